Background: an optimization exercise with open tools, aiming at small area, a short achievable clock period and few clock cycles per item. Do not read the settings as production practice.
At most, simulation tests tie the RTL to the original design; equivalence was not proved.
Order is by start time. A run may have started before the one above it ended, and the first run may already hold edits.
The series may have gaps, and a smaller design here may also do less where the tests do not look.
For runs 3 to 5, only the layout was checked, not whether the RTL still works.
Power and IR drop assume default switching activity.

==> design.v <==
package irs_pkg;
    localparam int COUNT_BITS_DEF = 12;
    localparam int HIST_BINS_DEF  = 10;
    localparam int IN_W    = 23;
    localparam int SUM_W   = 41;
    localparam int SQ_W    = 64;
    localparam int DEV_W   = 22;
    localparam logic [IN_W-1:0] INTERVAL_LIMIT = 23'd6000000;
    typedef enum logic [1:0] {
        ST_OK        = 2'd0,
        ST_RANGE     = 2'd1,
        ST_SATURATED = 2'd2
    } status_t;
endpackage
import irs_pkg::*;
module irs_divider
#(
    parameter int COUNT_BITS = irs_pkg::COUNT_BITS_DEF
)
(
    input  logic                  clk,
    input  logic                  rst_n,
    input  logic                  start,
    input  logic [irs_pkg::SQ_W-1:0]       dividend,
    input  logic [COUNT_BITS-1:0] divisor,
    output logic                  done,
    output logic [irs_pkg::SQ_W-1:0]       quotient
);
    localparam int CNT_W = $clog2(SQ_W + 1);
    logic [SQ_W-1:0]       quo_reg;
    logic [COUNT_BITS:0]   rem_reg;
    logic [COUNT_BITS-1:0] div_reg;
    logic [CNT_W-1:0]      cnt_reg;
    logic                  busy_reg;
    logic                  done_reg;
    logic [COUNT_BITS+1:0] trial;
    assign trial = {rem_reg, quo_reg[SQ_W-1]} - {2'b00, div_reg};
    always_ff @(posedge clk or negedge rst_n)
    begin
        if (!rst_n)
        begin
            busy_reg <= 1'b0;
            done_reg <= 1'b0;
            cnt_reg  <= '0;
        end
        else
        begin
            done_reg <= busy_reg && (cnt_reg == CNT_W'(1));
            if (start)
            begin
                busy_reg <= 1'b1;
                cnt_reg  <= CNT_W'(SQ_W);
                quo_reg  <= dividend;
                rem_reg  <= '0;
                div_reg  <= divisor;
            end
            else if (busy_reg)
            begin
                if (!trial[COUNT_BITS+1])
                    rem_reg <= trial[COUNT_BITS:0];
                else
                    rem_reg <= {rem_reg[COUNT_BITS-1:0], quo_reg[SQ_W-1]};
                quo_reg <= {quo_reg[SQ_W-2:0], ~trial[COUNT_BITS+1]};
                cnt_reg <= cnt_reg - 1'b1;
                if (cnt_reg == CNT_W'(1))
                    busy_reg <= 1'b0;
            end
        end
    end
    assign done     = done_reg;
    assign quotient = quo_reg;
endmodule
import irs_pkg::*;
module interval_running_statistics
#(
    parameter int COUNT_BITS = irs_pkg::COUNT_BITS_DEF,
    parameter int HIST_BINS  = irs_pkg::HIST_BINS_DEF
)
(
    input  logic                  clk,
    input  logic                  rst_n,
    input  logic                  in_valid,
    output logic                  in_ready,
    input  logic [irs_pkg::IN_W-1:0]       interval,
    output logic                  out_valid,
    input  logic                  out_ready,
    output logic [1:0]            status,
    output logic [COUNT_BITS-1:0] sample_count,
    output logic [irs_pkg::IN_W-1:0]       least,
    output logic [irs_pkg::IN_W-1:0]       greatest,
    output logic [irs_pkg::IN_W-1:0]       mean,
    output logic [irs_pkg::DEV_W-1:0]      deviation,
    output logic [3:0]            mode_bin,
    output logic                  mode_valid
);
    typedef enum logic [3:0] {
        S_IDLE, S_SQUARE, S_BIN, S_DIV1, S_DIV1W, S_DIV2, S_DIV2W,
        S_MSQ, S_SQRT, S_MODE, S_OUT
    } state_t;
    localparam int BIN_IDX_W = $clog2(HIST_BINS);
    localparam logic [COUNT_BITS-1:0] COUNT_MAX = '1;
    state_t                state_reg;
    logic [IN_W-1:0]       x_reg;
    logic [COUNT_BITS-1:0] count_reg;
    logic [SUM_W-1:0]      sum_reg;
    logic [SQ_W-1:0]       sumsq_reg;
    logic [IN_W-1:0]       min_reg, max_reg;
    logic [COUNT_BITS-1:0] bins_reg [HIST_BINS];
    logic [5:0]            step_reg;
    logic [SQ_W-1:0]       acc_reg;
    logic [SQ_W-1:0]       mplier_reg;
    logic [IN_W-1:0]       mean_reg;
    logic [SQ_W-1:0]       msq_reg;
    logic [SQ_W-1:0]       rem_reg;
    logic [31:0]           root_reg;
    logic [BIN_IDX_W-1:0]  idx_reg;
    logic [COUNT_BITS-1:0] best_reg;
    logic [3:0]            mode_reg;
    logic [1:0]            status_reg;
    logic                  out_valid_reg;
    logic                  div_start;
    logic [SQ_W-1:0]       div_dividend;
    logic                  div_done;
    logic [SQ_W-1:0]       div_quo;
    logic [SQ_W+1:0]       sq_trial;
    logic [SQ_W-1:0]       rem_shift;
    logic [IN_W-1:0]       bin_upper;
    always_comb
    begin
        unique case (4'(idx_reg))
            4'd0: bin_upper = 23'd75;
            4'd1: bin_upper = 23'd150;
            4'd2: bin_upper = 23'd250;
            4'd3: bin_upper = 23'd350;
            4'd4: bin_upper = 23'd450;
            4'd5: bin_upper = 23'd650;
            4'd6: bin_upper = 23'd900;
            4'd7: bin_upper = 23'd1250;
            4'd8: bin_upper = 23'd2000;
            default: bin_upper = '1;
        endcase
    end
    irs_divider #(.COUNT_BITS(COUNT_BITS)) u_div (
        .clk      (clk),
        .rst_n    (rst_n),
        .start    (div_start),
        .dividend (div_dividend),
        .divisor  (count_reg),
        .done     (div_done),
        .quotient (div_quo)
    );
    assign div_start    = (state_reg == S_DIV1) || (state_reg == S_DIV2);
    assign div_dividend = (state_reg == S_DIV1) ? SQ_W'(sum_reg) : sumsq_reg;
    assign rem_shift = {rem_reg[SQ_W-3:0], acc_reg[SQ_W-1:SQ_W-2]};
    assign sq_trial  = {2'b00, rem_shift} - {{(SQ_W-32){1'b0}}, root_reg, 2'b01};
    assign in_ready  = (state_reg == S_IDLE);
    assign out_valid = out_valid_reg;
    always_ff @(posedge clk or negedge rst_n)
    begin
        if (!rst_n)
        begin
            state_reg     <= S_IDLE;
            out_valid_reg <= 1'b0;
            count_reg     <= '0;
            sum_reg       <= '0;
            sumsq_reg     <= '0;
            min_reg       <= '0;
            max_reg       <= '0;
            for (int i = 0; i < HIST_BINS; i++)
                bins_reg[i] <= '0;
        end
        else
        begin
            unique case (state_reg)
                S_IDLE:
                begin
                    if (in_valid)
                    begin
                        x_reg <= interval;
                        if (interval >= INTERVAL_LIMIT)
                        begin
                            status_reg <= ST_RANGE;
                            state_reg  <= S_DIV1;
                        end
                        else if (count_reg == COUNT_MAX)
                        begin
                            status_reg <= ST_SATURATED;
                            state_reg  <= S_DIV1;
                        end
                        else
                        begin
                            status_reg <= ST_OK;
                            acc_reg    <= '0;
                            mplier_reg <= SQ_W'(interval);
                            step_reg   <= '0;
                            state_reg  <= S_SQUARE;
                        end
                    end
                end
                S_SQUARE:
                begin
                    if (x_reg[step_reg[4:0]])
                        acc_reg <= acc_reg + (mplier_reg << step_reg);
                    step_reg <= step_reg + 1'b1;
                    if (step_reg == 6'(IN_W - 1))
                    begin
                        idx_reg   <= '0;
                        state_reg <= S_BIN;
                    end
                end
                S_BIN:
                begin
                    if (x_reg < bin_upper
                        || idx_reg == BIN_IDX_W'(HIST_BINS - 1))
                    begin
                        bins_reg[idx_reg] <= bins_reg[idx_reg] + 1'b1;
                        count_reg <= count_reg + 1'b1;
                        sum_reg   <= sum_reg + SUM_W'(x_reg);
                        sumsq_reg <= sumsq_reg + acc_reg;
                        if (count_reg == '0 || x_reg < min_reg)
                            min_reg <= x_reg;
                        if (count_reg == '0 || x_reg > max_reg)
                            max_reg <= x_reg;
                        state_reg <= S_DIV1;
                    end
                    else
                        idx_reg <= idx_reg + 1'b1;
                end
                S_DIV1:
                    state_reg <= S_DIV1W;
                S_DIV1W:
                begin
                    if (div_done)
                    begin
                        mean_reg  <= (count_reg == '0) ? '0 : div_quo[IN_W-1:0];
                        state_reg <= S_DIV2;
                    end
                end
                S_DIV2:
                    state_reg <= S_DIV2W;
                S_DIV2W:
                begin
                    if (div_done)
                    begin
                        msq_reg    <= div_quo;
                        acc_reg    <= '0;
                        mplier_reg <= SQ_W'(mean_reg);
                        step_reg   <= '0;
                        state_reg  <= S_MSQ;
                    end
                end
                S_MSQ:
                begin
                    if (step_reg == 6'(IN_W))
                    begin
                        if (count_reg >= COUNT_BITS'(2) && msq_reg > acc_reg)
                            acc_reg <= msq_reg - acc_reg;
                        else
                            acc_reg <= '0;
                        rem_reg   <= '0;
                        root_reg  <= '0;
                        step_reg  <= '0;
                        state_reg <= S_SQRT;
                    end
                    else
                    begin
                        if (mean_reg[step_reg[4:0]])
                            acc_reg <= acc_reg + (mplier_reg << step_reg);
                        step_reg <= step_reg + 1'b1;
                    end
                end
                S_SQRT:
                begin
                    acc_reg <= {acc_reg[SQ_W-3:0], 2'b00};
                    if (!sq_trial[SQ_W+1])
                    begin
                        rem_reg  <= sq_trial[SQ_W-1:0];
                        root_reg <= {root_reg[30:0], 1'b1};
                    end
                    else
                    begin
                        rem_reg  <= rem_shift;
                        root_reg <= {root_reg[30:0], 1'b0};
                    end
                    step_reg <= step_reg + 1'b1;
                    if (step_reg == 6'd31)
                    begin
                        idx_reg   <= '0;
                        best_reg  <= '0;
                        mode_reg  <= '0;
                        state_reg <= S_MODE;
                    end
                end
                S_MODE:
                begin
                    if (bins_reg[idx_reg] > best_reg)
                    begin
                        best_reg <= bins_reg[idx_reg];
                        mode_reg <= 4'(idx_reg);
                    end
                    idx_reg <= idx_reg + 1'b1;
                    if (idx_reg == BIN_IDX_W'(HIST_BINS - 1))
                    begin
                        out_valid_reg <= 1'b1;
                        state_reg     <= S_OUT;
                    end
                end
                S_OUT:
                begin
                    if (out_ready)
                    begin
                        out_valid_reg <= 1'b0;
                        state_reg     <= S_IDLE;
                    end
                end
                default:
                    state_reg <= S_IDLE;
            endcase
        end
    end
    assign status       = status_reg;
    assign sample_count = count_reg;
    assign least        = (count_reg == '0) ? '0 : min_reg;
    assign greatest     = (count_reg == '0) ? '0 : max_reg;
    assign mean         = mean_reg;
    assign deviation    = root_reg[DEV_W-1:0];
    assign mode_bin     = mode_reg;
    assign mode_valid   = (best_reg != '0);
endmodule
==> run.sh <==
#!/bin/bash
# synth_recipe.tcl (not shown) runs the flow's synth.tcl, then flattens the netlist and writes it again
# the make line also repeats each setting of config.mk as NAME=value (left out here)
make -C /OpenROAD-flow-scripts/flow DESIGN_CONFIG=/design/flow/config.mk WORK_HOME=/design/flow/orfs CLKGATE_MAP_FILE= SYNTH_SCRIPT=/design/flow/synth_recipe.tcl finish
==> config.mk <==
export PLATFORM = sky130hd
export DESIGN_NAME = interval_running_statistics
export DESIGN_NICKNAME = interval_running_statistics
export VERILOG_FILES = /design/flow/design.v
export SDC_FILE = /design/flow/constraint.sdc
export NUM_CORES = 4
export LEC_CHECK = 0
export CAP_MARGIN = 20
export CORE_MARGIN = 2
export CORE_UTILIZATION = 40
export SLEW_MARGIN = 20
==> constraint.sdc <==
create_clock -name core_clock -period 7.5 [get_ports {clk}]
set_input_delay 1.5000 -clock core_clock [delete_from_list [all_inputs] [get_ports {clk}]]
set_output_delay 1.5000 -clock core_clock [all_outputs]
set_load 0.01 [all_outputs]
==> impl_metrics.csv, run 1 <==
group,metric,value,unit
timing,finalCritPeriodShare,81.8,%
hold_path,min_from,"u_div.quo_reg[52]$_DFFE_PP_",
global_route,antenna_found_initial,3,
synthesis,synth_enable_flop_cells,408,
setup_path,cp_top_family,"compound AO/OA/AOI/OAI gates",
synthesis,synth_compound_area_share,19.1,%
setup_path,start_kind,"flop",
outcome,status,"timing/DRC/antenna clean",
floorplanning,io_pins,139,
synthesis,yosysUniqueCellTypes,92,
timing,slew_headroom,16.6,%
clocking,postCtsHoldBufs,0,
placed_design,dpl_cell_area,0.0514,mm2
power,irDropWorstVdd,0.209,mV
power,p_leak,23.2,nW
synthesis,async_flop_share,41.4,%
synthesis,netlist_instances,5103,
layout,nets,5495,
synthesis,synth_mux_area_share,6.90,%
setup_path,ff2ff_setup_slack,1360,ps
clocking,cts_tree,"built",
setup_path,crit_chain,"clkinv_1, a211oi_1, a21oi_1, mux2i_1, nor2_1, a21oi_1, nor2_1, ha_1, and4_1, and2_1, nand3_1, a31oi_1, a31oi_1, o21a_1, o31ai_1, a21boi_0, xnor2_1, a22oi_1, o21ai_0",
synthesis,synth_comb_area_leader,"compound AO/OA/AOI/OAI gates",
floorplanning,dieArea,0.124,mm2
power,p_comb_share,49.2,%
clocking,cts_buffer_depth,3,
power,clkPwrFrac,20.4,%
detailed_routing,drt_iter0_drc,3218,
clocking,clock-sinks,717,
placed_design,port-buffer-count,138,
detailed_routing,vias_per_cell,5.75,
timing,drv_slew,0,
hold_path,min_to,"msq_reg[52]$_DFFE_PP_",
power,power_per_cell_area,381,mW/mm2
synthesis,yosysTopAreaCell,"edfxtp_1",
timing,hold_viol,0,
setup_path,worstSetupPathType,"flop to flop",
global_route,grt_pass1_vias,37900,
floorplanning,die_w,352,um
detailed_routing,routedWlPerCell,22.2,um
power,p_seq_share,30.4,%
timing,grt_setup_unrepaired,"no",
hold_path,hold_class,"flop to flop",
timing,tightest_slew,1220,ps
clocking,h-tree-depth,3,
setup_path,regToRegStartpoint,"step_reg[0]$_SDFFCE_PN0P_",
clocking,clk_pin_slew,60,ps
timing,max_freq,163,MHz
setup_path,reg2reg_to,"acc_reg[47]$_SDFFCE_PN0P_",
synthesis,synth_fp_nets,5491,
floorplanning,fp.dieH,352,um
synthesis,synth_seq_cells,717,
setup_path,crit_slowest_cell,"o31ai_1",
synthesis,synth-simple-area-share,13.5,%
clocking,postCtsResizedCells,0,
layout,largest_register_ffs,120,
setup_path,cp_slowest_stage_delay,680,ps
power,p_int,11.7,mW
setup_path,end_kind,"flop",
setup_path,crit_fanout,18,
setup_path,cp.arrival,6560,ps
setup_path,cp_num_buf_inv,1,
setup_path,cp.required,7920,ps
layout,num-fill-cells,11600,
setup_path,r2r_cells,19,
run,timing.max_cap.violations,0,
layout,finalInstanceArea,0.0542,mm2
global_route,grt_pass1_wl,231000,um
hold_path,hold_depth,0,
timing,period_minus_slack,6140,ps
layout,layout_commonest_cell,"nand2_1",
power,switchingPower,8.88,mW
layout,area_growth_syn_to_layout,11.6,%
placed_design,hpwl,113000,um
timing,finClkSkew,39.6,ps
synthesis,yosys.area_share.adder,9.38,%
synthesis,synth_xor_area_share,5.70,%
detailed_routing,drc,0,
detailed_routing,via_count,39000,
layout,drive_gt1_share,8.76,%
synthesis,synth-seq-area-share,41.0,%
clocking,post_cts_buffers,0,
synthesis,netlist.area_leader.share,25.2,%
floorplanning,rows,127,
detailed_routing,dr.pass1.iters,8,
power,sw_frac_of_total,43.1,%
floorplanning,initial_core_util,40.4,%
placed_design,routabilityCongestion,0.971,
global_route,overflow,0,
clocking,clk_latency,720,ps
clocking,clockRootBuffer,"clkbuf_16",
detailed_routing,finalWirelength,151000,um
synthesis,syn-cell-area,0.0485,mm2
timing,tns,0,ps
clocking,cts_buffers,85,
synthesis,synthFlopType,"edfxtp_1",
layout,layout_common_cells,"nand2_1 (531), a21oi_1 (434), edfxtp_1 (408)",
synthesis,synth_warnings,3,
synthesis,syn_avg_cell_area,9.51,um2
synthesis,ys_top_cells_by_area,"edfxtp_1 (25%), dfrtp_1 (15%), ha_1 (9.2%), a21oi_1 (4.5%), mux2_2 (4.4%)",
global_route,grtUsageTotal,23.7,%
timing,setup_viol,0,
detailed_routing,ant_nets,0,
global_route,grt_max_degree,179,
floorplanning,core-area,0.120,mm2
-- worst register-to-register path, stage by stage, from the launching register on --
cell	delay, ps
edfxtp_1	650
clkinv_1	580
a211oi_1	380
a21oi_1	110
mux2i_1	210
nor2_1	70
a21oi_1	350
nor2_1	120
ha_1	380
and4_1	240
and2_1	130
nand3_1	100
a31oi_1	510
a31oi_1	360
o21a_1	320
o31ai_1	680
a21boi_0	250
xnor2_1	190
a22oi_1	150
o21ai_0	100
-- layer usage --
layer	track usage, %	vias to the layer above	wire length [um]
li1	-	18600	-
met4	7.10	2	4300
met3	4.30	209	9330
met5	0	-	13
met1	33.3	19100	69500
met2	37.2	1086	67600
-- per-stage QoR --
step / power, mW / hold slack [ps] / cells / util [%] / setup WS, ps
2_1_floorplan: 13.1 / 426 / 5103 / - / 326
6_report: 20.6 / 446 / 6793 / 45.1 / 1360
5_1_grt: 22.0 / 451 / 6792 / 45.1 / 822
3_3_place_gp: 16.3 / 434 / 6632 / 42.7 / 1570
4_1_cts: 20.6 / 447 / 6792 / 45.1 / 1500
3_5_place_dp: 16.3 / 434 / 6632 / 42.8 / 1560
-- worst max path at each step --
stage                              startpoint                         to  slack [ps]  cells past startpoint
floorplan                        interval[14]   acc_reg[0]$_SDFFCE_PN0P_         330                      8
global placement    step_reg[1]$_SDFFCE_PN0P_  acc_reg[47]$_SDFFCE_PN0P_        1570                     16
detailed placement  step_reg[1]$_SDFFCE_PN0P_  acc_reg[47]$_SDFFCE_PN0P_        1560                     16
CTS                  count_reg[9]$_DFFE_PN0P_                greatest[0]        1500                      6
global route        step_reg[1]$_SDFFCE_PN0P_  acc_reg[60]$_SDFFCE_PN0P_         820                     22
finish              step_reg[0]$_SDFFCE_PN0P_  acc_reg[47]$_SDFFCE_PN0P_        1360                     19
-- cell families after synthesis --
logic type                 after synthesis
and+or+nand+nor                       1410
DFF                                    717
adders and majority gates              361
xor gates and xnor gates               316
muxes                                  290
buffers and inverters                  540
AOI/OAI and AO/OA                     1469
-- area by class of cell --
| cell class | count | area, um2 | area share, % |
|---|---|---|---|
| Timing Repair Buffer | 189 | 1780 | 3.29 |
| Antenna cell | 1 | 2.50 | 0.00462 |
| Clock inverter | 38 | 360 | 0.665 |
| Inverter | 268 | 1010 | 1.86 |
| Tap cell | 1612 | 2020 | 3.72 |
| Sequential cell | 717 | 19900 | 36.8 |
| Multi-Input combinational cell | 3846 | 26600 | 49.2 |
| Clock buffer | 122 | 2450 | 4.52 |
-- synthesized netlist by cell type, drive strengths merged, types with 14 or more instances --
cell type and instances:
nand2 535, a21oi 437, edfxtp 408, o21ai 376
ha 356, nor2 340, dfrtp 297, inv 266
clkbuf 211, mux2 189, a21o 170, xnor2 169
xor2 147, nand4 107, mux2i 84, nand3 79
a22oi 69, buf 61, nor3 60, and2 59
nor2b 53, nand2b 52, o21bai 50, a211oi 47
a31oi 41, and3 30, o21a 29, o31ai 26
o22ai 25, or3 25, nor4 24, o221ai 24
o211ai 19, mux4 17, a211o 14, a21boi 14
a221oi 14
-- power by group through the flow --
stage	clock (mW)	sequential (mW)	combinational, mW
final	4.21	6.27	10.1
after global routing	4.44	6.37	11.2
after CTS	4.30	6.25	10.1
after detailed placement	0	6.32	9.98
after global placement	0	6.31	9.97
after floorplan	0	5.83	7.26
Testbench counts, summed over its fixed seeds: cycles 365,366, items 1,600.
==> inputs of run 2 (changes only) <==
==> design.v (replaced) <==
package irs_pkg;
    localparam int COUNT_BITS_DEF = 12;
    localparam int HIST_BINS_DEF  = 10;
    localparam int IN_W    = 23;
    localparam int SUM_W   = 41;
    localparam int SQ_W    = 64;
    localparam int DEV_W   = 22;
    localparam logic [IN_W-1:0] INTERVAL_LIMIT = 23'd6000000;
    typedef enum logic [1:0] {
        ST_OK        = 2'd0,
        ST_RANGE     = 2'd1,
        ST_SATURATED = 2'd2
    } status_t;
endpackage
import irs_pkg::*;
module interval_running_statistics
#(
    parameter int COUNT_BITS = irs_pkg::COUNT_BITS_DEF,
    parameter int HIST_BINS  = irs_pkg::HIST_BINS_DEF
)
(
    input  logic                  clk,
    input  logic                  rst_n,
    input  logic                  in_valid,
    output logic                  in_ready,
    input  logic [irs_pkg::IN_W-1:0]       interval,
    output logic                  out_valid,
    input  logic                  out_ready,
    output logic [1:0]            status,
    output logic [COUNT_BITS-1:0] sample_count,
    output logic [irs_pkg::IN_W-1:0]       least,
    output logic [irs_pkg::IN_W-1:0]       greatest,
    output logic [irs_pkg::IN_W-1:0]       mean,
    output logic [irs_pkg::DEV_W-1:0]      deviation,
    output logic [3:0]            mode_bin,
    output logic                  mode_valid
);
    localparam logic [1:0] MD_NORMAL = 2'd0, MD_UNDO = 2'd1, MD_REDO = 2'd2;
    logic        inj, inj_u, inj_h;
    logic [1:0]  md;
    logic        p_v;
    logic [22:0] p_x;
    logic        in_ready_r;
    logic        take_in, move_p;
    logic [0:0] si_u;
    logic [0:0] si_h;
    logic [0:0] si_a;
    logic [22:0] si_x;
    logic si_v;
    logic [0:0] sm_u;
    logic [0:0] sm_h;
    logic [0:0] sm_a;
    logic [22:0] sm_x;
    logic [0:0] sm_rg;
    logic [45:0] sm_sq;
    logic sm_v;
    logic [0:0] sa_u;
    logic [0:0] sa_h;
    logic [0:0] sa_a;
    logic [22:0] sa_x;
    logic sa_v;
    logic [11:0] n_acc;
    logic [34:0] s_acc;
    logic [57:0] q_acc;
    logic [0:0] sd0_u;
    logic [0:0] sd0_h;
    logic [0:0] sd0_a;
    logic [22:0] sd0_x;
    logic [11:0] sd0_n;
    logic [11:0] sd0_qr;
    logic [45:0] sd0_qd;
    logic [11:0] sd0_sr;
    logic [22:0] sd0_sd;
    logic sd0_v;
    logic [0:0] sd1_u;
    logic [0:0] sd1_h;
    logic [0:0] sd1_a;
    logic [22:0] sd1_x;
    logic [11:0] sd1_n;
    logic [11:0] sd1_qr;
    logic [45:0] sd1_qd;
    logic [11:0] sd1_sr;
    logic [22:0] sd1_sd;
    logic sd1_v;
    logic [0:0] sd2_u;
    logic [0:0] sd2_h;
    logic [0:0] sd2_a;
    logic [22:0] sd2_x;
    logic [11:0] sd2_n;
    logic [11:0] sd2_qr;
    logic [45:0] sd2_qd;
    logic [11:0] sd2_sr;
    logic [22:0] sd2_sd;
    logic sd2_v;
    logic [0:0] sd3_u;
    logic [0:0] sd3_h;
    logic [0:0] sd3_a;
    logic [22:0] sd3_x;
    logic [11:0] sd3_n;
    logic [11:0] sd3_qr;
    logic [45:0] sd3_qd;
    logic [11:0] sd3_sr;
    logic [22:0] sd3_sd;
    logic sd3_v;
    logic [0:0] sd4_u;
    logic [0:0] sd4_h;
    logic [0:0] sd4_a;
    logic [22:0] sd4_x;
    logic [11:0] sd4_n;
    logic [11:0] sd4_qr;
    logic [45:0] sd4_qd;
    logic [11:0] sd4_sr;
    logic [22:0] sd4_sd;
    logic sd4_v;
    logic [0:0] sd5_u;
    logic [0:0] sd5_h;
    logic [0:0] sd5_a;
    logic [22:0] sd5_x;
    logic [11:0] sd5_n;
    logic [11:0] sd5_qr;
    logic [45:0] sd5_qd;
    logic [11:0] sd5_sr;
    logic [22:0] sd5_sd;
    logic sd5_v;
    logic [0:0] sd6_u;
    logic [0:0] sd6_h;
    logic [0:0] sd6_a;
    logic [22:0] sd6_x;
    logic [11:0] sd6_n;
    logic [11:0] sd6_qr;
    logic [45:0] sd6_qd;
    logic [11:0] sd6_sr;
    logic [22:0] sd6_sd;
    logic sd6_v;
    logic [0:0] sd7_u;
    logic [0:0] sd7_h;
    logic [0:0] sd7_a;
    logic [22:0] sd7_x;
    logic [11:0] sd7_n;
    logic [11:0] sd7_qr;
    logic [45:0] sd7_qd;
    logic [11:0] sd7_sr;
    logic [22:0] sd7_sd;
    logic sd7_v;
    logic [0:0] sd8_u;
    logic [0:0] sd8_h;
    logic [0:0] sd8_a;
    logic [22:0] sd8_x;
    logic [11:0] sd8_n;
    logic [11:0] sd8_qr;
    logic [45:0] sd8_qd;
    logic [11:0] sd8_sr;
    logic [22:0] sd8_sd;
    logic sd8_v;
    logic [0:0] sd9_u;
    logic [0:0] sd9_h;
    logic [0:0] sd9_a;
    logic [22:0] sd9_x;
    logic [11:0] sd9_n;
    logic [11:0] sd9_qr;
    logic [45:0] sd9_qd;
    logic [11:0] sd9_sr;
    logic [22:0] sd9_sd;
    logic sd9_v;
    logic [0:0] sd10_u;
    logic [0:0] sd10_h;
    logic [0:0] sd10_a;
    logic [22:0] sd10_x;
    logic [11:0] sd10_n;
    logic [11:0] sd10_qr;
    logic [45:0] sd10_qd;
    logic [11:0] sd10_sr;
    logic [22:0] sd10_sd;
    logic sd10_v;
    logic [0:0] sd11_u;
    logic [0:0] sd11_h;
    logic [0:0] sd11_a;
    logic [22:0] sd11_x;
    logic [11:0] sd11_n;
    logic [11:0] sd11_qr;
    logic [45:0] sd11_qd;
    logic [22:0] sd11_m;
    logic sd11_v;
    logic [0:0] sd12_u;
    logic [0:0] sd12_h;
    logic [0:0] sd12_a;
    logic [22:0] sd12_x;
    logic [11:0] sd12_n;
    logic [11:0] sd12_qr;
    logic [45:0] sd12_qd;
    logic [22:0] sd12_m;
    logic sd12_v;
    logic [0:0] sd13_u;
    logic [0:0] sd13_h;
    logic [0:0] sd13_a;
    logic [22:0] sd13_x;
    logic [11:0] sd13_n;
    logic [11:0] sd13_qr;
    logic [45:0] sd13_qd;
    logic [22:0] sd13_m;
    logic sd13_v;
    logic [0:0] sd14_u;
    logic [0:0] sd14_h;
    logic [0:0] sd14_a;
    logic [22:0] sd14_x;
    logic [11:0] sd14_n;
    logic [11:0] sd14_qr;
    logic [45:0] sd14_qd;
    logic [22:0] sd14_m;
    logic sd14_v;
    logic [0:0] sd15_u;
    logic [0:0] sd15_h;
    logic [0:0] sd15_a;
    logic [22:0] sd15_x;
    logic [11:0] sd15_n;
    logic [11:0] sd15_qr;
    logic [45:0] sd15_qd;
    logic [22:0] sd15_m;
    logic sd15_v;
    logic [0:0] sd16_u;
    logic [0:0] sd16_h;
    logic [0:0] sd16_a;
    logic [22:0] sd16_x;
    logic [11:0] sd16_n;
    logic [11:0] sd16_qr;
    logic [45:0] sd16_qd;
    logic [22:0] sd16_m;
    logic sd16_v;
    logic [0:0] sd17_u;
    logic [0:0] sd17_h;
    logic [0:0] sd17_a;
    logic [22:0] sd17_x;
    logic [11:0] sd17_n;
    logic [11:0] sd17_qr;
    logic [45:0] sd17_qd;
    logic [22:0] sd17_m;
    logic sd17_v;
    logic [0:0] sd18_u;
    logic [0:0] sd18_h;
    logic [0:0] sd18_a;
    logic [22:0] sd18_x;
    logic [11:0] sd18_n;
    logic [11:0] sd18_qr;
    logic [45:0] sd18_qd;
    logic [22:0] sd18_m;
    logic sd18_v;
    logic [0:0] sd19_u;
    logic [0:0] sd19_h;
    logic [0:0] sd19_a;
    logic [22:0] sd19_x;
    logic [11:0] sd19_n;
    logic [11:0] sd19_qr;
    logic [45:0] sd19_qd;
    logic [22:0] sd19_m;
    logic sd19_v;
    logic [0:0] sd20_u;
    logic [0:0] sd20_h;
    logic [0:0] sd20_a;
    logic [22:0] sd20_x;
    logic [11:0] sd20_n;
    logic [11:0] sd20_qr;
    logic [45:0] sd20_qd;
    logic [22:0] sd20_m;
    logic sd20_v;
    logic [0:0] sd21_u;
    logic [0:0] sd21_h;
    logic [0:0] sd21_a;
    logic [22:0] sd21_x;
    logic [11:0] sd21_n;
    logic [11:0] sd21_qr;
    logic [45:0] sd21_qd;
    logic [22:0] sd21_m;
    logic sd21_v;
    logic [0:0] sd22_u;
    logic [0:0] sd22_h;
    logic [0:0] sd22_a;
    logic [22:0] sd22_x;
    logic [45:0] sd22_q;
    logic [45:0] sd22_msq;
    logic [22:0] sd22_m;
    logic sd22_v;
    logic [0:0] sr0_u;
    logic [0:0] sr0_h;
    logic [0:0] sr0_a;
    logic [22:0] sr0_x;
    logic [22:0] sr0_m;
    logic [1:0] sr0_rt;
    logic [2:0] sr0_rr;
    logic [39:0] sr0_rd;
    logic sr0_v;
    logic [0:0] sr1_u;
    logic [0:0] sr1_h;
    logic [0:0] sr1_a;
    logic [22:0] sr1_x;
    logic [22:0] sr1_m;
    logic [3:0] sr1_rt;
    logic [4:0] sr1_rr;
    logic [35:0] sr1_rd;
    logic sr1_v;
    logic [0:0] sr2_u;
    logic [0:0] sr2_h;
    logic [0:0] sr2_a;
    logic [22:0] sr2_x;
    logic [22:0] sr2_m;
    logic [5:0] sr2_rt;
    logic [6:0] sr2_rr;
    logic [31:0] sr2_rd;
    logic sr2_v;
    logic [0:0] sr3_u;
    logic [0:0] sr3_h;
    logic [0:0] sr3_a;
    logic [22:0] sr3_x;
    logic [22:0] sr3_m;
    logic [7:0] sr3_rt;
    logic [8:0] sr3_rr;
    logic [27:0] sr3_rd;
    logic sr3_v;
    logic [0:0] sr4_u;
    logic [0:0] sr4_h;
    logic [0:0] sr4_a;
    logic [22:0] sr4_x;
    logic [22:0] sr4_m;
    logic [9:0] sr4_rt;
    logic [10:0] sr4_rr;
    logic [23:0] sr4_rd;
    logic sr4_v;
    logic [0:0] sr5_u;
    logic [0:0] sr5_h;
    logic [0:0] sr5_a;
    logic [22:0] sr5_x;
    logic [22:0] sr5_m;
    logic [11:0] sr5_rt;
    logic [12:0] sr5_rr;
    logic [19:0] sr5_rd;
    logic sr5_v;
    logic [0:0] sr6_u;
    logic [0:0] sr6_h;
    logic [0:0] sr6_a;
    logic [22:0] sr6_x;
    logic [22:0] sr6_m;
    logic [13:0] sr6_rt;
    logic [14:0] sr6_rr;
    logic [15:0] sr6_rd;
    logic sr6_v;
    logic [0:0] sr7_u;
    logic [0:0] sr7_h;
    logic [0:0] sr7_a;
    logic [22:0] sr7_x;
    logic [22:0] sr7_m;
    logic [15:0] sr7_rt;
    logic [16:0] sr7_rr;
    logic [11:0] sr7_rd;
    logic sr7_v;
    logic [0:0] sr8_u;
    logic [0:0] sr8_h;
    logic [0:0] sr8_a;
    logic [22:0] sr8_x;
    logic [22:0] sr8_m;
    logic [17:0] sr8_rt;
    logic [18:0] sr8_rr;
    logic [7:0] sr8_rd;
    logic sr8_v;
    logic [0:0] sr9_u;
    logic [0:0] sr9_h;
    logic [0:0] sr9_a;
    logic [22:0] sr9_x;
    logic [22:0] sr9_m;
    logic [19:0] sr9_rt;
    logic [20:0] sr9_rr;
    logic [3:0] sr9_rd;
    logic sr9_v;
    logic [0:0] sr10_u;
    logic [0:0] sr10_h;
    logic [0:0] sr10_a;
    logic [22:0] sr10_x;
    logic [22:0] sr10_m;
    logic [21:0] sr10_rt;
    logic [22:0] sr10_rr;
    logic [3:0] sr10_bi;
    logic sr10_v;
    logic        out_valid_r;
    logic [1:0]  status_r;
    logic [22:0] mean_r;
    logic [21:0] dev_r;
    logic [11:0] n_back;
    logic [22:0] min_r, max_r;
    logic [11:0] bins_r [10];
    logic [11:0] best_r;
    logic [3:0]  mode_r;
    assign take_in = in_valid && in_ready_r;
    assign move_p  = p_v && (md == MD_NORMAL) && !inj;
    always_ff @(posedge clk or negedge rst_n)
        if (!rst_n) begin
            si_v <= 1'b0; p_v <= 1'b0; in_ready_r <= 1'b1;
        end else begin
            si_v <= inj || move_p || take_in;
            p_v  <= (p_v && !move_p) || (take_in && inj);
            in_ready_r <= !((p_v && !move_p) || (take_in && inj)) && (md_next == MD_NORMAL);
        end
    always_ff @(posedge clk) begin
        if (inj) begin
            si_x <= sr_last_x; si_a <= sr_last_a; si_u <= inj_u; si_h <= inj_h;
        end else if (move_p) begin
            si_x <= p_x; si_u <= 1'b0; si_h <= 1'b0; si_a <= 1'b0;
        end else begin
            si_x <= interval; si_u <= 1'b0; si_h <= 1'b0; si_a <= 1'b0;
        end
        if (take_in && inj) p_x <= interval;
    end
    assign in_ready = in_ready_r;
    logic [45:0] sq_c;
    assign sq_c = (({22'd0, {si_x[22:1], 2'b01} & {24{si_x[0]}}}) << 0)
        + (({23'd0, {si_x[22:2], 2'b01} & {23{si_x[1]}}}) << 2)
        + (({24'd0, {si_x[22:3], 2'b01} & {22{si_x[2]}}}) << 4)
        + (({25'd0, {si_x[22:4], 2'b01} & {21{si_x[3]}}}) << 6)
        + (({26'd0, {si_x[22:5], 2'b01} & {20{si_x[4]}}}) << 8)
        + (({27'd0, {si_x[22:6], 2'b01} & {19{si_x[5]}}}) << 10)
        + (({28'd0, {si_x[22:7], 2'b01} & {18{si_x[6]}}}) << 12)
        + (({29'd0, {si_x[22:8], 2'b01} & {17{si_x[7]}}}) << 14)
        + (({30'd0, {si_x[22:9], 2'b01} & {16{si_x[8]}}}) << 16)
        + (({31'd0, {si_x[22:10], 2'b01} & {15{si_x[9]}}}) << 18)
        + (({32'd0, {si_x[22:11], 2'b01} & {14{si_x[10]}}}) << 20)
        + (({33'd0, {si_x[22:12], 2'b01} & {13{si_x[11]}}}) << 22)
        + (({34'd0, {si_x[22:13], 2'b01} & {12{si_x[12]}}}) << 24)
        + (({35'd0, {si_x[22:14], 2'b01} & {11{si_x[13]}}}) << 26)
        + (({36'd0, {si_x[22:15], 2'b01} & {10{si_x[14]}}}) << 28)
        + (({37'd0, {si_x[22:16], 2'b01} & {9{si_x[15]}}}) << 30)
        + (({38'd0, {si_x[22:17], 2'b01} & {8{si_x[16]}}}) << 32)
        + (({39'd0, {si_x[22:18], 2'b01} & {7{si_x[17]}}}) << 34)
        + (({40'd0, {si_x[22:19], 2'b01} & {6{si_x[18]}}}) << 36)
        + (({41'd0, {si_x[22:20], 2'b01} & {5{si_x[19]}}}) << 38)
        + (({42'd0, {si_x[22:21], 2'b01} & {4{si_x[20]}}}) << 40)
        + (({43'd0, {si_x[22:22], 2'b01} & {3{si_x[21]}}}) << 42)
        + (({45'd0, 1'b1 & {1{si_x[22]}}}) << 44);
    always_ff @(posedge clk or negedge rst_n)
        if (!rst_n) sm_v <= 1'b0; else sm_v <= si_v;
    always_ff @(posedge clk) begin
        sm_x <= si_x; sm_u <= si_u; sm_h <= si_h; sm_a <= si_a;
        sm_rg <= (si_x >= INTERVAL_LIMIT);
        sm_sq <= sq_c;
    end
    logic a_new, a_upd;
    assign a_new = sm_u ? sm_a : (!sm_rg && (n_acc != 12'hfff));
    assign a_upd = sm_v && a_new;
    always_ff @(posedge clk or negedge rst_n)
        if (!rst_n) begin
            sa_v <= 1'b0; n_acc <= '0; s_acc <= '0; q_acc <= '0;
        end else begin
            sa_v <= sm_v;
            if (a_upd) begin
                if (sm_u) begin
                    n_acc <= n_acc - 1'b1;
                    s_acc <= s_acc - {12'd0, sm_x};
                    q_acc <= q_acc - {12'd0, sm_sq};
                end else begin
                    n_acc <= n_acc + 1'b1;
                    s_acc <= s_acc + {12'd0, sm_x};
                    q_acc <= q_acc + {12'd0, sm_sq};
                end
            end
        end
    always_ff @(posedge clk) begin
        sa_x <= sm_x; sa_u <= sm_u; sa_h <= sm_h; sa_a <= a_new;
    end
    logic [11:0] sd0_qr_c [3];
    logic [45:0] sd0_qd_c [3];
    logic [12:0] sd0_qt [2];
    assign sd0_qr_c[0] = q_acc[57:46];
    assign sd0_qd_c[0] = q_acc[45:0];
    assign sd0_qt[0] = {sd0_qr_c[0], sd0_qd_c[0][45]} - {1'b0, n_acc};
    assign sd0_qr_c[1] = sd0_qt[0][12] ? {sd0_qr_c[0][10:0], sd0_qd_c[0][45]} : sd0_qt[0][11:0];
    assign sd0_qd_c[1] = {sd0_qd_c[0][44:0], ~sd0_qt[0][12]};
    assign sd0_qt[1] = {sd0_qr_c[1], sd0_qd_c[1][45]} - {1'b0, n_acc};
    assign sd0_qr_c[2] = sd0_qt[1][12] ? {sd0_qr_c[1][10:0], sd0_qd_c[1][45]} : sd0_qt[1][11:0];
    assign sd0_qd_c[2] = {sd0_qd_c[1][44:0], ~sd0_qt[1][12]};
    logic [11:0] sd0_sr_c [3];
    logic [22:0] sd0_sd_c [3];
    logic [12:0] sd0_st [2];
    assign sd0_sr_c[0] = s_acc[34:23];
    assign sd0_sd_c[0] = s_acc[22:0];
    assign sd0_st[0] = {sd0_sr_c[0], sd0_sd_c[0][22]} - {1'b0, n_acc};
    assign sd0_sr_c[1] = sd0_st[0][12] ? {sd0_sr_c[0][10:0], sd0_sd_c[0][22]} : sd0_st[0][11:0];
    assign sd0_sd_c[1] = {sd0_sd_c[0][21:0], ~sd0_st[0][12]};
    assign sd0_st[1] = {sd0_sr_c[1], sd0_sd_c[1][22]} - {1'b0, n_acc};
    assign sd0_sr_c[2] = sd0_st[1][12] ? {sd0_sr_c[1][10:0], sd0_sd_c[1][22]} : sd0_st[1][11:0];
    assign sd0_sd_c[2] = {sd0_sd_c[1][21:0], ~sd0_st[1][12]};
    always_ff @(posedge clk or negedge rst_n)
        if (!rst_n) sd0_v <= 1'b0; else sd0_v <= sa_v;
    always_ff @(posedge clk) begin
        sd0_x <= sa_x; sd0_u <= sa_u; sd0_h <= sa_h; sd0_a <= sa_a;
        sd0_n <= n_acc;
        sd0_qr <= sd0_qr_c[2];
        sd0_qd <= sd0_qd_c[2];
        sd0_sr <= sd0_sr_c[2];
        sd0_sd <= sd0_sd_c[2];
    end
    logic [11:0] sd1_qr_c [3];
    logic [45:0] sd1_qd_c [3];
    logic [12:0] sd1_qt [2];
    assign sd1_qr_c[0] = sd0_qr;
    assign sd1_qd_c[0] = sd0_qd;
    assign sd1_qt[0] = {sd1_qr_c[0], sd1_qd_c[0][45]} - {1'b0, sd0_n};
    assign sd1_qr_c[1] = sd1_qt[0][12] ? {sd1_qr_c[0][10:0], sd1_qd_c[0][45]} : sd1_qt[0][11:0];
    assign sd1_qd_c[1] = {sd1_qd_c[0][44:0], ~sd1_qt[0][12]};
    assign sd1_qt[1] = {sd1_qr_c[1], sd1_qd_c[1][45]} - {1'b0, sd0_n};
    assign sd1_qr_c[2] = sd1_qt[1][12] ? {sd1_qr_c[1][10:0], sd1_qd_c[1][45]} : sd1_qt[1][11:0];
    assign sd1_qd_c[2] = {sd1_qd_c[1][44:0], ~sd1_qt[1][12]};
    logic [11:0] sd1_sr_c [3];
    logic [22:0] sd1_sd_c [3];
    logic [12:0] sd1_st [2];
    assign sd1_sr_c[0] = sd0_sr;
    assign sd1_sd_c[0] = sd0_sd;
    assign sd1_st[0] = {sd1_sr_c[0], sd1_sd_c[0][22]} - {1'b0, sd0_n};
    assign sd1_sr_c[1] = sd1_st[0][12] ? {sd1_sr_c[0][10:0], sd1_sd_c[0][22]} : sd1_st[0][11:0];
    assign sd1_sd_c[1] = {sd1_sd_c[0][21:0], ~sd1_st[0][12]};
    assign sd1_st[1] = {sd1_sr_c[1], sd1_sd_c[1][22]} - {1'b0, sd0_n};
    assign sd1_sr_c[2] = sd1_st[1][12] ? {sd1_sr_c[1][10:0], sd1_sd_c[1][22]} : sd1_st[1][11:0];
    assign sd1_sd_c[2] = {sd1_sd_c[1][21:0], ~sd1_st[1][12]};
    always_ff @(posedge clk or negedge rst_n)
        if (!rst_n) sd1_v <= 1'b0; else sd1_v <= sd0_v;
    always_ff @(posedge clk) begin
        sd1_x <= sd0_x; sd1_u <= sd0_u; sd1_h <= sd0_h; sd1_a <= sd0_a;
        sd1_n <= sd0_n;
        sd1_qr <= sd1_qr_c[2];
        sd1_qd <= sd1_qd_c[2];
        sd1_sr <= sd1_sr_c[2];
        sd1_sd <= sd1_sd_c[2];
    end
    logic [11:0] sd2_qr_c [3];
    logic [45:0] sd2_qd_c [3];
    logic [12:0] sd2_qt [2];
    assign sd2_qr_c[0] = sd1_qr;
    assign sd2_qd_c[0] = sd1_qd;
    assign sd2_qt[0] = {sd2_qr_c[0], sd2_qd_c[0][45]} - {1'b0, sd1_n};
    assign sd2_qr_c[1] = sd2_qt[0][12] ? {sd2_qr_c[0][10:0], sd2_qd_c[0][45]} : sd2_qt[0][11:0];
    assign sd2_qd_c[1] = {sd2_qd_c[0][44:0], ~sd2_qt[0][12]};
    assign sd2_qt[1] = {sd2_qr_c[1], sd2_qd_c[1][45]} - {1'b0, sd1_n};
    assign sd2_qr_c[2] = sd2_qt[1][12] ? {sd2_qr_c[1][10:0], sd2_qd_c[1][45]} : sd2_qt[1][11:0];
    assign sd2_qd_c[2] = {sd2_qd_c[1][44:0], ~sd2_qt[1][12]};
    logic [11:0] sd2_sr_c [3];
    logic [22:0] sd2_sd_c [3];
    logic [12:0] sd2_st [2];
    assign sd2_sr_c[0] = sd1_sr;
    assign sd2_sd_c[0] = sd1_sd;
    assign sd2_st[0] = {sd2_sr_c[0], sd2_sd_c[0][22]} - {1'b0, sd1_n};
    assign sd2_sr_c[1] = sd2_st[0][12] ? {sd2_sr_c[0][10:0], sd2_sd_c[0][22]} : sd2_st[0][11:0];
    assign sd2_sd_c[1] = {sd2_sd_c[0][21:0], ~sd2_st[0][12]};
    assign sd2_st[1] = {sd2_sr_c[1], sd2_sd_c[1][22]} - {1'b0, sd1_n};
    assign sd2_sr_c[2] = sd2_st[1][12] ? {sd2_sr_c[1][10:0], sd2_sd_c[1][22]} : sd2_st[1][11:0];
    assign sd2_sd_c[2] = {sd2_sd_c[1][21:0], ~sd2_st[1][12]};
    always_ff @(posedge clk or negedge rst_n)
        if (!rst_n) sd2_v <= 1'b0; else sd2_v <= sd1_v;
    always_ff @(posedge clk) begin
        sd2_x <= sd1_x; sd2_u <= sd1_u; sd2_h <= sd1_h; sd2_a <= sd1_a;
        sd2_n <= sd1_n;
        sd2_qr <= sd2_qr_c[2];
        sd2_qd <= sd2_qd_c[2];
        sd2_sr <= sd2_sr_c[2];
        sd2_sd <= sd2_sd_c[2];
    end
    logic [11:0] sd3_qr_c [3];
    logic [45:0] sd3_qd_c [3];
    logic [12:0] sd3_qt [2];
    assign sd3_qr_c[0] = sd2_qr;
    assign sd3_qd_c[0] = sd2_qd;
    assign sd3_qt[0] = {sd3_qr_c[0], sd3_qd_c[0][45]} - {1'b0, sd2_n};
    assign sd3_qr_c[1] = sd3_qt[0][12] ? {sd3_qr_c[0][10:0], sd3_qd_c[0][45]} : sd3_qt[0][11:0];
    assign sd3_qd_c[1] = {sd3_qd_c[0][44:0], ~sd3_qt[0][12]};
    assign sd3_qt[1] = {sd3_qr_c[1], sd3_qd_c[1][45]} - {1'b0, sd2_n};
    assign sd3_qr_c[2] = sd3_qt[1][12] ? {sd3_qr_c[1][10:0], sd3_qd_c[1][45]} : sd3_qt[1][11:0];
    assign sd3_qd_c[2] = {sd3_qd_c[1][44:0], ~sd3_qt[1][12]};
    logic [11:0] sd3_sr_c [3];
    logic [22:0] sd3_sd_c [3];
    logic [12:0] sd3_st [2];
    assign sd3_sr_c[0] = sd2_sr;
    assign sd3_sd_c[0] = sd2_sd;
    assign sd3_st[0] = {sd3_sr_c[0], sd3_sd_c[0][22]} - {1'b0, sd2_n};
    assign sd3_sr_c[1] = sd3_st[0][12] ? {sd3_sr_c[0][10:0], sd3_sd_c[0][22]} : sd3_st[0][11:0];
    assign sd3_sd_c[1] = {sd3_sd_c[0][21:0], ~sd3_st[0][12]};
    assign sd3_st[1] = {sd3_sr_c[1], sd3_sd_c[1][22]} - {1'b0, sd2_n};
    assign sd3_sr_c[2] = sd3_st[1][12] ? {sd3_sr_c[1][10:0], sd3_sd_c[1][22]} : sd3_st[1][11:0];
    assign sd3_sd_c[2] = {sd3_sd_c[1][21:0], ~sd3_st[1][12]};
    always_ff @(posedge clk or negedge rst_n)
        if (!rst_n) sd3_v <= 1'b0; else sd3_v <= sd2_v;
    always_ff @(posedge clk) begin
        sd3_x <= sd2_x; sd3_u <= sd2_u; sd3_h <= sd2_h; sd3_a <= sd2_a;
        sd3_n <= sd2_n;
        sd3_qr <= sd3_qr_c[2];
        sd3_qd <= sd3_qd_c[2];
        sd3_sr <= sd3_sr_c[2];
        sd3_sd <= sd3_sd_c[2];
    end
    logic [11:0] sd4_qr_c [3];
    logic [45:0] sd4_qd_c [3];
    logic [12:0] sd4_qt [2];
    assign sd4_qr_c[0] = sd3_qr;
    assign sd4_qd_c[0] = sd3_qd;
    assign sd4_qt[0] = {sd4_qr_c[0], sd4_qd_c[0][45]} - {1'b0, sd3_n};
    assign sd4_qr_c[1] = sd4_qt[0][12] ? {sd4_qr_c[0][10:0], sd4_qd_c[0][45]} : sd4_qt[0][11:0];
    assign sd4_qd_c[1] = {sd4_qd_c[0][44:0], ~sd4_qt[0][12]};
    assign sd4_qt[1] = {sd4_qr_c[1], sd4_qd_c[1][45]} - {1'b0, sd3_n};
    assign sd4_qr_c[2] = sd4_qt[1][12] ? {sd4_qr_c[1][10:0], sd4_qd_c[1][45]} : sd4_qt[1][11:0];
    assign sd4_qd_c[2] = {sd4_qd_c[1][44:0], ~sd4_qt[1][12]};
    logic [11:0] sd4_sr_c [3];
    logic [22:0] sd4_sd_c [3];
    logic [12:0] sd4_st [2];
    assign sd4_sr_c[0] = sd3_sr;
    assign sd4_sd_c[0] = sd3_sd;
    assign sd4_st[0] = {sd4_sr_c[0], sd4_sd_c[0][22]} - {1'b0, sd3_n};
    assign sd4_sr_c[1] = sd4_st[0][12] ? {sd4_sr_c[0][10:0], sd4_sd_c[0][22]} : sd4_st[0][11:0];
    assign sd4_sd_c[1] = {sd4_sd_c[0][21:0], ~sd4_st[0][12]};
    assign sd4_st[1] = {sd4_sr_c[1], sd4_sd_c[1][22]} - {1'b0, sd3_n};
    assign sd4_sr_c[2] = sd4_st[1][12] ? {sd4_sr_c[1][10:0], sd4_sd_c[1][22]} : sd4_st[1][11:0];
    assign sd4_sd_c[2] = {sd4_sd_c[1][21:0], ~sd4_st[1][12]};
    always_ff @(posedge clk or negedge rst_n)
        if (!rst_n) sd4_v <= 1'b0; else sd4_v <= sd3_v;
    always_ff @(posedge clk) begin
        sd4_x <= sd3_x; sd4_u <= sd3_u; sd4_h <= sd3_h; sd4_a <= sd3_a;
        sd4_n <= sd3_n;
        sd4_qr <= sd4_qr_c[2];
        sd4_qd <= sd4_qd_c[2];
        sd4_sr <= sd4_sr_c[2];
        sd4_sd <= sd4_sd_c[2];
    end
    logic [11:0] sd5_qr_c [3];
    logic [45:0] sd5_qd_c [3];
    logic [12:0] sd5_qt [2];
    assign sd5_qr_c[0] = sd4_qr;
    assign sd5_qd_c[0] = sd4_qd;
    assign sd5_qt[0] = {sd5_qr_c[0], sd5_qd_c[0][45]} - {1'b0, sd4_n};
    assign sd5_qr_c[1] = sd5_qt[0][12] ? {sd5_qr_c[0][10:0], sd5_qd_c[0][45]} : sd5_qt[0][11:0];
    assign sd5_qd_c[1] = {sd5_qd_c[0][44:0], ~sd5_qt[0][12]};
    assign sd5_qt[1] = {sd5_qr_c[1], sd5_qd_c[1][45]} - {1'b0, sd4_n};
    assign sd5_qr_c[2] = sd5_qt[1][12] ? {sd5_qr_c[1][10:0], sd5_qd_c[1][45]} : sd5_qt[1][11:0];
    assign sd5_qd_c[2] = {sd5_qd_c[1][44:0], ~sd5_qt[1][12]};
    logic [11:0] sd5_sr_c [3];
    logic [22:0] sd5_sd_c [3];
    logic [12:0] sd5_st [2];
    assign sd5_sr_c[0] = sd4_sr;
    assign sd5_sd_c[0] = sd4_sd;
    assign sd5_st[0] = {sd5_sr_c[0], sd5_sd_c[0][22]} - {1'b0, sd4_n};
    assign sd5_sr_c[1] = sd5_st[0][12] ? {sd5_sr_c[0][10:0], sd5_sd_c[0][22]} : sd5_st[0][11:0];
    assign sd5_sd_c[1] = {sd5_sd_c[0][21:0], ~sd5_st[0][12]};
    assign sd5_st[1] = {sd5_sr_c[1], sd5_sd_c[1][22]} - {1'b0, sd4_n};
    assign sd5_sr_c[2] = sd5_st[1][12] ? {sd5_sr_c[1][10:0], sd5_sd_c[1][22]} : sd5_st[1][11:0];
    assign sd5_sd_c[2] = {sd5_sd_c[1][21:0], ~sd5_st[1][12]};
    always_ff @(posedge clk or negedge rst_n)
        if (!rst_n) sd5_v <= 1'b0; else sd5_v <= sd4_v;
    always_ff @(posedge clk) begin
        sd5_x <= sd4_x; sd5_u <= sd4_u; sd5_h <= sd4_h; sd5_a <= sd4_a;
        sd5_n <= sd4_n;
        sd5_qr <= sd5_qr_c[2];
        sd5_qd <= sd5_qd_c[2];
        sd5_sr <= sd5_sr_c[2];
        sd5_sd <= sd5_sd_c[2];
    end
    logic [11:0] sd6_qr_c [3];
    logic [45:0] sd6_qd_c [3];
    logic [12:0] sd6_qt [2];
    assign sd6_qr_c[0] = sd5_qr;
    assign sd6_qd_c[0] = sd5_qd;
    assign sd6_qt[0] = {sd6_qr_c[0], sd6_qd_c[0][45]} - {1'b0, sd5_n};
    assign sd6_qr_c[1] = sd6_qt[0][12] ? {sd6_qr_c[0][10:0], sd6_qd_c[0][45]} : sd6_qt[0][11:0];
    assign sd6_qd_c[1] = {sd6_qd_c[0][44:0], ~sd6_qt[0][12]};
    assign sd6_qt[1] = {sd6_qr_c[1], sd6_qd_c[1][45]} - {1'b0, sd5_n};
    assign sd6_qr_c[2] = sd6_qt[1][12] ? {sd6_qr_c[1][10:0], sd6_qd_c[1][45]} : sd6_qt[1][11:0];
    assign sd6_qd_c[2] = {sd6_qd_c[1][44:0], ~sd6_qt[1][12]};
    logic [11:0] sd6_sr_c [3];
    logic [22:0] sd6_sd_c [3];
    logic [12:0] sd6_st [2];
    assign sd6_sr_c[0] = sd5_sr;
    assign sd6_sd_c[0] = sd5_sd;
    assign sd6_st[0] = {sd6_sr_c[0], sd6_sd_c[0][22]} - {1'b0, sd5_n};
    assign sd6_sr_c[1] = sd6_st[0][12] ? {sd6_sr_c[0][10:0], sd6_sd_c[0][22]} : sd6_st[0][11:0];
    assign sd6_sd_c[1] = {sd6_sd_c[0][21:0], ~sd6_st[0][12]};
    assign sd6_st[1] = {sd6_sr_c[1], sd6_sd_c[1][22]} - {1'b0, sd5_n};
    assign sd6_sr_c[2] = sd6_st[1][12] ? {sd6_sr_c[1][10:0], sd6_sd_c[1][22]} : sd6_st[1][11:0];
    assign sd6_sd_c[2] = {sd6_sd_c[1][21:0], ~sd6_st[1][12]};
    always_ff @(posedge clk or negedge rst_n)
        if (!rst_n) sd6_v <= 1'b0; else sd6_v <= sd5_v;
    always_ff @(posedge clk) begin
        sd6_x <= sd5_x; sd6_u <= sd5_u; sd6_h <= sd5_h; sd6_a <= sd5_a;
        sd6_n <= sd5_n;
        sd6_qr <= sd6_qr_c[2];
        sd6_qd <= sd6_qd_c[2];
        sd6_sr <= sd6_sr_c[2];
        sd6_sd <= sd6_sd_c[2];
    end
    logic [11:0] sd7_qr_c [3];
    logic [45:0] sd7_qd_c [3];
    logic [12:0] sd7_qt [2];
    assign sd7_qr_c[0] = sd6_qr;
    assign sd7_qd_c[0] = sd6_qd;
    assign sd7_qt[0] = {sd7_qr_c[0], sd7_qd_c[0][45]} - {1'b0, sd6_n};
    assign sd7_qr_c[1] = sd7_qt[0][12] ? {sd7_qr_c[0][10:0], sd7_qd_c[0][45]} : sd7_qt[0][11:0];
    assign sd7_qd_c[1] = {sd7_qd_c[0][44:0], ~sd7_qt[0][12]};
    assign sd7_qt[1] = {sd7_qr_c[1], sd7_qd_c[1][45]} - {1'b0, sd6_n};
    assign sd7_qr_c[2] = sd7_qt[1][12] ? {sd7_qr_c[1][10:0], sd7_qd_c[1][45]} : sd7_qt[1][11:0];
    assign sd7_qd_c[2] = {sd7_qd_c[1][44:0], ~sd7_qt[1][12]};
    logic [11:0] sd7_sr_c [3];
    logic [22:0] sd7_sd_c [3];
    logic [12:0] sd7_st [2];
    assign sd7_sr_c[0] = sd6_sr;
    assign sd7_sd_c[0] = sd6_sd;
    assign sd7_st[0] = {sd7_sr_c[0], sd7_sd_c[0][22]} - {1'b0, sd6_n};
    assign sd7_sr_c[1] = sd7_st[0][12] ? {sd7_sr_c[0][10:0], sd7_sd_c[0][22]} : sd7_st[0][11:0];
    assign sd7_sd_c[1] = {sd7_sd_c[0][21:0], ~sd7_st[0][12]};
    assign sd7_st[1] = {sd7_sr_c[1], sd7_sd_c[1][22]} - {1'b0, sd6_n};
    assign sd7_sr_c[2] = sd7_st[1][12] ? {sd7_sr_c[1][10:0], sd7_sd_c[1][22]} : sd7_st[1][11:0];
    assign sd7_sd_c[2] = {sd7_sd_c[1][21:0], ~sd7_st[1][12]};
    always_ff @(posedge clk or negedge rst_n)
        if (!rst_n) sd7_v <= 1'b0; else sd7_v <= sd6_v;
    always_ff @(posedge clk) begin
        sd7_x <= sd6_x; sd7_u <= sd6_u; sd7_h <= sd6_h; sd7_a <= sd6_a;
        sd7_n <= sd6_n;
        sd7_qr <= sd7_qr_c[2];
        sd7_qd <= sd7_qd_c[2];
        sd7_sr <= sd7_sr_c[2];
        sd7_sd <= sd7_sd_c[2];
    end
    logic [11:0] sd8_qr_c [3];
    logic [45:0] sd8_qd_c [3];
    logic [12:0] sd8_qt [2];
    assign sd8_qr_c[0] = sd7_qr;
    assign sd8_qd_c[0] = sd7_qd;
    assign sd8_qt[0] = {sd8_qr_c[0], sd8_qd_c[0][45]} - {1'b0, sd7_n};
    assign sd8_qr_c[1] = sd8_qt[0][12] ? {sd8_qr_c[0][10:0], sd8_qd_c[0][45]} : sd8_qt[0][11:0];
    assign sd8_qd_c[1] = {sd8_qd_c[0][44:0], ~sd8_qt[0][12]};
    assign sd8_qt[1] = {sd8_qr_c[1], sd8_qd_c[1][45]} - {1'b0, sd7_n};
    assign sd8_qr_c[2] = sd8_qt[1][12] ? {sd8_qr_c[1][10:0], sd8_qd_c[1][45]} : sd8_qt[1][11:0];
    assign sd8_qd_c[2] = {sd8_qd_c[1][44:0], ~sd8_qt[1][12]};
    logic [11:0] sd8_sr_c [3];
    logic [22:0] sd8_sd_c [3];
    logic [12:0] sd8_st [2];
    assign sd8_sr_c[0] = sd7_sr;
    assign sd8_sd_c[0] = sd7_sd;
    assign sd8_st[0] = {sd8_sr_c[0], sd8_sd_c[0][22]} - {1'b0, sd7_n};
    assign sd8_sr_c[1] = sd8_st[0][12] ? {sd8_sr_c[0][10:0], sd8_sd_c[0][22]} : sd8_st[0][11:0];
    assign sd8_sd_c[1] = {sd8_sd_c[0][21:0], ~sd8_st[0][12]};
    assign sd8_st[1] = {sd8_sr_c[1], sd8_sd_c[1][22]} - {1'b0, sd7_n};
    assign sd8_sr_c[2] = sd8_st[1][12] ? {sd8_sr_c[1][10:0], sd8_sd_c[1][22]} : sd8_st[1][11:0];
    assign sd8_sd_c[2] = {sd8_sd_c[1][21:0], ~sd8_st[1][12]};
    always_ff @(posedge clk or negedge rst_n)
        if (!rst_n) sd8_v <= 1'b0; else sd8_v <= sd7_v;
    always_ff @(posedge clk) begin
        sd8_x <= sd7_x; sd8_u <= sd7_u; sd8_h <= sd7_h; sd8_a <= sd7_a;
        sd8_n <= sd7_n;
        sd8_qr <= sd8_qr_c[2];
        sd8_qd <= sd8_qd_c[2];
        sd8_sr <= sd8_sr_c[2];
        sd8_sd <= sd8_sd_c[2];
    end
    logic [11:0] sd9_qr_c [3];
    logic [45:0] sd9_qd_c [3];
    logic [12:0] sd9_qt [2];
    assign sd9_qr_c[0] = sd8_qr;
    assign sd9_qd_c[0] = sd8_qd;
    assign sd9_qt[0] = {sd9_qr_c[0], sd9_qd_c[0][45]} - {1'b0, sd8_n};
    assign sd9_qr_c[1] = sd9_qt[0][12] ? {sd9_qr_c[0][10:0], sd9_qd_c[0][45]} : sd9_qt[0][11:0];
    assign sd9_qd_c[1] = {sd9_qd_c[0][44:0], ~sd9_qt[0][12]};
    assign sd9_qt[1] = {sd9_qr_c[1], sd9_qd_c[1][45]} - {1'b0, sd8_n};
    assign sd9_qr_c[2] = sd9_qt[1][12] ? {sd9_qr_c[1][10:0], sd9_qd_c[1][45]} : sd9_qt[1][11:0];
    assign sd9_qd_c[2] = {sd9_qd_c[1][44:0], ~sd9_qt[1][12]};
    logic [11:0] sd9_sr_c [3];
    logic [22:0] sd9_sd_c [3];
    logic [12:0] sd9_st [2];
    assign sd9_sr_c[0] = sd8_sr;
    assign sd9_sd_c[0] = sd8_sd;
    assign sd9_st[0] = {sd9_sr_c[0], sd9_sd_c[0][22]} - {1'b0, sd8_n};
    assign sd9_sr_c[1] = sd9_st[0][12] ? {sd9_sr_c[0][10:0], sd9_sd_c[0][22]} : sd9_st[0][11:0];
    assign sd9_sd_c[1] = {sd9_sd_c[0][21:0], ~sd9_st[0][12]};
    assign sd9_st[1] = {sd9_sr_c[1], sd9_sd_c[1][22]} - {1'b0, sd8_n};
    assign sd9_sr_c[2] = sd9_st[1][12] ? {sd9_sr_c[1][10:0], sd9_sd_c[1][22]} : sd9_st[1][11:0];
    assign sd9_sd_c[2] = {sd9_sd_c[1][21:0], ~sd9_st[1][12]};
    always_ff @(posedge clk or negedge rst_n)
        if (!rst_n) sd9_v <= 1'b0; else sd9_v <= sd8_v;
    always_ff @(posedge clk) begin
        sd9_x <= sd8_x; sd9_u <= sd8_u; sd9_h <= sd8_h; sd9_a <= sd8_a;
        sd9_n <= sd8_n;
        sd9_qr <= sd9_qr_c[2];
        sd9_qd <= sd9_qd_c[2];
        sd9_sr <= sd9_sr_c[2];
        sd9_sd <= sd9_sd_c[2];
    end
    logic [11:0] sd10_qr_c [3];
    logic [45:0] sd10_qd_c [3];
    logic [12:0] sd10_qt [2];
    assign sd10_qr_c[0] = sd9_qr;
    assign sd10_qd_c[0] = sd9_qd;
    assign sd10_qt[0] = {sd10_qr_c[0], sd10_qd_c[0][45]} - {1'b0, sd9_n};
    assign sd10_qr_c[1] = sd10_qt[0][12] ? {sd10_qr_c[0][10:0], sd10_qd_c[0][45]} : sd10_qt[0][11:0];
    assign sd10_qd_c[1] = {sd10_qd_c[0][44:0], ~sd10_qt[0][12]};
    assign sd10_qt[1] = {sd10_qr_c[1], sd10_qd_c[1][45]} - {1'b0, sd9_n};
    assign sd10_qr_c[2] = sd10_qt[1][12] ? {sd10_qr_c[1][10:0], sd10_qd_c[1][45]} : sd10_qt[1][11:0];
    assign sd10_qd_c[2] = {sd10_qd_c[1][44:0], ~sd10_qt[1][12]};
    logic [11:0] sd10_sr_c [3];
    logic [22:0] sd10_sd_c [3];
    logic [12:0] sd10_st [2];
    assign sd10_sr_c[0] = sd9_sr;
    assign sd10_sd_c[0] = sd9_sd;
    assign sd10_st[0] = {sd10_sr_c[0], sd10_sd_c[0][22]} - {1'b0, sd9_n};
    assign sd10_sr_c[1] = sd10_st[0][12] ? {sd10_sr_c[0][10:0], sd10_sd_c[0][22]} : sd10_st[0][11:0];
    assign sd10_sd_c[1] = {sd10_sd_c[0][21:0], ~sd10_st[0][12]};
    assign sd10_st[1] = {sd10_sr_c[1], sd10_sd_c[1][22]} - {1'b0, sd9_n};
    assign sd10_sr_c[2] = sd10_st[1][12] ? {sd10_sr_c[1][10:0], sd10_sd_c[1][22]} : sd10_st[1][11:0];
    assign sd10_sd_c[2] = {sd10_sd_c[1][21:0], ~sd10_st[1][12]};
    always_ff @(posedge clk or negedge rst_n)
        if (!rst_n) sd10_v <= 1'b0; else sd10_v <= sd9_v;
    always_ff @(posedge clk) begin
        sd10_x <= sd9_x; sd10_u <= sd9_u; sd10_h <= sd9_h; sd10_a <= sd9_a;
        sd10_n <= sd9_n;
        sd10_qr <= sd10_qr_c[2];
        sd10_qd <= sd10_qd_c[2];
        sd10_sr <= sd10_sr_c[2];
        sd10_sd <= sd10_sd_c[2];
    end
    logic [11:0] sd11_qr_c [3];
    logic [45:0] sd11_qd_c [3];
    logic [12:0] sd11_qt [2];
    assign sd11_qr_c[0] = sd10_qr;
    assign sd11_qd_c[0] = sd10_qd;
    assign sd11_qt[0] = {sd11_qr_c[0], sd11_qd_c[0][45]} - {1'b0, sd10_n};
    assign sd11_qr_c[1] = sd11_qt[0][12] ? {sd11_qr_c[0][10:0], sd11_qd_c[0][45]} : sd11_qt[0][11:0];
    assign sd11_qd_c[1] = {sd11_qd_c[0][44:0], ~sd11_qt[0][12]};
    assign sd11_qt[1] = {sd11_qr_c[1], sd11_qd_c[1][45]} - {1'b0, sd10_n};
    assign sd11_qr_c[2] = sd11_qt[1][12] ? {sd11_qr_c[1][10:0], sd11_qd_c[1][45]} : sd11_qt[1][11:0];
    assign sd11_qd_c[2] = {sd11_qd_c[1][44:0], ~sd11_qt[1][12]};
    logic [11:0] sd11_sr_c [2];
    logic [22:0] sd11_sd_c [2];
    logic [12:0] sd11_st [1];
    assign sd11_sr_c[0] = sd10_sr;
    assign sd11_sd_c[0] = sd10_sd;
    assign sd11_st[0] = {sd11_sr_c[0], sd11_sd_c[0][22]} - {1'b0, sd10_n};
    assign sd11_sr_c[1] = sd11_st[0][12] ? {sd11_sr_c[0][10:0], sd11_sd_c[0][22]} : sd11_st[0][11:0];
    assign sd11_sd_c[1] = {sd11_sd_c[0][21:0], ~sd11_st[0][12]};
    always_ff @(posedge clk or negedge rst_n)
        if (!rst_n) sd11_v <= 1'b0; else sd11_v <= sd10_v;
    always_ff @(posedge clk) begin
        sd11_x <= sd10_x; sd11_u <= sd10_u; sd11_h <= sd10_h; sd11_a <= sd10_a;
        sd11_n <= sd10_n;
        sd11_qr <= sd11_qr_c[2];
        sd11_qd <= sd11_qd_c[2];
        sd11_m <= sd11_sd_c[1];
    end
    logic [11:0] sd12_qr_c [3];
    logic [45:0] sd12_qd_c [3];
    logic [12:0] sd12_qt [2];
    assign sd12_qr_c[0] = sd11_qr;
    assign sd12_qd_c[0] = sd11_qd;
    assign sd12_qt[0] = {sd12_qr_c[0], sd12_qd_c[0][45]} - {1'b0, sd11_n};
    assign sd12_qr_c[1] = sd12_qt[0][12] ? {sd12_qr_c[0][10:0], sd12_qd_c[0][45]} : sd12_qt[0][11:0];
    assign sd12_qd_c[1] = {sd12_qd_c[0][44:0], ~sd12_qt[0][12]};
    assign sd12_qt[1] = {sd12_qr_c[1], sd12_qd_c[1][45]} - {1'b0, sd11_n};
    assign sd12_qr_c[2] = sd12_qt[1][12] ? {sd12_qr_c[1][10:0], sd12_qd_c[1][45]} : sd12_qt[1][11:0];
    assign sd12_qd_c[2] = {sd12_qd_c[1][44:0], ~sd12_qt[1][12]};
    always_ff @(posedge clk or negedge rst_n)
        if (!rst_n) sd12_v <= 1'b0; else sd12_v <= sd11_v;
    always_ff @(posedge clk) begin
        sd12_x <= sd11_x; sd12_u <= sd11_u; sd12_h <= sd11_h; sd12_a <= sd11_a;
        sd12_n <= sd11_n;
        sd12_qr <= sd12_qr_c[2];
        sd12_qd <= sd12_qd_c[2];
        sd12_m <= sd11_m;
    end
    logic [11:0] sd13_qr_c [3];
    logic [45:0] sd13_qd_c [3];
    logic [12:0] sd13_qt [2];
    assign sd13_qr_c[0] = sd12_qr;
    assign sd13_qd_c[0] = sd12_qd;
    assign sd13_qt[0] = {sd13_qr_c[0], sd13_qd_c[0][45]} - {1'b0, sd12_n};
    assign sd13_qr_c[1] = sd13_qt[0][12] ? {sd13_qr_c[0][10:0], sd13_qd_c[0][45]} : sd13_qt[0][11:0];
    assign sd13_qd_c[1] = {sd13_qd_c[0][44:0], ~sd13_qt[0][12]};
    assign sd13_qt[1] = {sd13_qr_c[1], sd13_qd_c[1][45]} - {1'b0, sd12_n};
    assign sd13_qr_c[2] = sd13_qt[1][12] ? {sd13_qr_c[1][10:0], sd13_qd_c[1][45]} : sd13_qt[1][11:0];
    assign sd13_qd_c[2] = {sd13_qd_c[1][44:0], ~sd13_qt[1][12]};
    always_ff @(posedge clk or negedge rst_n)
        if (!rst_n) sd13_v <= 1'b0; else sd13_v <= sd12_v;
    always_ff @(posedge clk) begin
        sd13_x <= sd12_x; sd13_u <= sd12_u; sd13_h <= sd12_h; sd13_a <= sd12_a;
        sd13_n <= sd12_n;
        sd13_qr <= sd13_qr_c[2];
        sd13_qd <= sd13_qd_c[2];
        sd13_m <= sd12_m;
    end
    logic [11:0] sd14_qr_c [3];
    logic [45:0] sd14_qd_c [3];
    logic [12:0] sd14_qt [2];
    assign sd14_qr_c[0] = sd13_qr;
    assign sd14_qd_c[0] = sd13_qd;
    assign sd14_qt[0] = {sd14_qr_c[0], sd14_qd_c[0][45]} - {1'b0, sd13_n};
    assign sd14_qr_c[1] = sd14_qt[0][12] ? {sd14_qr_c[0][10:0], sd14_qd_c[0][45]} : sd14_qt[0][11:0];
    assign sd14_qd_c[1] = {sd14_qd_c[0][44:0], ~sd14_qt[0][12]};
    assign sd14_qt[1] = {sd14_qr_c[1], sd14_qd_c[1][45]} - {1'b0, sd13_n};
    assign sd14_qr_c[2] = sd14_qt[1][12] ? {sd14_qr_c[1][10:0], sd14_qd_c[1][45]} : sd14_qt[1][11:0];
    assign sd14_qd_c[2] = {sd14_qd_c[1][44:0], ~sd14_qt[1][12]};
    always_ff @(posedge clk or negedge rst_n)
        if (!rst_n) sd14_v <= 1'b0; else sd14_v <= sd13_v;
    always_ff @(posedge clk) begin
        sd14_x <= sd13_x; sd14_u <= sd13_u; sd14_h <= sd13_h; sd14_a <= sd13_a;
        sd14_n <= sd13_n;
        sd14_qr <= sd14_qr_c[2];
        sd14_qd <= sd14_qd_c[2];
        sd14_m <= sd13_m;
    end
    logic [11:0] sd15_qr_c [3];
    logic [45:0] sd15_qd_c [3];
    logic [12:0] sd15_qt [2];
    assign sd15_qr_c[0] = sd14_qr;
    assign sd15_qd_c[0] = sd14_qd;
    assign sd15_qt[0] = {sd15_qr_c[0], sd15_qd_c[0][45]} - {1'b0, sd14_n};
    assign sd15_qr_c[1] = sd15_qt[0][12] ? {sd15_qr_c[0][10:0], sd15_qd_c[0][45]} : sd15_qt[0][11:0];
    assign sd15_qd_c[1] = {sd15_qd_c[0][44:0], ~sd15_qt[0][12]};
    assign sd15_qt[1] = {sd15_qr_c[1], sd15_qd_c[1][45]} - {1'b0, sd14_n};
    assign sd15_qr_c[2] = sd15_qt[1][12] ? {sd15_qr_c[1][10:0], sd15_qd_c[1][45]} : sd15_qt[1][11:0];
    assign sd15_qd_c[2] = {sd15_qd_c[1][44:0], ~sd15_qt[1][12]};
    always_ff @(posedge clk or negedge rst_n)
        if (!rst_n) sd15_v <= 1'b0; else sd15_v <= sd14_v;
    always_ff @(posedge clk) begin
        sd15_x <= sd14_x; sd15_u <= sd14_u; sd15_h <= sd14_h; sd15_a <= sd14_a;
        sd15_n <= sd14_n;
        sd15_qr <= sd15_qr_c[2];
        sd15_qd <= sd15_qd_c[2];
        sd15_m <= sd14_m;
    end
    logic [11:0] sd16_qr_c [3];
    logic [45:0] sd16_qd_c [3];
    logic [12:0] sd16_qt [2];
    assign sd16_qr_c[0] = sd15_qr;
    assign sd16_qd_c[0] = sd15_qd;
    assign sd16_qt[0] = {sd16_qr_c[0], sd16_qd_c[0][45]} - {1'b0, sd15_n};
    assign sd16_qr_c[1] = sd16_qt[0][12] ? {sd16_qr_c[0][10:0], sd16_qd_c[0][45]} : sd16_qt[0][11:0];
    assign sd16_qd_c[1] = {sd16_qd_c[0][44:0], ~sd16_qt[0][12]};
    assign sd16_qt[1] = {sd16_qr_c[1], sd16_qd_c[1][45]} - {1'b0, sd15_n};
    assign sd16_qr_c[2] = sd16_qt[1][12] ? {sd16_qr_c[1][10:0], sd16_qd_c[1][45]} : sd16_qt[1][11:0];
    assign sd16_qd_c[2] = {sd16_qd_c[1][44:0], ~sd16_qt[1][12]};
    always_ff @(posedge clk or negedge rst_n)
        if (!rst_n) sd16_v <= 1'b0; else sd16_v <= sd15_v;
    always_ff @(posedge clk) begin
        sd16_x <= sd15_x; sd16_u <= sd15_u; sd16_h <= sd15_h; sd16_a <= sd15_a;
        sd16_n <= sd15_n;
        sd16_qr <= sd16_qr_c[2];
        sd16_qd <= sd16_qd_c[2];
        sd16_m <= sd15_m;
    end
    logic [11:0] sd17_qr_c [3];
    logic [45:0] sd17_qd_c [3];
    logic [12:0] sd17_qt [2];
    assign sd17_qr_c[0] = sd16_qr;
    assign sd17_qd_c[0] = sd16_qd;
    assign sd17_qt[0] = {sd17_qr_c[0], sd17_qd_c[0][45]} - {1'b0, sd16_n};
    assign sd17_qr_c[1] = sd17_qt[0][12] ? {sd17_qr_c[0][10:0], sd17_qd_c[0][45]} : sd17_qt[0][11:0];
    assign sd17_qd_c[1] = {sd17_qd_c[0][44:0], ~sd17_qt[0][12]};
    assign sd17_qt[1] = {sd17_qr_c[1], sd17_qd_c[1][45]} - {1'b0, sd16_n};
    assign sd17_qr_c[2] = sd17_qt[1][12] ? {sd17_qr_c[1][10:0], sd17_qd_c[1][45]} : sd17_qt[1][11:0];
    assign sd17_qd_c[2] = {sd17_qd_c[1][44:0], ~sd17_qt[1][12]};
    always_ff @(posedge clk or negedge rst_n)
        if (!rst_n) sd17_v <= 1'b0; else sd17_v <= sd16_v;
    always_ff @(posedge clk) begin
        sd17_x <= sd16_x; sd17_u <= sd16_u; sd17_h <= sd16_h; sd17_a <= sd16_a;
        sd17_n <= sd16_n;
        sd17_qr <= sd17_qr_c[2];
        sd17_qd <= sd17_qd_c[2];
        sd17_m <= sd16_m;
    end
    logic [11:0] sd18_qr_c [3];
    logic [45:0] sd18_qd_c [3];
    logic [12:0] sd18_qt [2];
    assign sd18_qr_c[0] = sd17_qr;
    assign sd18_qd_c[0] = sd17_qd;
    assign sd18_qt[0] = {sd18_qr_c[0], sd18_qd_c[0][45]} - {1'b0, sd17_n};
    assign sd18_qr_c[1] = sd18_qt[0][12] ? {sd18_qr_c[0][10:0], sd18_qd_c[0][45]} : sd18_qt[0][11:0];
    assign sd18_qd_c[1] = {sd18_qd_c[0][44:0], ~sd18_qt[0][12]};
    assign sd18_qt[1] = {sd18_qr_c[1], sd18_qd_c[1][45]} - {1'b0, sd17_n};
    assign sd18_qr_c[2] = sd18_qt[1][12] ? {sd18_qr_c[1][10:0], sd18_qd_c[1][45]} : sd18_qt[1][11:0];
    assign sd18_qd_c[2] = {sd18_qd_c[1][44:0], ~sd18_qt[1][12]};
    always_ff @(posedge clk or negedge rst_n)
        if (!rst_n) sd18_v <= 1'b0; else sd18_v <= sd17_v;
    always_ff @(posedge clk) begin
        sd18_x <= sd17_x; sd18_u <= sd17_u; sd18_h <= sd17_h; sd18_a <= sd17_a;
        sd18_n <= sd17_n;
        sd18_qr <= sd18_qr_c[2];
        sd18_qd <= sd18_qd_c[2];
        sd18_m <= sd17_m;
    end
    logic [11:0] sd19_qr_c [3];
    logic [45:0] sd19_qd_c [3];
    logic [12:0] sd19_qt [2];
    assign sd19_qr_c[0] = sd18_qr;
    assign sd19_qd_c[0] = sd18_qd;
    assign sd19_qt[0] = {sd19_qr_c[0], sd19_qd_c[0][45]} - {1'b0, sd18_n};
    assign sd19_qr_c[1] = sd19_qt[0][12] ? {sd19_qr_c[0][10:0], sd19_qd_c[0][45]} : sd19_qt[0][11:0];
    assign sd19_qd_c[1] = {sd19_qd_c[0][44:0], ~sd19_qt[0][12]};
    assign sd19_qt[1] = {sd19_qr_c[1], sd19_qd_c[1][45]} - {1'b0, sd18_n};
    assign sd19_qr_c[2] = sd19_qt[1][12] ? {sd19_qr_c[1][10:0], sd19_qd_c[1][45]} : sd19_qt[1][11:0];
    assign sd19_qd_c[2] = {sd19_qd_c[1][44:0], ~sd19_qt[1][12]};
    always_ff @(posedge clk or negedge rst_n)
        if (!rst_n) sd19_v <= 1'b0; else sd19_v <= sd18_v;
    always_ff @(posedge clk) begin
        sd19_x <= sd18_x; sd19_u <= sd18_u; sd19_h <= sd18_h; sd19_a <= sd18_a;
        sd19_n <= sd18_n;
        sd19_qr <= sd19_qr_c[2];
        sd19_qd <= sd19_qd_c[2];
        sd19_m <= sd18_m;
    end
    logic [11:0] sd20_qr_c [3];
    logic [45:0] sd20_qd_c [3];
    logic [12:0] sd20_qt [2];
    assign sd20_qr_c[0] = sd19_qr;
    assign sd20_qd_c[0] = sd19_qd;
    assign sd20_qt[0] = {sd20_qr_c[0], sd20_qd_c[0][45]} - {1'b0, sd19_n};
    assign sd20_qr_c[1] = sd20_qt[0][12] ? {sd20_qr_c[0][10:0], sd20_qd_c[0][45]} : sd20_qt[0][11:0];
    assign sd20_qd_c[1] = {sd20_qd_c[0][44:0], ~sd20_qt[0][12]};
    assign sd20_qt[1] = {sd20_qr_c[1], sd20_qd_c[1][45]} - {1'b0, sd19_n};
    assign sd20_qr_c[2] = sd20_qt[1][12] ? {sd20_qr_c[1][10:0], sd20_qd_c[1][45]} : sd20_qt[1][11:0];
    assign sd20_qd_c[2] = {sd20_qd_c[1][44:0], ~sd20_qt[1][12]};
    always_ff @(posedge clk or negedge rst_n)
        if (!rst_n) sd20_v <= 1'b0; else sd20_v <= sd19_v;
    always_ff @(posedge clk) begin
        sd20_x <= sd19_x; sd20_u <= sd19_u; sd20_h <= sd19_h; sd20_a <= sd19_a;
        sd20_n <= sd19_n;
        sd20_qr <= sd20_qr_c[2];
        sd20_qd <= sd20_qd_c[2];
        sd20_m <= sd19_m;
    end
    logic [11:0] sd21_qr_c [3];
    logic [45:0] sd21_qd_c [3];
    logic [12:0] sd21_qt [2];
    assign sd21_qr_c[0] = sd20_qr;
    assign sd21_qd_c[0] = sd20_qd;
    assign sd21_qt[0] = {sd21_qr_c[0], sd21_qd_c[0][45]} - {1'b0, sd20_n};
    assign sd21_qr_c[1] = sd21_qt[0][12] ? {sd21_qr_c[0][10:0], sd21_qd_c[0][45]} : sd21_qt[0][11:0];
    assign sd21_qd_c[1] = {sd21_qd_c[0][44:0], ~sd21_qt[0][12]};
    assign sd21_qt[1] = {sd21_qr_c[1], sd21_qd_c[1][45]} - {1'b0, sd20_n};
    assign sd21_qr_c[2] = sd21_qt[1][12] ? {sd21_qr_c[1][10:0], sd21_qd_c[1][45]} : sd21_qt[1][11:0];
    assign sd21_qd_c[2] = {sd21_qd_c[1][44:0], ~sd21_qt[1][12]};
    always_ff @(posedge clk or negedge rst_n)
        if (!rst_n) sd21_v <= 1'b0; else sd21_v <= sd20_v;
    always_ff @(posedge clk) begin
        sd21_x <= sd20_x; sd21_u <= sd20_u; sd21_h <= sd20_h; sd21_a <= sd20_a;
        sd21_n <= sd20_n;
        sd21_qr <= sd21_qr_c[2];
        sd21_qd <= sd21_qd_c[2];
        sd21_m <= sd20_m;
    end
    logic [11:0] sd22_qr_c [3];
    logic [45:0] sd22_qd_c [3];
    logic [12:0] sd22_qt [2];
    assign sd22_qr_c[0] = sd21_qr;
    assign sd22_qd_c[0] = sd21_qd;
    assign sd22_qt[0] = {sd22_qr_c[0], sd22_qd_c[0][45]} - {1'b0, sd21_n};
    assign sd22_qr_c[1] = sd22_qt[0][12] ? {sd22_qr_c[0][10:0], sd22_qd_c[0][45]} : sd22_qt[0][11:0];
    assign sd22_qd_c[1] = {sd22_qd_c[0][44:0], ~sd22_qt[0][12]};
    assign sd22_qt[1] = {sd22_qr_c[1], sd22_qd_c[1][45]} - {1'b0, sd21_n};
    assign sd22_qr_c[2] = sd22_qt[1][12] ? {sd22_qr_c[1][10:0], sd22_qd_c[1][45]} : sd22_qt[1][11:0];
    assign sd22_qd_c[2] = {sd22_qd_c[1][44:0], ~sd22_qt[1][12]};
    logic [45:0] sd22_msq_c;
    assign sd22_msq_c = (({22'd0, {sd21_m[22:1], 2'b01} & {24{sd21_m[0]}}}) << 0)
        + (({23'd0, {sd21_m[22:2], 2'b01} & {23{sd21_m[1]}}}) << 2)
        + (({24'd0, {sd21_m[22:3], 2'b01} & {22{sd21_m[2]}}}) << 4)
        + (({25'd0, {sd21_m[22:4], 2'b01} & {21{sd21_m[3]}}}) << 6)
        + (({26'd0, {sd21_m[22:5], 2'b01} & {20{sd21_m[4]}}}) << 8)
        + (({27'd0, {sd21_m[22:6], 2'b01} & {19{sd21_m[5]}}}) << 10)
        + (({28'd0, {sd21_m[22:7], 2'b01} & {18{sd21_m[6]}}}) << 12)
        + (({29'd0, {sd21_m[22:8], 2'b01} & {17{sd21_m[7]}}}) << 14)
        + (({30'd0, {sd21_m[22:9], 2'b01} & {16{sd21_m[8]}}}) << 16)
        + (({31'd0, {sd21_m[22:10], 2'b01} & {15{sd21_m[9]}}}) << 18)
        + (({32'd0, {sd21_m[22:11], 2'b01} & {14{sd21_m[10]}}}) << 20)
        + (({33'd0, {sd21_m[22:12], 2'b01} & {13{sd21_m[11]}}}) << 22)
        + (({34'd0, {sd21_m[22:13], 2'b01} & {12{sd21_m[12]}}}) << 24)
        + (({35'd0, {sd21_m[22:14], 2'b01} & {11{sd21_m[13]}}}) << 26)
        + (({36'd0, {sd21_m[22:15], 2'b01} & {10{sd21_m[14]}}}) << 28)
        + (({37'd0, {sd21_m[22:16], 2'b01} & {9{sd21_m[15]}}}) << 30)
        + (({38'd0, {sd21_m[22:17], 2'b01} & {8{sd21_m[16]}}}) << 32)
        + (({39'd0, {sd21_m[22:18], 2'b01} & {7{sd21_m[17]}}}) << 34)
        + (({40'd0, {sd21_m[22:19], 2'b01} & {6{sd21_m[18]}}}) << 36)
        + (({41'd0, {sd21_m[22:20], 2'b01} & {5{sd21_m[19]}}}) << 38)
        + (({42'd0, {sd21_m[22:21], 2'b01} & {4{sd21_m[20]}}}) << 40)
        + (({43'd0, {sd21_m[22:22], 2'b01} & {3{sd21_m[21]}}}) << 42)
        + (({45'd0, 1'b1 & {1{sd21_m[22]}}}) << 44);
    always_ff @(posedge clk or negedge rst_n)
        if (!rst_n) sd22_v <= 1'b0; else sd22_v <= sd21_v;
    always_ff @(posedge clk) begin
        sd22_x <= sd21_x; sd22_u <= sd21_u; sd22_h <= sd21_h; sd22_a <= sd21_a;
        sd22_q <= sd22_qd_c[2];
        sd22_msq <= sd22_msq_c;
        sd22_m <= sd21_m;
    end
    logic [43:0] rad_c;
    assign rad_c = 44'(sd22_q - sd22_msq);
    logic [2:0] sr0_sh0, sr0_tr0;
    logic [3:0] sr0_df0;
    logic [1:0] sr0_rr1;
    logic [0:0] sr0_rt1;
    logic [41:0] sr0_rd1;
    assign sr0_sh0 = {1'b0, rad_c[43:42]};
    assign sr0_tr0 = 3'b001;
    assign sr0_df0 = {1'b0, sr0_sh0} - {1'b0, sr0_tr0};
    assign sr0_rr1 = sr0_df0[3] ? sr0_sh0[1:0] : sr0_df0[1:0];
    assign sr0_rt1 = ~sr0_df0[3];
    assign sr0_rd1 = rad_c[41:0];
    logic [3:0] sr0_sh1, sr0_tr1;
    logic [4:0] sr0_df1;
    logic [2:0] sr0_rr2;
    logic [1:0] sr0_rt2;
    logic [39:0] sr0_rd2;
    assign sr0_sh1 = {sr0_rr1, sr0_rd1[41:40]};
    assign sr0_tr1 = {1'b0, sr0_rt1, 2'b01};
    assign sr0_df1 = {1'b0, sr0_sh1} - {1'b0, sr0_tr1};
    assign sr0_rr2 = sr0_df1[4] ? sr0_sh1[2:0] : sr0_df1[2:0];
    assign sr0_rt2 = {sr0_rt1, ~sr0_df1[4]};
    assign sr0_rd2 = sr0_rd1[39:0];
    always_ff @(posedge clk or negedge rst_n)
        if (!rst_n) sr0_v <= 1'b0; else sr0_v <= sd22_v;
    always_ff @(posedge clk) begin
        sr0_x <= sd22_x; sr0_u <= sd22_u; sr0_h <= sd22_h; sr0_a <= sd22_a;
        sr0_m <= sd22_m;
        sr0_rr <= sr0_rr2;
        sr0_rt <= sr0_rt2;
        sr0_rd <= sr0_rd2;
    end
    logic [4:0] sr1_sh0, sr1_tr0;
    logic [5:0] sr1_df0;
    logic [3:0] sr1_rr1;
    logic [2:0] sr1_rt1;
    logic [37:0] sr1_rd1;
    assign sr1_sh0 = {sr0_rr, sr0_rd[39:38]};
    assign sr1_tr0 = {1'b0, sr0_rt, 2'b01};
    assign sr1_df0 = {1'b0, sr1_sh0} - {1'b0, sr1_tr0};
    assign sr1_rr1 = sr1_df0[5] ? sr1_sh0[3:0] : sr1_df0[3:0];
    assign sr1_rt1 = {sr0_rt, ~sr1_df0[5]};
    assign sr1_rd1 = sr0_rd[37:0];
    logic [5:0] sr1_sh1, sr1_tr1;
    logic [6:0] sr1_df1;
    logic [4:0] sr1_rr2;
    logic [3:0] sr1_rt2;
    logic [35:0] sr1_rd2;
    assign sr1_sh1 = {sr1_rr1, sr1_rd1[37:36]};
    assign sr1_tr1 = {1'b0, sr1_rt1, 2'b01};
    assign sr1_df1 = {1'b0, sr1_sh1} - {1'b0, sr1_tr1};
    assign sr1_rr2 = sr1_df1[6] ? sr1_sh1[4:0] : sr1_df1[4:0];
    assign sr1_rt2 = {sr1_rt1, ~sr1_df1[6]};
    assign sr1_rd2 = sr1_rd1[35:0];
    always_ff @(posedge clk or negedge rst_n)
        if (!rst_n) sr1_v <= 1'b0; else sr1_v <= sr0_v;
    always_ff @(posedge clk) begin
        sr1_x <= sr0_x; sr1_u <= sr0_u; sr1_h <= sr0_h; sr1_a <= sr0_a;
        sr1_m <= sr0_m;
        sr1_rr <= sr1_rr2;
        sr1_rt <= sr1_rt2;
        sr1_rd <= sr1_rd2;
    end
    logic [6:0] sr2_sh0, sr2_tr0;
    logic [7:0] sr2_df0;
    logic [5:0] sr2_rr1;
    logic [4:0] sr2_rt1;
    logic [33:0] sr2_rd1;
    assign sr2_sh0 = {sr1_rr, sr1_rd[35:34]};
    assign sr2_tr0 = {1'b0, sr1_rt, 2'b01};
    assign sr2_df0 = {1'b0, sr2_sh0} - {1'b0, sr2_tr0};
    assign sr2_rr1 = sr2_df0[7] ? sr2_sh0[5:0] : sr2_df0[5:0];
    assign sr2_rt1 = {sr1_rt, ~sr2_df0[7]};
    assign sr2_rd1 = sr1_rd[33:0];
    logic [7:0] sr2_sh1, sr2_tr1;
    logic [8:0] sr2_df1;
    logic [6:0] sr2_rr2;
    logic [5:0] sr2_rt2;
    logic [31:0] sr2_rd2;
    assign sr2_sh1 = {sr2_rr1, sr2_rd1[33:32]};
    assign sr2_tr1 = {1'b0, sr2_rt1, 2'b01};
    assign sr2_df1 = {1'b0, sr2_sh1} - {1'b0, sr2_tr1};
    assign sr2_rr2 = sr2_df1[8] ? sr2_sh1[6:0] : sr2_df1[6:0];
    assign sr2_rt2 = {sr2_rt1, ~sr2_df1[8]};
    assign sr2_rd2 = sr2_rd1[31:0];
    always_ff @(posedge clk or negedge rst_n)
        if (!rst_n) sr2_v <= 1'b0; else sr2_v <= sr1_v;
    always_ff @(posedge clk) begin
        sr2_x <= sr1_x; sr2_u <= sr1_u; sr2_h <= sr1_h; sr2_a <= sr1_a;
        sr2_m <= sr1_m;
        sr2_rr <= sr2_rr2;
        sr2_rt <= sr2_rt2;
        sr2_rd <= sr2_rd2;
    end
    logic [8:0] sr3_sh0, sr3_tr0;
    logic [9:0] sr3_df0;
    logic [7:0] sr3_rr1;
    logic [6:0] sr3_rt1;
    logic [29:0] sr3_rd1;
    assign sr3_sh0 = {sr2_rr, sr2_rd[31:30]};
    assign sr3_tr0 = {1'b0, sr2_rt, 2'b01};
    assign sr3_df0 = {1'b0, sr3_sh0} - {1'b0, sr3_tr0};
    assign sr3_rr1 = sr3_df0[9] ? sr3_sh0[7:0] : sr3_df0[7:0];
    assign sr3_rt1 = {sr2_rt, ~sr3_df0[9]};
    assign sr3_rd1 = sr2_rd[29:0];
    logic [9:0] sr3_sh1, sr3_tr1;
    logic [10:0] sr3_df1;
    logic [8:0] sr3_rr2;
    logic [7:0] sr3_rt2;
    logic [27:0] sr3_rd2;
    assign sr3_sh1 = {sr3_rr1, sr3_rd1[29:28]};
    assign sr3_tr1 = {1'b0, sr3_rt1, 2'b01};
    assign sr3_df1 = {1'b0, sr3_sh1} - {1'b0, sr3_tr1};
    assign sr3_rr2 = sr3_df1[10] ? sr3_sh1[8:0] : sr3_df1[8:0];
    assign sr3_rt2 = {sr3_rt1, ~sr3_df1[10]};
    assign sr3_rd2 = sr3_rd1[27:0];
    always_ff @(posedge clk or negedge rst_n)
        if (!rst_n) sr3_v <= 1'b0; else sr3_v <= sr2_v;
    always_ff @(posedge clk) begin
        sr3_x <= sr2_x; sr3_u <= sr2_u; sr3_h <= sr2_h; sr3_a <= sr2_a;
        sr3_m <= sr2_m;
        sr3_rr <= sr3_rr2;
        sr3_rt <= sr3_rt2;
        sr3_rd <= sr3_rd2;
    end
    logic [10:0] sr4_sh0, sr4_tr0;
    logic [11:0] sr4_df0;
    logic [9:0] sr4_rr1;
    logic [8:0] sr4_rt1;
    logic [25:0] sr4_rd1;
    assign sr4_sh0 = {sr3_rr, sr3_rd[27:26]};
    assign sr4_tr0 = {1'b0, sr3_rt, 2'b01};
    assign sr4_df0 = {1'b0, sr4_sh0} - {1'b0, sr4_tr0};
    assign sr4_rr1 = sr4_df0[11] ? sr4_sh0[9:0] : sr4_df0[9:0];
    assign sr4_rt1 = {sr3_rt, ~sr4_df0[11]};
    assign sr4_rd1 = sr3_rd[25:0];
    logic [11:0] sr4_sh1, sr4_tr1;
    logic [12:0] sr4_df1;
    logic [10:0] sr4_rr2;
    logic [9:0] sr4_rt2;
    logic [23:0] sr4_rd2;
    assign sr4_sh1 = {sr4_rr1, sr4_rd1[25:24]};
    assign sr4_tr1 = {1'b0, sr4_rt1, 2'b01};
    assign sr4_df1 = {1'b0, sr4_sh1} - {1'b0, sr4_tr1};
    assign sr4_rr2 = sr4_df1[12] ? sr4_sh1[10:0] : sr4_df1[10:0];
    assign sr4_rt2 = {sr4_rt1, ~sr4_df1[12]};
    assign sr4_rd2 = sr4_rd1[23:0];
    always_ff @(posedge clk or negedge rst_n)
        if (!rst_n) sr4_v <= 1'b0; else sr4_v <= sr3_v;
    always_ff @(posedge clk) begin
        sr4_x <= sr3_x; sr4_u <= sr3_u; sr4_h <= sr3_h; sr4_a <= sr3_a;
        sr4_m <= sr3_m;
        sr4_rr <= sr4_rr2;
        sr4_rt <= sr4_rt2;
        sr4_rd <= sr4_rd2;
    end
    logic [12:0] sr5_sh0, sr5_tr0;
    logic [13:0] sr5_df0;
    logic [11:0] sr5_rr1;
    logic [10:0] sr5_rt1;
    logic [21:0] sr5_rd1;
    assign sr5_sh0 = {sr4_rr, sr4_rd[23:22]};
    assign sr5_tr0 = {1'b0, sr4_rt, 2'b01};
    assign sr5_df0 = {1'b0, sr5_sh0} - {1'b0, sr5_tr0};
    assign sr5_rr1 = sr5_df0[13] ? sr5_sh0[11:0] : sr5_df0[11:0];
    assign sr5_rt1 = {sr4_rt, ~sr5_df0[13]};
    assign sr5_rd1 = sr4_rd[21:0];
    logic [13:0] sr5_sh1, sr5_tr1;
    logic [14:0] sr5_df1;
    logic [12:0] sr5_rr2;
    logic [11:0] sr5_rt2;
    logic [19:0] sr5_rd2;
    assign sr5_sh1 = {sr5_rr1, sr5_rd1[21:20]};
    assign sr5_tr1 = {1'b0, sr5_rt1, 2'b01};
    assign sr5_df1 = {1'b0, sr5_sh1} - {1'b0, sr5_tr1};
    assign sr5_rr2 = sr5_df1[14] ? sr5_sh1[12:0] : sr5_df1[12:0];
    assign sr5_rt2 = {sr5_rt1, ~sr5_df1[14]};
    assign sr5_rd2 = sr5_rd1[19:0];
    always_ff @(posedge clk or negedge rst_n)
        if (!rst_n) sr5_v <= 1'b0; else sr5_v <= sr4_v;
    always_ff @(posedge clk) begin
        sr5_x <= sr4_x; sr5_u <= sr4_u; sr5_h <= sr4_h; sr5_a <= sr4_a;
        sr5_m <= sr4_m;
        sr5_rr <= sr5_rr2;
        sr5_rt <= sr5_rt2;
        sr5_rd <= sr5_rd2;
    end
    logic [14:0] sr6_sh0, sr6_tr0;
    logic [15:0] sr6_df0;
    logic [13:0] sr6_rr1;
    logic [12:0] sr6_rt1;
    logic [17:0] sr6_rd1;
    assign sr6_sh0 = {sr5_rr, sr5_rd[19:18]};
    assign sr6_tr0 = {1'b0, sr5_rt, 2'b01};
    assign sr6_df0 = {1'b0, sr6_sh0} - {1'b0, sr6_tr0};
    assign sr6_rr1 = sr6_df0[15] ? sr6_sh0[13:0] : sr6_df0[13:0];
    assign sr6_rt1 = {sr5_rt, ~sr6_df0[15]};
    assign sr6_rd1 = sr5_rd[17:0];
    logic [15:0] sr6_sh1, sr6_tr1;
    logic [16:0] sr6_df1;
    logic [14:0] sr6_rr2;
    logic [13:0] sr6_rt2;
    logic [15:0] sr6_rd2;
    assign sr6_sh1 = {sr6_rr1, sr6_rd1[17:16]};
    assign sr6_tr1 = {1'b0, sr6_rt1, 2'b01};
    assign sr6_df1 = {1'b0, sr6_sh1} - {1'b0, sr6_tr1};
    assign sr6_rr2 = sr6_df1[16] ? sr6_sh1[14:0] : sr6_df1[14:0];
    assign sr6_rt2 = {sr6_rt1, ~sr6_df1[16]};
    assign sr6_rd2 = sr6_rd1[15:0];
    always_ff @(posedge clk or negedge rst_n)
        if (!rst_n) sr6_v <= 1'b0; else sr6_v <= sr5_v;
    always_ff @(posedge clk) begin
        sr6_x <= sr5_x; sr6_u <= sr5_u; sr6_h <= sr5_h; sr6_a <= sr5_a;
        sr6_m <= sr5_m;
        sr6_rr <= sr6_rr2;
        sr6_rt <= sr6_rt2;
        sr6_rd <= sr6_rd2;
    end
    logic [16:0] sr7_sh0, sr7_tr0;
    logic [17:0] sr7_df0;
    logic [15:0] sr7_rr1;
    logic [14:0] sr7_rt1;
    logic [13:0] sr7_rd1;
    assign sr7_sh0 = {sr6_rr, sr6_rd[15:14]};
    assign sr7_tr0 = {1'b0, sr6_rt, 2'b01};
    assign sr7_df0 = {1'b0, sr7_sh0} - {1'b0, sr7_tr0};
    assign sr7_rr1 = sr7_df0[17] ? sr7_sh0[15:0] : sr7_df0[15:0];
    assign sr7_rt1 = {sr6_rt, ~sr7_df0[17]};
    assign sr7_rd1 = sr6_rd[13:0];
    logic [17:0] sr7_sh1, sr7_tr1;
    logic [18:0] sr7_df1;
    logic [16:0] sr7_rr2;
    logic [15:0] sr7_rt2;
    logic [11:0] sr7_rd2;
    assign sr7_sh1 = {sr7_rr1, sr7_rd1[13:12]};
    assign sr7_tr1 = {1'b0, sr7_rt1, 2'b01};
    assign sr7_df1 = {1'b0, sr7_sh1} - {1'b0, sr7_tr1};
    assign sr7_rr2 = sr7_df1[18] ? sr7_sh1[16:0] : sr7_df1[16:0];
    assign sr7_rt2 = {sr7_rt1, ~sr7_df1[18]};
    assign sr7_rd2 = sr7_rd1[11:0];
    always_ff @(posedge clk or negedge rst_n)
        if (!rst_n) sr7_v <= 1'b0; else sr7_v <= sr6_v;
    always_ff @(posedge clk) begin
        sr7_x <= sr6_x; sr7_u <= sr6_u; sr7_h <= sr6_h; sr7_a <= sr6_a;
        sr7_m <= sr6_m;
        sr7_rr <= sr7_rr2;
        sr7_rt <= sr7_rt2;
        sr7_rd <= sr7_rd2;
    end
    logic [18:0] sr8_sh0, sr8_tr0;
    logic [19:0] sr8_df0;
    logic [17:0] sr8_rr1;
    logic [16:0] sr8_rt1;
    logic [9:0] sr8_rd1;
    assign sr8_sh0 = {sr7_rr, sr7_rd[11:10]};
    assign sr8_tr0 = {1'b0, sr7_rt, 2'b01};
    assign sr8_df0 = {1'b0, sr8_sh0} - {1'b0, sr8_tr0};
    assign sr8_rr1 = sr8_df0[19] ? sr8_sh0[17:0] : sr8_df0[17:0];
    assign sr8_rt1 = {sr7_rt, ~sr8_df0[19]};
    assign sr8_rd1 = sr7_rd[9:0];
    logic [19:0] sr8_sh1, sr8_tr1;
    logic [20:0] sr8_df1;
    logic [18:0] sr8_rr2;
    logic [17:0] sr8_rt2;
    logic [7:0] sr8_rd2;
    assign sr8_sh1 = {sr8_rr1, sr8_rd1[9:8]};
    assign sr8_tr1 = {1'b0, sr8_rt1, 2'b01};
    assign sr8_df1 = {1'b0, sr8_sh1} - {1'b0, sr8_tr1};
    assign sr8_rr2 = sr8_df1[20] ? sr8_sh1[18:0] : sr8_df1[18:0];
    assign sr8_rt2 = {sr8_rt1, ~sr8_df1[20]};
    assign sr8_rd2 = sr8_rd1[7:0];
    always_ff @(posedge clk or negedge rst_n)
        if (!rst_n) sr8_v <= 1'b0; else sr8_v <= sr7_v;
    always_ff @(posedge clk) begin
        sr8_x <= sr7_x; sr8_u <= sr7_u; sr8_h <= sr7_h; sr8_a <= sr7_a;
        sr8_m <= sr7_m;
        sr8_rr <= sr8_rr2;
        sr8_rt <= sr8_rt2;
        sr8_rd <= sr8_rd2;
    end
    logic [20:0] sr9_sh0, sr9_tr0;
    logic [21:0] sr9_df0;
    logic [19:0] sr9_rr1;
    logic [18:0] sr9_rt1;
    logic [5:0] sr9_rd1;
    assign sr9_sh0 = {sr8_rr, sr8_rd[7:6]};
    assign sr9_tr0 = {1'b0, sr8_rt, 2'b01};
    assign sr9_df0 = {1'b0, sr9_sh0} - {1'b0, sr9_tr0};
    assign sr9_rr1 = sr9_df0[21] ? sr9_sh0[19:0] : sr9_df0[19:0];
    assign sr9_rt1 = {sr8_rt, ~sr9_df0[21]};
    assign sr9_rd1 = sr8_rd[5:0];
    logic [21:0] sr9_sh1, sr9_tr1;
    logic [22:0] sr9_df1;
    logic [20:0] sr9_rr2;
    logic [19:0] sr9_rt2;
    logic [3:0] sr9_rd2;
    assign sr9_sh1 = {sr9_rr1, sr9_rd1[5:4]};
    assign sr9_tr1 = {1'b0, sr9_rt1, 2'b01};
    assign sr9_df1 = {1'b0, sr9_sh1} - {1'b0, sr9_tr1};
    assign sr9_rr2 = sr9_df1[22] ? sr9_sh1[20:0] : sr9_df1[20:0];
    assign sr9_rt2 = {sr9_rt1, ~sr9_df1[22]};
    assign sr9_rd2 = sr9_rd1[3:0];
    always_ff @(posedge clk or negedge rst_n)
        if (!rst_n) sr9_v <= 1'b0; else sr9_v <= sr8_v;
    always_ff @(posedge clk) begin
        sr9_x <= sr8_x; sr9_u <= sr8_u; sr9_h <= sr8_h; sr9_a <= sr8_a;
        sr9_m <= sr8_m;
        sr9_rr <= sr9_rr2;
        sr9_rt <= sr9_rt2;
        sr9_rd <= sr9_rd2;
    end
    logic [22:0] sr10_sh0, sr10_tr0;
    logic [23:0] sr10_df0;
    logic [21:0] sr10_rr1;
    logic [20:0] sr10_rt1;
    logic [1:0] sr10_rd1;
    assign sr10_sh0 = {sr9_rr, sr9_rd[3:2]};
    assign sr10_tr0 = {1'b0, sr9_rt, 2'b01};
    assign sr10_df0 = {1'b0, sr10_sh0} - {1'b0, sr10_tr0};
    assign sr10_rr1 = sr10_df0[23] ? sr10_sh0[21:0] : sr10_df0[21:0];
    assign sr10_rt1 = {sr9_rt, ~sr10_df0[23]};
    assign sr10_rd1 = sr9_rd[1:0];
    logic [23:0] sr10_sh1, sr10_tr1;
    logic [24:0] sr10_df1;
    logic [22:0] sr10_rr2;
    logic [21:0] sr10_rt2;
    assign sr10_sh1 = {sr10_rr1, sr10_rd1[1:0]};
    assign sr10_tr1 = {1'b0, sr10_rt1, 2'b01};
    assign sr10_df1 = {1'b0, sr10_sh1} - {1'b0, sr10_tr1};
    assign sr10_rr2 = sr10_df1[24] ? sr10_sh1[22:0] : sr10_df1[22:0];
    assign sr10_rt2 = {sr10_rt1, ~sr10_df1[24]};
    always_ff @(posedge clk or negedge rst_n)
        if (!rst_n) sr10_v <= 1'b0; else sr10_v <= sr9_v;
    always_ff @(posedge clk) begin
        sr10_x <= sr9_x; sr10_u <= sr9_u; sr10_h <= sr9_h; sr10_a <= sr9_a;
        sr10_m <= sr9_m;
        sr10_rr <= sr10_rr2;
        sr10_rt <= sr10_rt2;
        sr10_bi <= bidx_c;
    end
    logic [3:0] bidx_c;
    logic [22:0] bx;
    assign bx = sr9_x;
    always_comb begin
        if      (bx < 23'd75)   bidx_c = 4'd0;
        else if (bx < 23'd150)  bidx_c = 4'd1;
        else if (bx < 23'd250)  bidx_c = 4'd2;
        else if (bx < 23'd350)  bidx_c = 4'd3;
        else if (bx < 23'd450)  bidx_c = 4'd4;
        else if (bx < 23'd650)  bidx_c = 4'd5;
        else if (bx < 23'd900)  bidx_c = 4'd6;
        else if (bx < 23'd1250) bidx_c = 4'd7;
        else if (bx < 23'd2000) bidx_c = 4'd8;
        else                    bidx_c = 4'd9;
    end
    logic [22:0] sr_last_x;
    logic        sr_last_a;
    assign sr_last_x = sr10_x;
    assign sr_last_a = sr10_a;
    logic act_normal, space, commit;
    logic [1:0] md_next;
    assign act_normal = (md == MD_NORMAL) || (md == MD_REDO && sr10_h);
    assign space      = !out_valid_r || out_ready;
    assign commit     = sr10_v && act_normal && space;
    assign inj        = sr10_v && !(act_normal && space);
    assign inj_u      = act_normal ? 1'b1 : !sr10_u;
    assign inj_h      = act_normal ? 1'b1 : sr10_h;
    always_comb begin
        md_next = md;
        if (sr10_v) begin
            if (act_normal) md_next = space ? MD_NORMAL : MD_UNDO;
            else if (md == MD_UNDO && sr10_h) md_next = MD_REDO;
        end
    end
    logic [11:0] bin_cnt;
    logic        no_stats;
    assign bin_cnt  = bins_r[sr10_bi];
    assign no_stats = (n_back == 12'd0) && !sr10_a;
    always_ff @(posedge clk or negedge rst_n)
        if (!rst_n) begin
            md <= MD_NORMAL;
            out_valid_r <= 1'b0;
            n_back <= '0;
            min_r <= '0;
            max_r <= '0;
            best_r <= '0;
            mode_r <= '0;
            for (int i = 0; i < 10; i++) bins_r[i] <= '0;
        end else begin
            md <= md_next;
            out_valid_r <= commit || (out_valid_r && !out_ready);
            if (commit && sr10_a) begin
                n_back <= n_back + 1'b1;
                if (n_back == 12'd0 || sr10_x < min_r) min_r <= sr10_x;
                if (sr10_x > max_r) max_r <= sr10_x;
                bins_r[sr10_bi] <= bin_cnt + 1'b1;
                if (bin_cnt == best_r) begin
                    best_r <= best_r + 1'b1;
                    mode_r <= sr10_bi;
                end else if (bin_cnt + 1'b1 == best_r && sr10_bi < mode_r)
                    mode_r <= sr10_bi;
            end
        end
    always_ff @(posedge clk)
        if (commit) begin
            status_r <= (sr10_x >= INTERVAL_LIMIT) ? ST_RANGE : (sr10_a ? ST_OK : ST_SATURATED);
            mean_r   <= no_stats ? '0 : sr10_m;
            dev_r    <= no_stats ? '0 : sr10_rt;
        end
    assign out_valid    = out_valid_r;
    assign status       = status_r;
    assign sample_count = n_back;
    assign least        = min_r;
    assign greatest     = max_r;
    assign mean         = mean_r;
    assign deviation    = dev_r;
    assign mode_bin     = mode_r;
    assign mode_valid   = (best_r != 12'd0);
endmodule
==> run 2 against run 1 <==
  * Still clean on timing, DRC and antenna
  * Global-route usage is 8.2 points lower
  * Sequential cell count is 3673 higher
  * Setup slack worse by 660 ps
  * Register-to-register slack worse by 660 ps
  * Sequential share of layout area is 7.6 points higher
  * Synthesized area rose to 3.7 times the previous value
  * First-iteration DRC count grew 59%
  * Clock skew increased by 60 ps
  * Design area grew to 3.8 times the previous value
  * Non-clock buffer count grew 132
  * Highest routed layer is now met4
==> impl_metrics.csv, run 2 <==
group,metric,value,unit
outcome,status,"timing/DRC/antenna clean",
placed_design,pre_cts_slack,798,ps
layout,layout_commonest_cell,"dfxtp_1",
floorplanning,rows,245,
clocking,cts_buffer_depth,4,
detailed_routing,finalWirelength,358000,um
setup_path,end_kind,"flop",
synthesis,synth_fp_nets,18700,
synthesis,netlist_instances,16700,
global_route,grt_pass1_vias,112000,
floorplanning,initial_core_util,40.2,%
timing,max_freq,147,MHz
floorplanning,core-area,0.446,mm2
clocking,clock-sinks,4390,
setup_path,ff2ff_setup_slack,700,ps
timing,period_minus_slack,6800,ps
timing,setup_viol,0,
floorplanning,fp.dieH,673,um
detailed_routing,dr.pass1.iters,7,
hold_path,hold_depth,0,
layout,layout_common_cells,"dfxtp_1 (3978), ha_1 (1516), inv_1 (1503)",
clocking,postCtsResizedCells,0,
setup_path,worstSetupPathType,"flop to flop",
timing,hold_slack,254,ps
synthesis,netlist.area_leader.share,44.4,%
timing,drv_slew,0,
timing,finClkSkew,99.2,ps
run,timing.max_cap.violations,0,
synthesis,syn_avg_cell_area,10.7,um2
clocking,cts_tree,"built",
timing,tns,0,ps
placed_design,port-buffer-count,138,
synthesis,syn-cell-area,0.179,mm2
setup_path,crit_fanout,13,
detailed_routing,drc,0,
synthesis,synthFlopType,"dfxtp_1",
synthesis,yosysTopAreaCell,"dfxtp_1",
synthesis,synth-seq-area-share,50.4,%
clocking,clk_pin_slew,60,ps
synthesis,synth_common_cells,"dfxtp_1 (3979), ha_1 (1516), inv_1 (1503)",
global_route,busiest_layer,"met2",
global_route,grt.met1_usage,20.5,%
setup_path,r2r_cells,19,
timing,slew_headroom,32.8,%
synthesis,synth_enable_flop_cells,70,
clocking,h-tree-depth,5,
hold_path,hold_class,"flop to flop",
floorplanning,die_w,673,um
layout,drive_gt1_share,10.3,%
clocking,postCtsHoldBufs,0,
clocking,cts_buffers,425,
floorplanning,io_pins,139,
layout,num-fill-cells,41400,
global_route,grt_pass1_wl,582000,um
synthesis,synth_seq_cells,4390,
synthesis,ys_top_cells_by_area,"dfxtp_1 (44%), ha_1 (11%), fa_1 (5.0%), dfrtp_1 (4.7%), mux2_2 (4.7%)",
floorplanning,dieArea,0.454,mm2
layout,final_core_util,45.7,%
detailed_routing,drt_iter0_drc,5106,
setup_path,start_kind,"flop",
global_route,gr-usage-met2,26.8,%
detailed_routing,routedWlPerCell,15.3,um
global_route,antenna_found_initial,7,
timing,tightest_slew,1010,ps
timing,hold_viol,0,
setup_path,cp.arrival,7590,ps
layout,area_growth_syn_to_layout,13.6,%
clocking,post_cts_buffers,0,
synthesis,yosysUniqueCellTypes,103,
global_route,grtUsageTotal,15.5,%
placed_design,hpwl,269000,um
global_route,overflow,0,
timing,grt_setup_unrepaired,"no",
global_route,grt_max_degree,202,
timing,finalCritPeriodShare,90.6,%
detailed_routing,ant_nets,0,
timing,finalWorstSetupSlack,703,ps
synthesis,synth_warnings,107,
clocking,clockRootBuffer,"clkbuf_16",
detailed_routing,via_count,112000,
synthesis,async_flop_share,7.77,%
layout,largest_register_ffs,120,
setup_path,cp.required,8300,ps
clocking,clk_latency,980,ps
synthesis,synth.most_common_cell,"dfxtp_1",
layout,nets,19200,
placed_design,routabilityCongestion,0.853,
global_route,grt.met3_usage,1.77,%
detailed_routing,vias_per_cell,4.76,
layout,top_regs,"bins_r x120, q_acc x58, sm_sq x45",
## run 2: cell types whose count changed after synthesis, sizes merged, moves of 562 or more
cell	change
nor2	+792
dfxtp	+3967
inv	+1237
nand2	+652
ha	+1160
mux2	+562
## run 2: cell type report
class | count | area, um2 | area share [%]
flip-flops and latches | 4390 | 90300 | 44.4
inverters | 1507 | 5660 | 2.78
well taps | 5928 | 7420 | 3.64
clock buffers | 577 | 12100 | 5.96
repair buffers | 321 | 2800 | 1.37
diodes | 2 | 5.00 | 0.00246
clock inverters | 217 | 3160 | 1.55
multi-input cells | 10500 | 82100 | 40.3
## run 2: logic make-up (layout without fill, tap and decap cells)
family / after synthesis / after routing / synth area share [%]
fa+ha+maj: 1968 / 1968 / 15.6
buf+inv: 1823 / 2622 / 3.86
compound gates: 2988 / 2988 / 10.3
xor+xnor: 990 / 990 / 4.84
mux: 899 / 899 / 5.54
simple gates: 3670 / 3670 / 9.47
flops: 4390 / 4390 / 50.4
other cells: 0 / 2 / 0
## run 2: worst max-delay path, stage by stage, from the launching register on
cell and delay, ps:
dfxtp_1 720, inv_1 310, nor2_1 310, fa_1 490, fa_1 470, fa_1 430, fa_1 530, fa_1 410
ha_1 340, nor2_1 60, a21oi_1 280, nand3_1 140, o211ai_1 370, nand4_1 200, a21oi_1 370, nor4b_1 100
buf_4 160, o41ai_1 580, a221oi_1 180, xnor2_1 160
## run 2: metrics by stage
stage | instances | instance area, um2
after global routing | 23500 | 204000
after CTS | 23500 | 204000
after global placement | 22700 | 188000
final | 23500 | 204000
after floorplan | 16700 | 179000
after detailed placement | 22700 | 188000
## run 2: worst paths after layout
kind | startpoint | to
max in group asynchronous | rst_n | q_acc[28]$_DFFE_PN0P_
hold / removal | sd21_qd[19]$_DFF_P_ | sd22_q[21]$_DFF_P_
setup / recovery | si_x[12]$_DFF_P_ | sm_sq[44]$_DFF_P_
hold reg to reg | sd21_qd[19]$_DFF_P_ | sd22_q[21]$_DFF_P_
setup reg to reg | si_x[12]$_DFF_P_ | sm_sq[44]$_DFF_P_
min in group asynchronous | rst_n | min_r[3]$_DFFE_PN0P_
## run 2: per-layer routing
metal | wire length [um] | vias to the layer above
li1 | - | 57200
met5 | 0 | -
met4 | 9600 | 0
met1 | 168000 | 52500
met3 | 11400 | 545
met2 | 169000 | 1484
Testbench counts for the RTL of run 2, summed over its fixed seeds: cycles 1,904, items 1,600.
Power of run 2 is not shown: default switching activity piles up to over one toggle a cycle in this logic, so the estimate is an artifact.
--- run 3: outline of the changes from run 2 ---
design.v: 1507 -> 3037 lines; modules unchanged: 0
  interval_running_statistics: edited, 1492 -> 3022 lines, shown in part
==> module interval_running_statistics, changes in run 3, first 72 of 4343 lines <==
@@ -23,354 +23,16 @@
     localparam logic [1:0] MD_NORMAL = 2'd0, MD_UNDO = 2'd1, MD_REDO = 2'd2;
     logic        inj, inj_u, inj_h;
-    logic [1:0]  md;
+    logic [1:0]  md, md_next;
     logic        p_v;
     logic [22:0] p_x;
     logic        in_ready_r;
     logic        take_in, move_p;
+    logic [22:0] e_x;
+    logic        e_a;
+    logic si_v;
+    logic [22:0] si_x;
     logic [0:0] si_u;
     logic [0:0] si_h;
     logic [0:0] si_a;
-    logic [22:0] si_x;
-    logic si_v;
-    logic [0:0] sm_u;
-    logic [0:0] sm_h;
-    logic [0:0] sm_a;
-    logic [22:0] sm_x;
-    logic [0:0] sm_rg;
-    logic [45:0] sm_sq;
-    logic sm_v;
-    logic [0:0] sa_u;
-    logic [0:0] sa_h;
-    logic [0:0] sa_a;
-    logic [22:0] sa_x;
-    logic sa_v;
-    logic [11:0] n_acc;
-    logic [34:0] s_acc;
-    logic [57:0] q_acc;
-    logic [0:0] sd0_u;
-    logic [0:0] sd0_h;
-    logic [0:0] sd0_a;
-    logic [22:0] sd0_x;
-    logic [11:0] sd0_n;
-    logic [11:0] sd0_qr;
-    logic [45:0] sd0_qd;
-    logic [11:0] sd0_sr;
-    logic [22:0] sd0_sd;
-    logic sd0_v;
-    logic [0:0] sd1_u;
-    logic [0:0] sd1_h;
-    logic [0:0] sd1_a;
-    logic [22:0] sd1_x;
-    logic [11:0] sd1_n;
-    logic [11:0] sd1_qr;
-    logic [45:0] sd1_qd;
-    logic [11:0] sd1_sr;
-    logic [22:0] sd1_sd;
-    logic sd1_v;
-    logic [0:0] sd2_u;
-    logic [0:0] sd2_h;
-    logic [0:0] sd2_a;
-    logic [22:0] sd2_x;
-    logic [11:0] sd2_n;
-    logic [11:0] sd2_qr;
-    logic [45:0] sd2_qd;
-    logic [11:0] sd2_sr;
-    logic [22:0] sd2_sd;
-    logic sd2_v;
-    logic [0:0] sd3_u;
-    logic [0:0] sd3_h;
-    logic [0:0] sd3_a;
-    logic [22:0] sd3_x;
-    logic [11:0] sd3_n;
-    logic [11:0] sd3_qr;
-    logic [45:0] sd3_qd;
-    logic [11:0] sd3_sr;
-    logic [22:0] sd3_sd;
==> run 3 against run 2 <==
  * Final cell count grew 26%
  * Sequential cell count grew 691
  * Clock skew shrank 26 ps
  * Worst hold slack gained 4.5 ps
  * Global-route usage grew 2.0 points
  * Sequential share of layout area shrank 2.4 points
  * Clock-buffer cell count grew 134
  * Critical path depth is the same
  * Critical endpoint is now s_acc[34]$_DFFE_PN0P_
==> impl_metrics.csv, run 3 <==
group,metric,value,unit
outcome,status,"timing/DRC/antenna clean",
setup_path,r2r_cells,19,
setup_path,cp.arrival,5870,ps
global_route,antenna_found_initial,23,
clocking,clock-sinks,5081,
detailed_routing,routedWlPerCell,17.0,um
detailed_routing,vias_per_cell,4.97,
timing,finalWorstSetupSlack,2550,ps
layout,largest_register_ffs,120,
run,timing.max_cap.violations,0,
detailed_routing,drt_iter0_drc,8576,
timing,tightest_slew,1190,ps
layout,top_regs,"bins_r x120, q_acc x58, sn_sq x46",
floorplanning,dieArea,0.556,mm2
placed_design,routabilityCongestion,0.886,
synthesis,synth-seq-area-share,47.4,%
timing,finClkSkew,73.4,ps
timing,period_minus_slack,4950,ps
setup_path,crit_fanout,5,
floorplanning,fp.dieH,745,um
synthesis,synthFlopType,"dfxtp_1",
floorplanning,die_w,745,um
layout,final_cell_count_no_fill,29600,
global_route,grt_pass1_wl,797000,um
placed_design,port-buffer-count,138,
layout,seq_area,0.104,mm2
placed_design,pre_cts_slack,2590,ps
synthesis,netlist_instances,21500,
synthesis,synth_seq_cells,5081,
synthesis,synth_fp_nets,24000,
hold_path,hold_depth,0,
synthesis,async_flop_share,7.03,%
setup_path,start_kind,"flop",
hold_path,hold_class,"flop to flop",
clocking,clk_latency,1050,ps
floorplanning,core-area,0.548,mm2
detailed_routing,finalWirelength,503000,um
setup_path,cp.required,8420,ps
layout,nets,24400,
global_route,grt_max_degree,122,
timing,drv_slew,0,
layout,layout_commonest_cell,"dfxtp_1",
placed_design,numPlacedInstances,28600,
clocking,postCtsHoldBufs,0,
layout,multi_input_area,0.107,mm2
setup_path,worstSetupPathType,"flop to flop",
layout,area_growth_syn_to_layout,13.0,%
detailed_routing,dr.pass1.iters,7,
clocking,post_cts_buffers,0,
timing,tns,0,ps
global_route,grtUsageTotal,17.6,%
placed_design,hpwl,386000,um
clocking,h-tree-depth,6,
synthesis,synth_warnings,2,
timing,max_freq,202,MHz
detailed_routing,drc,0,
floorplanning,rows,272,
global_route,grt_pass1_vias,145000,
synthesis,syn_avg_cell_area,10.2,um2
clocking,cts_tree,"built",
layout,drive_gt1_share,6.60,%
clocking,cts_buffer_depth,4,
synthesis,yosysUniqueCellTypes,105,
synthesis,yosysTopAreaCell,"dfxtp_1",
timing,setup_viol,0,
global_route,overflow,0,
clocking,clockRootBuffer,"clkbuf_16",
detailed_routing,via_count,147000,
synthesis,netlist.area_leader.share,42.4,%
layout,num-fill-cells,51100,
clocking,clk_pin_slew,60,ps
setup_path,end_kind,"flop",
synthesis,synth.most_common_cell,"dfxtp_1",
synthesis,synth_common_cells,"dfxtp_1 (4654), inv_1 (2063), ha_1 (2041)",
floorplanning,io_pins,139,
synthesis,synth_enable_flop_cells,70,
floorplanning,initial_core_util,40.1,%
timing,finalCritPeriodShare,66.0,%
timing,hold_viol,0,
synthesis,ys_top_cells_by_area,"dfxtp_1 (42%), ha_1 (12%), fa_1 (4.5%), dfrtp_1 (4.1%), xnor2_1 (3.6%)",
timing,grt_setup_unrepaired,"no",
layout,layout_common_cells,"dfxtp_1 (4644), inv_1 (2063), ha_1 (2041)",
timing,slew_headroom,20.8,%
clocking,cts_buffers,532,
clocking,postCtsResizedCells,0,
detailed_routing,ant_nets,0,
synthesis,syn-cell-area,0.220,mm2
==> run 3: changes by cell type after synthesis, moves of 174 or more <==
cell,change
dfxtp_1,+675
inv_1,+560
ha_1,+525
o21ai_0,+523
mux2_2,-463
a21boi_0,+274
nor3_1,+244
nand2_1,+230
xnor2_1,+193
nand2b_1,+175
nand3b_1,+175
mux2i_1,+174
==> run 3: worst paths after layout <==
check / startpoint / to / slack [ps]
max in group asynchronous: rst_n / q_acc[28]$_DFFE_PN0P_ / 5430
min: d4_x[15]$_DFF_P_ / d5_x[15]$_DFF_P_ / 260
min reg2reg: d4_x[15]$_DFF_P_ / d5_x[15]$_DFF_P_ / 260
min in group asynchronous: rst_n / d7_v$_DFF_PN0_ / 490
max reg2reg: sn_x[0]$_DFF_P_ / s_acc[34]$_DFFE_PN0P_ / 2550
max: sn_x[0]$_DFF_P_ / s_acc[34]$_DFFE_PN0P_ / 2550
==> run 3: kinds of logic (layout without fill, tap and decap cells) <==
| logic type | Yosys count | count (layout) | share of synthesized area, % |
|---|---|---|---|
| flops | 5081 | 5081 | 47.4 |
| simple gates | 5013 | 5013 | 11.4 |
| compound gates | 4612 | 4612 | 13.3 |
| fa+ha+maj | 2540 | 2540 | 16.2 |
| buf+inv | 2486 | 3305 | 4.28 |
| xor+xnor | 1127 | 1127 | 4.49 |
| mux | 616 | 616 | 2.99 |
| other cells | 0 | 18 | 0 |
==> run 3: layout make-up <==
class	count	area share, %
Tap cell	7261	3.66
Clock inverter	250	1.33
Multi-Input combinational cell	13900	42.9
Clock buffer	711	6.07
Inverter	2066	3.12
Antenna cell	18	0.0181
Timing Repair Buffer	278	0.986
Sequential cell	5081	41.9
==> run 3: metrics by stage <==
stage | cell area [um2] | util (%) | hold WS (ps)
after floorplan | 220000 | - | 310
after global placement | 230000 | 41.9 | 310
after detailed placement | 230000 | 41.9 | 312
after CTS | 248000 | 45.3 | 256
after global routing | 248000 | 45.3 | 254
final | 248000 | 45.3 | 259
==> run 3: worst max-delay path, stage by stage, from the launching register on <==
cell and delay (ps):
dfxtp_1 340, inv_1 70, ha_1 150, nor3b_1 340
nand2_1 140, nor3_1 510, nor3b_1 510, a21oi_1 160
xnor2_1 170, ha_1 350, a21oi_1 120, o21bai_1 280
a211oi_1 120, a221oi_1 440, a211oi_1 180, o21bai_1 200
a21oi_1 120, or3_1 310, a21oi_1 180, xor2_1 170
==> run 3: routing by layer <==
metal | GRT usage (%) | up-vias | routed length [um]
met5 | 0 | - | 35
met4 | 4.75 | 6 | 13200
met3 | 2.13 | 727 | 19700
met2 | 29.1 | 2510 | 230000
met1 | 24.2 | 69300 | 240000
li1 | - | 74500 | -
Power of run 3 is left out for the same reason.
==> inputs of run 4 (changes only) <==
--- a/design.v
+++ b/design.v
@@ -610,4 +610,7 @@
     logic [0:0] sn_rg;
     logic [57:0] sn_sq;
+    logic [34:0] sn_xs;
+    logic [11:0] sn_dn;
+    logic [13:0] sn_dn3;
     logic [45:0] sq_sum;
     assign sq_sum = sm_ss + sm_sc;
@@ -621,4 +624,7 @@
         sn_rg <= sm_rg;
         sn_sq <= {12'd0, sq_sum} ^ {58{sm_u}};
+        sn_xs <= sm_u ? (35'd0 - {12'd0, sm_x}) : {12'd0, sm_x};
+        sn_dn <= sm_u ? 12'hfff : 12'h001;
+        sn_dn3 <= sm_u ? 14'h3ffd : 14'h0003;
     end
     logic sa_v;
@@ -640,7 +646,7 @@
             sa_v <= sn_v;
             if (a_upd) begin
-                n_acc  <= sn_u ? n_acc - 12'd1 : n_acc + 12'd1;
-                n3_acc <= sn_u ? n3_acc - 14'd3 : n3_acc + 14'd3;
-                s_acc  <= sn_u ? s_acc - {12'd0, sn_x} : s_acc + {12'd0, sn_x};
+                n_acc  <= n_acc + sn_dn;
+                n3_acc <= n3_acc + sn_dn3;
+                s_acc  <= s_acc + sn_xs;
                 q_acc  <= q_acc + sn_sq + {57'd0, sn_u};
             end
--- a/config.mk
+++ b/config.mk
@@ -9,3 +9,4 @@
 export CORE_MARGIN = 2
 export CORE_UTILIZATION = 40
+export SETUP_SLACK_MARGIN = 3.8
 export SLEW_MARGIN = 20
==> run 4 against run 3 <==
  * Still clean
  * Sequential share of layout area shrank 0.065 points
  * First-iteration DRC count is 2.6% lower
  * Synthesized cell count fell by 1.2%
  * Worst hold slack improved by 24 ps
  * Clock skew down 3.3 ps
  * Die area is 0.34% lower
  * Non-clock buffer count increased by 76
==> impl_metrics.csv, run 4 <==
group,metric,value,unit
floorplanning,dieArea,0.554,mm2
detailed_routing,dr.pass1.iters,7,
clocking,clock-sinks,5105,
synthesis,yosysTopAreaCell,"dfxtp_1",
layout,nets,24200,
placed_design,hpwl,385000,um
global_route,grt_max_degree,163,
layout,layout_commonest_cell,"dfxtp_1",
synthesis,yosysUniqueCellTypes,103,
outcome,status,"timing/DRC/antenna clean",
synthesis,syn_avg_cell_area,10.3,um2
clocking,clk_latency,1060,ps
clocking,cts_tree,"built",
layout,drive_gt1_share,8.37,%
floorplanning,rows,271,
synthesis,synth_common_cells,"dfxtp_1 (4678), ha_1 (2041), inv_1 (1978)",
clocking,cts_buffer_depth,4,
timing,grt_setup_unrepaired,"yes",
clocking,cts_buffers,528,
detailed_routing,finalWirelength,507000,um
synthesis,async_flop_share,6.99,%
detailed_routing,routedWlPerCell,17.3,um
global_route,grt_pass1_wl,798000,um
clocking,h-tree-depth,6,
detailed_routing,ant_nets,0,
timing,period_minus_slack,3710,ps
global_route,grtUsageTotal,17.8,%
setup_path,start_kind,"flop",
floorplanning,core-area,0.545,mm2
floorplanning,die_w,744,um
layout,top_regs,"bins_r x120, q_acc x58, sn_sq x46",
timing,tns,0,ps
synthesis,synthFlopType,"dfxtp_1",
synthesis,ys_top_cells_by_area,"dfxtp_1 (43%), ha_1 (12%), fa_1 (4.6%), dfrtp_1 (4.1%), xnor2_1 (3.5%)",
timing,setup_viol,0,
synthesis,synth_warnings,2,
timing,hold_viol,0,
run,timing.max_cap.violations,0,
synthesis,netlist_instances,21200,
detailed_routing,drc,0,
placed_design,routabilityCongestion,0.880,
layout,largest_register_ffs,120,
placed_design,port-buffer-count,138,
hold_path,hold_class,"flop to flop",
clocking,clk_pin_slew,70,ps
timing,tightest_slew,1010,ps
synthesis,synth.most_common_cell,"dfxtp_1",
setup_path,end_kind,"flop",
floorplanning,fp.dieH,744,um
synthesis,synth-seq-area-share,47.8,%
synthesis,syn-cell-area,0.219,mm2
clocking,clockRootBuffer,"clkbuf_16",
detailed_routing,drt_iter0_drc,8355,
timing,drv_slew,0,
setup_path,crit_fanout,3,
layout,area_growth_syn_to_layout,14.3,%
detailed_routing,vias_per_cell,5.00,
timing,slew_headroom,30.7,%
global_route,antenna_found_initial,22,
detailed_routing,via_count,147000,
synthesis,synth_seq_cells,5105,
global_route,overflow,0,
setup_path,worstSetupPathType,"flop to flop",
synthesis,netlist.area_leader.share,42.7,%
layout,layout_common_cells,"dfxtp_1 (4613), ha_1 (2024), inv_1 (1964)",
floorplanning,io_pins,139,
global_route,grt_pass1_vias,145000,
timing,finalCritPeriodShare,49.5,%
setup_path,cp.required,8390,ps
floorplanning,initial_core_util,40.2,%
timing,max_freq,269,MHz
synthesis,synth_fp_nets,23800,
synthesis,synth_enable_flop_cells,70,
timing,hold_slack,282,ps
setup_path,cp.arrival,4600,ps
timing,finClkSkew,70.1,ps
-- run 4: changes by cell type after synthesis, sizes merged, moves of 76 or more --
cell	previous run	this run
a211oi	203	98
nor3	443	295
inv	2063	1980
nand3	263	186
nand2	1416	1315
nand3b	191	84
a21boi	509	404
xor2	234	316
o21ai	1423	1505
mux2	291	209
o31a	94	18
-- run 4: worst paths after layout --
check	startpoint	to	slack, ps	cells after the start
worst min-delay path	d1_x[18]$_DFF_P_	d2_x[18]$_DFF_P_	280	0
worst max-delay path	d22_m[1]$_DFF_P_	sb_rd[42]$_DFF_P_	3790	18
max in group asynchronous	rst_n	best_r[8]$_DFFE_PN0P_	5630	2
min in group asynchronous	rst_n	s_acc[27]$_DFFE_PN0P_	450	1
worst min register to register	d1_x[18]$_DFF_P_	d2_x[18]$_DFF_P_	280	0
worst max register to register	d22_m[1]$_DFF_P_	sb_rd[42]$_DFF_P_	3790	18
-- run 4: per-stage QoR --
step	instance area [um2]	worst slack (ps)	std cells	utilization, %
2_1_floorplan	219000	3820	21200	-
3_3_place_gp	229000	2210	28200	41.9
3_5_place_dp	229000	2120	28200	41.9
4_1_cts	248000	3760	29200	45.5
5_1_grt	250000	3590	29400	45.9
6_report	250000	3790	29400	45.9
-- run 4: cell type report --
type | count | area (um2)
diodes | 43 | 108
clock buffers | 704 | 14900
clock inverters | 253 | 3310
fillers | 50600 | 295000
inverters | 1981 | 7450
multi-input cells | 13700 | 107000
flip-flops and latches | 5105 | 105000
well taps | 7234 | 9050
repair buffers | 354 | 3320
-- run 4: logic make-up after synthesis --
family | count (synthesis) | share of synthesized area [%]
buffers and inverters | 2428 | 4.20
DFF | 5105 | 47.8
adders and majority gates | 2540 | 16.2
and+or+nand+nor | 4718 | 10.7
xor gates and xnor gates | 1181 | 4.72
AOI/OAI and AO/OA | 4669 | 13.6
muxes | 580 | 2.77
-- run 4: metal layers --
metal	vias up	wire [um]	global-route usage [%]
li1	73700	-	-
met1	69900	238000	24.0
met2	2538	234000	29.7
met3	789	19900	2.20
met4	2	15200	5.40
met5	-	11	0
-- run 4: critical path, stage by stage (launching register included) --
cell and delay [ps]:
dfxtp_2 340, ha_4 260, fa_2 430, inv_2 80
ha_4 160, inv_4 40, fa_2 380, nor2b_1 110
o21a_1 150, o21ai_2 70, a21oi_2 230, a41oi_4 220
o21ai_1 200, buf_4 190, a21oi_4 80, o211ai_1 260
a31o_2 210, a21oi_2 50, xnor2_1 120
-- run 4: what timing repair did --
item	4_1_cts	5_1_grt
setup buffers	57	66
hold buffers	0	0
setup endpoints to repair	540	470
gates resized for setup	298	402
cloned	3	4
pin swaps	37	95
Power of run 4 is left out for the same reason.
==> run 5: too many edits to list; what changed since run 4 <==
design.v: 3043 -> 2753 lines; modules unchanged: 0
  interval_running_statistics: edited, 3028 -> 2738 lines, shown in part
==> module interval_running_statistics, changes in run 5, first 49 of 1306 lines <==
@@ -1623,4 +1623,6 @@
     logic [11:0] d21_qr;
     logic [45:0] d21_qd;
+    logic [45:0] d21_ms;
+    logic [45:0] d21_mc;
     logic [22:0] d21_m;
     logic [13:0] d21q_r4;
@@ -1638,226 +1640,190 @@
         else begin d21q_rn = d21q_r4[11:0]; d21q_dg = 2'd0; end
     end
-    always_ff @(posedge clk or negedge rst_n)
-        if (!rst_n) d21_v <= 1'b0; else d21_v <= d20_v;
-    always_ff @(posedge clk) begin
-        d21_x <= d20_x;
-        d21_u <= d20_u;
-        d21_h <= d20_h;
-        d21_a <= d20_a;
-        d21_n <= d20_n;
-        d21_n3 <= d20_n3;
-        d21_qr <= d21q_rn;
-        d21_qd <= {d20_qd[43:0], d21q_dg};
-        d21_m <= d20_m;
-    end
-    logic d22_v;
-    logic [22:0] d22_x;
-    logic [0:0] d22_u;
-    logic [0:0] d22_h;
-    logic [0:0] d22_a;
-    logic [45:0] d22_q;
-    logic [45:0] d22_ms;
-    logic [45:0] d22_mc;
-    logic [22:0] d22_m;
-    logic [13:0] d22q_r4;
-    logic [14:0] d22q_t1, d22q_t2, d22q_t3;
-    logic [11:0] d22q_rn;
-    logic [1:0]  d22q_dg;
-    assign d22q_r4 = {d21_qr, d21_qd[45:44]};
-    assign d22q_t1 = {1'b0, d22q_r4} - {3'b000, d21_n};
-    assign d22q_t2 = {1'b0, d22q_r4} - {2'b00, d21_n, 1'b0};
-    assign d22q_t3 = {1'b0, d22q_r4} - {1'b0, d21_n3};
-    always_comb begin
-        if (!d22q_t3[14]) begin d22q_rn = d22q_t3[11:0]; d22q_dg = 2'd3; end
-        else if (!d22q_t2[14]) begin d22q_rn = d22q_t2[11:0]; d22q_dg = 2'd2; end
-        else if (!d22q_t1[14]) begin d22q_rn = d22q_t1[11:0]; d22q_dg = 2'd1; end
-        else begin d22q_rn = d22q_r4[11:0]; d22q_dg = 2'd0; end
-    end
-    wire mqs421 = (d21_m[0] & d21_m[17]) ^ (d21_m[1] & d21_m[16]);
-    wire mqc422 = (d21_m[0] & d21_m[17]) & (d21_m[1] & d21_m[16]);
-    wire mqs423 = (d21_m[0] & d21_m[18]) ^ (d21_m[1] & d21_m[17]);
--- a/config.mk
+++ b/config.mk
@@ -9,4 +9,4 @@
 export CORE_MARGIN = 2
 export CORE_UTILIZATION = 40
-export SETUP_SLACK_MARGIN = 3.8
+export SETUP_SLACK_MARGIN = 4.4
 export SLEW_MARGIN = 20
==> run 5 against run 4 <==
  * Design area grew 8.2%
  * Final cell count grew 4.9%
  * Non-clock buffer count grew 896
  * Register-to-register slack gained 140 ps
  * Synthesized area grew 2.5%
  * Utilization grew 2.5 points
  * Clock-buffer cell count grew 16
  * Still clean on timing, DRC and antenna
==> impl_metrics.csv, run 5 <==
group,metric,value,unit
outcome,status,"timing/DRC/antenna clean",
synthesis,syn-cell-area,0.225,mm2
timing,drv_slew,0,
floorplanning,rows,275,
layout,layout_commonest_cell,"dfxtp_1",
synthesis,synth_fp_nets,24100,
synthesis,synth.most_common_cell,"dfxtp_1",
setup_path,regToRegStartpoint,"best_r[3]$_DFFE_PN0P_",
detailed_routing,via_count,155000,
synthesis,ys_top_cells_by_area,"dfxtp_1 (41%), ha_1 (12%), fa_1 (5.0%), dfrtp_1 (4.0%), xnor2_1 (3.9%)",
timing,grt_setup_unrepaired,"yes",
hold_path,hold_class,"flop to flop",
timing,finalCritPeriodShare,47.6,%
placed_design,routabilityCongestion,0.896,
global_route,overflow,0,
layout,largest_register_ffs,120,
detailed_routing,routedWlPerCell,18.2,um
layout,seq_area,0.107,mm2
layout,multi_input_area,0.118,mm2
setup_path,end_kind,"flop",
clocking,cts_tree,"built",
setup_path,start_kind,"flop",
floorplanning,core-area,0.560,mm2
global_route,grt_pass1_vias,157000,
placed_design,port-buffer-count,138,
clocking,h-tree-depth,6,
floorplanning,dieArea,0.567,mm2
setup_path,ff2ff_setup_slack,3930,ps
placed_design,hpwl,386000,um
layout,final_cell_count_no_fill,30800,
hold_path,hold_depth,0,
synthesis,synth_warnings,2,
clocking,clk_latency,1070,ps
synthesis,async_flop_share,6.97,%
floorplanning,io_pins,139,
floorplanning,fp.dieH,753,um
global_route,grt_max_degree,164,
synthesis,synthFlopType,"dfxtp_1",
synthesis,yosysUniqueCellTypes,97,
clocking,postCtsHoldBufs,0,
setup_path,cp.required,8300,ps
timing,slew_headroom,26.5,%
global_route,antenna_found_initial,16,
floorplanning,die_w,753,um
run,timing.max_cap.violations,0,
synthesis,synth_seq_cells,5137,
timing,finClkSkew,81.3,ps
layout,num-fill-cells,50800,
synthesis,synth-seq-area-share,47.4,%
global_route,grtUsageTotal,18.8,%
synthesis,synth_enable_flop_cells,180,
timing,setup_viol,0,
detailed_routing,ant_nets,0,
timing,tightest_slew,1090,ps
setup_path,worstSetupPathType,"flop to flop",
layout,nets,25500,
timing,period_minus_slack,3570,ps
floorplanning,initial_core_util,40.1,%
layout,area_growth_syn_to_layout,20.6,%
placed_design,numPlacedInstances,28700,
synthesis,synth_common_cells,"dfxtp_1 (4599), ha_1 (2066), inv_1 (1752)",
layout,layout_common_cells,"dfxtp_1 (4431), ha_1 (1937), inv_1 (1608)",
detailed_routing,finalWirelength,560000,um
clocking,cts_buffer_depth,4,
layout,drive_gt1_share,18.1,%
hold_path,min_from,"d7_qd[40]$_DFF_P_",
synthesis,netlist_instances,21500,
timing,tns,0,ps
hold_path,min_to,"d8_qd[42]$_DFF_P_",
detailed_routing,vias_per_cell,5.04,
clocking,cts_buffers,539,
synthesis,yosysTopAreaCell,"dfxtp_1",
setup_path,reg2reg_to,"o_mode[1]$_DFFE_PP_",
detailed_routing,drc,0,
clocking,clock-sinks,5137,
setup_path,cp.arrival,4380,ps
global_route,grt_pass1_wl,865000,um
clocking,clockRootBuffer,"clkbuf_16",
synthesis,netlist.area_leader.share,41.0,%
detailed_routing,drt_iter0_drc,8429,
detailed_routing,dr.pass1.iters,7,
clocking,clk_pin_slew,60,ps
synthesis,syn_avg_cell_area,10.5,um2
setup_path,r2r_cells,13,
setup_path,crit_fanout,6,
layout,top_regs,"bins_r x120, q_acc x58, sn_sq x46",
timing,max_freq,280,MHz
timing,hold_viol,0,
run 5: cells by family after synthesis:
kind of cell | Yosys count | synth area share, %
simple gates | 4880 | 10.6
fa+ha+maj | 2624 | 16.5
flops | 5137 | 47.4
mux | 688 | 3.24
compound gates | 4424 | 12.6
buf+inv | 2212 | 3.71
xor+xnor | 1515 | 5.93
run 5: area by class of cell:
cell class                 count  share of cell area, %
clock inverter               258                   1.29
timing repair buffer        1250                   4.14
multi-input combinational  14200                   43.5
clock buffer                 720                   5.61
inverter                    1755                   2.47
tap                         7479                   3.46
timing repair inverter         1                0.00277
sequential                  5137                   39.5
antenna                        9                0.00832
run 5: repair_timing:
action,4_1_cts,5_1_grt
endpoints found under the setup margin,977,935
cloned,83,26
setup buffers,603,382
gates resized for setup,1899,1326
pin swaps,491,670
run 5: worst max-delay path by stage:
stage / to / start
global route: q_acc[52]$_DFFE_PN0P_ / q_acc[0]$_DFFE_PN0P_
floorplan: o_count[0]$_DFFE_PP_ / out_ready
global placement: o_mode[3]$_DFFE_PP_ / best_r[6]$_DFFE_PN0P_
detailed placement: o_mode[1]$_DFFE_PP_ / best_r[6]$_DFFE_PN0P_
CTS: o_mode[1]$_DFFE_PP_ / best_r[3]$_DFFE_PN0P_
finish: o_mode[1]$_DFFE_PP_ / best_r[3]$_DFFE_PN0P_
run 5: per-stage QoR:
step / util [%] / instance area (um2) / setup WS [ps] / hold WS (ps)
floorplan: - / 225000 / 3800 / 309
global placement: 41.9 / 235000 / 3230 / 310
detailed placement: 41.9 / 235000 / 3150 / 312
CTS: 47.0 / 263000 / 3940 / 248
global route: 48.4 / 271000 / 3780 / 251
finish: 48.4 / 271000 / 3930 / 274
run 5: per-layer routing:
metal / track usage (%) / wire [um] / vias up
met1: 23.8 / 246000 / 74500
met2: 33.0 / 270000 / 3066
li1: - / - / 76700
met3: 2.14 / 20800 / 1191
met5: 0 / 0 / -
met4: 6.95 / 23100 / 0
run 5: worst max-delay path: stages, from the launching register on:
cell,delay (ps)
dfrtp_1,390
buf_12,140
or4_4,550
nor4_4,410
xnor2_4,230
buf_4,180
xor2_1,150
nand4_1,140
nor4_2,320
a41oi_1,80
nand4_1,140
a21oi_2,110
nand2b_4,200
mux2_4,300
Power of run 5 is left out for the same reason.
==> inputs of run 6 (changes only) <==
--- a/design.v
+++ b/design.v
@@ -2243,21 +2243,39 @@
     logic [0:0] q0_a;
     logic [22:0] q0_m;
-    logic [1:0] q0_rt;
-    logic [2:0] q0_rr;
-    logic [39:0] q0_rd;
-    logic [4:0] q0_r16;
-    logic [5:0] q0_t1, q0_t2, q0_t3;
-    logic [2:0] q0_rn;
-    logic [1:0] q0_dg;
-    assign q0_r16 = {1'b0, sb_rd[43:40]};
-    assign q0_t1 = {1'b0, q0_r16} - 6'd1;
-    assign q0_t2 = {1'b0, q0_r16} - 6'd4;
-    assign q0_t3 = {1'b0, q0_r16} - 6'd9;
-    always_comb begin
-        if (!q0_t3[5]) begin q0_rn = q0_t3[2:0]; q0_dg = 2'd3; end
-        else if (!q0_t2[5]) begin q0_rn = q0_t2[2:0]; q0_dg = 2'd2; end
-        else if (!q0_t1[5]) begin q0_rn = q0_t1[2:0]; q0_dg = 2'd1; end
-        else begin q0_rn = q0_r16[2:0]; q0_dg = 2'd0; end
+    logic [3:0] q0_rt;
+    logic [4:0] q0_rr;
+    logic [35:0] q0_rd;
+    logic [4:0] q0_0_r16;
+    logic [5:0] q0_0_t1, q0_0_t2, q0_0_t3;
+    logic [2:0] q0_0_rn;
+    logic [1:0] q0_0_dg;
+    logic [1:0] q0_0_rt;
+    assign q0_0_r16 = {1'b0, sb_rd[43:40]};
+    assign q0_0_t1 = {1'b0, q0_0_r16} - 6'd1;
+    assign q0_0_t2 = {1'b0, q0_0_r16} - 6'd4;
+    assign q0_0_t3 = {1'b0, q0_0_r16} - 6'd9;
+    always_comb begin
+        if (!q0_0_t3[5]) begin q0_0_rn = q0_0_t3[2:0]; q0_0_dg = 2'd3; end
+        else if (!q0_0_t2[5]) begin q0_0_rn = q0_0_t2[2:0]; q0_0_dg = 2'd2; end
+        else if (!q0_0_t1[5]) begin q0_0_rn = q0_0_t1[2:0]; q0_0_dg = 2'd1; end
+        else begin q0_0_rn = q0_0_r16[2:0]; q0_0_dg = 2'd0; end
+    end
+    assign q0_0_rt = q0_0_dg;
+    logic [6:0] q0_1_r16;
+    logic [7:0] q0_1_t1, q0_1_t2, q0_1_t3;
+    logic [4:0] q0_1_rn;
+    logic [1:0] q0_1_dg;
+    logic [3:0] q0_1_rt;
+    assign q0_1_r16 = {q0_0_rn, sb_rd[39:36]};
+    assign q0_1_t1 = {1'b0, q0_1_r16} - {3'b000, q0_0_rt, 3'b001};
+    assign q0_1_t2 = {1'b0, q0_1_r16} - {2'b00, q0_0_rt, 4'b0100};
+    assign q0_1_t3 = {1'b0, q0_1_r16} - {1'b0, q0_0_rt, 4'b1000} - {2'b00, q0_0_rt, 3'b001};
+    always_comb begin
+        if (!q0_1_t3[7]) begin q0_1_rn = q0_1_t3[4:0]; q0_1_dg = 2'd3; end
+        else if (!q0_1_t2[7]) begin q0_1_rn = q0_1_t2[4:0]; q0_1_dg = 2'd2; end
+        else if (!q0_1_t1[7]) begin q0_1_rn = q0_1_t1[4:0]; q0_1_dg = 2'd1; end
+        else begin q0_1_rn = q0_1_r16[4:0]; q0_1_dg = 2'd0; end
     end
+    assign q0_1_rt = {q0_0_rt, q0_1_dg};
     always_ff @(posedge clk or negedge rst_n)
         if (!rst_n) q0_v <= 1'b0; else q0_v <= sb_v;
@@ -2268,7 +2286,7 @@
         q0_a <= sb_a;
         q0_m <= sb_m;
-        q0_rt <= q0_dg;
-        q0_rr <= q0_rn;
-        q0_rd <= sb_rd[39:0];
+        q0_rt <= q0_1_rt;
+        q0_rr <= q0_1_rn;
+        q0_rd <= sb_rd[35:0];
     end
     logic q1_v;
@@ -2278,21 +2296,23 @@
     logic [0:0] q1_a;
     logic [22:0] q1_m;
-    logic [3:0] q1_rt;
-    logic [4:0] q1_rr;
-    logic [35:0] q1_rd;
-    logic [6:0] q1_r16;
-    logic [7:0] q1_t1, q1_t2, q1_t3;
-    logic [4:0] q1_rn;
-    logic [1:0] q1_dg;
-    assign q1_r16 = {q0_rr, q0_rd[39:36]};
-    assign q1_t1 = {1'b0, q1_r16} - {3'b000, q0_rt, 3'b001};
-    assign q1_t2 = {1'b0, q1_r16} - {2'b00, q0_rt, 4'b0100};
-    assign q1_t3 = {1'b0, q1_r16} - {1'b0, q0_rt, 4'b1000} - {2'b00, q0_rt, 3'b001};
-    always_comb begin
-        if (!q1_t3[7]) begin q1_rn = q1_t3[4:0]; q1_dg = 2'd3; end
-        else if (!q1_t2[7]) begin q1_rn = q1_t2[4:0]; q1_dg = 2'd2; end
-        else if (!q1_t1[7]) begin q1_rn = q1_t1[4:0]; q1_dg = 2'd1; end
-        else begin q1_rn = q1_r16[4:0]; q1_dg = 2'd0; end
+    logic [5:0] q1_rt;
+    logic [6:0] q1_rr;
+    logic [31:0] q1_rd;
+    logic [8:0] q1_0_r16;
+    logic [9:0] q1_0_t1, q1_0_t2, q1_0_t3;
+    logic [6:0] q1_0_rn;
+    logic [1:0] q1_0_dg;
+    logic [5:0] q1_0_rt;
+    assign q1_0_r16 = {q0_rr, q0_rd[35:32]};
+    assign q1_0_t1 = {1'b0, q1_0_r16} - {3'b000, q0_rt, 3'b001};
+    assign q1_0_t2 = {1'b0, q1_0_r16} - {2'b00, q0_rt, 4'b0100};
+    assign q1_0_t3 = {1'b0, q1_0_r16} - {1'b0, q0_rt, 4'b1000} - {2'b00, q0_rt, 3'b001};
+    always_comb begin
+        if (!q1_0_t3[9]) begin q1_0_rn = q1_0_t3[6:0]; q1_0_dg = 2'd3; end
+        else if (!q1_0_t2[9]) begin q1_0_rn = q1_0_t2[6:0]; q1_0_dg = 2'd2; end
+        else if (!q1_0_t1[9]) begin q1_0_rn = q1_0_t1[6:0]; q1_0_dg = 2'd1; end
+        else begin q1_0_rn = q1_0_r16[6:0]; q1_0_dg = 2'd0; end
     end
+    assign q1_0_rt = {q0_rt, q1_0_dg};
     always_ff @(posedge clk or negedge rst_n)
         if (!rst_n) q1_v <= 1'b0; else q1_v <= q0_v;
@@ -2303,7 +2323,7 @@
         q1_a <= q0_a;
         q1_m <= q0_m;
-        q1_rt <= {q0_rt, q1_dg};
-        q1_rr <= q1_rn;
-        q1_rd <= q0_rd[35:0];
+        q1_rt <= q1_0_rt;
+        q1_rr <= q1_0_rn;
+        q1_rd <= q0_rd[31:0];
     end
     logic q2_v;
@@ -2313,21 +2333,23 @@
     logic [0:0] q2_a;
     logic [22:0] q2_m;
-    logic [5:0] q2_rt;
-    logic [6:0] q2_rr;
-    logic [31:0] q2_rd;
-    logic [8:0] q2_r16;
-    logic [9:0] q2_t1, q2_t2, q2_t3;
-    logic [6:0] q2_rn;
-    logic [1:0] q2_dg;
-    assign q2_r16 = {q1_rr, q1_rd[35:32]};
-    assign q2_t1 = {1'b0, q2_r16} - {3'b000, q1_rt, 3'b001};
-    assign q2_t2 = {1'b0, q2_r16} - {2'b00, q1_rt, 4'b0100};
-    assign q2_t3 = {1'b0, q2_r16} - {1'b0, q1_rt, 4'b1000} - {2'b00, q1_rt, 3'b001};
-    always_comb begin
-        if (!q2_t3[9]) begin q2_rn = q2_t3[6:0]; q2_dg = 2'd3; end
-        else if (!q2_t2[9]) begin q2_rn = q2_t2[6:0]; q2_dg = 2'd2; end
-        else if (!q2_t1[9]) begin q2_rn = q2_t1[6:0]; q2_dg = 2'd1; end
-        else begin q2_rn = q2_r16[6:0]; q2_dg = 2'd0; end
+    logic [7:0] q2_rt;
+    logic [8:0] q2_rr;
+    logic [27:0] q2_rd;
+    logic [10:0] q2_0_r16;
+    logic [11:0] q2_0_t1, q2_0_t2, q2_0_t3;
+    logic [8:0] q2_0_rn;
+    logic [1:0] q2_0_dg;
+    logic [7:0] q2_0_rt;
+    assign q2_0_r16 = {q1_rr, q1_rd[31:28]};
+    assign q2_0_t1 = {1'b0, q2_0_r16} - {3'b000, q1_rt, 3'b001};
+    assign q2_0_t2 = {1'b0, q2_0_r16} - {2'b00, q1_rt, 4'b0100};
+    assign q2_0_t3 = {1'b0, q2_0_r16} - {1'b0, q1_rt, 4'b1000} - {2'b00, q1_rt, 3'b001};
+    always_comb begin
+        if (!q2_0_t3[11]) begin q2_0_rn = q2_0_t3[8:0]; q2_0_dg = 2'd3; end
+        else if (!q2_0_t2[11]) begin q2_0_rn = q2_0_t2[8:0]; q2_0_dg = 2'd2; end
+        else if (!q2_0_t1[11]) begin q2_0_rn = q2_0_t1[8:0]; q2_0_dg = 2'd1; end
+        else begin q2_0_rn = q2_0_r16[8:0]; q2_0_dg = 2'd0; end
     end
+    assign q2_0_rt = {q1_rt, q2_0_dg};
     always_ff @(posedge clk or negedge rst_n)
         if (!rst_n) q2_v <= 1'b0; else q2_v <= q1_v;
@@ -2338,7 +2360,7 @@
         q2_a <= q1_a;
         q2_m <= q1_m;
-        q2_rt <= {q1_rt, q2_dg};
-        q2_rr <= q2_rn;
-        q2_rd <= q1_rd[31:0];
+        q2_rt <= q2_0_rt;
+        q2_rr <= q2_0_rn;
+        q2_rd <= q1_rd[27:0];
     end
     logic q3_v;
@@ -2348,21 +2370,23 @@
     logic [0:0] q3_a;
     logic [22:0] q3_m;
-    logic [7:0] q3_rt;
-    logic [8:0] q3_rr;
-    logic [27:0] q3_rd;
-    logic [10:0] q3_r16;
-    logic [11:0] q3_t1, q3_t2, q3_t3;
-    logic [8:0] q3_rn;
-    logic [1:0] q3_dg;
-    assign q3_r16 = {q2_rr, q2_rd[31:28]};
-    assign q3_t1 = {1'b0, q3_r16} - {3'b000, q2_rt, 3'b001};
-    assign q3_t2 = {1'b0, q3_r16} - {2'b00, q2_rt, 4'b0100};
-    assign q3_t3 = {1'b0, q3_r16} - {1'b0, q2_rt, 4'b1000} - {2'b00, q2_rt, 3'b001};
-    always_comb begin
-        if (!q3_t3[11]) begin q3_rn = q3_t3[8:0]; q3_dg = 2'd3; end
-        else if (!q3_t2[11]) begin q3_rn = q3_t2[8:0]; q3_dg = 2'd2; end
-        else if (!q3_t1[11]) begin q3_rn = q3_t1[8:0]; q3_dg = 2'd1; end
-        else begin q3_rn = q3_r16[8:0]; q3_dg = 2'd0; end
+    logic [9:0] q3_rt;
+    logic [10:0] q3_rr;
+    logic [23:0] q3_rd;
+    logic [12:0] q3_0_r16;
+    logic [13:0] q3_0_t1, q3_0_t2, q3_0_t3;
+    logic [10:0] q3_0_rn;
+    logic [1:0] q3_0_dg;
+    logic [9:0] q3_0_rt;
+    assign q3_0_r16 = {q2_rr, q2_rd[27:24]};
+    assign q3_0_t1 = {1'b0, q3_0_r16} - {3'b000, q2_rt, 3'b001};
+    assign q3_0_t2 = {1'b0, q3_0_r16} - {2'b00, q2_rt, 4'b0100};
+    assign q3_0_t3 = {1'b0, q3_0_r16} - {1'b0, q2_rt, 4'b1000} - {2'b00, q2_rt, 3'b001};
+    always_comb begin
+        if (!q3_0_t3[13]) begin q3_0_rn = q3_0_t3[10:0]; q3_0_dg = 2'd3; end
+        else if (!q3_0_t2[13]) begin q3_0_rn = q3_0_t2[10:0]; q3_0_dg = 2'd2; end
+        else if (!q3_0_t1[13]) begin q3_0_rn = q3_0_t1[10:0]; q3_0_dg = 2'd1; end
+        else begin q3_0_rn = q3_0_r16[10:0]; q3_0_dg = 2'd0; end
     end
+    assign q3_0_rt = {q2_rt, q3_0_dg};
     always_ff @(posedge clk or negedge rst_n)
         if (!rst_n) q3_v <= 1'b0; else q3_v <= q2_v;
@@ -2373,7 +2397,7 @@
         q3_a <= q2_a;
         q3_m <= q2_m;
-        q3_rt <= {q2_rt, q3_dg};
-        q3_rr <= q3_rn;
-        q3_rd <= q2_rd[27:0];
+        q3_rt <= q3_0_rt;
+        q3_rr <= q3_0_rn;
+        q3_rd <= q2_rd[23:0];
     end
     logic q4_v;
@@ -2383,21 +2407,23 @@
     logic [0:0] q4_a;
     logic [22:0] q4_m;
-    logic [9:0] q4_rt;
-    logic [10:0] q4_rr;
-    logic [23:0] q4_rd;
-    logic [12:0] q4_r16;
-    logic [13:0] q4_t1, q4_t2, q4_t3;
-    logic [10:0] q4_rn;
-    logic [1:0] q4_dg;
-    assign q4_r16 = {q3_rr, q3_rd[27:24]};
-    assign q4_t1 = {1'b0, q4_r16} - {3'b000, q3_rt, 3'b001};
-    assign q4_t2 = {1'b0, q4_r16} - {2'b00, q3_rt, 4'b0100};
-    assign q4_t3 = {1'b0, q4_r16} - {1'b0, q3_rt, 4'b1000} - {2'b00, q3_rt, 3'b001};
-    always_comb begin
-        if (!q4_t3[13]) begin q4_rn = q4_t3[10:0]; q4_dg = 2'd3; end
-        else if (!q4_t2[13]) begin q4_rn = q4_t2[10:0]; q4_dg = 2'd2; end
-        else if (!q4_t1[13]) begin q4_rn = q4_t1[10:0]; q4_dg = 2'd1; end
-        else begin q4_rn = q4_r16[10:0]; q4_dg = 2'd0; end
+    logic [11:0] q4_rt;
+    logic [12:0] q4_rr;
+    logic [19:0] q4_rd;
+    logic [14:0] q4_0_r16;
+    logic [15:0] q4_0_t1, q4_0_t2, q4_0_t3;
+    logic [12:0] q4_0_rn;
+    logic [1:0] q4_0_dg;
+    logic [11:0] q4_0_rt;
+    assign q4_0_r16 = {q3_rr, q3_rd[23:20]};
+    assign q4_0_t1 = {1'b0, q4_0_r16} - {3'b000, q3_rt, 3'b001};
+    assign q4_0_t2 = {1'b0, q4_0_r16} - {2'b00, q3_rt, 4'b0100};
+    assign q4_0_t3 = {1'b0, q4_0_r16} - {1'b0, q3_rt, 4'b1000} - {2'b00, q3_rt, 3'b001};
+    always_comb begin
+        if (!q4_0_t3[15]) begin q4_0_rn = q4_0_t3[12:0]; q4_0_dg = 2'd3; end
+        else if (!q4_0_t2[15]) begin q4_0_rn = q4_0_t2[12:0]; q4_0_dg = 2'd2; end
+        else if (!q4_0_t1[15]) begin q4_0_rn = q4_0_t1[12:0]; q4_0_dg = 2'd1; end
+        else begin q4_0_rn = q4_0_r16[12:0]; q4_0_dg = 2'd0; end
     end
+    assign q4_0_rt = {q3_rt, q4_0_dg};
     always_ff @(posedge clk or negedge rst_n)
         if (!rst_n) q4_v <= 1'b0; else q4_v <= q3_v;
@@ -2408,7 +2434,7 @@
         q4_a <= q3_a;
         q4_m <= q3_m;
-        q4_rt <= {q3_rt, q4_dg};
-        q4_rr <= q4_rn;
-        q4_rd <= q3_rd[23:0];
+        q4_rt <= q4_0_rt;
+        q4_rr <= q4_0_rn;
+        q4_rd <= q3_rd[19:0];
     end
     logic q5_v;
@@ -2418,21 +2444,23 @@
     logic [0:0] q5_a;
     logic [22:0] q5_m;
-    logic [11:0] q5_rt;
-    logic [12:0] q5_rr;
-    logic [19:0] q5_rd;
-    logic [14:0] q5_r16;
-    logic [15:0] q5_t1, q5_t2, q5_t3;
-    logic [12:0] q5_rn;
-    logic [1:0] q5_dg;
-    assign q5_r16 = {q4_rr, q4_rd[23:20]};
-    assign q5_t1 = {1'b0, q5_r16} - {3'b000, q4_rt, 3'b001};
-    assign q5_t2 = {1'b0, q5_r16} - {2'b00, q4_rt, 4'b0100};
-    assign q5_t3 = {1'b0, q5_r16} - {1'b0, q4_rt, 4'b1000} - {2'b00, q4_rt, 3'b001};
-    always_comb begin
-        if (!q5_t3[15]) begin q5_rn = q5_t3[12:0]; q5_dg = 2'd3; end
-        else if (!q5_t2[15]) begin q5_rn = q5_t2[12:0]; q5_dg = 2'd2; end
-        else if (!q5_t1[15]) begin q5_rn = q5_t1[12:0]; q5_dg = 2'd1; end
-        else begin q5_rn = q5_r16[12:0]; q5_dg = 2'd0; end
+    logic [13:0] q5_rt;
+    logic [14:0] q5_rr;
+    logic [15:0] q5_rd;
+    logic [16:0] q5_0_r16;
+    logic [17:0] q5_0_t1, q5_0_t2, q5_0_t3;
+    logic [14:0] q5_0_rn;
+    logic [1:0] q5_0_dg;
+    logic [13:0] q5_0_rt;
+    assign q5_0_r16 = {q4_rr, q4_rd[19:16]};
+    assign q5_0_t1 = {1'b0, q5_0_r16} - {3'b000, q4_rt, 3'b001};
+    assign q5_0_t2 = {1'b0, q5_0_r16} - {2'b00, q4_rt, 4'b0100};
+    assign q5_0_t3 = {1'b0, q5_0_r16} - {1'b0, q4_rt, 4'b1000} - {2'b00, q4_rt, 3'b001};
+    always_comb begin
+        if (!q5_0_t3[17]) begin q5_0_rn = q5_0_t3[14:0]; q5_0_dg = 2'd3; end
+        else if (!q5_0_t2[17]) begin q5_0_rn = q5_0_t2[14:0]; q5_0_dg = 2'd2; end
+        else if (!q5_0_t1[17]) begin q5_0_rn = q5_0_t1[14:0]; q5_0_dg = 2'd1; end
+        else begin q5_0_rn = q5_0_r16[14:0]; q5_0_dg = 2'd0; end
     end
+    assign q5_0_rt = {q4_rt, q5_0_dg};
     always_ff @(posedge clk or negedge rst_n)
         if (!rst_n) q5_v <= 1'b0; else q5_v <= q4_v;
@@ -2443,7 +2471,7 @@
         q5_a <= q4_a;
         q5_m <= q4_m;
-        q5_rt <= {q4_rt, q5_dg};
-        q5_rr <= q5_rn;
-        q5_rd <= q4_rd[19:0];
+        q5_rt <= q5_0_rt;
+        q5_rr <= q5_0_rn;
+        q5_rd <= q4_rd[15:0];
     end
     logic q6_v;
@@ -2453,21 +2481,23 @@
     logic [0:0] q6_a;
     logic [22:0] q6_m;
-    logic [13:0] q6_rt;
-    logic [14:0] q6_rr;
-    logic [15:0] q6_rd;
-    logic [16:0] q6_r16;
-    logic [17:0] q6_t1, q6_t2, q6_t3;
-    logic [14:0] q6_rn;
-    logic [1:0] q6_dg;
-    assign q6_r16 = {q5_rr, q5_rd[19:16]};
-    assign q6_t1 = {1'b0, q6_r16} - {3'b000, q5_rt, 3'b001};
-    assign q6_t2 = {1'b0, q6_r16} - {2'b00, q5_rt, 4'b0100};
-    assign q6_t3 = {1'b0, q6_r16} - {1'b0, q5_rt, 4'b1000} - {2'b00, q5_rt, 3'b001};
-    always_comb begin
-        if (!q6_t3[17]) begin q6_rn = q6_t3[14:0]; q6_dg = 2'd3; end
-        else if (!q6_t2[17]) begin q6_rn = q6_t2[14:0]; q6_dg = 2'd2; end
-        else if (!q6_t1[17]) begin q6_rn = q6_t1[14:0]; q6_dg = 2'd1; end
-        else begin q6_rn = q6_r16[14:0]; q6_dg = 2'd0; end
+    logic [15:0] q6_rt;
+    logic [16:0] q6_rr;
+    logic [11:0] q6_rd;
+    logic [18:0] q6_0_r16;
+    logic [19:0] q6_0_t1, q6_0_t2, q6_0_t3;
+    logic [16:0] q6_0_rn;
+    logic [1:0] q6_0_dg;
+    logic [15:0] q6_0_rt;
+    assign q6_0_r16 = {q5_rr, q5_rd[15:12]};
+    assign q6_0_t1 = {1'b0, q6_0_r16} - {3'b000, q5_rt, 3'b001};
+    assign q6_0_t2 = {1'b0, q6_0_r16} - {2'b00, q5_rt, 4'b0100};
+    assign q6_0_t3 = {1'b0, q6_0_r16} - {1'b0, q5_rt, 4'b1000} - {2'b00, q5_rt, 3'b001};
+    always_comb begin
+        if (!q6_0_t3[19]) begin q6_0_rn = q6_0_t3[16:0]; q6_0_dg = 2'd3; end
+        else if (!q6_0_t2[19]) begin q6_0_rn = q6_0_t2[16:0]; q6_0_dg = 2'd2; end
+        else if (!q6_0_t1[19]) begin q6_0_rn = q6_0_t1[16:0]; q6_0_dg = 2'd1; end
+        else begin q6_0_rn = q6_0_r16[16:0]; q6_0_dg = 2'd0; end
     end
+    assign q6_0_rt = {q5_rt, q6_0_dg};
     always_ff @(posedge clk or negedge rst_n)
         if (!rst_n) q6_v <= 1'b0; else q6_v <= q5_v;
@@ -2478,7 +2508,7 @@
         q6_a <= q5_a;
         q6_m <= q5_m;
-        q6_rt <= {q5_rt, q6_dg};
-        q6_rr <= q6_rn;
-        q6_rd <= q5_rd[15:0];
+        q6_rt <= q6_0_rt;
+        q6_rr <= q6_0_rn;
+        q6_rd <= q5_rd[11:0];
     end
     logic q7_v;
@@ -2488,21 +2518,23 @@
     logic [0:0] q7_a;
     logic [22:0] q7_m;
-    logic [15:0] q7_rt;
-    logic [16:0] q7_rr;
-    logic [11:0] q7_rd;
-    logic [18:0] q7_r16;
-    logic [19:0] q7_t1, q7_t2, q7_t3;
-    logic [16:0] q7_rn;
-    logic [1:0] q7_dg;
-    assign q7_r16 = {q6_rr, q6_rd[15:12]};
-    assign q7_t1 = {1'b0, q7_r16} - {3'b000, q6_rt, 3'b001};
-    assign q7_t2 = {1'b0, q7_r16} - {2'b00, q6_rt, 4'b0100};
-    assign q7_t3 = {1'b0, q7_r16} - {1'b0, q6_rt, 4'b1000} - {2'b00, q6_rt, 3'b001};
-    always_comb begin
-        if (!q7_t3[19]) begin q7_rn = q7_t3[16:0]; q7_dg = 2'd3; end
-        else if (!q7_t2[19]) begin q7_rn = q7_t2[16:0]; q7_dg = 2'd2; end
-        else if (!q7_t1[19]) begin q7_rn = q7_t1[16:0]; q7_dg = 2'd1; end
-        else begin q7_rn = q7_r16[16:0]; q7_dg = 2'd0; end
+    logic [17:0] q7_rt;
+    logic [18:0] q7_rr;
+    logic [7:0] q7_rd;
+    logic [20:0] q7_0_r16;
+    logic [21:0] q7_0_t1, q7_0_t2, q7_0_t3;
+    logic [18:0] q7_0_rn;
+    logic [1:0] q7_0_dg;
+    logic [17:0] q7_0_rt;
+    assign q7_0_r16 = {q6_rr, q6_rd[11:8]};
+    assign q7_0_t1 = {1'b0, q7_0_r16} - {3'b000, q6_rt, 3'b001};
+    assign q7_0_t2 = {1'b0, q7_0_r16} - {2'b00, q6_rt, 4'b0100};
+    assign q7_0_t3 = {1'b0, q7_0_r16} - {1'b0, q6_rt, 4'b1000} - {2'b00, q6_rt, 3'b001};
+    always_comb begin
+        if (!q7_0_t3[21]) begin q7_0_rn = q7_0_t3[18:0]; q7_0_dg = 2'd3; end
+        else if (!q7_0_t2[21]) begin q7_0_rn = q7_0_t2[18:0]; q7_0_dg = 2'd2; end
+        else if (!q7_0_t1[21]) begin q7_0_rn = q7_0_t1[18:0]; q7_0_dg = 2'd1; end
+        else begin q7_0_rn = q7_0_r16[18:0]; q7_0_dg = 2'd0; end
     end
+    assign q7_0_rt = {q6_rt, q7_0_dg};
     always_ff @(posedge clk or negedge rst_n)
         if (!rst_n) q7_v <= 1'b0; else q7_v <= q6_v;
@@ -2513,7 +2545,7 @@
         q7_a <= q6_a;
         q7_m <= q6_m;
-        q7_rt <= {q6_rt, q7_dg};
-        q7_rr <= q7_rn;
-        q7_rd <= q6_rd[11:0];
+        q7_rt <= q7_0_rt;
+        q7_rr <= q7_0_rn;
+        q7_rd <= q6_rd[7:0];
     end
     logic q8_v;
@@ -2523,21 +2555,24 @@
     logic [0:0] q8_a;
     logic [22:0] q8_m;
-    logic [17:0] q8_rt;
-    logic [18:0] q8_rr;
-    logic [7:0] q8_rd;
-    logic [20:0] q8_r16;
-    logic [21:0] q8_t1, q8_t2, q8_t3;
-    logic [18:0] q8_rn;
-    logic [1:0] q8_dg;
-    assign q8_r16 = {q7_rr, q7_rd[11:8]};
-    assign q8_t1 = {1'b0, q8_r16} - {3'b000, q7_rt, 3'b001};
-    assign q8_t2 = {1'b0, q8_r16} - {2'b00, q7_rt, 4'b0100};
-    assign q8_t3 = {1'b0, q8_r16} - {1'b0, q7_rt, 4'b1000} - {2'b00, q7_rt, 3'b001};
-    always_comb begin
-        if (!q8_t3[21]) begin q8_rn = q8_t3[18:0]; q8_dg = 2'd3; end
-        else if (!q8_t2[21]) begin q8_rn = q8_t2[18:0]; q8_dg = 2'd2; end
-        else if (!q8_t1[21]) begin q8_rn = q8_t1[18:0]; q8_dg = 2'd1; end
-        else begin q8_rn = q8_r16[18:0]; q8_dg = 2'd0; end
+    logic [19:0] q8_rt;
+    logic [20:0] q8_rr;
+    logic [3:0] q8_rd;
+    logic [3:0] q8_bi;
+    logic [22:0] q8_0_r16;
+    logic [23:0] q8_0_t1, q8_0_t2, q8_0_t3;
+    logic [20:0] q8_0_rn;
+    logic [1:0] q8_0_dg;
+    logic [19:0] q8_0_rt;
+    assign q8_0_r16 = {q7_rr, q7_rd[7:4]};
+    assign q8_0_t1 = {1'b0, q8_0_r16} - {3'b000, q7_rt, 3'b001};
+    assign q8_0_t2 = {1'b0, q8_0_r16} - {2'b00, q7_rt, 4'b0100};
+    assign q8_0_t3 = {1'b0, q8_0_r16} - {1'b0, q7_rt, 4'b1000} - {2'b00, q7_rt, 3'b001};
+    always_comb begin
+        if (!q8_0_t3[23]) begin q8_0_rn = q8_0_t3[20:0]; q8_0_dg = 2'd3; end
+        else if (!q8_0_t2[23]) begin q8_0_rn = q8_0_t2[20:0]; q8_0_dg = 2'd2; end
+        else if (!q8_0_t1[23]) begin q8_0_rn = q8_0_t1[20:0]; q8_0_dg = 2'd1; end
+        else begin q8_0_rn = q8_0_r16[20:0]; q8_0_dg = 2'd0; end
     end
+    assign q8_0_rt = {q7_rt, q8_0_dg};
     always_ff @(posedge clk or negedge rst_n)
         if (!rst_n) q8_v <= 1'b0; else q8_v <= q7_v;
@@ -2548,7 +2583,8 @@
         q8_a <= q7_a;
         q8_m <= q7_m;
-        q8_rt <= {q7_rt, q8_dg};
-        q8_rr <= q8_rn;
-        q8_rd <= q7_rd[7:0];
+        q8_rt <= q8_0_rt;
+        q8_rr <= q8_0_rn;
+        q8_rd <= q7_rd[3:0];
+        q8_bi <= bidx_c;
     end
     logic q9_v;
@@ -2558,22 +2594,22 @@
     logic [0:0] q9_a;
     logic [22:0] q9_m;
-    logic [19:0] q9_rt;
-    logic [20:0] q9_rr;
-    logic [3:0] q9_rd;
+    logic [21:0] q9_rt;
     logic [3:0] q9_bi;
-    logic [22:0] q9_r16;
-    logic [23:0] q9_t1, q9_t2, q9_t3;
-    logic [20:0] q9_rn;
-    logic [1:0] q9_dg;
-    assign q9_r16 = {q8_rr, q8_rd[7:4]};
-    assign q9_t1 = {1'b0, q9_r16} - {3'b000, q8_rt, 3'b001};
-    assign q9_t2 = {1'b0, q9_r16} - {2'b00, q8_rt, 4'b0100};
-    assign q9_t3 = {1'b0, q9_r16} - {1'b0, q8_rt, 4'b1000} - {2'b00, q8_rt, 3'b001};
-    always_comb begin
-        if (!q9_t3[23]) begin q9_rn = q9_t3[20:0]; q9_dg = 2'd3; end
-        else if (!q9_t2[23]) begin q9_rn = q9_t2[20:0]; q9_dg = 2'd2; end
-        else if (!q9_t1[23]) begin q9_rn = q9_t1[20:0]; q9_dg = 2'd1; end
-        else begin q9_rn = q9_r16[20:0]; q9_dg = 2'd0; end
+    logic [24:0] q9_0_r16;
+    logic [25:0] q9_0_t1, q9_0_t2, q9_0_t3;
+    logic [22:0] q9_0_rn;
+    logic [1:0] q9_0_dg;
+    logic [21:0] q9_0_rt;
+    assign q9_0_r16 = {q8_rr, q8_rd[3:0]};
+    assign q9_0_t1 = {1'b0, q9_0_r16} - {3'b000, q8_rt, 3'b001};
+    assign q9_0_t2 = {1'b0, q9_0_r16} - {2'b00, q8_rt, 4'b0100};
+    assign q9_0_t3 = {1'b0, q9_0_r16} - {1'b0, q8_rt, 4'b1000} - {2'b00, q8_rt, 3'b001};
+    always_comb begin
+        if (!q9_0_t3[25]) begin q9_0_rn = q9_0_t3[22:0]; q9_0_dg = 2'd3; end
+        else if (!q9_0_t2[25]) begin q9_0_rn = q9_0_t2[22:0]; q9_0_dg = 2'd2; end
+        else if (!q9_0_t1[25]) begin q9_0_rn = q9_0_t1[22:0]; q9_0_dg = 2'd1; end
+        else begin q9_0_rn = q9_0_r16[22:0]; q9_0_dg = 2'd0; end
     end
+    assign q9_0_rt = {q8_rt, q9_0_dg};
     always_ff @(posedge clk or negedge rst_n)
         if (!rst_n) q9_v <= 1'b0; else q9_v <= q8_v;
@@ -2584,45 +2620,10 @@
         q9_a <= q8_a;
         q9_m <= q8_m;
-        q9_rt <= {q8_rt, q9_dg};
-        q9_rr <= q9_rn;
-        q9_rd <= q8_rd[3:0];
-        q9_bi <= bidx_c;
-    end
-    logic q10_v;
-    logic [22:0] q10_x;
-    logic [0:0] q10_u;
-    logic [0:0] q10_h;
-    logic [0:0] q10_a;
-    logic [22:0] q10_m;
-    logic [21:0] q10_rt;
-    logic [3:0] q10_bi;
-    logic [24:0] q10_r16;
-    logic [25:0] q10_t1, q10_t2, q10_t3;
-    logic [22:0] q10_rn;
-    logic [1:0] q10_dg;
-    assign q10_r16 = {q9_rr, q9_rd[3:0]};
-    assign q10_t1 = {1'b0, q10_r16} - {3'b000, q9_rt, 3'b001};
-    assign q10_t2 = {1'b0, q10_r16} - {2'b00, q9_rt, 4'b0100};
-    assign q10_t3 = {1'b0, q10_r16} - {1'b0, q9_rt, 4'b1000} - {2'b00, q9_rt, 3'b001};
-    always_comb begin
-        if (!q10_t3[25]) begin q10_rn = q10_t3[22:0]; q10_dg = 2'd3; end
-        else if (!q10_t2[25]) begin q10_rn = q10_t2[22:0]; q10_dg = 2'd2; end
-        else if (!q10_t1[25]) begin q10_rn = q10_t1[22:0]; q10_dg = 2'd1; end
-        else begin q10_rn = q10_r16[22:0]; q10_dg = 2'd0; end
-    end
-    always_ff @(posedge clk or negedge rst_n)
-        if (!rst_n) q10_v <= 1'b0; else q10_v <= q9_v;
-    always_ff @(posedge clk) begin
-        q10_x <= q9_x;
-        q10_u <= q9_u;
-        q10_h <= q9_h;
-        q10_a <= q9_a;
-        q10_m <= q9_m;
-        q10_rt <= {q9_rt, q10_dg};
-        q10_bi <= q9_bi;
+        q9_rt <= q9_0_rt;
+        q9_bi <= q8_bi;
     end
     logic [3:0] bidx_c;
     logic [22:0] bx;
-    assign bx = q8_x;
+    assign bx = q7_x;
     always_comb begin
         if      (bx < 23'd75)   bidx_c = 4'd0;
@@ -2649,30 +2650,29 @@
     logic [11:0] best_r;
     logic [3:0]  mode_r;
-    assign e_x = q10_x;
-    assign e_a = q10_a;
+    assign e_x = q9_x;
+    assign e_a = q9_a;
     logic act_normal, commit, o_free, o_load;
-    assign act_normal = (md == MD_NORMAL) || (md == MD_REDO && q10_h);
-    assign commit     = q10_v && act_normal && !r_v;
-    assign inj        = q10_v && !(act_normal && !r_v);
-    assign inj_u      = act_normal ? 1'b1 : !q10_u;
-    assign inj_h      = act_normal ? 1'b1 : q10_h;
+    assign act_normal = (md == MD_NORMAL) || (md == MD_REDO && q9_h);
+    assign commit     = q9_v && act_normal && !r_v;
+    assign inj        = q9_v && !(act_normal && !r_v);
+    assign inj_u      = act_normal ? 1'b1 : !q9_u;
+    assign inj_h      = act_normal ? 1'b1 : q9_h;
     always_comb begin
         md_next = md;
-        if (q10_v) begin
+        if (q9_v) begin
             if (act_normal) md_next = r_v ? MD_UNDO : MD_NORMAL;
-            else if (md == MD_UNDO && q10_h) md_next = MD_REDO;
+            else if (md == MD_UNDO && q9_h) md_next = MD_REDO;
         end
     end
     logic        no_stats;
-    assign no_stats = (n_back == 12'd0) && !q10_a;
+    assign no_stats = (n_back == 12'd0) && !q9_a;
     logic upd_min, upd_max, upd_best, upd_mode;
     logic [9:0] upd_bin;
     logic [11:0] best_inc;
     assign best_inc = best_r + 1'b1;
-    assign upd_min  = q10_a && (n_back == 12'd0 || q10_x < min_r);
-    assign upd_max  = q10_a && (q10_x > max_r);
+    assign upd_min  = q9_a && (n_back == 12'd0 || q9_x < min_r);
+    assign upd_max  = q9_a && (q9_x > max_r);
     logic [9:0] cmp_eq, cmp_m1;
     logic [11:0] best_m1;
-    assign best_m1 = best_r - 1'b1;
     always_comb for (int i = 0; i < 10; i++) begin
         cmp_eq[i] = (bins_r[i] == best_r);
@@ -2680,11 +2680,11 @@
     end
     logic [9:0] bsel;
-    always_comb for (int i = 0; i < 10; i++) bsel[i] = (q10_bi == 4'(i));
+    always_comb for (int i = 0; i < 10; i++) bsel[i] = (q9_bi == 4'(i));
     logic hit_eq, hit_m1;
     assign hit_eq = |(bsel & cmp_eq);
     assign hit_m1 = |(bsel & cmp_m1);
-    assign upd_best = q10_a && hit_eq;
-    assign upd_mode = q10_a && (hit_eq || (hit_m1 && q10_bi < mode_r));
-    assign upd_bin = bsel & {10{q10_a}};
+    assign upd_best = q9_a && hit_eq;
+    assign upd_mode = q9_a && (hit_eq || (hit_m1 && q9_bi < mode_r));
+    assign upd_bin = bsel & {10{q9_a}};
     logic [1:0]  c_status;
     logic [11:0] c_count;
@@ -2692,11 +2692,11 @@
     logic [21:0] c_dev;
     logic [3:0]  c_mode;
-    assign c_status   = (q10_x >= INTERVAL_LIMIT) ? ST_RANGE : (q10_a ? ST_OK : ST_SATURATED);
-    assign c_count    = n_back + {11'd0, q10_a};
-    assign c_least    = upd_min ? q10_x : min_r;
-    assign c_greatest = upd_max ? q10_x : max_r;
-    assign c_mean     = no_stats ? '0 : q10_m;
-    assign c_dev      = no_stats ? '0 : q10_rt;
-    assign c_mode     = upd_mode ? q10_bi : mode_r;
+    assign c_status   = (q9_x >= INTERVAL_LIMIT) ? ST_RANGE : (q9_a ? ST_OK : ST_SATURATED);
+    assign c_count    = n_back + {11'd0, q9_a};
+    assign c_least    = upd_min ? q9_x : min_r;
+    assign c_greatest = upd_max ? q9_x : max_r;
+    assign c_mean     = no_stats ? '0 : q9_m;
+    assign c_dev      = no_stats ? '0 : q9_rt;
+    assign c_mode     = upd_mode ? q9_bi : mode_r;
     assign o_free = !out_valid_r || out_ready;
     assign o_load = o_free && (r_v || commit);
@@ -2710,4 +2710,5 @@
             max_r <= '0;
             best_r <= '0;
+            best_m1 <= 12'hfff;
             mode_r <= '0;
             for (int i = 0; i < 10; i++) bins_r[i] <= '0;
@@ -2716,11 +2717,12 @@
             out_valid_r <= o_load || (out_valid_r && !out_ready);
             r_v <= !o_free && (r_v || commit);
-            if (commit && q10_a) n_back <= c_count;
-            if (commit && upd_min) min_r <= q10_x;
-            if (commit && upd_max) max_r <= q10_x;
+            if (commit && q9_a) n_back <= c_count;
+            if (commit && upd_min) min_r <= q9_x;
+            if (commit && upd_max) max_r <= q9_x;
             for (int i = 0; i < 10; i++)
                 if (commit && upd_bin[i]) bins_r[i] <= bins_r[i] + 1'b1;
             if (commit && upd_best) best_r <= best_inc;
-            if (commit && upd_mode) mode_r <= q10_bi;
+            if (commit && upd_best) best_m1 <= best_r;
+            if (commit && upd_mode) mode_r <= q9_bi;
         end
     always_ff @(posedge clk) begin
@@ -2738,5 +2740,5 @@
                 o_status <= c_status; o_count <= c_count; o_least <= c_least;
                 o_greatest <= c_greatest; o_mean <= c_mean; o_dev <= c_dev;
-                o_mode <= c_mode; o_mv <= (best_r != 12'd0) || q10_a;
+                o_mode <= c_mode; o_mv <= (best_r != 12'd0) || q9_a;
             end
         end
--- a/config.mk
+++ b/config.mk
@@ -9,4 +9,5 @@
 export CORE_MARGIN = 2
 export CORE_UTILIZATION = 40
-export SETUP_SLACK_MARGIN = 4.4
+export CTS_BUF_LIST = sky130_fd_sc_hd__clkbuf_4 sky130_fd_sc_hd__clkbuf_8
+export SETUP_SLACK_MARGIN = 4.1
 export SLEW_MARGIN = 20
==> run 6 against run 5 <==
  * Routed wire length shrank 8.6%
  * Clock skew is 5.1 ps lower
  * Synthesized area fell by 0.97%
  * Sequential share of layout area is 1.5 points higher
  * Clock-buffer cell count grew 451
==> impl_metrics.csv, run 6 <==
group,metric,value,unit
setup_path,cp.required,8560,ps
synthesis,synth_warnings,2,
setup_path,worstSetupPathType,"flop to flop",
synthesis,async_flop_share,7.30,%
clocking,cts_buffer_depth,4,
synthesis,syn-cell-area,0.222,mm2
setup_path,end_kind,"flop",
hold_path,hold_class,"primary input to async pin",
placed_design,port-buffer-count,138,
floorplanning,io_pins,139,
timing,tns,0,ps
global_route,grtUsageTotal,17.4,%
detailed_routing,dr.pass1.iters,6,
timing,hold_viol,0,
outcome,status,"timing/DRC/antenna clean",
layout,area_growth_syn_to_layout,15.3,%
synthesis,yosysTopAreaCell,"dfxtp_1",
synthesis,netlist.area_leader.share,40.6,%
clocking,clk_pin_slew,60,ps
clocking,cts_tree,"built",
clocking,clk_latency,1230,ps
synthesis,synth_common_cells,"dfxtp_1 (4505), ha_1 (2066), inv_1 (1727)",
floorplanning,fp.dieH,750,um
synthesis,ys_top_cells_by_area,"dfxtp_1 (41%), ha_1 (12%), fa_1 (5.0%), xnor2_1 (4.0%), dfrtp_1 (4.0%)",
layout,final_core_util,46.3,%
clocking,postCtsHoldBufs,0,
clocking,clockRootBuffer,"clkbuf_8",
global_route,antenna_found_initial,18,
timing,setup_viol,0,
global_route,grt_pass1_wl,801000,um
detailed_routing,vias_per_cell,4.95,
floorplanning,rows,273,
layout,layout_common_cells,"dfxtp_1 (4406), ha_1 (2046), inv_1 (1693)",
detailed_routing,ant_nets,0,
synthesis,synth-seq-area-share,47.2,%
detailed_routing,drc,0,
layout,top_regs,"bins_r x120, q_acc x58, sn_sq x46",
clocking,cts_buffers,779,
floorplanning,initial_core_util,40.2,%
clocking,clock-sinks,5054,
layout,largest_register_ffs,120,
timing,max_freq,290,MHz
clocking,h-tree-depth,6,
run,timing.max_cap.violations,0,
global_route,grt_max_degree,187,
synthesis,syn_avg_cell_area,10.5,um2
global_route,grt_pass1_vias,148000,
detailed_routing,finalWirelength,512000,um
global_route,overflow,0,
timing,finalWorstSetupSlack,4050,ps
synthesis,synth_fp_nets,23800,
placed_design,hpwl,374000,um
placed_design,routabilityCongestion,0.849,
detailed_routing,drt_iter0_drc,7725,
detailed_routing,via_count,149000,
layout,nets,24800,
layout,layout_commonest_cell,"dfxtp_1",
timing,slew_headroom,31.0,%
synthesis,synth.most_common_cell,"dfxtp_1",
timing,finClkSkew,76.2,ps
timing,grt_setup_unrepaired,"yes",
synthesis,yosysUniqueCellTypes,113,
setup_path,start_kind,"flop",
placed_design,pre_cts_slack,3310,ps
synthesis,synth_seq_cells,5054,
timing,finalCritPeriodShare,45.9,%
timing,drv_slew,0,
floorplanning,core-area,0.553,mm2
timing,tightest_slew,1010,ps
setup_path,cp.arrival,4510,ps
setup_path,crit_fanout,8,
synthesis,netlist_instances,21100,
floorplanning,die_w,750,um
synthesis,synth_enable_flop_cells,180,
layout,drive_gt1_share,13.5,%
floorplanning,dieArea,0.562,mm2
detailed_routing,routedWlPerCell,17.0,um
timing,period_minus_slack,3450,ps
synthesis,synthFlopType,"dfxtp_1",
-- run 6: cell types whose count changed in the layout (fill, tap and decap cells not counted), moves of 105 or more --
cell       change
clkbuf_16    -543
buf_4        -450
ha_1         +109
o21ai_1      -105
o21ai_2      -107
nor2_1       -125
clkbuf_4     +238
o21a_1       -130
a21oi_1      +139
nand2b_1     +125
clkbuf_8     +861
-- run 6: final cells by class --
cell class | instances | area, um2
Fill cell | 51600 | 297000
Multi-Input combinational cell | 13900 | 112000
Sequential cell | 5054 | 105000
Clock buffer | 1171 | 14700
Tap cell | 7287 | 9120
Inverter | 1727 | 6510
Timing Repair Buffer | 684 | 6260
Clock inverter | 246 | 2970
Antenna cell | 16 | 40.0
-- run 6: critical path, stage by stage, from the launching register on --
cell and delay [ps]:
dfxtp_2 350, inv_4 50, fa_1 570, ha_4 220, nor3_4 240, a2111oi_4 60, o31a_1 350, o21ai_1 150
nand2b_1 100, a41o_1 220, o31a_1 320, o22ai_4 150, buf_12 170, and2_4 200, a21oi_2 50, xnor2_1 120
-- run 6: timing repair --
action	in CTS	in global routing
setup buffers	62	274
resized for setup	794	676
endpoints found under the setup margin	685	700
pin swaps	74	225
cloned	13	39
-- run 6: final timing paths --
path	from	endpoint	cells after the start	slack, ps
setup / recovery	q5_rt[1]$_SDFF_PN1_	q6_rr[2]$_DFF_P_	15	4050
hold / removal	rst_n	max_r[14]$_DFFE_PN0P_	1	250
setup reg to reg	q5_rt[1]$_SDFF_PN1_	q6_rr[2]$_DFF_P_	15	4050
hold reg to reg	q8_x[21]$_DFF_P_	q9_x[21]$_DFF_P_	0	280
max in group asynchronous	rst_n	best_r[1]$_DFFE_PN0P_	2	5700
min in group core_clock	q8_x[21]$_DFF_P_	q9_x[21]$_DFF_P_	0	280
-- run 6: per-layer routing --
metal | wire [um] | up-vias | part of all wire (%) | track usage (%)
li1 | - | 74700 | - | -
met2 | 242000 | 2566 | 47 | 29.8
met5 | 46 | - | 0.0090 | 0
met4 | 14500 | 8 | 2.8 | 5.32
met1 | 236000 | 70700 | 46 | 22.9
met3 | 19500 | 846 | 3.8 | 2.20
-- run 6: cell families after synthesis --
family	share of synthesized area (%)
DFF	47.2
xor gates and xnor gates	6.42
muxes	3.02
adders and majority gates	16.7
AOI/OAI and AO/OA	12.4
buffers and inverters	3.82
and+or+nand+nor	10.6
-- run 6: stage by stage --
stage	instances	hold WS (ps)	instance area (um2)
after global routing	30100	216	256000
after detailed placement	28200	312	232000
final	30100	250	256000
after floorplan	21100	310	222000
after global placement	28200	310	232000
after CTS	29700	145	251000
Testbench counts for the RTL of run 6, summed over its fixed seeds: cycles 1,912, items 1,600.
Power of run 6 is left out for the same reason.
==> inputs of run 7 (changes only) <==
--- a/config.mk
+++ b/config.mk
@@ -10,4 +10,4 @@
 export CORE_UTILIZATION = 40
 export CTS_BUF_LIST = sky130_fd_sc_hd__clkbuf_4 sky130_fd_sc_hd__clkbuf_8
-export SETUP_SLACK_MARGIN = 4.1
+export SETUP_SLACK_MARGIN = 3.8
 export SLEW_MARGIN = 20
==> run 7 against run 6 <==
  * Still clean
  * Via count down 1.3%
  * Sequential share of layout area is 0.68 points higher
  * Synthesized cell count stayed put
  * First-iteration DRC count fell by 4.8%
==> impl_metrics.csv, run 7 <==
group,metric,value,unit
timing,tns,0,ps
setup_path,regToRegStartpoint,"sn_sq[56]$_DFF_P_",
floorplanning,core-area,0.553,mm2
layout,area_growth_syn_to_layout,13.2,%
synthesis,ys_top_cells_by_area,"dfxtp_1 (41%), ha_1 (12%), fa_1 (5.0%), xnor2_1 (4.0%), dfrtp_1 (4.0%)",
clocking,clock-sinks,5054,
global_route,grt_pass1_wl,794000,um
placed_design,hpwl,375000,um
placed_design,port-buffer-count,138,
clocking,cts_buffers,783,
setup_path,crit_chain,"clkinvlp_4, fa_2, inv_2, fa_2, a211oi_2, o211ai_2, a21oi_4, o221ai_4, a31oi_4, o31ai_4, a31oi_4, or4_1, nand2_1, xnor2_1, o21ai_1",
detailed_routing,dr.pass1.iters,7,
run,timing.max_cap.violations,0,
placed_design,dpl_cell_area,0.232,mm2
layout,num-fill-cells,51700,
floorplanning,die_w,750,um
synthesis,synth_enable_flop_cells,180,
timing,tightest_slew,1180,ps
global_route,grtUsageTotal,17.2,%
hold_path,hold_class,"flop to flop",
outcome,status,"timing/DRC/antenna clean",
synthesis,netlist_instances,21100,
synthesis,syn_avg_cell_area,10.5,um2
timing,max_freq,274,MHz
global_route,busiest_layer,"met2",
global_route,grt.met3_usage,2.24,%
layout,finalInstanceArea,0.252,mm2
setup_path,cp_top_family,"compound AO/OA/AOI/OAI gates",
setup_path,cp.arrival,4730,ps
setup_path,cp_slowest_stage_delay,510,ps
layout,top_regs,"bins_r x120, q_acc x58, sn_sq x46",
timing,period_minus_slack,3650,ps
synthesis,syn-cell-area,0.222,mm2
floorplanning,rows,273,
setup_path,crit_end,"q_acc[54]$_DFFE_PN0P_",
floorplanning,fp.dieH,750,um
detailed_routing,vias_per_cell,4.94,
floorplanning,initial_core_util,40.2,%
timing,slew_headroom,20.9,%
synthesis,synth_fp_nets,23800,
setup_path,cp_num_buf_inv,2,
timing,finalWorstSetupSlack,3850,ps
detailed_routing,routedWlPerCell,16.8,um
timing,setup_viol,0,
setup_path,ff2ff_setup_slack,3850,ps
clocking,cts_buffer_depth,4,
detailed_routing,drt_iter0_drc,7354,
global_route,overflow,0,
synthesis,synth_seq_cells,5054,
layout,layout_common_cells,"dfxtp_1 (4469), ha_1 (2063), inv_1 (1721)",
synthesis,netlist.area_leader.share,40.6,%
setup_path,crit_slowest_cell,"or4_1",
placed_design,routabilityCongestion,0.864,
synthesis,synth_warnings,2,
setup_path,cp_num_cells,15,
floorplanning,dieArea,0.562,mm2
clocking,clk_pin_slew,70,ps
global_route,gr-usage-met2,29.7,%
setup_path,startpoint,"sn_sq[56]$_DFF_P_",
clocking,h-tree-depth,6,
setup_path,worstSetupPathType,"flop to flop",
synthesis,yosysTopAreaCell,"dfxtp_1",
global_route,grt_pass1_vias,147000,
synthesis,synthFlopType,"dfxtp_1",
layout,final_core_util,45.5,%
timing,grt_setup_unrepaired,"yes",
setup_path,reg2reg_to,"q_acc[54]$_DFFE_PN0P_",
setup_path,cp.required,8580,ps
placed_design,pre_cts_slack,3140,ps
global_route,grt.met1_usage,22.7,%
clocking,clk_latency,1300,ps
synthesis,synth_common_cells,"dfxtp_1 (4505), ha_1 (2066), inv_1 (1727)",
layout,drive_gt1_share,10.0,%
global_route,antenna_found_initial,22,
timing,finalCritPeriodShare,48.7,%
timing,hold_viol,0,
setup_path,r2r_cells,15,
detailed_routing,drc,0,
clocking,clockRootBuffer,"clkbuf_8",
setup_path,start_kind,"flop",
layout,layout_commonest_cell,"dfxtp_1",
detailed_routing,ant_nets,0,
hold_path,min_from,"d4_qd[24]$_DFF_P_",
floorplanning,io_pins,139,
layout,nets,24400,
clocking,cts_tree,"built",
detailed_routing,via_count,147000,
global_route,grt_max_degree,161,
synthesis,async_flop_share,7.30,%
setup_path,crit_fanout,5,
detailed_routing,finalWirelength,498000,um
synthesis,synth.most_common_cell,"dfxtp_1",
timing,finClkSkew,121,ps
layout,largest_register_ffs,120,
setup_path,end_kind,"flop",
synthesis,synth-seq-area-share,47.2,%
timing,drv_slew,0,
synthesis,yosysUniqueCellTypes,113,
[run 7: cell counts after synthesis]
No cell type changed its count.
[run 7: final cells by class]
| type | count | area, um2 | share of cell area (%) |
|---|---|---|---|
| Antenna cell | 12 | 30.0 | 0.0119 |
| Clock buffer | 1184 | 15000 | 5.97 |
| Clock inverter | 257 | 3350 | 1.33 |
| Inverter | 1727 | 6490 | 2.58 |
| Multi-Input combinational cell | 13900 | 110000 | 43.6 |
| Sequential cell | 5054 | 105000 | 41.7 |
| Tap cell | 7287 | 9120 | 3.62 |
| Timing Repair Buffer | 333 | 2970 | 1.18 |
[run 7: worst reg2reg max path: stages (launching register included)]
cell and delay (ps):
dfxtp_4 380, clkinvlp_4 100, fa_2 380, inv_2 80
fa_2 230, a211oi_2 90, o211ai_2 250, a21oi_4 120
o221ai_4 220, a31oi_4 170, o31ai_4 410, a31oi_4 210
or4_1 510, nand2_1 100, xnor2_1 120, o21ai_1 70
[run 7: worst min-delay path by stage]
stage                   endpoint  cells past startpoint
3_5_place_dp   d20_m[11]$_DFF_P_                      0
5_1_grt        d5_qd[26]$_DFF_P_                      0
3_3_place_gp    q0_x[16]$_DFF_P_                      0
6_report       d5_qd[26]$_DFF_P_                      0
2_1_floorplan       d0_a$_DFF_P_                      0
4_1_cts        d5_qd[26]$_DFF_P_                      0
[run 7: per-stage QoR]
| stage | hold slack (ps) | instances |
|---|---|---|
| 6_report | 247 | 29700 |
| 5_1_grt | 263 | 29700 |
| 4_1_cts | 248 | 29700 |
| 3_5_place_dp | 312 | 28200 |
| 3_3_place_gp | 309 | 28200 |
| 2_1_floorplan | 310 | 21100 |
[run 7: kinds of logic after synthesis]
kind of cell / count (synthesis) / synth area share [%]
DFF: 5054 / 47.2
buffers and inverters: 2219 / 3.82
muxes: 638 / 3.02
AOI/OAI and AO/OA: 4242 / 12.4
and+or+nand+nor: 4734 / 10.6
adders and majority gates: 2624 / 16.7
xor gates and xnor gates: 1630 / 6.42
[run 7: repair_timing]
action                     4_1_cts  5_1_grt
hold buffers                     1        0
gates cloned                     1        3
setup buffers                    6       29
pin swaps                        4       31
setup endpoints to repair      232      454
hold endpoints to repair        27        0
resized for setup              166      161
[run 7: layer usage]
layer | share of wire (%) | vias up | routed length, um
met1 | 46 | 69700 | 231000
li1 | - | 74000 | -
met2 | 48 | 2380 | 237000
met5 | 0.0084 | - | 42
met4 | 2.4 | 6 | 11700
met3 | 3.6 | 766 | 18000
Power of run 7 is left out for the same reason.
==> inputs of run 8 (changes only) <==
--- a/config.mk
+++ b/config.mk
@@ -9,5 +9,5 @@
 export CORE_MARGIN = 2
 export CORE_UTILIZATION = 40
-export CTS_BUF_LIST = sky130_fd_sc_hd__clkbuf_4 sky130_fd_sc_hd__clkbuf_8
-export SETUP_SLACK_MARGIN = 3.8
+export CTS_BUF_LIST = sky130_fd_sc_hd__clkbuf_8 sky130_fd_sc_hd__clkbuf_16
+export SETUP_SLACK_MARGIN = 4.3
 export SLEW_MARGIN = 20
==> run 8 against run 7 <==
  * Critical path depth stayed put
  * Routed wire length is 17% higher
  * Synthesized area stayed put
  * Critical path type unchanged
==> impl_metrics.csv, run 8 <==
group,metric,value,unit
setup_path,cp_num_buf_inv,2,
clocking,cts_buffer_depth,4,
synthesis,syn-cell-area,0.222,mm2
detailed_routing,vias_per_cell,5.08,
floorplanning,fp.dieH,750,um
setup_path,crit_chain,"inv_2, fa_1, ha_4, nor3_4, a2111oi_4, o31a_1, o21ai_1, nand2b_1, a41o_1, o31a_1, o22ai_4, buf_12, nand2b_1, a21oi_1, a221oi_1",
layout,seq_area,0.105,mm2
setup_path,cp_slowest_stage_delay,570,ps
synthesis,yosysTopAreaCell,"dfxtp_1",
timing,max_freq,298,MHz
global_route,antenna_found_initial,52,
global_route,grt_pass1_vias,148000,
timing,hold_viol,0,
hold_path,min_to,"d15_a$_DFF_P_",
outcome,status,"timing/DRC/antenna clean",
placed_design,port-buffer-count,138,
setup_path,crit_fanout,8,
clocking,postCtsHoldBufs,0,
timing,period_minus_slack,3350,ps
timing,grt_setup_unrepaired,"yes",
global_route,grt_max_degree,229,
timing,hold_slack,266,ps
synthesis,netlist_instances,21100,
synthesis,synth_fp_nets,23800,
synthesis,yosysUniqueCellTypes,113,
setup_path,ff2ff_setup_slack,4150,ps
detailed_routing,ant_nets,0,
timing,slew_headroom,19.4,%
clocking,cts_buffers,526,
global_route,grt_pass1_wl,869000,um
floorplanning,rows,273,
setup_path,crit_slowest_cell,"fa_1",
synthesis,async_flop_share,7.30,%
clocking,clk_latency,1080,ps
timing,finalCritPeriodShare,44.7,%
clocking,clk_pin_slew,60,ps
setup_path,r2r_cells,15,
layout,multi_input_area,0.114,mm2
detailed_routing,drc,0,
detailed_routing,drt_iter0_drc,9331,
timing,finClkSkew,103,ps
layout,drive_gt1_share,14.7,%
synthesis,synth_warnings,2,
synthesis,syn_avg_cell_area,10.5,um2
layout,largest_register_ffs,120,
layout,area_growth_syn_to_layout,17.8,%
setup_path,start_kind,"flop",
global_route,grtUsageTotal,19.6,%
clocking,clockRootBuffer,"clkbuf_16",
clocking,cts_tree,"built",
hold_path,min_from,"d14_a$_DFF_P_",
synthesis,synth.most_common_cell,"dfxtp_1",
synthesis,synth_seq_cells,5054,
timing,drv_slew,0,
floorplanning,die_w,750,um
setup_path,end_kind,"flop",
clocking,clock-sinks,5054,
floorplanning,io_pins,139,
layout,top_regs,"bins_r x120, q_acc x58, sn_sq x46",
hold_path,hold_class,"flop to flop",
layout,layout_common_cells,"dfxtp_1 (4318), ha_1 (1996), inv_1 (1733)",
timing,tns,0,ps
synthesis,synth_common_cells,"dfxtp_1 (4505), ha_1 (2066), inv_1 (1727)",
detailed_routing,finalWirelength,581000,um
placed_design,routabilityCongestion,0.910,
clocking,h-tree-depth,6,
setup_path,cp.arrival,4250,ps
detailed_routing,dr.pass1.iters,6,
floorplanning,initial_core_util,40.2,%
setup_path,cp.required,8390,ps
detailed_routing,via_count,152000,
floorplanning,core-area,0.553,mm2
synthesis,netlist.area_leader.share,40.6,%
timing,setup_viol,0,
detailed_routing,routedWlPerCell,19.4,um
layout,layout_commonest_cell,"dfxtp_1",
layout,nets,24800,
hold_path,hold_depth,0,
synthesis,synth_enable_flop_cells,180,
timing,tightest_slew,1210,ps
placed_design,hpwl,422000,um
synthesis,synth-seq-area-share,47.2,%
setup_path,regToRegStartpoint,"q5_rt[0]$_SDFF_PN1_",
synthesis,ys_top_cells_by_area,"dfxtp_1 (41%), ha_1 (12%), fa_1 (5.0%), xnor2_1 (4.0%), dfrtp_1 (4.0%)",
run,timing.max_cap.violations,0,
global_route,overflow,0,
floorplanning,dieArea,0.562,mm2
setup_path,worstSetupPathType,"flop to flop",
setup_path,cp_top_family,"compound AO/OA/AOI/OAI gates",
layout,num-fill-cells,50500,
setup_path,reg2reg_to,"q6_rr[16]$_DFF_P_",
synthesis,synthFlopType,"dfxtp_1",
-- run 8: cell counts after synthesis --
No cell type changed its count.
-- run 8: logic make-up after synthesis --
group           synth area share, %
compound gates                 12.4
xor+xnor                       6.42
fa+ha+maj                      16.7
buf+inv                        3.82
flops                          47.2
mux                            3.02
simple gates                   10.6
-- run 8: how the worst max path moves through the flow --
stage                                    start                    end  slack (ps)  cells past startpoint
final                      q5_rt[0]$_SDFF_PN1_      q6_rr[16]$_DFF_P_        4150                     15
after global routing      q_acc[0]$_DFFE_PN0P_  q_acc[46]$_DFFE_PN0P_        4050                     16
after CTS                 in_ready_r$_DFF_PN1_               in_ready        4100                      1
after global placement        q6_rr[0]$_DFF_P_       q7_rr[2]$_DFF_P_        3540                     14
after floorplan                      out_ready   o_count[0]$_DFFE_PP_        3800                      2
after detailed placement   q5_rt[1]$_SDFF_PN1_       q6_rr[2]$_DFF_P_        3560                     14
-- run 8: repair_timing --
action | in CTS | in global routing
setup endpoints to repair | 924 | 763
setup buffers | 316 | 255
resized for setup | 1228 | 1042
pin swaps | 208 | 350
gates cloned | 38 | 39
hold endpoints to repair | 0 | 0
-- run 8: metal layers --
metal	track usage, %	share of wire (%)	vias up
met3	2.35	4.6	986
met1	25.7	44	73000
met4	7.85	4.4	8
met2	33.1	47	3169
li1	-	-	74700
met5	0	0.0089	-
-- run 8: metrics by stage --
stage	utilization (%)	std cells	cell area [um2]	setup slack (ps)
2_1_floorplan	-	21100	223000	3800
3_3_place_gp	42.0	28200	232000	3540
3_5_place_dp	42.0	28200	232000	3560
5_1_grt	47.3	29900	262000	4050
4_1_cts	46.2	29500	256000	4100
6_report	47.3	29900	262000	4150
-- run 8: cell type report --
type | count | share of cell area (%)
repair buffers | 910 | 3.07
flip-flops and latches | 5054 | 40.2
clock inverters | 339 | 1.54
clock buffers | 613 | 5.49
well taps | 7287 | 3.48
multi-input cells | 13900 | 43.6
diodes | 95 | 0.0908
inverters | 1727 | 2.49
Power of run 8 is left out for the same reason.
==> inputs of run 9 (changes only) <==
--- a/config.mk
+++ b/config.mk
@@ -8,6 +8,6 @@
 export CAP_MARGIN = 20
 export CORE_MARGIN = 2
-export CORE_UTILIZATION = 40
-export CTS_BUF_LIST = sky130_fd_sc_hd__clkbuf_8 sky130_fd_sc_hd__clkbuf_16
-export SETUP_SLACK_MARGIN = 4.3
+export CORE_UTILIZATION = 55
+export CTS_BUF_LIST = sky130_fd_sc_hd__clkbuf_4 sky130_fd_sc_hd__clkbuf_8
+export SETUP_SLACK_MARGIN = 4.1
 export SLEW_MARGIN = 20
==> run 9 against run 8 <==
  * Fmax shrank 3.6%
  * Sequential cell count unchanged
  * Still clean
  * Routed wire length is 11% lower
  * Worst hold slack gained 6.6 ps
  * Non-clock buffer count fell by 279
  * Design area shrank 2.7%
  * Die area down 27%
  * Utilization is 16 points higher
==> impl_metrics.csv, run 9 <==
group,metric,value,unit
setup_path,end_kind,"flop",
synthesis,yosysUniqueCellTypes,113,
setup_path,cp_slowest_stage_delay,390,ps
synthesis,async_flop_share,7.30,%
detailed_routing,dr.pass1.iters,5,
setup_path,worstSetupPathType,"flop to flop",
clocking,clock-sinks,5054,
timing,setup_viol,0,
global_route,grt_pass1_vias,146000,
timing,slew_headroom,19.8,%
setup_path,crit_slowest_cell,"dfrtp_1",
timing,drv_slew,0,
detailed_routing,finalWirelength,516000,um
timing,finalWorstSetupSlack,4020,ps
setup_path,regToRegStartpoint,"q_acc[0]$_DFFE_PN0P_",
layout,final_cell_count_no_fill,28200,
timing,max_freq,287,MHz
synthesis,netlist.area_leader.share,40.6,%
synthesis,synth_warnings,2,
setup_path,start_kind,"flop",
placed_design,hpwl,379000,um
global_route,overflow,0,
floorplanning,die_w,640,um
timing,finClkSkew,93.1,ps
detailed_routing,routedWlPerCell,18.3,um
setup_path,cp.arrival,4520,ps
timing,hold_viol,0,
setup_path,r2r_cells,15,
placed_design,numPlacedInstances,26300,
synthesis,yosysTopAreaCell,"dfxtp_1",
layout,finalInstanceArea,0.255,mm2
placed_design,routabilityCongestion,0.868,
global_route,grt_pass1_wl,807000,um
floorplanning,core-area,0.403,mm2
synthesis,synth_fp_nets,23800,
detailed_routing,drt_iter0_drc,7868,
synthesis,ys_top_cells_by_area,"dfxtp_1 (41%), ha_1 (12%), fa_1 (5.0%), xnor2_1 (4.0%), dfrtp_1 (4.0%)",
floorplanning,io_pins,139,
timing,tightest_slew,1190,ps
setup_path,startpoint,"q_acc[0]$_DFFE_PN0P_",
synthesis,synth_seq_cells,5054,
layout,nets,24700,
synthesis,netlist_instances,21100,
clocking,cts_buffers,787,
detailed_routing,drc,0,
timing,finalCritPeriodShare,46.4,%
outcome,status,"timing/DRC/antenna clean",
floorplanning,initial_core_util,55.2,%
global_route,grtUsageTotal,24.4,%
setup_path,crit_chain,"inv_1, fa_2, inv_2, fa_2, a211oi_2, o211ai_2, a21oi_2, o221ai_4, a31oi_4, o31ai_4, a31oi_4, nor3_4, a31oi_2, xor2_1, o21ai_1",
floorplanning,rows,233,
synthesis,synth-seq-area-share,47.2,%
detailed_routing,ant_nets,0,
timing,grt_setup_unrepaired,"yes",
setup_path,cp.required,8540,ps
timing,period_minus_slack,3480,ps
layout,multi_input_area,0.112,mm2
layout,num-fill-cells,33200,
clocking,clockRootBuffer,"clkbuf_8",
synthesis,syn-cell-area,0.222,mm2
layout,area_growth_syn_to_layout,14.6,%
placed_design,port-buffer-count,138,
layout,seq_area,0.105,mm2
layout,top_regs,"bins_r x120, q_acc x58, sn_sq x46",
synthesis,synth.most_common_cell,"dfxtp_1",
layout,layout_commonest_cell,"dfxtp_1",
clocking,clk_pin_slew,60,ps
global_route,grt_max_degree,120,
layout,drive_gt1_share,13.6,%
synthesis,synth_enable_flop_cells,180,
floorplanning,fp.dieH,640,um
hold_path,hold_class,"flop to flop",
run,timing.max_cap.violations,0,
clocking,postCtsHoldBufs,0,
timing,tns,0,ps
detailed_routing,vias_per_cell,5.29,
synthesis,synthFlopType,"dfxtp_1",
clocking,clk_latency,1260,ps
synthesis,synth_common_cells,"dfxtp_1 (4505), ha_1 (2066), inv_1 (1727)",
placed_design,pre_cts_slack,3260,ps
placed_design,dpl_cell_area,0.230,mm2
synthesis,syn_avg_cell_area,10.5,um2
clocking,cts_buffer_depth,4,
clocking,h-tree-depth,6,
setup_path,crit_end,"q_acc[46]$_DFFE_PN0P_",
floorplanning,dieArea,0.409,mm2
setup_path,reg2reg_to,"q_acc[46]$_DFFE_PN0P_",
clocking,cts_tree,"built",
layout,layout_common_cells,"dfxtp_1 (4402), ha_1 (2041), inv_1 (1704)",
layout,largest_register_ffs,120,
detailed_routing,via_count,149000,
global_route,antenna_found_initial,13,
setup_path,ff2ff_setup_slack,4020,ps
setup_path,crit_fanout,4,
[run 9: metal layers]
| metal | part of all wire, % | track usage [%] | vias up |
|---|---|---|---|
| li1 | - | - | 74700 |
| met1 | 47 | 33.6 | 70800 |
| met2 | 46 | 40.5 | 2702 |
| met3 | 3.8 | 2.78 | 757 |
| met4 | 2.7 | 7.17 | 0 |
| met5 | 0 | 0 | - |
[run 9: logic make-up after synthesis]
family	after synthesis	share of synthesized area (%)
buffers and inverters	2219	3.82
multiplexers	638	3.02
AND/OR/NAND/NOR	4734	10.6
adder cells (fa/ha/maj)	2624	16.7
flip-flops	5054	47.2
AO/OA/AOI/OAI	4242	12.4
XOR/XNOR	1630	6.42
[run 9: layout make-up]
class / count / area share, %
tap: 5405 / 2.65
sequential: 5054 / 41.3
timing repair buffer: 631 / 2.21
inverter: 1727 / 2.56
clock inverter: 234 / 1.27
multi-input combinational: 13900 / 44.0
clock buffer: 1224 / 6.06
antenna: 10 / 0.00982
[run 9: worst min-delay path by stage]
stage / slack, ps / depth (start not counted) / startpoint / endpoint
floorplan: 310 / 0 / sa_a$_DFF_P_ / d0_a$_DFF_P_
CTS: 210 / 1 / rst_n / min_r[12]$_DFFE_PN0P_
finish: 270 / 0 / d4_qd[34]$_DFF_P_ / d5_qd[36]$_DFF_P_
global placement: 310 / 0 / q0_m[15]$_DFF_P_ / q1_m[15]$_DFF_P_
detailed placement: 310 / 0 / d4_x[13]$_DFF_P_ / d5_x[13]$_DFF_P_
global route: 270 / 0 / d4_qd[34]$_DFF_P_ / d5_qd[36]$_DFF_P_
[run 9: worst max-delay path, delay by kind of cell (launching register included)]
kind	cells	cell delay, ps
AO/OA/AOI/OAI	9	1910
adder cells (fa/ha/maj)	2	580
flip-flops	1	390
XOR/XNOR	1	200
buffers and inverters	2	120
AND/OR/NAND/NOR	1	90
[run 9: what timing repair did]
item,4_1_cts,5_1_grt
gates resized for setup,764,725
endpoints found under the setup margin,727,728
setup buffers,71,228
gates cloned,11,40
pin swaps,52,227
[run 9: per-stage QoR]
| stage | utilization [%] | hold WS, ps |
|---|---|---|
| 2_1_floorplan | - | 310 |
| 3_3_place_gp | 57.1 | 310 |
| 3_5_place_dp | 57.1 | 312 |
| 4_1_cts | 62.1 | 213 |
| 5_1_grt | 63.3 | 270 |
| 6_report | 63.3 | 273 |
Power of run 9 is left out for the same reason.
==> inputs of run 10 (changes only) <==
--- a/config.mk
+++ b/config.mk
@@ -8,6 +8,8 @@
 export CAP_MARGIN = 20
 export CORE_MARGIN = 2
-export CORE_UTILIZATION = 55
-export CTS_BUF_LIST = sky130_fd_sc_hd__clkbuf_4 sky130_fd_sc_hd__clkbuf_8
+export CORE_UTILIZATION = 40
+export CTS_BUF_LIST = sky130_fd_sc_hd__clkbuf_16
+export CTS_CLUSTER_DIAMETER = 80
+export CTS_CLUSTER_SIZE = 20
 export SETUP_SLACK_MARGIN = 4.1
 export SLEW_MARGIN = 20
==> run 10 against run 9 <==
  * Still clean
  * Routed wire length decreased by 2.2%
  * Non-clock buffer count increased by 48
  * Synthesized cell count did not move
  * First-iteration DRC count grew 4.1%
  * Setup slack improved by 41 ps
  * Sequential cell count did not move
  * Final cell count increased by 3.4%
  * Via count down 2.1%
  * Register-to-register slack gained 40 ps
  * Synthesized area unchanged
  * Critical path type unchanged
==> impl_metrics.csv, run 10 <==
group,metric,value,unit
synthesis,yosysUniqueCellTypes,113,
setup_path,reg2reg_to,"q_acc[54]$_DFFE_PN0P_",
timing,slew_headroom,33.5,%
synthesis,syn_avg_cell_area,10.5,um2
setup_path,start_kind,"flop",
setup_path,end_kind,"flop",
setup_path,cp.required,8290,ps
placed_design,hpwl,374000,um
synthesis,ys_top_cells_by_area,"dfxtp_1 (41%), ha_1 (12%), fa_1 (5.0%), xnor2_1 (4.0%), dfrtp_1 (4.0%)",
timing,drv_slew,0,
synthesis,synth_seq_cells,5054,
synthesis,synth_fp_nets,23800,
floorplanning,initial_core_util,40.2,%
synthesis,async_flop_share,7.30,%
run,timing.max_cap.violations,0,
global_route,grt_pass1_wl,789000,um
timing,max_freq,291,MHz
detailed_routing,drt_iter0_drc,8187,
layout,drive_gt1_share,9.02,%
clocking,clockRootBuffer,"clkbuf_16",
synthesis,netlist.area_leader.share,40.6,%
timing,grt_setup_unrepaired,"yes",
clocking,cts_buffer_depth,4,
floorplanning,die_w,750,um
outcome,status,"timing/DRC/antenna clean",
synthesis,synth.most_common_cell,"dfxtp_1",
setup_path,startpoint,"sn_sq[56]$_DFF_P_",
floorplanning,fp.dieH,750,um
layout,layout_commonest_cell,"dfxtp_1",
synthesis,synth-seq-area-share,47.2,%
synthesis,synth_common_cells,"dfxtp_1 (4505), ha_1 (2066), inv_1 (1727)",
global_route,antenna_found_initial,16,
timing,tightest_slew,994,ps
hold_path,hold_class,"flop to flop",
timing,finalCritPeriodShare,45.9,%
timing,hold_viol,0,
setup_path,cp.arrival,4220,ps
floorplanning,core-area,0.553,mm2
layout,nets,24300,
detailed_routing,finalWirelength,504000,um
synthesis,syn-cell-area,0.222,mm2
clocking,clk_pin_slew,80,ps
placed_design,port-buffer-count,138,
setup_path,crit_end,"q_acc[54]$_DFFE_PN0P_",
detailed_routing,dr.pass1.iters,8,
setup_path,worstSetupPathType,"flop to flop",
detailed_routing,ant_nets,0,
setup_path,r2r_cells,15,
clocking,clk_latency,1010,ps
synthesis,netlist_instances,21100,
floorplanning,rows,273,
synthesis,synth_enable_flop_cells,180,
layout,area_growth_syn_to_layout,11.9,%
global_route,grt_max_degree,187,
timing,finClkSkew,107,ps
synthesis,yosysTopAreaCell,"dfxtp_1",
clocking,cts_buffers,320,
placed_design,routabilityCongestion,0.849,
global_route,grtUsageTotal,17.2,%
detailed_routing,via_count,146000,
clocking,clock-sinks,5054,
setup_path,crit_fanout,4,
floorplanning,io_pins,139,
timing,tns,0,ps
layout,top_regs,"bins_r x120, q_acc x58, sn_sq x46",
clocking,cts_tree,"built",
synthesis,synth_warnings,2,
clocking,h-tree-depth,5,
synthesis,synthFlopType,"dfxtp_1",
timing,setup_viol,0,
detailed_routing,vias_per_cell,5.01,
layout,largest_register_ffs,120,
detailed_routing,routedWlPerCell,17.3,um
global_route,overflow,0,
setup_path,ff2ff_setup_slack,4060,ps
timing,period_minus_slack,3440,ps
global_route,grt_pass1_vias,143000,
detailed_routing,drc,0,
floorplanning,dieArea,0.562,mm2
setup_path,regToRegStartpoint,"sn_sq[56]$_DFF_P_",
layout,layout_common_cells,"dfxtp_1 (4402), ha_1 (2043), inv_1 (1750)",
[run 10: cell counts after synthesis]
No cell type changed its count.
[run 10: metrics by stage]
step / hold slack [ps] / instances / utilization [%] / cell area [um2] / worst slack, ps
after floorplan: 310 / 21100 / - / 222000 / 3800
after global placement: 310 / 28200 / 42.0 / 232000 / 3320
after detailed placement: 312 / 28200 / 42.0 / 232000 / 3310
after CTS: 255 / 28800 / 44.1 / 244000 / 4000
after global routing: 251 / 29100 / 45.0 / 249000 / 3920
final: 265 / 29100 / 45.0 / 249000 / 4060
[run 10: how the worst min path moves through the flow]
| stage | from | slack, ps | depth (start not counted) | endpoint |
|---|---|---|---|---|
| 2_1_floorplan | sa_a$_DFF_P_ | 310 | 0 | d0_a$_DFF_P_ |
| 3_3_place_gp | d1_qd[20]$_DFF_P_ | 310 | 0 | d2_qd[22]$_DFF_P_ |
| 3_5_place_dp | q6_x[2]$_DFF_P_ | 310 | 0 | q7_x[2]$_DFF_P_ |
| 4_1_cts | d7_qd[33]$_DFF_P_ | 250 | 0 | d8_qd[35]$_DFF_P_ |
| 5_1_grt | d7_qd[33]$_DFF_P_ | 250 | 0 | d8_qd[35]$_DFF_P_ |
| 6_report | d7_qd[33]$_DFF_P_ | 270 | 0 | d8_qd[35]$_DFF_P_ |
[run 10: worst max-delay path, stage by stage, from the launching register on]
cell,delay (ps)
dfxtp_4,400
inv_8,30
fa_2,390
inv_2,70
fa_2,240
a211oi_4,80
o211ai_2,190
a21oi_2,110
o221ai_4,210
a31oi_4,140
o31ai_4,360
a31oi_4,210
or4_1,540
nand2_1,100
xnor2_1,130
o21ai_1,70
[run 10: cells by family (layout without fill, tap and decap cells)]
logic type	Yosys count	in the layout	share of synthesized area, %
AND/OR/NAND/NOR	4734	4735	10.6
multiplexers	638	638	3.02
AO/OA/AOI/OAI	4242	4246	12.4
other	0	18	0
XOR/XNOR	1630	1630	6.42
flip-flops	5054	5054	47.2
buffers and inverters	2219	2887	3.82
adder cells (fa/ha/maj)	2624	2624	16.7
[run 10: per-layer routing]
| metal | GRT usage [%] | up-vias | share of wire (%) |
|---|---|---|---|
| li1 | - | 73400 | - |
| met1 | 23.0 | 69500 | 47 |
| met3 | 1.64 | 688 | 3.3 |
| met5 | 0 | - | 0 |
| met4 | 4.51 | 0 | 2.7 |
| met2 | 29.6 | 2114 | 47 |
[run 10: area by class of cell]
| class | count | area [um2] |
|---|---|---|
| Fill cell | 51900 | 305000 |
| Multi-Input combinational cell | 13900 | 112000 |
| Sequential cell | 5054 | 105000 |
| Tap cell | 7287 | 9120 |
| Clock buffer | 326 | 8160 |
| Timing Repair Buffer | 679 | 6640 |
| Inverter | 1727 | 6510 |
| Clock inverter | 155 | 1570 |
| Antenna cell | 18 | 45.0 |
[run 10: repair_timing]
action / CTS / global route
pin swaps: 72 / 209
setup buffers: 77 / 252
gates cloned: 14 / 41
gates resized for setup: 433 / 672
hold buffers: 0 / 0
endpoints found under the setup margin: 676 / 671
Power of run 10 is left out for the same reason.
==> inputs of run 11 (changes only) <==
--- a/config.mk
+++ b/config.mk
@@ -12,4 +12,4 @@
 export CTS_CLUSTER_DIAMETER = 80
 export CTS_CLUSTER_SIZE = 20
-export SETUP_SLACK_MARGIN = 4.1
+export SETUP_SLACK_MARGIN = 4.3
 export SLEW_MARGIN = 20
==> run 11 against run 10 <==
  * Via count up 2.9%
  * Fmax up 0.16%
  * Routed wire length up 14%
  * Synthesized cell count unchanged
  * Sequential cell count unchanged
  * Design area up 1.8%
  * Largest cell class unchanged
==> impl_metrics.csv, run 11 <==
group,metric,value,unit
global_route,grtUsageTotal,19.5,%
hold_path,hold_class,"flop to flop",
placed_design,port-buffer-count,138,
layout,multi_input_area,0.114,mm2
layout,area_growth_syn_to_layout,14.0,%
setup_path,r2r_cells,10,
timing,hold_viol,0,
timing,tightest_slew,1040,ps
clocking,cts_tree,"built",
clocking,clockRootBuffer,"clkbuf_16",
detailed_routing,dr.pass1.iters,6,
detailed_routing,drt_iter0_drc,9155,
outcome,status,"timing/DRC/antenna clean",
clocking,cts_buffers,315,
layout,largest_register_ffs,120,
global_route,grt_pass1_wl,860000,um
synthesis,synth_enable_flop_cells,180,
synthesis,syn_avg_cell_area,10.5,um2
global_route,antenna_found_initial,54,
synthesis,synth_fp_nets,23800,
setup_path,regToRegStartpoint,"si_x[17]$_DFF_P_",
detailed_routing,ant_nets,0,
layout,num-fill-cells,51300,
synthesis,netlist.area_leader.share,40.6,%
timing,finalCritPeriodShare,45.8,%
placed_design,hpwl,422000,um
floorplanning,die_w,750,um
synthesis,yosysUniqueCellTypes,113,
placed_design,routabilityCongestion,0.910,
timing,grt_setup_unrepaired,"yes",
synthesis,synth_warnings,2,
layout,drive_gt1_share,13.1,%
setup_path,cp.arrival,4390,ps
floorplanning,initial_core_util,40.2,%
synthesis,ys_top_cells_by_area,"dfxtp_1 (41%), ha_1 (12%), fa_1 (5.0%), xnor2_1 (4.0%), dfrtp_1 (4.0%)",
clocking,h-tree-depth,5,
detailed_routing,met2WireLength,271000,um
setup_path,end_kind,"flop",
detailed_routing,top_layer,"met5",
detailed_routing,vias_per_cell,5.10,
floorplanning,io_pins,139,
timing,drv_slew,0,
global_route,grt_pass1_vias,146000,
floorplanning,dieArea,0.562,mm2
timing,tns,0,ps
clocking,postCtsHoldBufs,0,
detailed_routing,routedWlPerCell,19.6,um
layout,seq_area,0.105,mm2
synthesis,async_flop_share,7.30,%
timing,slew_headroom,30.8,%
clocking,cts_buffer_depth,4,
setup_path,worstSetupPathType,"flop to flop",
layout,layout_common_cells,"dfxtp_1 (4301), ha_1 (1995), inv_1 (1700)",
setup_path,startpoint,"si_x[17]$_DFF_P_",
synthesis,synth_common_cells,"dfxtp_1 (4505), ha_1 (2066), inv_1 (1727)",
detailed_routing,finalWirelength,576000,um
detailed_routing,m1WireLength,256000,um
global_route,grt_max_degree,229,
clocking,clk_latency,1010,ps
layout,nets,24600,
timing,finClkSkew,109,ps
layout,top_regs,"bins_r x120, q_acc x58, sn_sq x46",
setup_path,cp.required,8450,ps
floorplanning,fp.dieH,750,um
detailed_routing,via_count,150000,
floorplanning,rows,273,
timing,max_freq,291,MHz
hold_path,min_from,"sa_x[9]$_DFF_P_",
setup_path,crit_fanout,4,
layout,layout_commonest_cell,"dfxtp_1",
detailed_routing,drc,0,
hold_path,hold_depth,0,
synthesis,synth.most_common_cell,"dfxtp_1",
synthesis,syn-cell-area,0.222,mm2
setup_path,start_kind,"flop",
clocking,clk_pin_slew,90,ps
global_route,overflow,0,
clocking,clock-sinks,5054,
timing,setup_viol,0,
synthesis,synth-seq-area-share,47.2,%
synthesis,synth_seq_cells,5054,
run,timing.max_cap.violations,0,
timing,period_minus_slack,3430,ps
floorplanning,core-area,0.553,mm2
synthesis,synthFlopType,"dfxtp_1",
synthesis,yosysTopAreaCell,"dfxtp_1",
detailed_routing,wl_met3,24600,um
synthesis,netlist_instances,21100,
[run 11: cell count changes in the layout (fill, tap and decap cells not counted), moves of 67 or more]
| cell | previous run | this run |
|---|---|---|
| fa_2 | 13 | 90 |
| dfxtp_2 | 53 | 120 |
| dlygate4sd2_1 | 94 | 0 |
| dfxtp_1 | 4402 | 4301 |
| o21ai_0 | 881 | 791 |
| buf_4 | 361 | 535 |
| fa_1 | 545 | 468 |
| buf_2 | 17 | 98 |
[run 11: stage by stage]
| step | hold slack [ps] | util (%) | setup WS [ps] | std cells | area [um2] |
|---|---|---|---|---|---|
| 6_report | 246 | 45.8 | 4070 | 29400 | 253000 |
| 5_1_grt | 241 | 45.8 | 3970 | 29400 | 253000 |
| 4_1_cts | 239 | 44.7 | 4010 | 29100 | 247000 |
| 3_5_place_dp | 312 | 42.0 | 3560 | 28200 | 232000 |
| 3_3_place_gp | 309 | 42.0 | 3540 | 28200 | 232000 |
| 2_1_floorplan | 310 | - | 3800 | 21100 | 223000 |
[run 11: layout make-up]
type / instances / share of cell area (%)
antenna: 72 / 0.0711
tap: 7287 / 3.60
inverter: 1727 / 2.58
clock inverter: 152 / 0.583
clock buffer: 317 / 3.13
timing repair buffer: 922 / 3.31
multi-input combinational: 13900 / 45.1
sequential: 5054 / 41.6
[run 11: logic make-up after synthesis]
kind of cell	after synthesis	synth area share, %
adder cells (fa/ha/maj)	2624	16.7
AND/OR/NAND/NOR	4734	10.6
buffers and inverters	2219	3.82
AO/OA/AOI/OAI	4242	12.4
flip-flops	5054	47.2
XOR/XNOR	1630	6.42
multiplexers	638	3.02
[run 11: path summary, 6_finish.rpt]
check | slack [ps] | endpoint
setup reg to reg | 4070 | sm_ss[20]$_DFF_P_
min in group asynchronous | 450 | s_acc[33]$_DFFE_PN0P_
setup / recovery | 4070 | sm_ss[20]$_DFF_P_
hold reg to reg | 250 | d0_x[9]$_DFF_P_
hold / removal | 250 | d0_x[9]$_DFF_P_
max in group asynchronous | 5550 | q9_v$_DFF_PN0_
[run 11: worst max-delay path, stage by stage (launching register included)]
cell and delay [ps]:
dfxtp_4 360, buf_12 140, buf_12 130, and2_4 130
fa_2 520, inv_2 40, fa_2 520, fa_2 450
fa_2 540, inv_2 40, fa_2 510
[run 11: what timing repair did]
action                                 in CTS  in global routing
setup endpoints to repair                 942                785
pin swaps                                 229                356
gates cloned                               38                 42
setup buffers                             338                243
gates resized for setup                  1236               1045
endpoints found under the hold margin       0                  0
[run 11: metal layers]
layer,GRT usage [%],vias up
li1,-,74000
met1,25.5,72200
met2,32.8,2960
met3,2.19,843
met4,7.64,10
met5,0,-
Power of run 11 is left out for the same reason.
==> inputs of run 12 (changes only) <==
--- a/config.mk
+++ b/config.mk
@@ -10,6 +10,6 @@
 export CORE_UTILIZATION = 40
 export CTS_BUF_LIST = sky130_fd_sc_hd__clkbuf_16
-export CTS_CLUSTER_DIAMETER = 80
-export CTS_CLUSTER_SIZE = 20
-export SETUP_SLACK_MARGIN = 4.3
+export CTS_CLUSTER_DIAMETER = 100
+export CTS_CLUSTER_SIZE = 28
+export SETUP_SLACK_MARGIN = 4.1
 export SLEW_MARGIN = 20
==> run 12 against run 11 <==
  * Still clean on timing, DRC and antenna
  * Synthesized area unchanged
  * Synthesized cell count unchanged
  * First-iteration DRC count decreased by 8.0%
  * Setup slack improved by 11 ps
  * Utilization decreased by 1.2 points
  * Worst hold slack improved by 23 ps
  * Non-clock buffer count decreased by 208
  * Critical path depth increased by 5
  * Sequential share of layout area increased by 1.1 points
  * Register-to-register slack about the same
  * Via count decreased by 3.2%
  * Fmax increased by 0.33%
  * Critical path type unchanged
  * Largest cell class unchanged
==> impl_metrics.csv, run 12 <==
group,metric,value,unit
outcome,status,"timing/DRC/antenna clean",
setup_path,crit_fanout,10,
setup_path,crit_chain,"buf_6, buf_6, fa_2, a211oi_4, o211ai_2, a21oi_2, o221ai_4, a31oi_4, o31ai_4, buf_6, a41oi_4, o21ai_2, a31oi_1, xor2_1, o21ai_1",
synthesis,netlist_instances,21100,
setup_path,end_kind,"flop",
clocking,clock-sinks,5054,
detailed_routing,vias_per_cell,5.01,
clocking,cts_buffer_depth,4,
timing,tns,0,ps
setup_path,path_common_cell,"buf_6",
setup_path,crit_slowest_cell,"fa_2",
synthesis,synth_warnings,2,
clocking,clk_latency,980,ps
clocking,h-tree-depth,4,
synthesis,syn-cell-area,0.222,mm2
detailed_routing,via_count,145000,
timing,setup_viol,0,
clocking,postCtsHoldBufs,0,
synthesis,yosysUniqueCellTypes,113,
global_route,grt_max_degree,187,
timing,finClkSkew,101,ps
detailed_routing,ant_nets,0,
placed_design,hpwl,374000,um
detailed_routing,finalWirelength,503000,um
synthesis,synth_fp_nets,23800,
clocking,clk_pin_slew,110,ps
timing,grt_setup_unrepaired,"yes",
placed_design,routabilityCongestion,0.849,
layout,largest_register_ffs,120,
layout,top_regs,"bins_r x120, q_acc x58, sn_sq x46",
synthesis,async_flop_share,7.30,%
detailed_routing,drc,0,
global_route,overflow,0,
synthesis,synth_seq_cells,5054,
synthesis,ys_top_cells_by_area,"dfxtp_1 (41%), ha_1 (12%), fa_1 (5.0%), xnor2_1 (4.0%), dfrtp_1 (4.0%)",
floorplanning,fp.dieH,750,um
floorplanning,rows,273,
clocking,clockRootBuffer,"clkbuf_16",
setup_path,cp.arrival,4270,ps
setup_path,worstSetupPathType,"flop to flop",
timing,max_freq,292,MHz
floorplanning,die_w,750,um
synthesis,synthFlopType,"dfxtp_1",
setup_path,cp_slowest_stage_delay,440,ps
global_route,grtUsageTotal,17.0,%
global_route,grt_pass1_vias,142000,
setup_path,cp.required,8350,ps
layout,drive_gt1_share,8.82,%
detailed_routing,dr.pass1.iters,6,
floorplanning,dieArea,0.562,mm2
timing,period_minus_slack,3420,ps
floorplanning,core-area,0.553,mm2
synthesis,synth-seq-area-share,47.2,%
layout,layout_commonest_cell,"dfxtp_1",
timing,finalCritPeriodShare,45.6,%
layout,layout_common_cells,"dfxtp_1 (4390), ha_1 (2049), inv_1 (1738)",
global_route,antenna_found_initial,20,
layout,nets,24200,
placed_design,port-buffer-count,138,
layout,num-fill-cells,52200,
layout,final_core_util,44.6,%
floorplanning,initial_core_util,40.2,%
clocking,cts_buffers,223,
timing,hold_viol,0,
floorplanning,io_pins,139,
setup_path,start_kind,"flop",
hold_path,hold_class,"flop to flop",
synthesis,netlist.area_leader.share,40.6,%
synthesis,synth_enable_flop_cells,180,
synthesis,synth.most_common_cell,"dfxtp_1",
detailed_routing,drt_iter0_drc,8424,
clocking,cts_tree,"built",
synthesis,syn_avg_cell_area,10.5,um2
run,timing.max_cap.violations,0,
global_route,grt_pass1_wl,783000,um
layout,area_growth_syn_to_layout,10.9,%
timing,drv_slew,0,
timing,tightest_slew,956,ps
synthesis,yosysTopAreaCell,"dfxtp_1",
synthesis,synth_common_cells,"dfxtp_1 (4505), ha_1 (2066), inv_1 (1727)",
timing,slew_headroom,36.1,%
detailed_routing,routedWlPerCell,17.3,um
==> run 12: cell count changes in the layout (fill, tap and decap cells not counted), sizes merged, moves of 2 or more <==
cell           previous run  this run
diode                    72        11
a21oi                   988       986
dlygate4sd2               0       107
bufbuf                    7        11
clkbuf                  333       252
o21a                    131       129
clkinv                   42        33
clkinvlp                 13         6
buf                     834       539
clkdlybuf4s15            40         1
clkdlybuf4s50            25        29
nand2                  1278      1276
inv                    1821      1795
==> run 12: layout make-up <==
class / count / area [um2] / area share [%]
antenna: 11 / 27.5 / 0.0112
clock buffer: 225 / 5630 / 2.28
clock inverter: 110 / 1230 / 0.499
inverter: 1727 / 6510 / 2.64
multi-input combinational: 13900 / 112000 / 45.4
sequential: 5054 / 105000 / 42.6
tap: 7287 / 9120 / 3.70
timing repair buffer: 714 / 7080 / 2.87
==> run 12: worst max-delay path, delay by kind of cell, from the launching register on <==
family / cells / cell delay, ps
AO/OA/AOI/OAI: 10 / 1820
buffers and inverters: 3 / 450
adder cells (fa/ha/maj): 1 / 440
flip-flops: 1 / 390
XOR/XNOR: 1 / 180
==> run 12: logic make-up after synthesis <==
logic type | after synthesis | share of synthesized area, %
and+or+nand+nor | 4734 | 10.6
xor gates and xnor gates | 1630 | 6.42
adders and majority gates | 2624 | 16.7
DFF | 5054 | 47.2
muxes | 638 | 3.02
buffers and inverters | 2219 | 3.82
AOI/OAI and AO/OA | 4242 | 12.4
==> run 12: worst paths after layout <==
kind / start / endpoint / slack, ps / depth (start not counted)
setup reg to reg: sn_sq[56]$_DFF_P_ / q_acc[48]$_DFFE_PN0P_ / 4080 / 15
min in group asynchronous: rst_n / max_r[14]$_DFFE_PN0P_ / 510 / 1
hold / removal: d5_qd[28]$_DFF_P_ / d6_qd[30]$_DFF_P_ / 270 / 0
setup / recovery: sn_sq[56]$_DFF_P_ / q_acc[48]$_DFFE_PN0P_ / 4080 / 15
max in group asynchronous: rst_n / best_r[6]$_DFFE_PN0P_ / 5460 / 2
hold reg to reg: d5_qd[28]$_DFF_P_ / d6_qd[30]$_DFF_P_ / 270 / 0
==> run 12: through the flow <==
stage	cells	worst slack (ps)	hold WS, ps	cell area, um2
after global routing	29000	3930	266	247000
after floorplan	21100	3800	310	222000
after global placement	28200	3320	310	232000
after detailed placement	28200	3310	312	232000
final	29000	4080	269	247000
after CTS	28700	3990	266	241000
==> run 12: what timing repair did <==
item,in CTS,in global routing
gates cloned,15,46
hold endpoints to repair,0,0
setup buffers,82,276
endpoints found under the setup margin,709,683
resized for setup,486,708
pin swaps,89,232
==> run 12: routing by layer <==
metal | vias up | routed length, um | track usage, %
met5 | - | 0 | 0
met4 | 0 | 12000 | 3.94
met3 | 605 | 15400 | 1.42
met2 | 2028 | 239000 | 29.7
met1 | 69300 | 236000 | 22.9
li1 | 73200 | - | -
Power of run 12 is left out for the same reason.

## port drivers added, routing unchanged
In the flow no input, the clock included, has a driving cell. The finished layouts below were timed again as built, in two steps.
Step 1 (the two cells are an assumption about what drives the block):
set clk [get_ports {clk}]
set_driving_cell -lib_cell sky130_fd_sc_hd__clkbuf_16 $clk
set_driving_cell -lib_cell sky130_fd_sc_hd__buf_2 [delete_from_list [all_inputs] $clk]
Step 2 adds t to the input delays and takes it off the output delays; t is the mean of the earliest and latest rising clock arrival at the registers after step 1. Input paths then give back, and output paths get back, about the clock's delay inside the block.
Slacks: ideal ports / drivers / drivers and shift; pairs: ideal ports / drivers.
| run | t, ns | setup slack, ns | hold slack, ns | cell pins on the clock port's net |
|---|---|---|---|---|
| run 1 | 0.770 | 1.363 / 1.363 / 1.363 | 0.446 / 0.446 / 0.446 | 1 |
| run 2 | 1.043 | 0.703 / 0.703 / 0.703 | 0.254 / 0.254 / 0.254 | 1 |
| run 3 | 1.132 | 2.552 / 2.552 / 2.552 | 0.259 / 0.259 / 0.259 | 1 |
| run 4 | 1.137 | 3.786 / 3.752 / 3.169 | 0.282 / 0.282 / 0.282 | 1 |
| run 5 | 1.159 | 3.927 / 3.927 / 3.927 | 0.274 / 0.274 / 0.274 | 1 |
| run 6 | 1.317 | 4.055 / 3.983 / 3.922 | 0.250 / 0.224 / 0.277 | 1 |
| run 7 | 1.337 | 3.850 / 3.850 / 3.850 | 0.247 / 0.247 / 0.247 | 1 |
| run 8 | 1.143 | 4.145 / 4.082 / 4.066 | 0.266 / 0.266 / 0.266 | 1 |
| run 9 | 1.319 | 4.020 / 3.969 / 4.020 | 0.273 / 0.258 / 0.273 | 1 |
| run 10 | 1.067 | 4.061 / 4.061 / 3.909 | 0.265 / 0.265 / 0.265 | 1 |
| run 11 | 1.074 | 4.067 / 4.067 / 4.067 | 0.246 / 0.246 / 0.246 | 1 |
| run 12 | 1.065 | 4.078 / 4.078 / 3.942 | 0.269 / 0.269 / 0.269 | 1 |
After both steps setup and hold are still met in every run listed. For run 4, which loses most, drivers alone change the setup slack by -0.034 ns; drivers and shift together by -0.617 ns.
